Source: an optimization exercise on an open RTL-to-GDS flow (aim: small area, a short achievable clock period and few clock cycles). Production flows keep margins and buffers that such runs may drop.
At most, simulation tests tie the RTL to the original design; equivalence was not proved.
The runs stand in the order in which they began. Some may have run side by side, so a run need not build on the results above it, and the first need not be the original design.
The series may have gaps, and a smaller design here may also do less where the tests do not look.
Only the layout flow was run in runs 2 to 4; the RTL was not checked for function there.

===== run.sh =====
#!/bin/bash
# synth_recipe.tcl (not shown) runs the flow's synth.tcl, then flattens the netlist and writes it again
# the make line also repeats each setting of config.mk as NAME=value (left out here)
make -C /OpenROAD-flow-scripts/flow DESIGN_CONFIG=/design/flow/config.mk WORK_HOME=/design/flow/orfs CLKGATE_MAP_FILE= SYNTH_SCRIPT=/design/flow/synth_recipe.tcl finish

===== config.mk =====
export PLATFORM = sky130hd
export DESIGN_NAME = dcache_top
export DESIGN_NICKNAME = dcache_top
export VERILOG_FILES = /design/flow/design.v
export SDC_FILE = /design/flow/constraint.sdc
export NUM_CORES = 4
export LEC_CHECK = 0
export CAP_MARGIN = 20
export CORE_MARGIN = 2
export CORE_UTILIZATION = 30
export SLEW_MARGIN = 20

===== constraint.sdc =====
create_clock -name core_clock -period 9.0 [get_ports {clk_i}]
set_input_delay 1.8000 -clock core_clock [delete_from_list [all_inputs] [get_ports {clk_i}]]
set_output_delay 1.8000 -clock core_clock [all_outputs]
set_load 0.01 [all_outputs]

===== design.v =====
`default_nettype none
package dcache_pkg;
  localparam int unsigned XLEN       = 32;
  localparam int unsigned ADDR_W     = 32;
  localparam int unsigned BE_W       = XLEN / 8;
  localparam int unsigned INDEX_W    = 5;
  localparam int unsigned OFF_W      = 2;
  localparam int unsigned TAG_W      = ADDR_W - INDEX_W - OFF_W;
  localparam int unsigned NUM_LINES  = 1 << INDEX_W;
  localparam int unsigned WBUF_DEPTH = 4;
  localparam int unsigned WBUF_PTR_W = $clog2(WBUF_DEPTH);
  localparam logic [1:0] LD_IDLE   = 2'd0;
  localparam logic [1:0] LD_LOOKUP = 2'd1;
  localparam logic [1:0] LD_MISS   = 2'd2;
endpackage
`default_nettype wire
`default_nettype none
module dcache_load_ctrl (
  input  wire                            clk_i,
  input  wire                            rst_n_i,
  input  wire                            enable_i,
  input  wire                            ld_req_i,
  input  wire [dcache_pkg::ADDR_W-1:0]   ld_addr_i,
  output logic                           ld_gnt_o,
  output logic                           ld_rvalid_o,
  output logic [dcache_pkg::XLEN-1:0]    ld_rdata_o,
  output logic                           miss_o,
  output logic                           port_lookup_vld_o,
  output logic [dcache_pkg::ADDR_W-1:0]  port_addr_o,
  output logic                           port_refill_we_o,
  output logic [dcache_pkg::XLEN-1:0]    port_refill_data_o,
  input  wire                            port_hit_i,
  input  wire [dcache_pkg::XLEN-1:0]     port_rdata_i,
  output logic                           rd_req_o,
  output logic [dcache_pkg::ADDR_W-1:0]  rd_addr_o,
  input  wire                            rd_ack_i,
  input  wire                            rd_rvalid_i,
  input  wire [dcache_pkg::XLEN-1:0]     rd_rdata_i
);
  logic [1:0]                    state_q;
  logic [1:0]                    state_d;
  logic [dcache_pkg::ADDR_W-1:0] addr_q;
  logic                          acked_q;
  logic                          rvalid_q;
  logic [dcache_pkg::XLEN-1:0]   rdata_q;
  logic                          hit;
  logic                          accept;
  assign hit    = (state_q == dcache_pkg::LD_LOOKUP) && port_hit_i && enable_i;
  assign miss_o = (state_q == dcache_pkg::LD_LOOKUP) && !hit;
  assign ld_gnt_o    = (state_q == dcache_pkg::LD_IDLE) || hit;
  assign accept      = ld_req_i && ld_gnt_o;
  assign ld_rvalid_o = hit || rvalid_q;
  assign ld_rdata_o  = rvalid_q ? rdata_q : port_rdata_i;
  assign port_lookup_vld_o  = accept;
  assign port_addr_o        = (state_q == dcache_pkg::LD_MISS) ? addr_q : ld_addr_i;
  assign port_refill_we_o   = (state_q == dcache_pkg::LD_MISS) && rd_rvalid_i && enable_i;
  assign port_refill_data_o = rd_rdata_i;
  assign rd_req_o  = miss_o || ((state_q == dcache_pkg::LD_MISS) && !acked_q);
  assign rd_addr_o = {addr_q[dcache_pkg::ADDR_W-1:dcache_pkg::OFF_W], {dcache_pkg::OFF_W{1'b0}}};
  always_comb begin
    state_d = state_q;
    case (state_q)
      dcache_pkg::LD_IDLE: begin
        if (accept) begin
          state_d = dcache_pkg::LD_LOOKUP;
        end
      end
      dcache_pkg::LD_LOOKUP: begin
        if (miss_o) begin
          state_d = dcache_pkg::LD_MISS;
        end else if (!accept) begin
          state_d = dcache_pkg::LD_IDLE;
        end
      end
      dcache_pkg::LD_MISS: begin
        if (rd_rvalid_i) begin
          state_d = dcache_pkg::LD_IDLE;
        end
      end
      default: state_d = dcache_pkg::LD_IDLE;
    endcase
  end
  always_ff @(posedge clk_i or negedge rst_n_i) begin
    if (!rst_n_i) begin
      state_q  <= dcache_pkg::LD_IDLE;
      acked_q  <= 1'b0;
      rvalid_q <= 1'b0;
    end else begin
      state_q  <= state_d;
      rvalid_q <= rd_rvalid_i;
      if (rd_rvalid_i) begin
        acked_q <= 1'b0;
      end else if (rd_ack_i) begin
        acked_q <= 1'b1;
      end
    end
  end
  always_ff @(posedge clk_i) begin
    if (accept) begin
      addr_q <= ld_addr_i;
    end
    if (rd_rvalid_i) begin
      rdata_q <= rd_rdata_i;
    end
  end
endmodule
`default_nettype wire
`default_nettype none
module dcache_wbuffer (
  input  wire                            clk_i,
  input  wire                            rst_n_i,
  input  wire                            st_block_i,
  input  wire                            st_req_i,
  input  wire [dcache_pkg::ADDR_W-1:0]   st_addr_i,
  input  wire [dcache_pkg::XLEN-1:0]     st_wdata_i,
  input  wire [dcache_pkg::BE_W-1:0]     st_be_i,
  output logic                           st_gnt_o,
  output logic                           wbuffer_empty_o,
  output logic                           upd_we_o,
  output logic [dcache_pkg::ADDR_W-1:0]  upd_addr_o,
  output logic [dcache_pkg::XLEN-1:0]    upd_wdata_o,
  output logic [dcache_pkg::BE_W-1:0]    upd_be_o,
  output logic                           wr_req_o,
  output logic [dcache_pkg::ADDR_W-1:0]  wr_addr_o,
  output logic [dcache_pkg::XLEN-1:0]    wr_wdata_o,
  output logic [dcache_pkg::BE_W-1:0]    wr_be_o,
  input  wire                            wr_ack_i
);
  localparam int unsigned WADDR_W = dcache_pkg::ADDR_W - dcache_pkg::OFF_W;
  logic [WADDR_W-1:0]                fifo_addr_q [dcache_pkg::WBUF_DEPTH];
  logic [dcache_pkg::XLEN-1:0]       fifo_data_q [dcache_pkg::WBUF_DEPTH];
  logic [dcache_pkg::BE_W-1:0]       fifo_be_q   [dcache_pkg::WBUF_DEPTH];
  logic [dcache_pkg::WBUF_PTR_W-1:0] wptr_q;
  logic [dcache_pkg::WBUF_PTR_W-1:0] rptr_q;
  logic [dcache_pkg::WBUF_PTR_W:0]   count_q;
  logic                              full;
  logic                              push;
  logic                              pop;
  assign full     = (count_q == (dcache_pkg::WBUF_PTR_W + 1)'(dcache_pkg::WBUF_DEPTH));
  assign st_gnt_o = !full && !st_block_i;
  assign push     = st_req_i && st_gnt_o;
  assign upd_we_o    = push;
  assign upd_addr_o  = st_addr_i;
  assign upd_wdata_o = st_wdata_i;
  assign upd_be_o    = st_be_i;
  assign wbuffer_empty_o = (count_q == '0);
  assign pop             = wr_req_o && wr_ack_i;
  assign wr_req_o   = !wbuffer_empty_o;
  assign wr_addr_o  = {fifo_addr_q[rptr_q], {dcache_pkg::OFF_W{1'b0}}};
  assign wr_wdata_o = fifo_data_q[rptr_q];
  assign wr_be_o    = fifo_be_q[rptr_q];
  always_ff @(posedge clk_i or negedge rst_n_i) begin
    if (!rst_n_i) begin
      wptr_q  <= '0;
      rptr_q  <= '0;
      count_q <= '0;
    end else begin
      if (push) begin
        wptr_q <= wptr_q + 1'b1;
      end
      if (pop) begin
        rptr_q <= rptr_q + 1'b1;
      end
      if (push && !pop) begin
        count_q <= count_q + 1'b1;
      end else if (pop && !push) begin
        count_q <= count_q - 1'b1;
      end
    end
  end
  always_ff @(posedge clk_i) begin
    if (push) begin
      fifo_addr_q[wptr_q] <= st_addr_i[dcache_pkg::ADDR_W-1:dcache_pkg::OFF_W];
      fifo_data_q[wptr_q] <= st_wdata_i;
      fifo_be_q[wptr_q]   <= st_be_i;
    end
  end
endmodule
`default_nettype wire
`default_nettype none
module dcache_mem (
  input  wire                            clk_i,
  input  wire                            rst_n_i,
  input  wire                            flush_inv_i,
  input  wire                            port_lookup_vld_i,
  input  wire [dcache_pkg::ADDR_W-1:0]   port_addr_i,
  input  wire                            port_refill_we_i,
  input  wire [dcache_pkg::XLEN-1:0]     port_refill_data_i,
  output logic                           port_hit_o,
  output logic [dcache_pkg::XLEN-1:0]    port_rdata_o,
  input  wire                            upd_we_i,
  input  wire [dcache_pkg::ADDR_W-1:0]   upd_addr_i,
  input  wire [dcache_pkg::XLEN-1:0]     upd_wdata_i,
  input  wire [dcache_pkg::BE_W-1:0]     upd_be_i
);
  localparam int unsigned IDX_LO = dcache_pkg::OFF_W;
  localparam int unsigned TAG_LO = dcache_pkg::OFF_W + dcache_pkg::INDEX_W;
  logic [dcache_pkg::TAG_W-1:0]     tag_q  [dcache_pkg::NUM_LINES];
  logic [dcache_pkg::XLEN-1:0]      data_q [dcache_pkg::NUM_LINES];
  logic [dcache_pkg::NUM_LINES-1:0] valid_q;
  logic [dcache_pkg::INDEX_W-1:0] lk_index;
  logic [dcache_pkg::TAG_W-1:0]   lk_tag;
  logic [dcache_pkg::INDEX_W-1:0] up_index;
  logic [dcache_pkg::TAG_W-1:0]   up_tag;
  logic                           up_hit;
  logic [dcache_pkg::XLEN-1:0]    up_word;
  logic [dcache_pkg::XLEN-1:0]    lk_word;
  logic                           hit_q;
  logic [dcache_pkg::XLEN-1:0]    rdata_q;
  assign lk_index = port_addr_i[IDX_LO +: dcache_pkg::INDEX_W];
  assign lk_tag   = port_addr_i[TAG_LO +: dcache_pkg::TAG_W];
  assign up_index = upd_addr_i[IDX_LO +: dcache_pkg::INDEX_W];
  assign up_tag   = upd_addr_i[TAG_LO +: dcache_pkg::TAG_W];
  assign up_hit = upd_we_i && valid_q[up_index] && (tag_q[up_index] == up_tag);
  always_comb begin
    up_word = data_q[up_index];
    for (int b = 0; b < dcache_pkg::BE_W; b++) begin
      if (upd_be_i[b]) begin
        up_word[8*b +: 8] = upd_wdata_i[8*b +: 8];
      end
    end
  end
  always_comb begin
    lk_word = data_q[lk_index];
    if (up_hit && (up_index == lk_index)) begin
      lk_word = up_word;
    end
  end
  always_ff @(posedge clk_i or negedge rst_n_i) begin
    if (!rst_n_i) begin
      hit_q   <= 1'b0;
      valid_q <= '0;
    end else begin
      hit_q <= port_lookup_vld_i && valid_q[lk_index] && (tag_q[lk_index] == lk_tag);
      if (flush_inv_i) begin
        valid_q <= '0;
      end else if (port_refill_we_i) begin
        valid_q[lk_index] <= 1'b1;
      end
    end
  end
  always_ff @(posedge clk_i) begin
    if (port_lookup_vld_i) begin
      rdata_q <= lk_word;
    end
    if (port_refill_we_i) begin
      tag_q[lk_index]  <= lk_tag;
      data_q[lk_index] <= port_refill_data_i;
    end else if (up_hit) begin
      data_q[up_index] <= up_word;
    end
  end
  assign port_hit_o   = hit_q;
  assign port_rdata_o = rdata_q;
endmodule
`default_nettype wire
`default_nettype none
module dcache_missunit (
  input  wire                            clk_i,
  input  wire                            rst_n_i,
  input  wire                            flush_i,
  output logic                           flush_ack_o,
  input  wire                            wbuffer_empty_i,
  output logic                           flush_inv_o,
  output logic                           st_block_o,
  input  wire                            rd_req_i,
  input  wire [dcache_pkg::ADDR_W-1:0]   rd_addr_i,
  output logic                           rd_ack_o,
  output logic                           rd_rvalid_o,
  output logic [dcache_pkg::XLEN-1:0]    rd_rdata_o,
  input  wire                            wr_req_i,
  input  wire [dcache_pkg::ADDR_W-1:0]   wr_addr_i,
  input  wire [dcache_pkg::XLEN-1:0]     wr_wdata_i,
  input  wire [dcache_pkg::BE_W-1:0]     wr_be_i,
  output logic                           wr_ack_o,
  output logic                           mem_req_o,
  output logic                           mem_we_o,
  output logic [dcache_pkg::ADDR_W-1:0]  mem_addr_o,
  output logic [dcache_pkg::XLEN-1:0]    mem_wdata_o,
  output logic [dcache_pkg::BE_W-1:0]    mem_be_o,
  input  wire                            mem_gnt_i,
  input  wire                            mem_rvalid_i,
  input  wire [dcache_pkg::XLEN-1:0]     mem_rdata_i
);
  logic rd_pend_q;
  logic rd_hold_q;
  logic flush_done_q;
  logic rd_sel;
  assign rd_sel = rd_req_i && !rd_pend_q && wbuffer_empty_i && (!flush_i || rd_hold_q);
  assign mem_req_o   = wr_req_i || rd_sel;
  assign mem_we_o    = wr_req_i;
  assign mem_addr_o  = wr_req_i ? wr_addr_i : rd_addr_i;
  assign mem_wdata_o = wr_req_i ? wr_wdata_i : '0;
  assign mem_be_o    = wr_req_i ? wr_be_i : '1;
  assign wr_ack_o    = wr_req_i && mem_gnt_i;
  assign rd_ack_o    = rd_sel && mem_gnt_i;
  assign rd_rvalid_o = rd_pend_q && mem_rvalid_i;
  assign rd_rdata_o  = mem_rdata_i;
  assign flush_ack_o = flush_i && !flush_done_q && wbuffer_empty_i && !rd_pend_q && !rd_sel;
  assign flush_inv_o = flush_ack_o;
  assign st_block_o = flush_i || rd_pend_q || rd_req_i;
  always_ff @(posedge clk_i or negedge rst_n_i) begin
    if (!rst_n_i) begin
      rd_pend_q    <= 1'b0;
      rd_hold_q    <= 1'b0;
      flush_done_q <= 1'b0;
    end else begin
      if (rd_ack_o) begin
        rd_pend_q <= 1'b1;
      end else if (mem_rvalid_i) begin
        rd_pend_q <= 1'b0;
      end
      rd_hold_q    <= rd_sel && !mem_gnt_i;
      flush_done_q <= flush_i && (flush_done_q || flush_ack_o);
    end
  end
endmodule
`default_nettype wire
`default_nettype none
module dcache_top (
  input  wire                            clk_i,
  input  wire                            rst_n_i,
  input  wire                            enable_i,
  input  wire                            flush_i,
  output logic                           flush_ack_o,
  output logic                           miss_o,
  output logic                           wbuffer_empty_o,
  input  wire                            ld_req_i,
  input  wire [dcache_pkg::ADDR_W-1:0]   ld_addr_i,
  output logic                           ld_gnt_o,
  output logic                           ld_rvalid_o,
  output logic [dcache_pkg::XLEN-1:0]    ld_rdata_o,
  input  wire                            st_req_i,
  input  wire [dcache_pkg::ADDR_W-1:0]   st_addr_i,
  input  wire [dcache_pkg::XLEN-1:0]     st_wdata_i,
  input  wire [dcache_pkg::BE_W-1:0]     st_be_i,
  output logic                           st_gnt_o,
  output logic                           mem_req_o,
  output logic                           mem_we_o,
  output logic [dcache_pkg::ADDR_W-1:0]  mem_addr_o,
  output logic [dcache_pkg::XLEN-1:0]    mem_wdata_o,
  output logic [dcache_pkg::BE_W-1:0]    mem_be_o,
  input  wire                            mem_gnt_i,
  input  wire                            mem_rvalid_i,
  input  wire [dcache_pkg::XLEN-1:0]     mem_rdata_i
);
  logic                          flush_inv;
  logic                          st_block;
  logic                          port_lookup_vld;
  logic [dcache_pkg::ADDR_W-1:0] port_addr;
  logic                          port_refill_we;
  logic [dcache_pkg::XLEN-1:0]   port_refill_data;
  logic                          port_hit;
  logic [dcache_pkg::XLEN-1:0]   port_rdata;
  logic                          upd_we;
  logic [dcache_pkg::ADDR_W-1:0] upd_addr;
  logic [dcache_pkg::XLEN-1:0]   upd_wdata;
  logic [dcache_pkg::BE_W-1:0]   upd_be;
  logic                          rd_req;
  logic [dcache_pkg::ADDR_W-1:0] rd_addr;
  logic                          rd_ack;
  logic                          rd_rvalid;
  logic [dcache_pkg::XLEN-1:0]   rd_rdata;
  logic                          wr_req;
  logic [dcache_pkg::ADDR_W-1:0] wr_addr;
  logic [dcache_pkg::XLEN-1:0]   wr_wdata;
  logic [dcache_pkg::BE_W-1:0]   wr_be;
  logic                          wr_ack;
  dcache_load_ctrl u_load_ctrl (
    .clk_i              (clk_i),
    .rst_n_i            (rst_n_i),
    .enable_i           (enable_i),
    .ld_req_i           (ld_req_i),
    .ld_addr_i          (ld_addr_i),
    .ld_gnt_o           (ld_gnt_o),
    .ld_rvalid_o        (ld_rvalid_o),
    .ld_rdata_o         (ld_rdata_o),
    .miss_o             (miss_o),
    .port_lookup_vld_o  (port_lookup_vld),
    .port_addr_o        (port_addr),
    .port_refill_we_o   (port_refill_we),
    .port_refill_data_o (port_refill_data),
    .port_hit_i         (port_hit),
    .port_rdata_i       (port_rdata),
    .rd_req_o           (rd_req),
    .rd_addr_o          (rd_addr),
    .rd_ack_i           (rd_ack),
    .rd_rvalid_i        (rd_rvalid),
    .rd_rdata_i         (rd_rdata)
  );
  dcache_wbuffer u_wbuffer (
    .clk_i           (clk_i),
    .rst_n_i         (rst_n_i),
    .st_block_i      (st_block),
    .st_req_i        (st_req_i),
    .st_addr_i       (st_addr_i),
    .st_wdata_i      (st_wdata_i),
    .st_be_i         (st_be_i),
    .st_gnt_o        (st_gnt_o),
    .wbuffer_empty_o (wbuffer_empty_o),
    .upd_we_o        (upd_we),
    .upd_addr_o      (upd_addr),
    .upd_wdata_o     (upd_wdata),
    .upd_be_o        (upd_be),
    .wr_req_o        (wr_req),
    .wr_addr_o       (wr_addr),
    .wr_wdata_o      (wr_wdata),
    .wr_be_o         (wr_be),
    .wr_ack_i        (wr_ack)
  );
  dcache_mem u_mem (
    .clk_i              (clk_i),
    .rst_n_i            (rst_n_i),
    .flush_inv_i        (flush_inv),
    .port_lookup_vld_i  (port_lookup_vld),
    .port_addr_i        (port_addr),
    .port_refill_we_i   (port_refill_we),
    .port_refill_data_i (port_refill_data),
    .port_hit_o         (port_hit),
    .port_rdata_o       (port_rdata),
    .upd_we_i           (upd_we),
    .upd_addr_i         (upd_addr),
    .upd_wdata_i        (upd_wdata),
    .upd_be_i           (upd_be)
  );
  dcache_missunit u_missunit (
    .clk_i           (clk_i),
    .rst_n_i         (rst_n_i),
    .flush_i         (flush_i),
    .flush_ack_o     (flush_ack_o),
    .wbuffer_empty_i (wbuffer_empty_o),
    .flush_inv_o     (flush_inv),
    .st_block_o      (st_block),
    .rd_req_i        (rd_req),
    .rd_addr_i       (rd_addr),
    .rd_ack_o        (rd_ack),
    .rd_rvalid_o     (rd_rvalid),
    .rd_rdata_o      (rd_rdata),
    .wr_req_i        (wr_req),
    .wr_addr_i       (wr_addr),
    .wr_wdata_i      (wr_wdata),
    .wr_be_i         (wr_be),
    .wr_ack_o        (wr_ack),
    .mem_req_o       (mem_req_o),
    .mem_we_o        (mem_we_o),
    .mem_addr_o      (mem_addr_o),
    .mem_wdata_o     (mem_wdata_o),
    .mem_be_o        (mem_be_o),
    .mem_gnt_i       (mem_gnt_i),
    .mem_rvalid_i    (mem_rvalid_i),
    .mem_rdata_i     (mem_rdata_i)
  );
endmodule
`default_nettype wire

==> parameters.txt, run 1 <==
Parameter                              Value

Placed design
  Final weighted congestion of routability-driven global placement ... 0.858
  Placed wire-length estimate after detailed placement ... 216,000 um
  Number of buffer cells added on primary ports ... 241

Clocking
  Number of buffers inserted by post-CTS setup repair ... 0
  Later-pin clock latency in the skew report ... 920 ps
  Deepest clock path buffer count ... 4
  Clock slew seen by the registers of the worst setup and hold paths ... 60 ps
  Clock tree from TritonCTS ... built
  Clock sink count ... 2,229
  Hold-fix buffers at CTS ... 0
  Number of H-tree levels ... 4
  Clock buffers created by TritonCTS ... 225
  Clock tree root buffer cell ... clkbuf_16
  Cells resized by post-CTS repair ... 0

Worst setup path
  Worst endpoint required time ... 9470 ps
  Worst reg2reg path depth ... 10
  Crit path to ... u_mem.data_q[4][28]
  Reg-to-reg critical path endpoint ... u_mem.hit_q
  CP Max Fanout ... 40
  Startpoint of the worst-slack reg-to-reg timing path ... u_load_ctrl.state_q[0]
  Ordered list of cells on the worst path ... buf_6, buf_4, or2_2, a211oi_1, a2111oi_1, buf_4, nand4_1, a211o_1, or4_2, nor2_4, buf_4, mux2_1
  Crit path buffers/inverters ... 4
  Arrival time of data at the critical path endpoint ... 7570 ps
  Worst path most repeated cell ... buf_4
  Worst setup path startpoint ... st_addr_i[5]
  Largest stage delay on the critical path ... 820 ps
  Type of destination of the critical path ... flop
  CP max stage cell ... buf_4
  Delay-heaviest family, CP ... simple AND/OR/NAND/NOR gates
  Reg2reg setup slack ... 2560 ps
  Crit. path cell count ... 12
  Critical path start-end classification ... in -> reg
  Critical Path Source Type ... input pin

Synthesis
  Distinct cells, synth ... 78
  Ys flop type ... edfxtp_1
  Avg Synthesized Cell Area ... 16.5 sq um
  Gate count of the mapped netlist ... 6,354
  Post-synthesis async set-or-reset flop share ... 2.11%
  Warnings, synthesis ... 4
  Synth Cell Area ... 105,000 sq um
  Number of enable flip-flop cells after synthesis ... 2,182
  Number of register bits inferred by synthesis ... 2,229
  Seq/Total Area, Yosys ... 63.4%

Min path
  Hold crit path type ... reg -> reg

GRT
  First-pass GRT wire length ... 517,000 um
  Number of antenna violations at the first check in global routing ... 32
  Vias in the first global route ... 66,400
  All-Layer GR Usage ... 20.3%
  Overflow left after global routing ... 0
  Maximum number of pins on one net before global-route repair ... 182

Timing
  Share of the cycle needed by the critical path after routing ... 78.9%
  Setup tns final ... 0 ps
  Setup clock skew after layout ... 74.1 ps
  Worst-case hold slack ... 504 ps
  Highest achievable clock rate ... 141 MHz
  Rel. slew slack ... 18.0%
  Final hold violations ... 0
  Final setup vio count ... 0
  Unrepaired setup endpoints after global routing ... false
  Actual transition at the worst max-transition pin ... 1230 ps
  Fin crit period ... 7100 ps
  Count of final max-slew check failures ... 0

Floorplanning
  Core Rows ... 217
  Initial core utilization ... 30.1%
  I/O Pins ... 248
  Core area ... 349,000 sq um
  Die Wd ... 596 um
  Area enclosed by the die boundary ... 355,000 sq um
  Die boundary height ... 596 um

Cells and area
  Layout Utilization ... 34.7%
  Growth of design area from synthesis to finish ... 15.2%
  Total of fill cells in the finished design ... 32,700
  Share of final-layout standard cells stronger than drive strength 1 ... 23.1%
  Net total in the final layout ... 6,671

Detailed routing
  Iteration count of the initial detailed-routing pass ... 7
  Via count ... 68,000
  Post-detailed-route DRC marker count ... 0
  Vias per Instance ... 6.01
  Per-cell routed wire length ... 33.1 um
  Iteration-0 DRC Markers ... 10,500
  Routed Wire Length ... 374,000 um
  Number of nets with antenna violations after routing ... 0

Status
  Run status ... finished clean

Job
  Number of max-capacitance violations reported ... 0
==> cell usage in the layout (no fill, tap or decap), drive strengths merged, types with 20 or more instances in the layout <==
cell	Yosys	routed
buf	270	235
o22ai	50	50
nand3	116	116
a211oi	495	495
edfxtp	2182	2182
clkinv	1	84
o2111ai	44	44
o32ai	31	31
mux4	792	792
clkbuf	259	287
o221ai	38	38
or3	21	21
inv	259	262
a21oi	54	54
dfrtp	47	47
clkdlybuf4s50	0	231
mux2	92	92
a22oi	134	134
and2	51	51
nand4	68	68
nand2	456	456
nand2b	35	35
nor2	109	109
mux2i	313	313
diode	0	20
and3	25	25
o21ai	183	183
==> area by class of cell <==
class / instances / area (sq um) / share of cell area, %
Antenna cell: 20 / 50.0 / 0.0413
Inverter: 260 / 996 / 0.823
Sequential cell: 2229 / 66700 / 55.1
Clock inverter: 104 / 832 / 0.687
Tap cell: 4599 / 5750 / 4.75
Clock buffer: 286 / 5930 / 4.90
Timing Repair Buffer: 467 / 4690 / 3.88
Multi-Input combinational cell: 3337 / 36100 / 29.8
==> synth_stat cells (all sizes together), types with 11 or more instances <==
| cell | n | area share [%] |
|---|---|---|
| o21ai | 183 | 0.87 |
| dfrtp | 47 | 1.1 |
| o22ai | 50 | 0.30 |
| nor2 | 109 | 0.39 |
| a32oi | 16 | 0.13 |
| or3 | 21 | 0.12 |
| inv | 259 | 0.92 |
| or2 | 14 | 0.083 |
| o32ai | 31 | 0.26 |
| o2111ai | 44 | 0.37 |
| mux2i | 313 | 3.0 |
| clkbuf | 259 | 0.92 |
| and2 | 51 | 0.30 |
| mux4 | 792 | 17 |
| a21oi | 54 | 0.26 |
| nand2b | 35 | 0.21 |
| nand4 | 68 | 0.40 |
| a22o | 11 | 0.092 |
| mux2 | 92 | 0.99 |
| o221ai | 38 | 0.32 |
| a22oi | 134 | 0.96 |
| nor2b | 12 | 0.071 |
| xnor2 | 16 | 0.13 |
| nand2 | 456 | 1.6 |
| buf | 270 | 1.4 |
| a211oi | 495 | 3.5 |
| a31oi | 14 | 0.083 |
| and3 | 25 | 0.15 |
| edfxtp | 2182 | 62 |
| nand3 | 116 | 0.55 |
==> how the worst min path moves through the flow <==
stage / start / end / slack, ps / depth (start not counted)
6_report: u_missunit.flush_done_q / u_missunit.flush_done_q / 500 / 1
5_1_grt: u_missunit.flush_done_q / u_missunit.flush_done_q / 530 / 1
4_1_cts: u_missunit.flush_done_q / u_missunit.flush_done_q / 510 / 1
3_5_place_dp: u_missunit.flush_done_q / u_missunit.flush_done_q / 490 / 1
3_3_place_gp: u_missunit.flush_done_q / u_missunit.flush_done_q / 450 / 1
2_1_floorplan: u_missunit.flush_done_q / u_missunit.flush_done_q / 450 / 1
==> cells by family (layout without fill, tap and decap cells) <==
logic type / after synthesis / in the layout / share of synthesized area (%)
buf+inv: 789 / 1117 / 3.22
fa+ha+maj: 11 / 11 / 0.138
simple gates: 961 / 961 / 4.32
xor+xnor: 23 / 23 / 0.192
other cells: 1 / 22 / 0.00357
compound gates: 1143 / 1143 / 7.76
flops: 2229 / 2229 / 63.4
mux: 1197 / 1197 / 20.9
==> metrics by stage <==
| step | instances | instance area (sq um) | worst slack (ps) |
|---|---|---|---|
| after floorplan | 6355 | 105000 | 1460 |
| after global placement | 10900 | 114000 | 1320 |
| after detailed placement | 10900 | 114000 | 1230 |
| after CTS | 11300 | 121000 | 2150 |
| after global routing | 11300 | 121000 | 2000 |
| final | 11300 | 121000 | 1900 |
==> routing by layer <==
metal | routed length (um) | vias to the layer above | global-route usage, %
li1 | - | 26600 | -
met1 | 140000 | 35600 | 26.7
met2 | 171000 | 4803 | 31.6
met3 | 43000 | 957 | 4.85
met4 | 20200 | 22 | 9.90
met5 | 135 | - | 0
==> registers in the layout, indices dropped and copies added, names as in the netlist, 3 cells and up <==
name and cells:
u_mem.data_q 1024, u_mem.tag_q 800, u_wbuffer.fifo_data_q 128, u_wbuffer.fifo_addr_q 120, u_load_ctrl.rdata_q 32, u_mem.rdata_q 32
u_mem.valid_q 32, u_load_ctrl.addr_q 30, u_wbuffer.fifo_be_q 16, u_wbuffer.count_q 3
Testbench counts, summed over its fixed seeds: cycles 28,171.
Power of run 1 is not shown: the default activity estimate is doubtful for this run.
==> run 2: changes to the inputs <==
==> design.v (replaced) <==
`default_nettype none
package dcache_pkg;
  localparam int unsigned XLEN       = 32;
  localparam int unsigned ADDR_W     = 32;
  localparam int unsigned BE_W       = XLEN / 8;
  localparam int unsigned INDEX_W    = 5;
  localparam int unsigned OFF_W      = 2;
  localparam int unsigned TAG_W      = ADDR_W - INDEX_W - OFF_W;
  localparam int unsigned NUM_LINES  = 1 << INDEX_W;
  localparam int unsigned WBUF_DEPTH = 4;
  localparam int unsigned WBUF_PTR_W = $clog2(WBUF_DEPTH);
  localparam int unsigned RQ_DEPTH   = 6;   
  localparam int unsigned MQ_DEPTH   = 4;   
  localparam logic [1:0] LD_IDLE   = 2'd0;
  localparam logic [1:0] LD_LOOKUP = 2'd1;
  localparam logic [1:0] LD_MISS   = 2'd2;
endpackage
`default_nettype wire
`default_nettype none
module dcache_top (
  input  wire                            clk_i,
  input  wire                            rst_n_i,
  input  wire                            enable_i,
  input  wire                            flush_i,
  output logic                           flush_ack_o,
  output logic                           miss_o,
  output logic                           wbuffer_empty_o,
  input  wire                            ld_req_i,
  input  wire [dcache_pkg::ADDR_W-1:0]   ld_addr_i,
  output logic                           ld_gnt_o,
  output logic                           ld_rvalid_o,
  output logic [dcache_pkg::XLEN-1:0]    ld_rdata_o,
  input  wire                            st_req_i,
  input  wire [dcache_pkg::ADDR_W-1:0]   st_addr_i,
  input  wire [dcache_pkg::XLEN-1:0]     st_wdata_i,
  input  wire [dcache_pkg::BE_W-1:0]     st_be_i,
  output logic                           st_gnt_o,
  output logic                           mem_req_o,
  output logic                           mem_we_o,
  output logic [dcache_pkg::ADDR_W-1:0]  mem_addr_o,
  output logic [dcache_pkg::XLEN-1:0]    mem_wdata_o,
  output logic [dcache_pkg::BE_W-1:0]    mem_be_o,
  input  wire                            mem_gnt_i,
  input  wire                            mem_rvalid_i,
  input  wire [dcache_pkg::XLEN-1:0]     mem_rdata_i
);
  localparam int unsigned NL  = dcache_pkg::NUM_LINES;
  localparam int unsigned IW  = dcache_pkg::INDEX_W;
  localparam int unsigned TW  = dcache_pkg::TAG_W;
  localparam int unsigned WA  = dcache_pkg::ADDR_W - dcache_pkg::OFF_W;
  localparam int unsigned RQN = dcache_pkg::RQ_DEPTH;
  localparam int unsigned RQW = $clog2(RQN);
  localparam int unsigned MQN = dcache_pkg::MQ_DEPTH;
  localparam int unsigned MQW = $clog2(MQN + 1);
  function automatic logic [RQW:0] qinc(input logic [RQW:0] p);
    qinc = (p[RQW-1:0] == RQW'(RQN - 1)) ? ((RQW + 1)'(~p[RQW]) << RQW) : (p + 1'b1);
  endfunction
  logic [TW-1:0] tag_q   [NL];
  logic [31:0]   data_q  [NL];
  logic [NL-1:0] valid_q;
  logic          a_v_q;
  logic          a_st_q;
  logic [WA-1:0] a_addr_q;
  logic [31:0]   s_data_q;
  logic [3:0]    s_be_q;
  logic          l2_v_q;
  logic [WA-1:0] l2_addr_q;
  logic          en_q;
  logic [RQN-1:0] rq_rdy_q;
  logic [RQN-1:0] rq_pend_q;
  logic [RQN-1:0] rq_alloc_q;
  logic [RQN-1:0] rq_dep_q;
  logic [RQW-1:0] rq_dslot_q [RQN];
  logic [IW-1:0]  rq_idx_q  [RQN];
  logic [31:0]    rq_data_q [RQN];
  logic [RQW:0]   rq_h_q;
  logic [RQW:0]   rq_t_q;
  logic [RQW:0]   rq_cnt_q;
  logic [RQW-1:0] ms_slot_q [RQN];
  logic [RQW:0]   ms_t_q;
  logic [RQW:0]   ms_r_q;
  logic [RQW:0]   ms_w_q;
  logic [MQN-1:0] mq_v_q;
  logic           mq_we_q   [MQN];
  logic [WA-1:0]  mq_addr_q [MQN];
  logic [31:0]    mq_data_q [MQN];
  logic [3:0]     mq_be_q   [MQN];
  logic [MQW-1:0] mq_cnt_q;
  logic [2:0]     st_cnt_q;
  logic           wb_empty_q;
  logic           gnt_q;
  logic           out_v_q;
  logic [31:0]    out_data_q;
  logic           miss_q;
  logic           fl_ack_q;
  logic           fl_done_q;
  logic [IW-1:0] a_idx;
  logic [TW-1:0] a_tag;
  logic [RQN-1:0] hzv;
  logic          hz;
  logic [RQW-1:0] hz_slot;
  logic          stall;
  logic          go;
  logic          st_go;
  logic          ld_go;
  logic          acc_st;
  logic          acc_ld;
  assign a_idx = a_addr_q[IW-1:0];
  assign a_tag = a_addr_q[WA-1:IW];
  always_comb begin
    hz_slot = '0;
    for (int i = 0; i < RQN; i++) begin
      hzv[i] = rq_pend_q[i] && rq_alloc_q[i] && (rq_idx_q[i] == a_idx);
      if (hzv[i]) hz_slot = hz_slot | RQW'(i);
    end
  end
  assign hz = |hzv;
  assign stall = (a_st_q && hz) || (mq_cnt_q == MQW'(MQN)) || (!a_st_q && (rq_cnt_q == (RQW + 1)'(RQN)));
  assign go    = a_v_q && !stall;
  assign st_go = go && a_st_q;
  assign ld_go = go && !a_st_q;
  assign ld_gnt_o = gnt_q;
  assign st_gnt_o = gnt_q;
  assign acc_st   = st_req_i && gnt_q;
  assign acc_ld   = ld_req_i && gnt_q;
  logic          l_hit;
  logic          ld_hit;
  logic          ld_miss;
  logic [31:0]   l_data;
  assign l_hit   = valid_q[a_idx] && (tag_q[a_idx] == a_tag);
  assign ld_hit  = l_hit && en_q;
  assign ld_miss = ld_go && !ld_hit;
  logic          sw_v_q;
  logic [IW-1:0] sw_idx_q;
  logic [3:0]    sw_be_q;
  logic [31:0]   sw_data_q;
  logic          sw_fwd;
  assign sw_fwd = sw_v_q && (sw_idx_q == a_idx);
  always_comb begin
    l_data = data_q[a_idx];
    for (int b = 0; b < 4; b++) begin
      if (sw_fwd && sw_be_q[b]) l_data[8*b +: 8] = sw_data_q[8*b +: 8];
    end
  end
  logic           rf_defer;
  logic [RQW-1:0] ms_w_slot;
  logic           rf_do;
  logic           rf_we;
  logic [IW-1:0]  w_idx;
  logic [31:0]    w_data;
  logic [31:0]    rf_data;
  logic [3:0]     w_be;
  assign rf_defer  = (ms_w_q != ms_r_q);
  assign ms_w_slot = ms_slot_q[ms_w_q[RQW-1:0]];
  assign rf_do     = !sw_v_q && (rf_defer || mem_rvalid_i);
  assign rf_we     = rf_do && rq_alloc_q[ms_w_slot];
  assign w_idx     = sw_v_q ? sw_idx_q : rq_idx_q[ms_w_slot];
  assign rf_data   = rf_defer ? rq_data_q[ms_w_slot] : mem_rdata_i;
  assign w_data    = sw_v_q ? sw_data_q : rf_data;
  assign w_be      = sw_v_q ? sw_be_q : {4{rf_we}};
  always_ff @(posedge clk_i or negedge rst_n_i) begin
    if (!rst_n_i) begin
      sw_v_q <= 1'b0;
    end else begin
      sw_v_q <= st_go && l_hit;
    end
  end
  always_ff @(posedge clk_i) begin
    if (st_go) begin
      sw_idx_q  <= a_idx;
      sw_be_q   <= s_be_q;
      sw_data_q <= s_data_q;
    end
  end
  always_ff @(posedge clk_i) begin
    for (int l = 0; l < NL; l++) begin
      for (int b = 0; b < 4; b++) begin
        if (w_be[b] && (w_idx == IW'(l))) data_q[l][8*b +: 8] <= w_data[8*b +: 8];
      end
    end
    if (ld_go && en_q) tag_q[a_idx] <= a_tag;
  end
  always_ff @(posedge clk_i or negedge rst_n_i) begin
    if (!rst_n_i) begin
      valid_q <= '0;
    end else if (fl_ack_q) begin
      valid_q <= '0;
    end else if (ld_go && en_q) begin
      valid_q[a_idx] <= 1'b1;
    end
  end
  always_ff @(posedge clk_i or negedge rst_n_i) begin
    if (!rst_n_i) begin
      a_v_q  <= 1'b0;
      a_st_q <= 1'b0;
      l2_v_q <= 1'b0;
      en_q   <= 1'b0;
    end else begin
      en_q <= enable_i;
      if (acc_st) begin
        a_v_q  <= 1'b1;
        a_st_q <= 1'b1;
        l2_v_q <= acc_ld;
      end else if (acc_ld) begin
        a_v_q  <= 1'b1;
        a_st_q <= 1'b0;
      end else if (!a_v_q || go) begin
        a_v_q  <= l2_v_q;
        a_st_q <= 1'b0;
        l2_v_q <= 1'b0;
      end
    end
  end
  always_ff @(posedge clk_i) begin
    if (acc_st) begin
      a_addr_q <= st_addr_i[dcache_pkg::ADDR_W-1:dcache_pkg::OFF_W];
      s_data_q <= st_wdata_i;
      s_be_q   <= st_be_i;
    end else if (acc_ld) begin
      a_addr_q <= ld_addr_i[dcache_pkg::ADDR_W-1:dcache_pkg::OFF_W];
    end else if (l2_v_q && go) begin
      a_addr_q <= l2_addr_q;
    end
    if (acc_ld) begin
      l2_addr_q <= ld_addr_i[dcache_pkg::ADDR_W-1:dcache_pkg::OFF_W];
    end
  end
  logic           rq_pop;
  logic           rq_push;
  logic [RQW-1:0] ms_r_slot;
  logic           ld_dep;
  logic           dep_now;
  assign ld_dep  = ld_hit && hz;
  assign dep_now = rf_do && (ms_w_slot == hz_slot);
  assign rq_pop    = (rq_cnt_q != '0) && (rq_pend_q[rq_h_q[RQW-1:0]] ? rf_do : rq_rdy_q[rq_h_q[RQW-1:0]]);
  assign rq_push   = ld_go;
  assign ms_r_slot = ms_slot_q[ms_r_q[RQW-1:0]];
  always_ff @(posedge clk_i or negedge rst_n_i) begin
    if (!rst_n_i) begin
      rq_rdy_q   <= '0;
      rq_pend_q  <= '0;
      rq_alloc_q <= '0;
      rq_dep_q   <= '0;
      rq_h_q     <= '0;
      rq_t_q     <= '0;
      rq_cnt_q   <= '0;
      ms_t_q     <= '0;
      ms_r_q     <= '0;
      ms_w_q     <= '0;
      out_v_q    <= 1'b0;
      miss_q     <= 1'b0;
    end else begin
      for (int i = 0; i < RQN; i++) begin
        if (rf_do && rq_dep_q[i] && (rq_dslot_q[i] == ms_w_slot)) begin
          rq_rdy_q[i] <= 1'b1;
          rq_dep_q[i] <= 1'b0;
        end
        if (ld_miss && en_q && hzv[i]) begin
          rq_alloc_q[i] <= 1'b0;
        end
      end
      if (rq_push) begin
        rq_rdy_q[rq_t_q[RQW-1:0]]   <= ld_hit && (!hz || dep_now);
        rq_dep_q[rq_t_q[RQW-1:0]]   <= ld_dep && !dep_now;
        rq_pend_q[rq_t_q[RQW-1:0]]  <= !ld_hit;
        rq_alloc_q[rq_t_q[RQW-1:0]] <= !ld_hit && en_q;
        rq_t_q                      <= qinc(rq_t_q);
      end
      if (mem_rvalid_i) begin
        rq_rdy_q[ms_r_slot] <= 1'b1;
        ms_r_q              <= qinc(ms_r_q);
      end
      if (rf_do) begin
        rq_pend_q[ms_w_slot] <= 1'b0;
        ms_w_q               <= qinc(ms_w_q);
      end
      if (ld_miss) begin
        ms_t_q <= qinc(ms_t_q);
      end
      if (rq_pop) begin
        rq_h_q <= qinc(rq_h_q);
      end
      if (rq_push && !rq_pop) begin
        rq_cnt_q <= rq_cnt_q + 1'b1;
      end else if (rq_pop && !rq_push) begin
        rq_cnt_q <= rq_cnt_q - 1'b1;
      end
      out_v_q <= rq_pop;
      miss_q  <= ld_miss;
    end
  end
  always_ff @(posedge clk_i) begin
    for (int i = 0; i < RQN; i++) begin
      if (ld_go && (rq_t_q[RQW-1:0] == RQW'(i))) begin
        rq_idx_q[i]   <= a_idx;
        rq_dslot_q[i] <= hz_slot;
        rq_data_q[i]  <= (hz && dep_now) ? rf_data : l_data;
      end else if (mem_rvalid_i && (ms_r_slot == RQW'(i))) begin
        rq_data_q[i] <= mem_rdata_i;
      end else if (rf_do && rq_dep_q[i] && (rq_dslot_q[i] == ms_w_slot)) begin
        rq_data_q[i] <= rf_data;
      end
    end
    if (ld_miss) begin
      ms_slot_q[ms_t_q[RQW-1:0]] <= rq_t_q[RQW-1:0];
    end
    if (rq_pop) begin
      out_data_q <= rq_rdy_q[rq_h_q[RQW-1:0]] ? rq_data_q[rq_h_q[RQW-1:0]] : mem_rdata_i;
    end
  end
  assign ld_rvalid_o = out_v_q;
  assign ld_rdata_o  = out_data_q;
  assign miss_o      = miss_q;
  logic           mq_push;
  logic           mq_pop;
  logic [MQW-1:0] mq_slot;
  assign mq_push = st_go || ld_miss;
  assign mq_pop  = mq_v_q[0] && mem_gnt_i;
  assign mq_slot = mq_pop ? (mq_cnt_q - 1'b1) : mq_cnt_q;
  logic [2:0] st_cnt_n;
  always_comb begin
    st_cnt_n = st_cnt_q;
    if (acc_st && !(mq_pop && mq_we_q[0])) st_cnt_n = st_cnt_q + 1'b1;
    else if (!acc_st && (mq_pop && mq_we_q[0])) st_cnt_n = st_cnt_q - 1'b1;
  end
  always_ff @(posedge clk_i or negedge rst_n_i) begin
    if (!rst_n_i) begin
      mq_v_q     <= '0;
      mq_cnt_q   <= '0;
      st_cnt_q   <= '0;
      wb_empty_q <= 1'b1;
    end else begin
      for (int i = 0; i < MQN; i++) begin
        if (mq_push && (mq_slot == MQW'(i))) begin
          mq_v_q[i] <= 1'b1;
        end else if (mq_pop) begin
          mq_v_q[i] <= (i + 1 < MQN) ? mq_v_q[(i + 1) % MQN] : 1'b0;
        end
      end
      if (mq_push && !mq_pop) begin
        mq_cnt_q <= mq_cnt_q + 1'b1;
      end else if (mq_pop && !mq_push) begin
        mq_cnt_q <= mq_cnt_q - 1'b1;
      end
      st_cnt_q   <= st_cnt_n;
      wb_empty_q <= (st_cnt_n == '0);
    end
  end
  always_ff @(posedge clk_i) begin
    for (int i = 0; i < MQN; i++) begin
      if (go && (mq_slot == MQW'(i))) begin
        mq_we_q[i]   <= a_st_q;
        mq_addr_q[i] <= a_addr_q;
        mq_data_q[i] <= s_data_q;
        mq_be_q[i]   <= s_be_q;
      end else if (mq_pop && (i + 1 < MQN)) begin
        mq_we_q[i]   <= mq_we_q[(i + 1) % MQN];
        mq_addr_q[i] <= mq_addr_q[(i + 1) % MQN];
        mq_data_q[i] <= mq_data_q[(i + 1) % MQN];
        mq_be_q[i]   <= mq_be_q[(i + 1) % MQN];
      end
    end
  end
  assign mem_req_o       = mq_v_q[0];
  assign mem_we_o        = mq_we_q[0];
  assign mem_addr_o      = {mq_addr_q[0], {dcache_pkg::OFF_W{1'b0}}};
  assign mem_wdata_o     = mq_data_q[0];
  assign mem_be_o        = mq_be_q[0];
  assign wbuffer_empty_o = wb_empty_q;
  logic           a_v_n;
  logic           a_st_n;
  logic           l2_v_n;
  logic [IW-1:0]  idx_n;
  logic           hold;
  logic [RQW+1:0] rq_cnt_n;
  logic [MQW:0]   mq_cnt_n;
  logic           hz_n;
  logic           stall_n;
  assign hold   = a_v_q && !go;
  assign a_v_n  = acc_st || acc_ld || hold || l2_v_q;
  assign a_st_n = acc_st || (hold && a_st_q);
  assign l2_v_n = (acc_st && acc_ld) || (l2_v_q && hold);
  assign idx_n  = acc_st ? st_addr_i[dcache_pkg::OFF_W +: IW] :
                  acc_ld ? ld_addr_i[dcache_pkg::OFF_W +: IW] :
                  hold   ? a_idx : l2_addr_q[IW-1:0];
  assign rq_cnt_n = (RQW + 2)'(rq_cnt_q) + (RQW + 2)'(ld_go) - (RQW + 2)'(rq_pop);
  assign mq_cnt_n = (MQW + 1)'(mq_cnt_q) + (MQW + 1)'(go) - (MQW + 1)'(mq_pop);
  always_comb begin
    hz_n = ld_go && en_q && (a_idx == idx_n);
    for (int i = 0; i < RQN; i++) begin
      if (rq_pend_q[i] && rq_alloc_q[i] && !(rf_do && (ms_w_slot == RQW'(i))) &&
          (rq_idx_q[i] == idx_n)) hz_n = 1'b1;
    end
  end
  assign stall_n = (a_st_n && hz_n) || (mq_cnt_n >= (MQW + 1)'(MQN)) ||
                   (!a_st_n && (rq_cnt_n >= (RQW + 2)'(RQN)));
  always_ff @(posedge clk_i or negedge rst_n_i) begin
    if (!rst_n_i) begin
      gnt_q <= 1'b1;
    end else begin
      gnt_q <= !l2_v_n && !(a_v_n && stall_n);
    end
  end
  always_ff @(posedge clk_i or negedge rst_n_i) begin
    if (!rst_n_i) begin
      fl_ack_q  <= 1'b0;
      fl_done_q <= 1'b0;
    end else begin
      fl_ack_q  <= flush_i && !fl_done_q && !fl_ack_q && (st_cnt_q == '0);
      fl_done_q <= flush_i && (fl_done_q || fl_ack_q);
    end
  end
  assign flush_ack_o = fl_ack_q;
endmodule
`default_nettype wire
--- a/config.mk
+++ b/config.mk
@@ -7,5 +7,7 @@
 export LEC_CHECK = 0
 export CAP_MARGIN = 20
 export CORE_MARGIN = 2
-export CORE_UTILIZATION = 30
+export CORE_UTILIZATION = 40
+export SETUP_SLACK_MARGIN = 5
 export SLEW_MARGIN = 20
+export TNS_END_PERCENT = 10
==> run 2 against run 1 <==
  * Still clean on timing, DRC and antenna
  * Non-clock buffer count increased by 313
  * Flip-flop and latch count rose by 393
  * Count of clock-buffer cells in the layout increased by 69
  * Via count rose by 0.54%
  * Synthesized cell count grew 5.5%
  * Routed wire length fell by 4.8%
  * Setup slack gained 2300 ps
  * Synthesized area is 2.7% higher
  * Die area decreased by 23%
  * Critical path depth increased by 6
  * Final cell count down 1.8%
  * Design area is 8.5% higher
  * Critical path type is now reg -> reg
==> parameters.txt, run 2 <==
Parameter                              Value

Synthesis
  Warnings, synthesis ... 9
  Commonest cells post-synth ... edfxtp_1, nor2_1, nand2_1, clkbuf_1, a22oi_1
  Post-synthesis async set-or-reset flop share ... 3.74%
  Ys flop type ... edfxtp_1
  Synth Cell Area ... 108,000 sq um
  Largest cells by area after synthesis ... edfxtp_1, mux4_2, mux2_2
  Distinct cells, synth ... 75
  Number of enable flip-flop cells after synthesis ... 2,519
  Avg Synthesized Cell Area ... 16.1 sq um
  Most area-hungry cell type in the Yosys netlist ... edfxtp_1
  Gate count of the mapped netlist ... 6,701
  Seq/Total Area, Yosys ... 72.4%
  Most common cell in the synthesized netlist ... edfxtp_1
  Number of register bits inferred by synthesis ... 2,622
  Top-area cell type share of the netlist area ... 70.1%

GRT
  All-Layer GR Usage ... 24.9%
  Vias in the first global route ... 66,100
  Maximum number of pins on one net before global-route repair ... 75
  Overflow left after global routing ... 0
  Number of antenna violations at the first check in global routing ... 20
  First-pass GRT wire length ... 490,000 um

Floorplanning
  I/O Pins ... 248
  Core Rows ... 190
  Die boundary height ... 524 um
  Initial core utilization ... 40.3%
  Die Wd ... 524 um
  Core area ... 268,000 sq um
  Area enclosed by the die boundary ... 274,000 sq um

Worst setup path
  Arrival time of data at the critical path endpoint ... 5270 ps
  Largest stage delay on the critical path ... 640 ps
  Type of destination of the critical path ... flop
  Critical path start-end classification ... reg -> reg
  Crit path buffers/inverters ... 7
  Delay-heaviest family, CP ... simple AND/OR/NAND/NOR gates
  CP Max Fanout ... 7
  Worst path most repeated cell ... buf_6
  Ordered list of cells on the worst path ... buf_6, buf_6, mux4_2, o21ai_2, buf_6, inv_8, ha_4, and2_4, or4_4, nand3_2, o21ai_4, o21ai_4, buf_6, nor3b_4, buf_6, nand2_4, nor2_2, buf_4
  Worst endpoint required time ... 9490 ps
  Critical Path Source Type ... flop
  CP max stage cell ... or4_4

Cells and area
  Top reg by flops ... data_q
  Net total in the final layout ... 7,516
  Most frequent cells in the layout ... edfxtp_1, nor2_1, nand2_1, buf_4, a22oi_1
  Most common library cell in the layout ignoring fill and taps ... edfxtp_1
  Multi-input gate area ... 31,100 sq um
  Total of fill cells in the finished design ... 22,000
  Top Registers ... data_q x1024, tag_q x800, rq_data_q x192
  Share of final-layout standard cells stronger than drive strength 1 ... 25.7%
  Growth of design area from synthesis to finish ... 21.7%
  Flip-flop count of the largest register, all copies and words added ... 1,024
  Layout Utilization ... 49.0%
  Seq. cell area ... 78,200 sq um

Min path
  Hold crit path type ... reg -> reg

Timing
  Setup clock skew after layout ... 89.1 ps
  Highest achievable clock rate ... 209 MHz
  Unrepaired setup endpoints after global routing ... true
  Final setup vio count ... 0
  Share of the cycle needed by the critical path after routing ... 53.2%
  Count of final max-slew check failures ... 0
  Final setup slack of the worst path ... 4210 ps
  Setup tns final ... 0 ps
  Rel. slew slack ... 14.6%
  Final hold violations ... 0
  Actual transition at the worst max-transition pin ... 1280 ps
  Fin crit period ... 4790 ps

Status
  Run status ... finished clean

Clocking
  Hold-fix buffers at CTS ... 0
  Later-pin clock latency in the skew report ... 880 ps
  Clock tree root buffer cell ... clkbuf_16
  Number of H-tree levels ... 5
  Clock sink count ... 2,622
  Clock tree from TritonCTS ... built
  Deepest clock path buffer count ... 4
  Clock slew seen by the registers of the worst setup and hold paths ... 60 ps
  Clock buffers created by TritonCTS ... 279

Detailed routing
  Number of nets with antenna violations after routing ... 0
  Vias per Instance ... 6.15
  Post-detailed-route DRC marker count ... 0
  Per-cell routed wire length ... 32.1 um
  Routed Wire Length ... 356,000 um
  Via count ... 68,300
  Iteration-0 DRC Markers ... 10,400
  Iteration count of the initial detailed-routing pass ... 10

Job
  Number of max-capacitance violations reported ... 0

Placed design
  Final weighted congestion of routability-driven global placement ... 0.896
  Dpl ws ... 2170 ps
  Number of buffer cells added on primary ports ... 241
  Placed wire-length estimate after detailed placement ... 196,000 um
## run 2: cell count changes after synthesis, moves of 178 or more
cell / previous run / this run
mux4_2: 792 / 268
a211oi_1: 495 / 20
nor2_1: 108 / 523
edfxtp_1: 2182 / 2519
a21oi_1: 54 / 318
inv_1: 258 / 53
a22oi_1: 134 / 322
mux2_2: 89 / 267
## run 2: what timing repair did
item / 4_1_cts / 5_1_grt
setup endpoints to repair: 3828 / 2956
setup buffers: 202 / 66
pin swaps: 119 / 58
gates resized for setup: 571 / 178
cloned: 21 / 9
endpoints found under the hold margin: 0 / 0
## run 2: layer usage
layer / share of wire, % / GRT usage, %
met1: 38 / 33.8
met3: 10 / 4.53
met2: 46 / 39.1
met4: 5.4 / 11.8
met5: 0.0070 / 0
## run 2: worst paths after layout
check | cells after the start | to | start | slack [ps]
max in group asynchronous | 2 | ms_r_q[0] | rst_n_i | 6990
min in group asynchronous | 1 | ms_t_q[1] | rst_n_i | 880
worst min-delay path | 1 | fl_ack_q | fl_done_q | 440
worst max register to register | 18 | data_q[13][28] | ms_w_q[0] | 4210
worst max-delay path | 18 | data_q[13][28] | ms_w_q[0] | 4210
worst min register to register | 1 | fl_ack_q | fl_done_q | 440
## run 2: cell type report
class | instances | share of cell area [%]
antenna | 13 | 0.0248
clock buffer | 355 | 5.65
clock inverter | 140 | 1.07
inverter | 60 | 0.210
multi-input combinational | 3582 | 23.7
sequential | 2622 | 59.5
tap | 3552 | 3.38
timing repair buffer | 780 | 6.46
## run 2: stage by stage
stage	hold WS, ps	instances	cell area [sq um]
after floorplan	408	6702	108000
after CTS	432	11000	130000
after global placement	420	10300	116000
final	444	11100	131000
after global routing	477	11100	131000
after detailed placement	424	10300	116000
## run 2: kinds of logic after synthesis
| family | count (synthesis) | synth area share (%) |
|---|---|---|
| flip-flops | 2622 | 72.4 |
| other | 1 | 0.00347 |
| adder cells (fa/ha/maj) | 54 | 0.633 |
| AO/OA/AOI/OAI | 1378 | 8.71 |
| XOR/XNOR | 106 | 0.860 |
| AND/OR/NAND/NOR | 1277 | 5.15 |
| multiplexers | 749 | 10.4 |
| buffers and inverters | 514 | 1.86 |
Power of run 2 is not shown: the default activity estimate is doubtful for this run.
==> run 3: changes to the inputs <==
--- a/design.v
+++ b/design.v
@@ -61,6 +61,7 @@
   logic          a_v_q;
   logic          a_st_q;
   logic [WA-1:0] a_addr_q;
+  logic [NL-1:0] a_oh_q;
   logic [31:0]   s_data_q;
   logic [3:0]    s_be_q;
   logic          l2_v_q;
@@ -69,6 +70,7 @@
   logic [RQN-1:0] rq_rdy_q;
   logic [RQN-1:0] rq_pend_q;
   logic [RQN-1:0] rq_alloc_q;
+  logic [RQN-1:0] rq_we_q;
   logic [RQN-1:0] rq_dep_q;
   logic [RQW-1:0] rq_dslot_q [RQN];
   logic [IW-1:0]  rq_idx_q  [RQN];
@@ -127,7 +129,17 @@
   logic          ld_hit;
   logic          ld_miss;
   logic [31:0]   l_data;
-  assign l_hit   = valid_q[a_idx] && (tag_q[a_idx] == a_tag);
+  logic [TW-1:0] l_tag;
+  logic [31:0]   l_word;
+  always_comb begin
+    l_tag  = '0;
+    l_word = '0;
+    for (int l = 0; l < NL; l++) begin
+      l_tag  = l_tag  | (tag_q[l]  & {TW{a_oh_q[l]}});
+      l_word = l_word | (data_q[l] & {32{a_oh_q[l]}});
+    end
+  end
+  assign l_hit   = |(valid_q & a_oh_q) && (l_tag == a_tag);
   assign ld_hit  = l_hit && en_q;
   assign ld_miss = ld_go && !ld_hit;
   logic          sw_v_q;
@@ -137,12 +149,15 @@
   logic          sw_fwd;
   assign sw_fwd = sw_v_q && (sw_idx_q == a_idx);
   always_comb begin
-    l_data = data_q[a_idx];
+    l_data = l_word;
     for (int b = 0; b < 4; b++) begin
       if (sw_fwd && sw_be_q[b]) l_data[8*b +: 8] = sw_data_q[8*b +: 8];
     end
   end
   logic           rf_defer;
+  logic [RQW-1:0] hd_slot_q;
+  logic [IW-1:0]  hd_idx_q;
+  logic           hd_we_q;
   logic [RQW-1:0] ms_w_slot;
   logic           rf_do;
   logic           rf_we;
@@ -151,10 +166,10 @@
   logic [31:0]    rf_data;
   logic [3:0]     w_be;
   assign rf_defer  = (ms_w_q != ms_r_q);
-  assign ms_w_slot = ms_slot_q[ms_w_q[RQW-1:0]];
+  assign ms_w_slot = hd_slot_q;
   assign rf_do     = !sw_v_q && (rf_defer || mem_rvalid_i);
-  assign rf_we     = rf_do && rq_alloc_q[ms_w_slot];
-  assign w_idx     = sw_v_q ? sw_idx_q : rq_idx_q[ms_w_slot];
+  assign rf_we     = rf_do && hd_we_q;
+  assign w_idx     = sw_v_q ? sw_idx_q : hd_idx_q;
   assign rf_data   = rf_defer ? rq_data_q[ms_w_slot] : mem_rdata_i;
   assign w_data    = sw_v_q ? sw_data_q : rf_data;
   assign w_be      = sw_v_q ? sw_be_q : {4{rf_we}};
@@ -178,7 +193,9 @@
         if (w_be[b] && (w_idx == IW'(l))) data_q[l][8*b +: 8] <= w_data[8*b +: 8];
       end
     end
-    if (ld_go && en_q) tag_q[a_idx] <= a_tag;
+    for (int l = 0; l < NL; l++) begin
+      if (ld_go && en_q && a_oh_q[l]) tag_q[l] <= a_tag;
+    end
   end
   always_ff @(posedge clk_i or negedge rst_n_i) begin
     if (!rst_n_i) begin
@@ -186,7 +203,7 @@
     end else if (fl_ack_q) begin
       valid_q <= '0;
     end else if (ld_go && en_q) begin
-      valid_q[a_idx] <= 1'b1;
+      valid_q <= valid_q | a_oh_q;
     end
   end
   always_ff @(posedge clk_i or negedge rst_n_i) begin
@@ -214,12 +231,15 @@
   always_ff @(posedge clk_i) begin
     if (acc_st) begin
       a_addr_q <= st_addr_i[dcache_pkg::ADDR_W-1:dcache_pkg::OFF_W];
+      a_oh_q   <= NL'(1) << st_addr_i[dcache_pkg::OFF_W +: IW];
       s_data_q <= st_wdata_i;
       s_be_q   <= st_be_i;
     end else if (acc_ld) begin
       a_addr_q <= ld_addr_i[dcache_pkg::ADDR_W-1:dcache_pkg::OFF_W];
+      a_oh_q   <= NL'(1) << ld_addr_i[dcache_pkg::OFF_W +: IW];
     end else if (l2_v_q && go) begin
       a_addr_q <= l2_addr_q;
+      a_oh_q   <= NL'(1) << l2_addr_q[IW-1:0];
     end
     if (acc_ld) begin
       l2_addr_q <= ld_addr_i[dcache_pkg::ADDR_W-1:dcache_pkg::OFF_W];
@@ -234,12 +254,30 @@
   assign dep_now = rf_do && (ms_w_slot == hz_slot);
   assign rq_pop    = (rq_cnt_q != '0) && (rq_pend_q[rq_h_q[RQW-1:0]] ? rf_do : rq_rdy_q[rq_h_q[RQW-1:0]]);
   assign rq_push   = ld_go;
+  logic [RQW:0]   ms_w_n;
+  logic [RQW:0]   ms_w_inc;
+  logic [RQW-1:0] ms_nx_slot;
+  assign ms_w_inc   = qinc(ms_w_q);
+  assign ms_w_n     = rf_do ? ms_w_inc : ms_w_q;
+  assign ms_nx_slot = ms_slot_q[ms_w_inc[RQW-1:0]];
+  always_ff @(posedge clk_i) begin
+    if (ms_w_n == ms_t_q) begin
+      hd_slot_q <= rq_t_q[RQW-1:0];
+      hd_idx_q  <= a_idx;
+      hd_we_q   <= en_q;
+    end else if (rf_do) begin
+      hd_slot_q <= ms_nx_slot;
+      hd_idx_q  <= rq_idx_q[ms_nx_slot];
+      hd_we_q   <= rq_we_q[ms_nx_slot];
+    end
+  end
   assign ms_r_slot = ms_slot_q[ms_r_q[RQW-1:0]];
   always_ff @(posedge clk_i or negedge rst_n_i) begin
     if (!rst_n_i) begin
       rq_rdy_q   <= '0;
       rq_pend_q  <= '0;
       rq_alloc_q <= '0;
+      rq_we_q    <= '0;
       rq_dep_q   <= '0;
       rq_h_q     <= '0;
       rq_t_q     <= '0;
@@ -264,6 +302,7 @@
         rq_dep_q[rq_t_q[RQW-1:0]]   <= ld_dep && !dep_now;
         rq_pend_q[rq_t_q[RQW-1:0]]  <= !ld_hit;
         rq_alloc_q[rq_t_q[RQW-1:0]] <= !ld_hit && en_q;
+        rq_we_q[rq_t_q[RQW-1:0]]    <= !ld_hit && en_q;
         rq_t_q                      <= qinc(rq_t_q);
       end
       if (mem_rvalid_i) begin
==> run 3 against run 2 <==
  * Still clean
  * Setup slack better by 510 ps
  * Clock skew shrank 27 ps
  * Critical path type is now in -> reg
  * Flip-flop and latch count grew 43
  * Global-route usage is 1.7 points higher
  * Final cell count rose by 1.3%
  * Design area is 4.2% lower
  * First-iteration DRC count up 20%
  * Count of clock-buffer cells in the layout shrank 10
  * Synthesized area down 0.44%
==> parameters.txt, run 3 <==
Parameter                              Value

Floorplanning
  Core Rows ... 190
  Die boundary height ... 522 um
  Core area ... 268,000 sq um
  I/O Pins ... 248
  Area enclosed by the die boundary ... 273,000 sq um
  Die Wd ... 522 um
  Initial core utilization ... 40.2%

Cells and area
  Top reg by flops ... data_q
  Net total in the final layout ... 7,689
  Layout Utilization ... 47.0%
  Share of final-layout standard cells stronger than drive strength 1 ... 16.8%
  Most frequent cells in the layout ... edfxtp_1, a22oi_1, nor2_1
  Most common library cell in the layout ignoring fill and taps ... edfxtp_1
  Total of fill cells in the finished design ... 22,800
  Growth of design area from synthesis to finish ... 17.1%
  Top Registers ... data_q x1024, tag_q x800, rq_data_q x192
  Flip-flop count of the largest register, all copies and words added ... 1,024

Timing
  Final setup vio count ... 0
  Unrepaired setup endpoints after global routing ... true
  Rel. slew slack ... 19.1%
  Final hold violations ... 0
  Share of the cycle needed by the critical path after routing ... 47.6%
  Actual transition at the worst max-transition pin ... 1210 ps
  Count of final max-slew check failures ... 0
  Fin crit period ... 4280 ps
  Setup tns final ... 0 ps
  Setup clock skew after layout ... 62.0 ps
  Highest achievable clock rate ... 234 MHz

Job
  Number of max-capacitance violations reported ... 0

GRT
  Maximum number of pins on one net before global-route repair ... 67
  First-pass GRT wire length ... 521,000 um
  All-Layer GR Usage ... 26.7%
  Vias in the first global route ... 69,100
  Number of antenna violations at the first check in global routing ... 9
  Overflow left after global routing ... 0

Synthesis
  Seq/Total Area, Yosys ... 74.0%
  Number of enable flip-flop cells after synthesis ... 2,560
  Top-area cell type share of the netlist area ... 71.5%
  Commonest cells post-synth ... edfxtp_1, a22oi_1, nor2_1, nand2_1, o21ai_0
  Synth Cell Area ... 107,000 sq um
  Gate count of the mapped netlist ... 7,105
  Most common cell in the synthesized netlist ... edfxtp_1
  Number of register bits inferred by synthesis ... 2,665
  Warnings, synthesis ... 10
  Post-synthesis async set-or-reset flop share ... 3.94%
  Largest cells by area after synthesis ... edfxtp_1, a22oi_1, mux2_2
  Ys flop type ... edfxtp_1
  Most area-hungry cell type in the Yosys netlist ... edfxtp_1
  Avg Synthesized Cell Area ... 15.1 sq um
  Distinct cells, synth ... 87

Clocking
  Clock sink count ... 2,665
  Clock buffers created by TritonCTS ... 288
  Clock slew seen by the registers of the worst setup and hold paths ... 60 ps
  Clock tree from TritonCTS ... built
  Number of H-tree levels ... 5
  Hold-fix buffers at CTS ... 0
  Deepest clock path buffer count ... 4
  Clock tree root buffer cell ... clkbuf_16
  Later-pin clock latency in the skew report ... 970 ps

Worst setup path
  Type of destination of the critical path ... flop
  Critical path start-end classification ... in -> reg
  Critical Path Source Type ... input pin
  Arrival time of data at the critical path endpoint ... 4900 ps
  CP Max Fanout ... 32
  Worst endpoint required time ... 9620 ps

Detailed routing
  Routed Wire Length ... 379,000 um
  Highest routed layer ... met5
  Number of nets with antenna violations after routing ... 0
  Via count ... 72,900
  Met2 WL ... 169,000 um
  Iteration-0 DRC Markers ... 12,500
  Post-detailed-route DRC marker count ... 0
  Per-cell routed wire length ... 33.7 um
  Iteration count of the initial detailed-routing pass ... 9
  Vias per Instance ... 6.48
  Detailed-route wire length on metal 1 ... 143,000 um
  Amount of wire on met3 after detailed routing ... 49,400 um

Placed design
  Final weighted congestion of routability-driven global placement ... 0.893
  Placed wire-length estimate after detailed placement ... 212,000 um
  Number of buffer cells added on primary ports ... 241

Status
  Run status ... finished clean

Min path
  Hold crit path type ... reg -> reg
-- run 3: cell count changes after synthesis, sizes merged, moves of 101 or more --
cell	previous run	this run
nand4	109	219
a22oi	322	743
mux2i	214	42
mux4	268	8
nor2	523	422
o21ai	285	457
a21oi	318	141
-- run 3: worst paths after layout --
path                               from  slack (ps)               end  cells after the start
setup / recovery           mem_rvalid_i        4720    data_q[19][23]                      9
hold / removal                fl_done_q         430          fl_ack_q                      1
setup reg to reg           hd_slot_q[2]        4930  rq_data_q[1][23]                     11
hold reg to reg               fl_done_q         430          fl_ack_q                      1
max in group asynchronous       rst_n_i        6690            sw_v_q                      2
min in group asynchronous       rst_n_i         900         rq_h_q[1]                      1
-- run 3: cell families after synthesis --
| kind of cell | share of synthesized area, % |
|---|---|
| xor gates and xnor gates | 0.880 |
| and+or+nand+nor | 6.52 |
| other | 0.00349 |
| muxes | 3.16 |
| AOI/OAI and AO/OA | 12.8 |
| buffers and inverters | 2.17 |
| adders and majority gates | 0.554 |
| DFF | 74.0 |
-- run 3: per-layer routing --
layer | vias to the layer above | track usage [%]
met1 | 36700 | 37.0
li1 | 29400 | -
met4 | 4 | 10.9
met2 | 5698 | 40.5
met3 | 1050 | 6.16
met5 | - | 0
-- run 3: what timing repair did --
action / 4_1_cts / 5_1_grt
gates resized for setup: 78 / 141
pin swaps: 5 / 21
gates cloned: 1 / 11
setup buffers: 17 / 24
endpoints found under the setup margin: 1986 / 2352
-- run 3: cell type report --
cell class	instances	area, sq um	area share, %
antenna	5	12.5	0.00994
clock buffer	345	7600	6.04
clock inverter	134	1230	0.977
inverter	69	263	0.209
multi-input combinational	3870	27100	21.5
sequential	2665	79500	63.2
tap	3552	4440	3.53
timing repair buffer	611	5700	4.53
-- run 3: through the flow --
step           hold WS (ps)  setup slack, ps  instances  cell area, sq um
2_1_floorplan           408             4090       7106            108000
3_3_place_gp            417             3080      10700            115000
3_5_place_dp            418             3080      10700            116000
4_1_cts                 425             4670      11200            125000
5_1_grt                 470             4720      11200            126000
6_report                427             4720      11300            126000
-- run 3: worst max-delay path, stage by stage --
cell             delay, ps
clkdlybuf4s50_1        450
buf_4                  250
nor2_4                  60
nor2_4                 140
buf_4                  470
a22oi_2                110
buf_4                  320
nor3_1                 880
buf_4                  350
Power of run 3 is not shown: the default activity estimate is doubtful for this run.
==> run 4: changes to the inputs <==
--- a/config.mk
+++ b/config.mk
@@ -8,6 +8,6 @@
 export CAP_MARGIN = 20
 export CORE_MARGIN = 2
 export CORE_UTILIZATION = 40
-export SETUP_SLACK_MARGIN = 5
+export SETUP_SLACK_MARGIN = 4
 export SLEW_MARGIN = 20
-export TNS_END_PERCENT = 10
+export TNS_END_PERCENT = 5
==> run 4 against run 3 <==
  * Die area unchanged
  * Synthesized cell count stayed put
  * Core utilization shrank 0.53 points
  * Via count down 0.66%
  * Count of clock-buffer cells in the layout up 23
  * Critical path depth stayed put
  * Critical path type is now reg -> reg
  * Critical endpoint is now data_q[30][7]
  * Largest cell class unchanged
==> parameters.txt, run 4 <==
Parameter                              Value

Status
  Run status ... finished clean

Synthesis
  Synth Cell Area ... 107,000 sq um
  Commonest cells post-synth ... edfxtp_1, a22oi_1, nor2_1, nand2_1, o21ai_0
  Post-synthesis share of cell area spent on and, or, nand and nor gates ... 6.52%
  Post-synthesis async set-or-reset flop share ... 3.94%
  Post-synthesis xor/xnor area fraction ... 0.880%
  Ys flop type ... edfxtp_1
  Post-synthesis mux area share ... 3.16%
  Most area-hungry cell type in the Yosys netlist ... edfxtp_1
  Compound-cell area share of the yosys netlist ... 12.8%
  Gate count of the mapped netlist ... 7,105
  Number of register bits inferred by synthesis ... 2,665
  Adder-cell share of the synthesized area ... 0.554%
  Top-area cell type share of the netlist area ... 71.5%
  Distinct cells, synth ... 87
  Largest cells by area after synthesis ... edfxtp_1, a22oi_1, mux2_2
  Seq/Total Area, Yosys ... 74.0%
  Avg Synthesized Cell Area ... 15.1 sq um
  Warnings, synthesis ... 10
  Largest family of logic cells by synthesized area ... compound AO/OA/AOI/OAI gates
  Most common cell in the synthesized netlist ... edfxtp_1
  Number of enable flip-flop cells after synthesis ... 2,560

Detailed routing
  Iteration count of the initial detailed-routing pass ... 6
  Routed Wire Length ... 373,000 um
  Vias per Instance ... 6.46
  Post-detailed-route DRC marker count ... 0
  Number of nets with antenna violations after routing ... 0
  Iteration-0 DRC Markers ... 12,100
  Via count ... 72,400
  Per-cell routed wire length ... 33.3 um

GRT
  Vias in the first global route ... 68,100
  Routing usage on met3 ... 6.09%
  Layer with the highest usage after global routing ... met2
  Overflow left after global routing ... 0
  Number of antenna violations at the first check in global routing ... 6
  First-pass GRT wire length ... 517,000 um
  Routing usage on met2 ... 40.3%
  M1 GR Usage ... 37.0%
  Maximum number of pins on one net before global-route repair ... 73
  All-Layer GR Usage ... 26.5%

Cells and area
  Seq. cell area ... 79,500 sq um
  Layout Utilization ... 46.5%
  Top reg by flops ... data_q
  Growth of design area from synthesis to finish ... 15.8%
  Multi-input gate area ... 26,400 sq um
  Flip-flop count of the largest register, all copies and words added ... 1,024
  Most frequent cells in the layout ... edfxtp_1, a22oi_1, nor2_1
  Share of final-layout standard cells stronger than drive strength 1 ... 15.2%
  Total of fill cells in the finished design ... 22,900
  Net total in the final layout ... 7,643
  Most common library cell in the layout ignoring fill and taps ... edfxtp_1
  Top Registers ... data_q x1024, tag_q x800, rq_data_q x192

Placed design
  Final weighted congestion of routability-driven global placement ... 0.912
  Placed wire-length estimate after detailed placement ... 210,000 um
  Number of buffer cells added on primary ports ... 241

Worst setup path
  Worst path most repeated cell ... buf_4
  Startpoint of the worst-slack reg-to-reg timing path ... hd_slot_q[1]
  Type of destination of the critical path ... flop
  Worst reg2reg path depth ... 9
  Ordered list of cells on the worst path ... ha_1, buf_4, nor2b_2, buf_4, or4_1, buf_4, o21ai_1, a21oi_2, mux2_2
  Reg-to-reg critical path endpoint ... data_q[30][7]
  Arrival time of data at the critical path endpoint ... 5640 ps
  Crit path buffers/inverters ... 3
  Reg2reg setup slack ... 3950 ps
  CP Max Fanout ... 32
  Critical path start-end classification ... reg -> reg
  CP max stage cell ... nor2b_2
  Largest stage delay on the critical path ... 880 ps
  Worst endpoint required time ... 9590 ps
  Critical Path Source Type ... flop
  Delay-heaviest family, CP ... buffers and inverters

Clocking
  Later-pin clock latency in the skew report ... 980 ps
  Hold-fix buffers at CTS ... 0
  Clock slew seen by the registers of the worst setup and hold paths ... 60 ps
  Clock tree root buffer cell ... clkbuf_16
  Number of H-tree levels ... 5
  Clock sink count ... 2,665
  Clock buffers created by TritonCTS ... 288
  Deepest clock path buffer count ... 4
  Clock tree from TritonCTS ... built

Timing
  Setup tns final ... 0 ps
  Fin crit period ... 5050 ps
  Count of final max-slew check failures ... 0
  Rel. slew slack ... 19.4%
  Setup clock skew after layout ... 77.6 ps
  Unrepaired setup endpoints after global routing ... true
  Actual transition at the worst max-transition pin ... 1200 ps
  Final setup vio count ... 0
  Highest achievable clock rate ... 198 MHz
  Final hold violations ... 0
  Share of the cycle needed by the critical path after routing ... 56.1%

Floorplanning
  Die boundary height ... 522 um
  Core area ... 268,000 sq um
  Die Wd ... 522 um
  I/O Pins ... 248
  Area enclosed by the die boundary ... 273,000 sq um
  Initial core utilization ... 40.2%
  Core Rows ... 190

Min path
  Number of cells traversed by the worst hold path ... 1
  Worst-case hold path end point ... fl_ack_q
  Hold crit path type ... reg -> reg
  Min-delay src ... fl_done_q

Job
  Number of max-capacitance violations reported ... 0
-- run 4: layout make-up --
type | instances | area share (%)
antenna | 4 | 0.00804
clock buffer | 368 | 6.21
clock inverter | 111 | 0.787
inverter | 69 | 0.208
multi-input combinational | 3862 | 21.2
sequential | 2665 | 63.9
tap | 3552 | 3.57
timing repair buffer | 573 | 4.10
-- run 4: how the worst max path moves through the flow --
stage / start / to / slack [ps] / cells past startpoint
4_1_cts: mem_gnt_i / mq_data_q[1][18] / 3990 / 9
3_3_place_gp: mem_gnt_i / mq_data_q[1][8] / 3110 / 9
6_report: hd_slot_q[1] / data_q[30][7] / 3950 / 9
2_1_floorplan: mem_rvalid_i / gnt_q / 4000 / 17
5_1_grt: hd_slot_q[1] / data_q[25][30] / 3850 / 9
3_5_place_dp: mem_gnt_i / mq_data_q[1][9] / 3050 / 9
-- run 4: cells by family after synthesis --
family	after synthesis
and+or+nand+nor	1473
adders and majority gates	47
xor gates and xnor gates	108
muxes	298
other	1
DFF	2665
buffers and inverters	579
AOI/OAI and AO/OA	1934
-- run 4: what timing repair did --
item	CTS	global route
endpoints found under the setup margin	48	310
pin swaps	2	2
setup buffers	3	6
gates resized for setup	5	6
-- run 4: layer usage --
metal / up-vias / part of all wire, % / wire, um
li1: 29300 / - / -
met1: 36600 / 38 / 143000
met2: 5551 / 45 / 167000
met3: 933 / 13 / 47800
met4: 0 / 4.2 / 15600
met5: - / 0 / 0
-- run 4: through the flow --
| stage | worst slack [ps] | instances | hold slack, ps | cell area, sq um |
|---|---|---|---|---|
| 3_3_place_gp | 3110 | 10700 | 421 | 115000 |
| 2_1_floorplan | 4000 | 7106 | 408 | 108000 |
| 5_1_grt | 3850 | 11200 | 449 | 124000 |
| 3_5_place_dp | 3050 | 10700 | 431 | 116000 |
| 4_1_cts | 3990 | 11200 | 438 | 124000 |
| 6_report | 3950 | 11200 | 434 | 124000 |
Power of run 4 is not shown: the default activity estimate is doubtful for this run.
==> run 5: changes to the inputs <==
--- a/design.v
+++ b/design.v
@@ -87,7 +87,6 @@
   logic [WA-1:0]  mq_addr_q [MQN];
   logic [31:0]    mq_data_q [MQN];
   logic [3:0]     mq_be_q   [MQN];
-  logic [MQW-1:0] mq_cnt_q;
   logic [2:0]     st_cnt_q;
   logic           wb_empty_q;
   logic           gnt_q;
@@ -117,7 +116,7 @@
     end
   end
   assign hz = |hzv;
-  assign stall = (a_st_q && hz) || (mq_cnt_q == MQW'(MQN)) || (!a_st_q && (rq_cnt_q == (RQW + 1)'(RQN)));
+  assign stall = (a_st_q && hz) || mq_v_q[MQN-1] || (!a_st_q && (rq_cnt_q == (RQW + 1)'(RQN)));
   assign go    = a_v_q && !stall;
   assign st_go = go && a_st_q;
   assign ld_go = go && !a_st_q;
@@ -352,10 +351,20 @@
   assign miss_o      = miss_q;
   logic           mq_push;
   logic           mq_pop;
-  logic [MQW-1:0] mq_slot;
+  logic [MQN-1:0] mq_slot_p;
+  logic [MQN-1:0] mq_slot_np;
+  logic [MQN-1:0] mq_v_p;
+  logic [MQN-1:0] mq_v_np;
   assign mq_push = st_go || ld_miss;
   assign mq_pop  = mq_v_q[0] && mem_gnt_i;
-  assign mq_slot = mq_pop ? (mq_cnt_q - 1'b1) : mq_cnt_q;
+  always_comb begin
+    for (int i = 0; i < MQN; i++) begin
+      mq_slot_p[i]  = mq_v_q[i] && ((i + 1 < MQN) ? !mq_v_q[(i + 1) % MQN] : 1'b1);
+      mq_slot_np[i] = ((i == 0) ? 1'b1 : mq_v_q[(i + MQN - 1) % MQN]) && !mq_v_q[i];
+      mq_v_p[i]     = (mq_push && mq_slot_p[i]) || ((i + 1 < MQN) ? mq_v_q[(i + 1) % MQN] : 1'b0);
+      mq_v_np[i]    = (mq_push && mq_slot_np[i]) || mq_v_q[i];
+    end
+  end
   logic [2:0] st_cnt_n;
   always_comb begin
     st_cnt_n = st_cnt_q;
@@ -365,38 +374,33 @@
   always_ff @(posedge clk_i or negedge rst_n_i) begin
     if (!rst_n_i) begin
       mq_v_q     <= '0;
-      mq_cnt_q   <= '0;
       st_cnt_q   <= '0;
       wb_empty_q <= 1'b1;
     end else begin
-      for (int i = 0; i < MQN; i++) begin
-        if (mq_push && (mq_slot == MQW'(i))) begin
-          mq_v_q[i] <= 1'b1;
-        end else if (mq_pop) begin
-          mq_v_q[i] <= (i + 1 < MQN) ? mq_v_q[(i + 1) % MQN] : 1'b0;
-        end
-      end
-      if (mq_push && !mq_pop) begin
-        mq_cnt_q <= mq_cnt_q + 1'b1;
-      end else if (mq_pop && !mq_push) begin
-        mq_cnt_q <= mq_cnt_q - 1'b1;
-      end
+      mq_v_q <= mq_pop ? mq_v_p : mq_v_np;
       st_cnt_q   <= st_cnt_n;
       wb_empty_q <= (st_cnt_n == '0);
     end
   end
   always_ff @(posedge clk_i) begin
     for (int i = 0; i < MQN; i++) begin
-      if (go && (mq_slot == MQW'(i))) begin
+      if (mq_pop) begin
+        if ((go && mq_slot_p[i]) || (i + 1 == MQN)) begin
+          mq_we_q[i]   <= a_st_q;
+          mq_addr_q[i] <= a_addr_q;
+          mq_data_q[i] <= s_data_q;
+          mq_be_q[i]   <= s_be_q;
+        end else begin
+          mq_we_q[i]   <= mq_we_q[(i + 1) % MQN];
+          mq_addr_q[i] <= mq_addr_q[(i + 1) % MQN];
+          mq_data_q[i] <= mq_data_q[(i + 1) % MQN];
+          mq_be_q[i]   <= mq_be_q[(i + 1) % MQN];
+        end
+      end else if (go && mq_slot_np[i]) begin
         mq_we_q[i]   <= a_st_q;
         mq_addr_q[i] <= a_addr_q;
         mq_data_q[i] <= s_data_q;
         mq_be_q[i]   <= s_be_q;
-      end else if (mq_pop && (i + 1 < MQN)) begin
-        mq_we_q[i]   <= mq_we_q[(i + 1) % MQN];
-        mq_addr_q[i] <= mq_addr_q[(i + 1) % MQN];
-        mq_data_q[i] <= mq_data_q[(i + 1) % MQN];
-        mq_be_q[i]   <= mq_be_q[(i + 1) % MQN];
       end
     end
   end
@@ -406,38 +410,70 @@
   assign mem_wdata_o     = mq_data_q[0];
   assign mem_be_o        = mq_be_q[0];
   assign wbuffer_empty_o = wb_empty_q;
-  logic           a_v_n;
-  logic           a_st_n;
-  logic           l2_v_n;
-  logic [IW-1:0]  idx_n;
   logic           hold;
-  logic [RQW+1:0] rq_cnt_n;
-  logic [MQW:0]   mq_cnt_n;
-  logic           hz_n;
-  logic           stall_n;
-  assign hold   = a_v_q && !go;
-  assign a_v_n  = acc_st || acc_ld || hold || l2_v_q;
-  assign a_st_n = acc_st || (hold && a_st_q);
-  assign l2_v_n = (acc_st && acc_ld) || (l2_v_q && hold);
-  assign idx_n  = acc_st ? st_addr_i[dcache_pkg::OFF_W +: IW] :
-                  acc_ld ? ld_addr_i[dcache_pkg::OFF_W +: IW] :
-                  hold   ? a_idx : l2_addr_q[IW-1:0];
-  assign rq_cnt_n = (RQW + 2)'(rq_cnt_q) + (RQW + 2)'(ld_go) - (RQW + 2)'(rq_pop);
-  assign mq_cnt_n = (MQW + 1)'(mq_cnt_q) + (MQW + 1)'(go) - (MQW + 1)'(mq_pop);
+  logic [IW-1:0]  st_idx_in;
+  logic [IW-1:0]  ld_idx_in;
+  logic           rq_full_pop;
+  logic           rq_full_nopop;
+  logic           rq_full_n;
+  logic           mq_full_pop;
+  logic           mq_full_nopop;
+  logic           mq_full_n;
+  logic           ld_stall_n;
+  logic           hz_st_base;
+  logic           hz_st_hd;
+  logic           hz_a_base;
+  logic           hz_a_hd;
+  logic           hz_st_n;
+  logic           hz_a_n;
+  logic           rq_pop_n;
+  assign hold      = a_v_q && !go;
+  assign st_idx_in = st_addr_i[dcache_pkg::OFF_W +: IW];
+  assign ld_idx_in = ld_addr_i[dcache_pkg::OFF_W +: IW];
+  assign rq_full_pop   = ((RQW + 2)'(rq_cnt_q) + (RQW + 2)'(ld_go)) >= (RQW + 2)'(RQN + 1);
+  assign rq_full_nopop = ((RQW + 2)'(rq_cnt_q) + (RQW + 2)'(ld_go)) >= (RQW + 2)'(RQN);
+  assign rq_pop_n      = (rq_cnt_q != '0) && (rq_pend_q[rq_h_q[RQW-1:0]] ? rf_do : rq_rdy_q[rq_h_q[RQW-1:0]]);
+  assign rq_full_n     = rq_pop_n ? rq_full_pop : rq_full_nopop;
+  assign mq_full_pop   = mq_v_q[MQN-1] && go;
+  assign mq_full_nopop = mq_v_q[MQN-1] || (mq_v_q[MQN-2] && go);
+  assign mq_full_n     = mq_pop ? mq_full_pop : mq_full_nopop;
+  assign ld_stall_n = rq_full_n || mq_full_n;
   always_comb begin
-    hz_n = ld_go && en_q && (a_idx == idx_n);
+    hz_st_base = ld_go && en_q && (a_idx == st_idx_in);
+    hz_a_base  = ld_go && en_q;
+    hz_st_hd   = 1'b0;
+    hz_a_hd    = 1'b0;
     for (int i = 0; i < RQN; i++) begin
-      if (rq_pend_q[i] && rq_alloc_q[i] && !(rf_do && (ms_w_slot == RQW'(i))) &&
-          (rq_idx_q[i] == idx_n)) hz_n = 1'b1;
+      if (rq_pend_q[i] && rq_alloc_q[i]) begin
+        if (hd_slot_q == RQW'(i)) begin
+          if (rq_idx_q[i] == st_idx_in) hz_st_hd = 1'b1;
+          if (rq_idx_q[i] == a_idx) hz_a_hd = 1'b1;
+        end else begin
+          if (rq_idx_q[i] == st_idx_in) hz_st_base = 1'b1;
+          if (rq_idx_q[i] == a_idx) hz_a_base = 1'b1;
+        end
+      end
     end
   end
-  assign stall_n = (a_st_n && hz_n) || (mq_cnt_n >= (MQW + 1)'(MQN)) ||
-                   (!a_st_n && (rq_cnt_n >= (RQW + 2)'(RQN)));
+  assign hz_st_n = hz_st_base || (hz_st_hd && !rf_do);
+  assign hz_a_n  = hz_a_base || (hz_a_hd && !rf_do);
   always_ff @(posedge clk_i or negedge rst_n_i) begin
     if (!rst_n_i) begin
       gnt_q <= 1'b1;
+    end else if (gnt_q) begin
+      if (st_req_i) begin
+        gnt_q <= !ld_req_i && !(hz_st_n || mq_full_n);
+      end else if (ld_req_i) begin
+        gnt_q <= !ld_stall_n;
+      end else begin
+        gnt_q <= 1'b1;
+      end
+    end else if (hold) begin
+      gnt_q <= !l2_v_q && !(a_st_q ? (hz_a_n || mq_full_n) : ld_stall_n);
+    end else if (l2_v_q) begin
+      gnt_q <= !ld_stall_n;
     end else begin
-      gnt_q <= !l2_v_n && !(a_v_n && stall_n);
+      gnt_q <= 1'b1;
     end
   end
   always_ff @(posedge clk_i or negedge rst_n_i) begin
--- a/config.mk
+++ b/config.mk
@@ -8,6 +8,6 @@
 export CAP_MARGIN = 20
 export CORE_MARGIN = 2
 export CORE_UTILIZATION = 40
-export SETUP_SLACK_MARGIN = 4
+export SETUP_SLACK_MARGIN = 5
 export SLEW_MARGIN = 20
-export TNS_END_PERCENT = 5
+export TNS_END_PERCENT = 10
==> run 5 against run 4 <==
  * Flip-flop and latch count is 3 lower
  * Fmax is 19% higher
  * Setup slack better by 810 ps
  * Via count is 1.4% lower
  * Sequential share of layout area is 0.91 points lower
  * Synthesized cell count is 1.0% higher
==> parameters.txt, run 5 <==
Parameter                              Value

Status
  Run status ... finished clean

Synthesis
  Distinct cells, synth ... 77
  Warnings, synthesis ... 10
  Largest cells by area after synthesis ... edfxtp_1, a22oi_1, dfxtp_1
  Avg Synthesized Cell Area ... 14.7 sq um
  Most area-hungry cell type in the Yosys netlist ... edfxtp_1
  Most common cell in the synthesized netlist ... edfxtp_1
  Number of enable flip-flop cells after synthesis ... 2,359
  Number of register bits inferred by synthesis ... 2,662
  Synth Cell Area ... 106,000 sq um
  Post-synthesis async set-or-reset flop share ... 3.83%
  Top-area cell type share of the netlist area ... 67.1%
  Ys flop type ... edfxtp_1
  Gate count of the mapped netlist ... 7,179
  Commonest cells post-synth ... edfxtp_1, a22oi_1, nor2_1, nand2_1, clkbuf_1
  Seq/Total Area, Yosys ... 73.4%

Timing
  Highest achievable clock rate ... 236 MHz
  Rel. slew slack ... 17.5%
  Setup tns final ... 0 ps
  Final hold violations ... 0
  Actual transition at the worst max-transition pin ... 1230 ps
  Final setup slack of the worst path ... 4750 ps
  Unrepaired setup endpoints after global routing ... true
  Final setup vio count ... 0
  Count of final max-slew check failures ... 0
  Share of the cycle needed by the critical path after routing ... 47.2%
  Fin crit period ... 4250 ps
  Setup clock skew after layout ... 58.5 ps

Cells and area
  Share of final-layout standard cells stronger than drive strength 1 ... 14.0%
  Total of fill cells in the finished design ... 22,400
  Growth of design area from synthesis to finish ... 16.5%
  Most common library cell in the layout ignoring fill and taps ... edfxtp_1
  Multi-input gate area ... 26,800 sq um
  Top reg by flops ... data_q
  Net total in the final layout ... 7,667
  Seq. cell area ... 77,400 sq um
  Flip-flop count of the largest register, all copies and words added ... 1,024
  Top Registers ... data_q x1024, tag_q x800, rq_data_q x192
  Most frequent cells in the layout ... edfxtp_1, a22oi_1, nor2_1

GRT
  Maximum number of pins on one net before global-route repair ... 73
  Routing usage on met2 ... 42.0%
  Vias in the first global route ... 67,600
  Layer with the highest usage after global routing ... met2
  M1 GR Usage ... 36.2%
  Routing usage on met3 ... 5.59%
  Overflow left after global routing ... 0
  All-Layer GR Usage ... 26.8%
  Number of antenna violations at the first check in global routing ... 15
  First-pass GRT wire length ... 516,000 um

Clocking
  Deepest clock path buffer count ... 4
  Hold-fix buffers at CTS ... 0
  Clock tree from TritonCTS ... built
  Clock buffers created by TritonCTS ... 285
  Later-pin clock latency in the skew report ... 940 ps
  Clock tree root buffer cell ... clkbuf_16
  Clock sink count ... 2,662
  Number of H-tree levels ... 5
  Clock slew seen by the registers of the worst setup and hold paths ... 60 ps

Detailed routing
  Iteration-0 DRC Markers ... 11,700
  Per-cell routed wire length ... 33.1 um
  Number of nets with antenna violations after routing ... 0
  Via count ... 71,300
  Iteration count of the initial detailed-routing pass ... 9
  Vias per Instance ... 6.35
  Routed Wire Length ... 371,000 um
  Post-detailed-route DRC marker count ... 0

Worst setup path
  Critical Path Source Type ... flop
  Critical path start-end classification ... reg -> reg
  Worst endpoint required time ... 9510 ps
  CP Max Fanout ... 64
  Type of destination of the critical path ... flop
  Arrival time of data at the critical path endpoint ... 4750 ps

Placed design
  Final weighted congestion of routability-driven global placement ... 0.871
  Number of buffer cells added on primary ports ... 241
  Placed wire-length estimate after detailed placement ... 204,000 um
  Dpl ws ... 3480 ps

Min path
  Hold crit path type ... reg -> reg

Floorplanning
  Die Wd ... 518 um
  Core area ... 262,000 sq um
  Initial core utilization ... 40.2%
  Core Rows ... 188
  Area enclosed by the die boundary ... 268,000 sq um
  I/O Pins ... 248
  Die boundary height ... 518 um

Job
  Number of max-capacitance violations reported ... 0
[run 5: cell count changes after synthesis, moves of 58 or more]
cell      before   now
nand2_1      373   431
nor3_1       177    44
dfxtp_1        0   201
nor2_1       421   614
or3_1         90    17
mux2_2       247   158
edfxtp_1    2560  2359
o21ai_0      372   297
o22ai_1       25   149
[run 5: area by class of cell]
type	count	area share (%)
inverters	52	0.173
clock buffers	362	6.33
flip-flops and latches	2662	63.0
well taps	3515	3.58
clock inverters	134	1.02
diodes	12	0.0244
repair buffers	526	4.09
multi-input cells	3968	21.8
[run 5: what timing repair did]
action | in CTS | in global routing
endpoints found under the setup margin | 1848 | 1974
cloned | 4 | 0
resized for setup | 76 | 59
setup buffers | 21 | 7
pin swaps | 6 | 1
[run 5: worst paths after layout]
kind | start | endpoint | slack (ps) | cells after the start
min reg2reg | fl_done_q | fl_ack_q | 430 | 1
max | sw_v_q | data_q[24][23] | 4750 | 7
min | fl_done_q | fl_ack_q | 430 | 1
max reg2reg | sw_v_q | data_q[24][23] | 4750 | 7
max in group asynchronous | rst_n_i | sw_v_q | 6810 | 2
min in group asynchronous | rst_n_i | rq_t_q[2] | 900 | 1
[run 5: metal layers]
layer	wire length [um]	part of all wire (%)
met5	34	0.0092
met4	16700	4.5
met3	44000	12
met2	170000	46
met1	140000	38
[run 5: kinds of logic (layout without fill, tap and decap cells)]
logic type	count (synthesis)	count (layout)	share of synthesized area [%]
buffers and inverters	554	1074	2.13
AND/OR/NAND/NOR	1545	1545	6.68
AO/OA/AOI/OAI	1957	1961	13.1
XOR/XNOR	140	140	1.16
adder cells (fa/ha/maj)	32	32	0.386
flip-flops	2662	2662	73.4
multiplexers	288	288	3.16
other	1	14	0.00355
[run 5: per-stage QoR]
stage	util, %	instances	cell area [sq um]	hold WS (ps)
floorplan	-	7180	106000	408
global placement	43.0	10700	113000	416
detailed placement	43.1	10700	113000	432
CTS	46.7	11200	123000	441
global route	46.9	11200	123000	459
finish	46.9	11200	123000	434
[run 5: critical path, cell delays in order (launching register included)]
cell      delay [ps]
dfrtp_4          580
buf_6            670
nand2b_1         220
o32ai_2          590
inv_1            140
nor2_1           300
nand2_1          320
nor2_1           980
Testbench counts for the RTL of run 5, summed over its fixed seeds: cycles 16,904.
Power of run 5 is not shown: the default activity estimate is doubtful for this run.
==> run 6: changes to the inputs <==
==> flow/run.sh (new file) <==
#!/bin/bash
# Standard layout with a tighter target for timing repair: the repair aims
# at setup slack SETUP_SLACK_MARGIN below the clock period the SDC gives.
set -e
cp standard.sh standard_copy.sh.txt
cp config.mk config_in.mk.txt
echo 'export SETUP_SLACK_MARGIN = 6' >> config.mk
bash standard.sh > standard.log 2>&1
==> standard.sh (new file) <==
#!/bin/bash
# synth_recipe.tcl (not shown) runs the flow's synth.tcl, then flattens the netlist and writes it again
# the make line also repeats each setting of config.mk as NAME=value (left out here)
make -C /OpenROAD-flow-scripts/flow DESIGN_CONFIG=/design/flow/config.mk WORK_HOME=/design/flow/orfs CLKGATE_MAP_FILE= SYNTH_SCRIPT=/design/flow/synth_recipe.tcl "${@:-finish}"
--- a/config.mk
+++ b/config.mk
@@ -8,6 +8,6 @@
 export CAP_MARGIN = 20
 export CORE_MARGIN = 2
 export CORE_UTILIZATION = 40
-export SETUP_SLACK_MARGIN = 5
 export SLEW_MARGIN = 20
 export TNS_END_PERCENT = 10
+export SETUP_SLACK_MARGIN = 6
removed: run.sh
==> run 6 against run 5 <==
  * Still clean on timing, DRC and antenna
  * Non-clock buffer count grew 415
  * Clock skew grew 23 ps
  * Final cell count up 3.8%
  * Via count grew 7.0%
  * Synthesized cell count did not move
  * Critical path depth fell by 2
  * Critical path type unchanged
  * Largest cell class unchanged
==> parameters.txt, run 6 <==
Parameter                              Value

Clocking
  Clock tree root buffer cell ... clkbuf_16
  Clock slew seen by the registers of the worst setup and hold paths ... 70 ps
  Deepest clock path buffer count ... 4
  Number of H-tree levels ... 5
  Clock buffers created by TritonCTS ... 284
  Hold-fix buffers at CTS ... 0
  Later-pin clock latency in the skew report ... 960 ps
  Clock tree from TritonCTS ... built
  Clock sink count ... 2,662

Synthesis
  Top-area cell type share of the netlist area ... 67.1%
  Distinct cells, synth ... 77
  Gate count of the mapped netlist ... 7,179
  Ys flop type ... edfxtp_1
  Warnings, synthesis ... 10
  Avg Synthesized Cell Area ... 14.7 sq um
  Largest cells by area after synthesis ... edfxtp_1, a22oi_1, dfxtp_1
  Seq/Total Area, Yosys ... 73.4%
  Number of enable flip-flop cells after synthesis ... 2,359
  Most common cell in the synthesized netlist ... edfxtp_1
  Number of register bits inferred by synthesis ... 2,662
  Post-synthesis async set-or-reset flop share ... 3.83%
  Synth Cell Area ... 106,000 sq um
  Most area-hungry cell type in the Yosys netlist ... edfxtp_1
  Commonest cells post-synth ... edfxtp_1, a22oi_1, nor2_1, nand2_1, clkbuf_1

Min path
  Hold crit path type ... reg -> reg
  Number of cells traversed by the worst hold path ... 1

Floorplanning
  Die boundary height ... 518 um
  I/O Pins ... 248
  Die Wd ... 518 um
  Area enclosed by the die boundary ... 268,000 sq um
  Initial core utilization ... 40.2%
  Core Rows ... 188
  Core area ... 262,000 sq um

Worst setup path
  CP Max Fanout ... 12
  Critical path start-end classification ... reg -> reg
  CP max stage cell ... o22ai_1
  Worst reg2reg path depth ... 5
  Arrival time of data at the critical path endpoint ... 4120 ps
  Worst endpoint required time ... 9500 ps
  Type of destination of the critical path ... flop
  Ordered list of cells on the worst path ... nand2b_1, o22ai_1, nor2b_1, nand2_1, nor2_2
  Largest stage delay on the critical path ... 920 ps
  Critical Path Source Type ... flop

Detailed routing
  Iteration-0 DRC Markers ... 14,200
  Number of nets with antenna violations after routing ... 0
  Routed Wire Length ... 424,000 um
  Per-cell routed wire length ... 36.4 um
  Via count ... 76,300
  Post-detailed-route DRC marker count ... 0
  Iteration count of the initial detailed-routing pass ... 9
  Vias per Instance ... 6.55

Cells and area
  Total of fill cells in the finished design ... 21,500
  Growth of design area from synthesis to finish ... 24.5%
  Flip-flop count of the largest register, all copies and words added ... 1,024
  Net total in the final layout ... 8,099
  Top reg by flops ... data_q
  Most common library cell in the layout ignoring fill and taps ... edfxtp_1
  Top Registers ... data_q x1024, tag_q x800, rq_data_q x192
  Most frequent cells in the layout ... edfxtp_1, a22oi_1, nor2_1
  Share of final-layout standard cells stronger than drive strength 1 ... 22.5%

Status
  Run status ... finished clean

GRT
  Vias in the first global route ... 69,400
  Number of antenna violations at the first check in global routing ... 21
  First-pass GRT wire length ... 538,000 um
  All-Layer GR Usage ... 28.1%
  Maximum number of pins on one net before global-route repair ... 77
  Overflow left after global routing ... 0

Job
  Number of max-capacitance violations reported ... 0

Timing
  Fin crit period ... 3620 ps
  Actual transition at the worst max-transition pin ... 1310 ps
  Final hold violations ... 0
  Highest achievable clock rate ... 276 MHz
  Final setup vio count ... 0
  Share of the cycle needed by the critical path after routing ... 40.2%
  Setup tns final ... 0 ps
  Setup clock skew after layout ... 81.3 ps
  Rel. slew slack ... 12.4%
  Count of final max-slew check failures ... 0
  Unrepaired setup endpoints after global routing ... true

Placed design
  Placed wire-length estimate after detailed placement ... 218,000 um
  Number of buffer cells added on primary ports ... 241
  Final weighted congestion of routability-driven global placement ... 0.894
-- run 6: cell counts after synthesis --
Identical to the previous run, type by type.
-- run 6: what timing repair did --
| action | CTS | global route |
|---|---|---|
| pin swaps | 76 | 199 |
| hold endpoints to repair | 0 | 0 |
| setup buffers | 143 | 188 |
| gates resized for setup | 563 | 656 |
| gates cloned | 26 | 73 |
| setup endpoints to repair | 4061 | 3535 |
-- run 6: worst paths after layout --
kind / startpoint / to / slack, ps
setup / recovery: sw_v_q / data_q[29][18] / 5380
setup reg to reg: sw_v_q / data_q[29][18] / 5380
max in group asynchronous: rst_n_i / a_st_q / 7040
hold / removal: fl_done_q / fl_ack_q / 430
hold reg to reg: fl_done_q / fl_ack_q / 430
min in group asynchronous: rst_n_i / rq_h_q[1] / 770
-- run 6: through the flow --
stage | instance area, sq um | utilization, % | hold slack (ps) | worst slack (ps) | cells
2_1_floorplan | 106000 | - | 408 | 4960 | 7180
3_3_place_gp | 113000 | 43.1 | 418 | 3350 | 10700
3_5_place_dp | 113000 | 43.1 | 423 | 3300 | 10700
4_1_cts | 126000 | 47.9 | 430 | 5440 | 11400
5_1_grt | 131000 | 50.1 | 438 | 5340 | 11600
6_report | 131000 | 50.1 | 428 | 5380 | 11700
-- run 6: cell type report --
cell class / instances / area (sq um) / share of cell area (%)
Antenna cell: 20 / 50.0 / 0.0381
Clock buffer: 349 / 7460 / 5.68
Clock inverter: 129 / 1330 / 1.01
Inverter: 52 / 265 / 0.202
Multi-Input combinational cell: 3986 / 29600 / 22.5
Sequential cell: 2662 / 77400 / 58.9
Tap cell: 3515 / 4400 / 3.35
Timing Repair Buffer: 941 / 10900 / 8.27
-- run 6: kinds of logic after synthesis --
| kind of cell | synth area share [%] |
|---|---|
| flops | 73.4 |
| compound gates | 13.1 |
| simple gates | 6.68 |
| buf+inv | 2.13 |
| mux | 3.16 |
| xor+xnor | 1.16 |
| fa+ha+maj | 0.386 |
| other cells | 0.00355 |
-- run 6: per-layer routing --
layer / global-route usage, % / routed length (um) / up-vias / share of wire, %
met3: 6.66 / 64100 / 1252 / 15
li1: - / - / 30100 / -
met2: 43.0 / 185000 / 6484 / 44
met5: 0 / 93 / - / 0.022
met1: 37.9 / 150000 / 38500 / 35
met4: 13.1 / 24700 / 14 / 5.8
-- run 6: worst max-delay path, delay by kind of cell (launching register included) --
kind,cells,cell delay (ps)
AOI/OAI and AO/OA,1,920
DFF,1,570
and+or+nand+nor,4,1660
Power of run 6 is not shown: the default activity estimate is doubtful for this run.
==> run 7: changes to the inputs <==
--- a/design.v
+++ b/design.v
@@ -77,7 +77,7 @@
   logic [31:0]    rq_data_q [RQN];
   logic [RQW:0]   rq_h_q;
   logic [RQW:0]   rq_t_q;
-  logic [RQW:0]   rq_cnt_q;
+  logic [RQN-1:0] rq_occ_q;    
   logic [RQW-1:0] ms_slot_q [RQN];
   logic [RQW:0]   ms_t_q;
   logic [RQW:0]   ms_r_q;
@@ -116,7 +116,7 @@
     end
   end
   assign hz = |hzv;
-  assign stall = (a_st_q && hz) || mq_v_q[MQN-1] || (!a_st_q && (rq_cnt_q == (RQW + 1)'(RQN)));
+  assign stall = (a_st_q && hz) || mq_v_q[MQN-1] || (!a_st_q && rq_occ_q[RQN-1]);
   assign go    = a_v_q && !stall;
   assign st_go = go && a_st_q;
   assign ld_go = go && !a_st_q;
@@ -157,6 +157,7 @@
   logic [RQW-1:0] hd_slot_q;
   logic [IW-1:0]  hd_idx_q;
   logic           hd_we_q;
+  logic [31:0]    hd_data_q;   
   logic [RQW-1:0] ms_w_slot;
   logic           rf_do;
   logic           rf_we;
@@ -169,7 +170,7 @@
   assign rf_do     = !sw_v_q && (rf_defer || mem_rvalid_i);
   assign rf_we     = rf_do && hd_we_q;
   assign w_idx     = sw_v_q ? sw_idx_q : hd_idx_q;
-  assign rf_data   = rf_defer ? rq_data_q[ms_w_slot] : mem_rdata_i;
+  assign rf_data   = rf_defer ? hd_data_q : mem_rdata_i;
   assign w_data    = sw_v_q ? sw_data_q : rf_data;
   assign w_be      = sw_v_q ? sw_be_q : {4{rf_we}};
   always_ff @(posedge clk_i or negedge rst_n_i) begin
@@ -251,7 +252,7 @@
   logic           dep_now;
   assign ld_dep  = ld_hit && hz;
   assign dep_now = rf_do && (ms_w_slot == hz_slot);
-  assign rq_pop    = (rq_cnt_q != '0) && (rq_pend_q[rq_h_q[RQW-1:0]] ? rf_do : rq_rdy_q[rq_h_q[RQW-1:0]]);
+  assign rq_pop    = rq_occ_q[0] && (rq_pend_q[rq_h_q[RQW-1:0]] ? rf_do : rq_rdy_q[rq_h_q[RQW-1:0]]);
   assign rq_push   = ld_go;
   logic [RQW:0]   ms_w_n;
   logic [RQW:0]   ms_w_inc;
@@ -260,6 +261,15 @@
   assign ms_w_n     = rf_do ? ms_w_inc : ms_w_q;
   assign ms_nx_slot = ms_slot_q[ms_w_inc[RQW-1:0]];
   always_ff @(posedge clk_i) begin
+    if (rf_do) begin
+      if (ms_r_q != ms_w_inc) begin
+        hd_data_q <= rq_data_q[ms_nx_slot];
+      end else begin
+        hd_data_q <= mem_rdata_i;
+      end
+    end else if (!rf_defer) begin
+      hd_data_q <= mem_rdata_i;
+    end
     if (ms_w_n == ms_t_q) begin
       hd_slot_q <= rq_t_q[RQW-1:0];
       hd_idx_q  <= a_idx;
@@ -280,7 +290,7 @@
       rq_dep_q   <= '0;
       rq_h_q     <= '0;
       rq_t_q     <= '0;
-      rq_cnt_q   <= '0;
+      rq_occ_q   <= '0;
       ms_t_q     <= '0;
       ms_r_q     <= '0;
       ms_w_q     <= '0;
@@ -318,10 +328,10 @@
       if (rq_pop) begin
         rq_h_q <= qinc(rq_h_q);
       end
-      if (rq_push && !rq_pop) begin
-        rq_cnt_q <= rq_cnt_q + 1'b1;
-      end else if (rq_pop && !rq_push) begin
-        rq_cnt_q <= rq_cnt_q - 1'b1;
+      if (rq_pop) begin
+        if (!rq_push) rq_occ_q <= rq_occ_q >> 1;
+      end else if (rq_push) begin
+        rq_occ_q <= {rq_occ_q[RQN-2:0], 1'b1};
       end
       out_v_q <= rq_pop;
       miss_q  <= ld_miss;
@@ -430,9 +440,9 @@
   assign hold      = a_v_q && !go;
   assign st_idx_in = st_addr_i[dcache_pkg::OFF_W +: IW];
   assign ld_idx_in = ld_addr_i[dcache_pkg::OFF_W +: IW];
-  assign rq_full_pop   = ((RQW + 2)'(rq_cnt_q) + (RQW + 2)'(ld_go)) >= (RQW + 2)'(RQN + 1);
-  assign rq_full_nopop = ((RQW + 2)'(rq_cnt_q) + (RQW + 2)'(ld_go)) >= (RQW + 2)'(RQN);
-  assign rq_pop_n      = (rq_cnt_q != '0) && (rq_pend_q[rq_h_q[RQW-1:0]] ? rf_do : rq_rdy_q[rq_h_q[RQW-1:0]]);
+  assign rq_full_pop   = rq_occ_q[RQN-1] && ld_go;
+  assign rq_full_nopop = rq_occ_q[RQN-1] || (rq_occ_q[RQN-2] && ld_go);
+  assign rq_pop_n      = rq_occ_q[0] && (rq_pend_q[rq_h_q[RQW-1:0]] ? rf_do : rq_rdy_q[rq_h_q[RQW-1:0]]);
   assign rq_full_n     = rq_pop_n ? rq_full_pop : rq_full_nopop;
   assign mq_full_pop   = mq_v_q[MQN-1] && go;
   assign mq_full_nopop = mq_v_q[MQN-1] || (mq_v_q[MQN-2] && go);
@@ -459,7 +469,7 @@
   assign hz_a_n  = hz_a_base || (hz_a_hd && !rf_do);
   always_ff @(posedge clk_i or negedge rst_n_i) begin
     if (!rst_n_i) begin
-      gnt_q <= 1'b1;
+      gnt_q <= 1'b0;
     end else if (gnt_q) begin
       if (st_req_i) begin
         gnt_q <= !ld_req_i && !(hz_st_n || mq_full_n);
==> run.sh (new file) <==
#!/bin/bash
# synth_recipe.tcl (not shown) runs the flow's synth.tcl, then flattens the netlist and writes it again
# the make line also repeats each setting of config.mk as NAME=value (left out here)
make -C /OpenROAD-flow-scripts/flow DESIGN_CONFIG=/design/flow/config.mk WORK_HOME=/design/flow/orfs CLKGATE_MAP_FILE= SYNTH_SCRIPT=/design/flow/synth_recipe.tcl finish
--- a/config.mk
+++ b/config.mk
@@ -8,6 +8,6 @@
 export CAP_MARGIN = 20
 export CORE_MARGIN = 2
 export CORE_UTILIZATION = 40
+export SETUP_SLACK_MARGIN = 5
 export SLEW_MARGIN = 20
 export TNS_END_PERCENT = 10
-export SETUP_SLACK_MARGIN = 6
removed: flow/run.sh
removed: standard.sh
==> run 7 against run 6 <==
  * Still clean
  * Die area grew 1.9%
  * Synthesized cell count increased by 0.36%
  * Design area down 5.4%
  * Register-to-register slack worse by 550 ps
  * Flip-flop and latch count up 34
  * Via count down 6.1%
  * Global-route usage shrank 1.3 points
  * Largest cell class unchanged
==> parameters.txt, run 7 <==
Parameter                              Value

Synthesis
  Warnings, synthesis ... 10
  Distinct cells, synth ... 82
  Ys flop type ... edfxtp_1
  Number of register bits inferred by synthesis ... 2,696
  Avg Synthesized Cell Area ... 14.9 sq um
  Most area-hungry cell type in the Yosys netlist ... edfxtp_1
  Top-area cell type share of the netlist area ... 65.8%
  Number of enable flip-flop cells after synthesis ... 2,359
  Most common cell in the synthesized netlist ... edfxtp_1
  Gate count of the mapped netlist ... 7,205
  Seq/Total Area, Yosys ... 72.6%
  Largest cells by area after synthesis ... edfxtp_1, a22oi_1, dfxtp_1
  Commonest cells post-synth ... edfxtp_1, a22oi_1, nor2_1, nand2_1, mux2_2
  Synth Cell Area ... 108,000 sq um
  Post-synthesis async set-or-reset flop share ... 3.86%

Timing
  Final setup vio count ... 0
  Fin crit period ... 4170 ps
  Setup clock skew after layout ... 52.4 ps
  Setup tns final ... 0 ps
  Actual transition at the worst max-transition pin ... 1230 ps
  Share of the cycle needed by the critical path after routing ... 46.4%
  Count of final max-slew check failures ... 0
  Unrepaired setup endpoints after global routing ... true
  Highest achievable clock rate ... 240 MHz
  Final hold violations ... 0
  Rel. slew slack ... 17.7%

Min path
  Hold crit path type ... reg -> reg
  Number of cells traversed by the worst hold path ... 1

Clocking
  Clock buffers created by TritonCTS ... 288
  Number of H-tree levels ... 5
  Clock tree root buffer cell ... clkbuf_16
  Deepest clock path buffer count ... 4
  Clock slew seen by the registers of the worst setup and hold paths ... 60 ps
  Clock tree from TritonCTS ... built
  Clock sink count ... 2,696
  Later-pin clock latency in the skew report ... 940 ps
  Hold-fix buffers at CTS ... 0

GRT
  All-Layer GR Usage ... 26.8%
  First-pass GRT wire length ... 519,000 um
  Number of antenna violations at the first check in global routing ... 13
  Maximum number of pins on one net before global-route repair ... 74
  Overflow left after global routing ... 0
  Vias in the first global route ... 67,500

Floorplanning
  Core area ... 268,000 sq um
  Die Wd ... 523 um
  Initial core utilization ... 40.2%
  Core Rows ... 190
  Die boundary height ... 523 um
  Area enclosed by the die boundary ... 273,000 sq um
  I/O Pins ... 248

Cells and area
  Most frequent cells in the layout ... edfxtp_1, a22oi_1, nor2_1
  Most common library cell in the layout ignoring fill and taps ... edfxtp_1
  Top reg by flops ... data_q
  Total of fill cells in the finished design ... 23,100
  Top Registers ... data_q x1024, tag_q x800, rq_data_q x192
  Growth of design area from synthesis to finish ... 15.6%
  Layout Utilization ... 46.5%
  Flip-flop count of the largest register, all copies and words added ... 1,024
  Share of final-layout standard cells stronger than drive strength 1 ... 15.8%
  Net total in the final layout ... 7,736

Worst setup path
  CP Max Fanout ... 51
  Type of destination of the critical path ... flop
  Arrival time of data at the critical path endpoint ... 4690 ps
  Critical path start-end classification ... reg -> reg
  Worst endpoint required time ... 9520 ps
  Worst reg2reg path depth ... 6
  Critical Path Source Type ... flop

Detailed routing
  Iteration-0 DRC Markers ... 11,700
  Number of nets with antenna violations after routing ... 0
  Iteration count of the initial detailed-routing pass ... 8
  Post-detailed-route DRC marker count ... 0
  Via count ... 71,700
  Per-cell routed wire length ... 33.3 um
  Routed Wire Length ... 377,000 um
  Vias per Instance ... 6.33

Job
  Number of max-capacitance violations reported ... 0

Placed design
  Number of buffer cells added on primary ports ... 241
  Placed wire-length estimate after detailed placement ... 212,000 um
  Final weighted congestion of routability-driven global placement ... 0.860

Status
  Run status ... finished clean
[run 7: cells by family (layout without fill, tap and decap cells)]
| group | count (synthesis) | count (layout) | share of synthesized area [%] |
|---|---|---|---|
| adders and majority gates | 26 | 26 | 0.302 |
| AOI/OAI and AO/OA | 1821 | 1821 | 12.0 |
| other | 1 | 7 | 0.00349 |
| and+or+nand+nor | 1468 | 1468 | 6.10 |
| xor gates and xnor gates | 135 | 135 | 1.10 |
| muxes | 536 | 536 | 5.91 |
| buffers and inverters | 522 | 1079 | 2.02 |
| DFF | 2696 | 2696 | 72.6 |
[run 7: per-stage QoR]
stage,setup WS [ps],cells,hold slack [ps],cell area (sq um)
finish,4830,11300,436,124000
floorplan,4490,7206,408,108000
global route,4800,11300,464,124000
detailed placement,3610,10800,432,115000
global placement,3680,10800,419,115000
CTS,4800,11300,439,124000
[run 7: layout make-up]
cell class | instances | area [sq um] | share of cell area, %
clock inverters | 108 | 960 | 0.772
diodes | 5 | 12.5 | 0.0101
flip-flops and latches | 2696 | 78100 | 62.8
multi-input cells | 3988 | 27800 | 22.4
clock buffers | 375 | 7840 | 6.30
repair buffers | 546 | 5000 | 4.02
inverters | 50 | 188 | 0.151
well taps | 3552 | 4440 | 3.57
[run 7: path summary, 6_finish.rpt]
check                                from       endpoint  slack [ps]
worst max-delay path               sw_v_q  data_q[20][2]        4830
worst min-delay path            fl_done_q       fl_ack_q         440
worst max register to register     sw_v_q  data_q[20][2]        4830
worst min register to register  fl_done_q       fl_ack_q         440
max in group asynchronous         rst_n_i           en_q        6650
min in group asynchronous         rst_n_i         miss_q         890
[run 7: routing by layer]
metal  vias up  wire, um  global-route usage [%]
li1      29300         -                       -
met3       832     44400                    5.37
met2      4988    170000                    41.5
met1     36500    145000                    36.8
met5         -        57                       0
met4         8     17600                    11.1
[run 7: repair_timing]
action | in CTS | in global routing
endpoints found under the setup margin | 462 | 451
cloned | 0 | 1
pin swaps | 4 | 0
setup buffers | 17 | 2
gates resized for setup | 38 | 14
[run 7: critical path, cell delays in order (launching register included)]
cell and delay, ps:
dfrtp_2 340, buf_4 620, nand2_1 160, o22ai_1 920, nor2b_1 350, nand2_1 280
nor2_1 1040
Testbench counts for the RTL of run 7, summed over its fixed seeds: cycles 16,904.
Power of run 7 is not shown: the default activity estimate is doubtful for this run.
==> run 8: changes to the inputs <==
--- a/design.v
+++ b/design.v
@@ -72,6 +72,7 @@
   logic [RQN-1:0] rq_alloc_q;
   logic [RQN-1:0] rq_we_q;
   logic [RQN-1:0] rq_dep_q;
+  logic [3:0]     rq_m_q [RQN];
   logic [RQW-1:0] rq_dslot_q [RQN];
   logic [IW-1:0]  rq_idx_q  [RQN];
   logic [31:0]    rq_data_q [RQN];
@@ -116,7 +117,7 @@
     end
   end
   assign hz = |hzv;
-  assign stall = (a_st_q && hz) || mq_v_q[MQN-1] || (!a_st_q && rq_occ_q[RQN-1]);
+  assign stall = mq_v_q[MQN-1] || (!a_st_q && rq_occ_q[RQN-1]);
   assign go    = a_v_q && !stall;
   assign st_go = go && a_st_q;
   assign ld_go = go && !a_st_q;
@@ -157,6 +158,7 @@
   logic [RQW-1:0] hd_slot_q;
   logic [IW-1:0]  hd_idx_q;
   logic           hd_we_q;
+  logic [3:0]     hd_m_q;
   logic [31:0]    hd_data_q;   
   logic [RQW-1:0] ms_w_slot;
   logic           rf_do;
@@ -172,7 +174,7 @@
   assign w_idx     = sw_v_q ? sw_idx_q : hd_idx_q;
   assign rf_data   = rf_defer ? hd_data_q : mem_rdata_i;
   assign w_data    = sw_v_q ? sw_data_q : rf_data;
-  assign w_be      = sw_v_q ? sw_be_q : {4{rf_we}};
+  assign w_be      = sw_v_q ? sw_be_q : ({4{rf_we}} & ~hd_m_q);
   always_ff @(posedge clk_i or negedge rst_n_i) begin
     if (!rst_n_i) begin
       sw_v_q <= 1'b0;
@@ -250,6 +252,8 @@
   logic [RQW-1:0] ms_r_slot;
   logic           ld_dep;
   logic           dep_now;
+  logic           st_hz;
+  assign st_hz   = st_go && l_hit && hz;
   assign ld_dep  = ld_hit && hz;
   assign dep_now = rf_do && (ms_w_slot == hz_slot);
   assign rq_pop    = rq_occ_q[0] && (rq_pend_q[rq_h_q[RQW-1:0]] ? rf_do : rq_rdy_q[rq_h_q[RQW-1:0]]);
@@ -274,10 +278,15 @@
       hd_slot_q <= rq_t_q[RQW-1:0];
       hd_idx_q  <= a_idx;
       hd_we_q   <= en_q;
+      hd_m_q    <= '0;
     end else if (rf_do) begin
       hd_slot_q <= ms_nx_slot;
       hd_idx_q  <= rq_idx_q[ms_nx_slot];
-      hd_we_q   <= rq_we_q[ms_nx_slot];
+      hd_we_q   <= rq_we_q[ms_nx_slot] && !(ld_miss && en_q && hzv[ms_nx_slot]);
+      hd_m_q    <= rq_m_q[ms_nx_slot] | ((st_hz && (hz_slot == ms_nx_slot)) ? s_be_q : 4'b0);
+    end else begin
+      hd_we_q   <= hd_we_q && !(ld_miss && en_q && hzv[hd_slot_q]);
+      hd_m_q    <= hd_m_q | ((st_hz && (hz_slot == hd_slot_q)) ? s_be_q : 4'b0);
     end
   end
   assign ms_r_slot = ms_slot_q[ms_r_q[RQW-1:0]];
@@ -304,6 +313,7 @@
         end
         if (ld_miss && en_q && hzv[i]) begin
           rq_alloc_q[i] <= 1'b0;
+          rq_we_q[i]    <= 1'b0;
         end
       end
       if (rq_push) begin
@@ -342,11 +352,19 @@
       if (ld_go && (rq_t_q[RQW-1:0] == RQW'(i))) begin
         rq_idx_q[i]   <= a_idx;
         rq_dslot_q[i] <= hz_slot;
-        rq_data_q[i]  <= (hz && dep_now) ? rf_data : l_data;
+        rq_m_q[i]     <= ld_dep ? rq_m_q[hz_slot] : 4'b0;
+        for (int b = 0; b < 4; b++) begin
+          rq_data_q[i][8*b +: 8] <= (hz && dep_now && !rq_m_q[hz_slot][b]) ? rf_data[8*b +: 8] : l_data[8*b +: 8];
+        end
       end else if (mem_rvalid_i && (ms_r_slot == RQW'(i))) begin
         rq_data_q[i] <= mem_rdata_i;
       end else if (rf_do && rq_dep_q[i] && (rq_dslot_q[i] == ms_w_slot)) begin
-        rq_data_q[i] <= rf_data;
+        for (int b = 0; b < 4; b++) begin
+          if (!rq_m_q[i][b]) rq_data_q[i][8*b +: 8] <= rf_data[8*b +: 8];
+        end
+      end
+      if (st_hz && hzv[i]) begin
+        rq_m_q[i] <= rq_m_q[i] | s_be_q;
       end
     end
     if (ld_miss) begin
@@ -472,14 +490,14 @@
       gnt_q <= 1'b0;
     end else if (gnt_q) begin
       if (st_req_i) begin
-        gnt_q <= !ld_req_i && !(hz_st_n || mq_full_n);
+        gnt_q <= !ld_req_i && !mq_full_n;
       end else if (ld_req_i) begin
         gnt_q <= !ld_stall_n;
       end else begin
         gnt_q <= 1'b1;
       end
     end else if (hold) begin
-      gnt_q <= !l2_v_q && !(a_st_q ? (hz_a_n || mq_full_n) : ld_stall_n);
+      gnt_q <= !l2_v_q && !(a_st_q ? mq_full_n : ld_stall_n);
     end else if (l2_v_q) begin
       gnt_q <= !ld_stall_n;
     end else begin
==> flow/run.sh (new file) <==
#!/bin/bash
set -euo pipefail
echo 'export SETUP_SLACK_MARGIN = 6' >> config.mk
bash standard.sh > standard.log 2>&1
==> standard.sh (new file) <==
#!/bin/bash
# synth_recipe.tcl (not shown) runs the flow's synth.tcl, then flattens the netlist and writes it again
# the make line also repeats each setting of config.mk as NAME=value (left out here)
make -C /OpenROAD-flow-scripts/flow DESIGN_CONFIG=/design/flow/config.mk WORK_HOME=/design/flow/orfs CLKGATE_MAP_FILE= SYNTH_SCRIPT=/design/flow/synth_recipe.tcl "${@:-finish}"
--- a/config.mk
+++ b/config.mk
@@ -8,6 +8,6 @@
 export CAP_MARGIN = 20
 export CORE_MARGIN = 2
 export CORE_UTILIZATION = 40
-export SETUP_SLACK_MARGIN = 5
 export SLEW_MARGIN = 20
 export TNS_END_PERCENT = 10
+export SETUP_SLACK_MARGIN = 6
removed: run.sh
==> run 8 against run 7 <==
  * Hold slack got worse by 19 ps
  * Register-to-register slack improved by 80 ps
  * Still clean
  * First-iteration DRC count rose by 13%
  * Critical path type unchanged
  * Via count rose by 9.4%
  * Routed wire length rose by 12%
  * Fmax rose by 1.8%
  * Flip-flop and latch count rose by 28
  * Non-clock buffer count rose by 384
  * Synthesized cell count rose by 3.8%
  * Setup slack improved by 76 ps
  * Clock skew rose by 12 ps
==> parameters.txt, run 8 <==
Parameter                              Value

Status
  Run status ... finished clean

Floorplanning
  Die Wd ... 525 um
  Die boundary height ... 525 um
  I/O Pins ... 248
  Core area ... 271,000 sq um
  Core Rows ... 191
  Area enclosed by the die boundary ... 276,000 sq um
  Initial core utilization ... 40.2%

Detailed routing
  Iteration count of the initial detailed-routing pass ... 9
  Iteration-0 DRC Markers ... 13,200
  Post-detailed-route DRC marker count ... 0
  Vias per Instance ... 6.53
  Routed Wire Length ... 422,000 um
  Via count ... 78,400
  Per-cell routed wire length ... 35.2 um
  Number of nets with antenna violations after routing ... 0

Timing
  Rel. slew slack ... 18.2%
  Setup clock skew after layout ... 64.4 ps
  Count of final max-slew check failures ... 0
  Highest achievable clock rate ... 244 MHz
  Final hold violations ... 0
  Unrepaired setup endpoints after global routing ... true
  Setup tns final ... 0 ps
  Share of the cycle needed by the critical path after routing ... 45.5%
  Fin crit period ... 4100 ps
  Final setup vio count ... 0
  Actual transition at the worst max-transition pin ... 1230 ps

Worst setup path
  Type of destination of the critical path ... flop
  Worst reg2reg path depth ... 13
  Critical path start-end classification ... reg -> reg
  Worst endpoint required time ... 9810 ps
  Arrival time of data at the critical path endpoint ... 4900 ps
  CP Max Fanout ... 11
  Critical Path Source Type ... flop

Synthesis
  Most common cell in the synthesized netlist ... edfxtp_1
  Warnings, synthesis ... 11
  Synth Cell Area ... 109,000 sq um
  Ys flop type ... edfxtp_1
  Most area-hungry cell type in the Yosys netlist ... edfxtp_1
  Largest cells by area after synthesis ... edfxtp_1, a22oi_1, dfxtp_1
  Post-synthesis async set-or-reset flop share ... 3.82%
  Avg Synthesized Cell Area ... 14.5 sq um
  Number of enable flip-flop cells after synthesis ... 2,382
  Top-area cell type share of the netlist area ... 65.8%
  Number of register bits inferred by synthesis ... 2,724
  Commonest cells post-synth ... edfxtp_1, a22oi_1, nor2_1, nand2_1, clkbuf_1
  Seq/Total Area, Yosys ... 72.6%
  Distinct cells, synth ... 81
  Gate count of the mapped netlist ... 7,477

Clocking
  Clock tree root buffer cell ... clkbuf_16
  Clock sink count ... 2,724
  Clock tree from TritonCTS ... built
  Clock slew seen by the registers of the worst setup and hold paths ... 60 ps
  Clock buffers created by TritonCTS ... 296
  Deepest clock path buffer count ... 4
  Later-pin clock latency in the skew report ... 960 ps
  Hold-fix buffers at CTS ... 0
  Number of H-tree levels ... 5

GRT
  Overflow left after global routing ... 0
  Maximum number of pins on one net before global-route repair ... 68
  All-Layer GR Usage ... 28.9%
  Number of antenna violations at the first check in global routing ... 29
  First-pass GRT wire length ... 567,000 um
  Vias in the first global route ... 73,000

Cells and area
  Flip-flop count of the largest register, all copies and words added ... 1,024
  Most frequent cells in the layout ... edfxtp_1, a22oi_1, nor2_1
  Most common library cell in the layout ignoring fill and taps ... edfxtp_1
  Top Registers ... data_q x1024, tag_q x800, rq_data_q x192
  Share of final-layout standard cells stronger than drive strength 1 ... 23.5%
  Growth of design area from synthesis to finish ... 23.8%
  Net total in the final layout ... 8,379
  Cell Count, Final, Fillers Out ... 12,000
  Top reg by flops ... data_q

Min path
  Hold crit path type ... reg -> reg
  Number of cells traversed by the worst hold path ... 1

Placed design
  Placed wire-length estimate after detailed placement ... 228,000 um
  Final weighted congestion of routability-driven global placement ... 0.932
  Number of buffer cells added on primary ports ... 241
  Cell count after placement ... 11,100

Job
  Number of max-capacitance violations reported ... 0
## run 8: final timing paths
kind / start / endpoint / slack [ps]
setup / recovery: a_oh_q[1] / rq_we_q[0] / 4900
min in group asynchronous: rst_n_i / ms_t_q[1] / 870
hold / removal: fl_done_q / fl_ack_q / 420
max in group asynchronous: rst_n_i / fl_ack_q / 6520
hold reg to reg: fl_done_q / fl_ack_q / 420
setup reg to reg: a_oh_q[1] / rq_we_q[0] / 4900
## run 8: worst max-delay path, cell delays in order (launching register included)
cell and delay (ps):
edfxtp_1 470, buf_6 170, buf_8 160, a22oi_1 220
nand4_1 140, nor2_1 230, a21oi_1 130, or4_1 530
or4_4 590, or4_4 660, buf_4 200, buf_12 150
a21oi_2 160, o21ai_0 130
## run 8: repair_timing
item | in CTS | in global routing
endpoints found under the setup margin | 3972 | 3718
setup buffers | 230 | 98
gates cloned | 34 | 20
pin swaps | 178 | 105
resized for setup | 651 | 343
## run 8: final cells by class
cell class | count | area [sq um]
Fill cell | 22400 | 136000
Clock buffer | 374 | 7940
Inverter | 53 | 248
Timing Repair inverter | 2 | 15.0
Multi-Input combinational cell | 4209 | 31200
Clock inverter | 138 | 1360
Antenna cell | 12 | 30.0
Sequential cell | 2724 | 78900
Tap cell | 3570 | 4470
Timing Repair Buffer | 930 | 10400
## run 8: cell families after synthesis
| group | Yosys count | share of synthesized area [%] |
|---|---|---|
| AOI/OAI and AO/OA | 1930 | 12.6 |
| and+or+nand+nor | 1706 | 7.20 |
| adders and majority gates | 23 | 0.265 |
| other | 1 | 0.00345 |
| muxes | 464 | 4.71 |
| buffers and inverters | 551 | 2.02 |
| xor gates and xnor gates | 78 | 0.628 |
| DFF | 2724 | 72.6 |
## run 8: routing by layer
layer / global-route usage, % / up-vias / wire length (um)
met5: 0 / - / 91
met4: 13.6 / 14 / 24000
met3: 8.30 / 1294 / 60400
met2: 43.6 / 6262 / 185000
met1: 38.5 / 39500 / 153000
li1: - / 31300 / -
## run 8: stage by stage
step                area [sq um]  hold WS [ps]  util, %  setup WS (ps)
CTS                       132000           420     48.9           4940
global route              135000           427     49.7           4810
finish                    135000           416     49.7           4900
floorplan                 109000           408        -           5200
detailed placement        117000           422     43.2           3110
global placement          117000           418     43.2           3060
Testbench counts for the RTL of run 8, summed over its fixed seeds: cycles 16,519.
Power of run 8 is not shown: the default activity estimate is doubtful for this run.
==> run 9: changes to the inputs <==
--- a/design.v
+++ b/design.v
@@ -147,6 +147,12 @@
   logic [3:0]    sw_be_q;
   logic [31:0]   sw_data_q;
   logic          sw_fwd;
+  logic          sw_hz_q;      
+  logic [RQW-1:0] sw_hslot_q;  
+  logic          su;
+  logic [3:0]    su_m;
+  assign su   = sw_v_q && sw_hz_q;
+  assign su_m = (su && (sw_hslot_q == hz_slot)) ? sw_be_q : 4'b0;
   assign sw_fwd = sw_v_q && (sw_idx_q == a_idx);
   always_comb begin
     l_data = l_word;
@@ -177,14 +183,17 @@
   assign w_be      = sw_v_q ? sw_be_q : ({4{rf_we}} & ~hd_m_q);
   always_ff @(posedge clk_i or negedge rst_n_i) begin
     if (!rst_n_i) begin
-      sw_v_q <= 1'b0;
+      sw_v_q  <= 1'b0;
+      sw_hz_q <= 1'b0;
     end else begin
-      sw_v_q <= st_go && l_hit;
+      sw_v_q  <= st_go && l_hit;
+      sw_hz_q <= st_go && hz;
     end
   end
   always_ff @(posedge clk_i) begin
     if (st_go) begin
       sw_idx_q  <= a_idx;
+      sw_hslot_q <= hz_slot;
       sw_be_q   <= s_be_q;
       sw_data_q <= s_data_q;
     end
@@ -252,8 +261,6 @@
   logic [RQW-1:0] ms_r_slot;
   logic           ld_dep;
   logic           dep_now;
-  logic           st_hz;
-  assign st_hz   = st_go && l_hit && hz;
   assign ld_dep  = ld_hit && hz;
   assign dep_now = rf_do && (ms_w_slot == hz_slot);
   assign rq_pop    = rq_occ_q[0] && (rq_pend_q[rq_h_q[RQW-1:0]] ? rf_do : rq_rdy_q[rq_h_q[RQW-1:0]]);
@@ -283,10 +290,10 @@
       hd_slot_q <= ms_nx_slot;
       hd_idx_q  <= rq_idx_q[ms_nx_slot];
       hd_we_q   <= rq_we_q[ms_nx_slot] && !(ld_miss && en_q && hzv[ms_nx_slot]);
-      hd_m_q    <= rq_m_q[ms_nx_slot] | ((st_hz && (hz_slot == ms_nx_slot)) ? s_be_q : 4'b0);
+      hd_m_q    <= rq_m_q[ms_nx_slot];
     end else begin
       hd_we_q   <= hd_we_q && !(ld_miss && en_q && hzv[hd_slot_q]);
-      hd_m_q    <= hd_m_q | ((st_hz && (hz_slot == hd_slot_q)) ? s_be_q : 4'b0);
+      hd_m_q    <= hd_m_q | ((su && (sw_hslot_q == hd_slot_q)) ? sw_be_q : 4'b0);
     end
   end
   assign ms_r_slot = ms_slot_q[ms_r_q[RQW-1:0]];
@@ -352,7 +359,7 @@
       if (ld_go && (rq_t_q[RQW-1:0] == RQW'(i))) begin
         rq_idx_q[i]   <= a_idx;
         rq_dslot_q[i] <= hz_slot;
-        rq_m_q[i]     <= ld_dep ? rq_m_q[hz_slot] : 4'b0;
+        rq_m_q[i]     <= ld_dep ? (rq_m_q[hz_slot] | su_m) : 4'b0;
         for (int b = 0; b < 4; b++) begin
           rq_data_q[i][8*b +: 8] <= (hz && dep_now && !rq_m_q[hz_slot][b]) ? rf_data[8*b +: 8] : l_data[8*b +: 8];
         end
@@ -363,8 +370,8 @@
           if (!rq_m_q[i][b]) rq_data_q[i][8*b +: 8] <= rf_data[8*b +: 8];
         end
       end
-      if (st_hz && hzv[i]) begin
-        rq_m_q[i] <= rq_m_q[i] | s_be_q;
+      if (su && (sw_hslot_q == RQW'(i)) && rq_pend_q[i]) begin
+        rq_m_q[i] <= rq_m_q[i] | sw_be_q;
       end
     end
     if (ld_miss) begin
--- a/config.mk
+++ b/config.mk
@@ -7,7 +7,7 @@
 export LEC_CHECK = 0
 export CAP_MARGIN = 20
 export CORE_MARGIN = 2
-export CORE_UTILIZATION = 40
+export CORE_UTILIZATION = 55
 export SLEW_MARGIN = 20
 export TNS_END_PERCENT = 10
 export SETUP_SLACK_MARGIN = 6
==> run 9 against run 8 <==
  * Design area rose by 1.6%
  * Clock skew shrank 18 ps
  * Flip-flop and latch count grew 4
  * Highest routed layer unchanged
==> parameters.txt, run 9 <==
Parameter                              Value

Synthesis
  Number of register bits inferred by synthesis ... 2,728
  Post-synthesis async set-or-reset flop share ... 3.85%
  Warnings, synthesis ... 11
  Commonest cells post-synth ... edfxtp_1, a22oi_1, nor2_1, clkbuf_1, a221oi_1
  Synth Cell Area ... 108,000 sq um
  Gate count of the mapped netlist ... 7,316
  Seq/Total Area, Yosys ... 73.3%
  Ys flop type ... edfxtp_1
  Most area-hungry cell type in the Yosys netlist ... edfxtp_1
  Distinct cells, synth ... 85
  Avg Synthesized Cell Area ... 14.7 sq um
  Number of enable flip-flop cells after synthesis ... 2,385
  Top-area cell type share of the netlist area ... 66.4%
  Largest cells by area after synthesis ... edfxtp_1, a22oi_1, dfxtp_1
  Most common cell in the synthesized netlist ... edfxtp_1

Placed design
  Final weighted congestion of routability-driven global placement ... 0.937
  Number of buffer cells added on primary ports ... 241
  Placed wire-length estimate after detailed placement ... 221,000 um

GRT
  Maximum number of pins on one net before global-route repair ... 75
  All-Layer GR Usage ... 40.7%
  Number of antenna violations at the first check in global routing ... 27
  First-pass GRT wire length ... 564,000 um
  Vias in the first global route ... 73,000
  Overflow left after global routing ... 0

Floorplanning
  Core Rows ... 162
  Initial core utilization ... 55.4%
  Area enclosed by the die boundary ... 200,000 sq um
  I/O Pins ... 248
  Die boundary height ... 447 um
  Core area ... 195,000 sq um
  Die Wd ... 447 um

Cells and area
  Layout Utilization ... 70.2%
  Most common library cell in the layout ignoring fill and taps ... edfxtp_1
  Share of final-layout standard cells stronger than drive strength 1 ... 26.2%
  Top reg by flops ... data_q
  Most frequent cells in the layout ... edfxtp_1, a22oi_1, nor2_1
  Top Registers ... data_q x1024, tag_q x800, rq_data_q x192
  Growth of design area from synthesis to finish ... 26.8%
  Flip-flop count of the largest register, all copies and words added ... 1,024
  Net total in the final layout ... 8,346

Timing
  Highest achievable clock rate ... 273 MHz
  Actual transition at the worst max-transition pin ... 1230 ps
  Final hold violations ... 0
  Setup clock skew after layout ... 46.8 ps
  Count of final max-slew check failures ... 0
  Fin crit period ... 3660 ps
  Rel. slew slack ... 16.0%
  Final setup vio count ... 0
  Unrepaired setup endpoints after global routing ... true
  Share of the cycle needed by the critical path after routing ... 40.7%
  Setup tns final ... 0 ps

Worst setup path
  Type of destination of the critical path ... flop
  Critical Path Source Type ... flop
  Critical path start-end classification ... reg -> reg
  Arrival time of data at the critical path endpoint ... 4330 ps
  CP Max Fanout ... 48
  Worst endpoint required time ... 9670 ps

Clocking
  Hold-fix buffers at CTS ... 0
  Clock tree root buffer cell ... clkbuf_16
  Clock slew seen by the registers of the worst setup and hold paths ... 60 ps
  Clock sink count ... 2,728
  Clock tree from TritonCTS ... built
  Deepest clock path buffer count ... 4
  Number of H-tree levels ... 5
  Later-pin clock latency in the skew report ... 950 ps
  Clock buffers created by TritonCTS ... 297

Detailed routing
  Number of nets with antenna violations after routing ... 0
  Per-cell routed wire length ... 39.3 um
  Post-detailed-route DRC marker count ... 0
  Iteration-0 DRC Markers ... 14,200
  Vias per Instance ... 7.21
  Via count ... 79,500
  Routed Wire Length ... 433,000 um
  Iteration count of the initial detailed-routing pass ... 7

Status
  Run status ... finished clean

Min path
  Hold crit path type ... reg -> reg

Job
  Number of max-capacitance violations reported ... 0
==> run 9: worst paths after layout <==
path | start | end | slack (ps) | cells after the start
max | rq_h_q[1] | out_data_q[10] | 5340 | 7
min | fl_done_q | fl_ack_q | 430 | 1
max reg2reg | rq_h_q[1] | out_data_q[10] | 5340 | 7
min reg2reg | fl_done_q | fl_ack_q | 430 | 1
max in group asynchronous | rst_n_i | ms_w_q[2] | 6710 | 2
min in group asynchronous | rst_n_i | st_cnt_q[2] | 880 | 1
==> run 9: logic make-up (layout without fill, tap and decap cells) <==
family / count (synthesis) / after routing / share of synthesized area [%]
DFF: 2728 / 2728 / 73.3
and+or+nand+nor: 1571 / 1572 / 6.84
adders and majority gates: 22 / 22 / 0.255
other: 1 / 10 / 0.00348
AOI/OAI and AO/OA: 2019 / 2021 / 14.0
xor gates and xnor gates: 107 / 107 / 0.869
buffers and inverters: 627 / 1679 / 2.27
muxes: 241 / 254 / 2.48
==> run 9: per-stage QoR <==
stage               area, sq um  hold WS [ps]  setup WS (ps)  std cells
finish                   137000           432           5340      11000
global route             137000           468           5340      11000
CTS                      132000           436           5550      10800
detailed placement       115000           431           3200       9918
global placement         115000           423           3250       9915
floorplan                109000           408           5270       7317
==> run 9: per-layer routing <==
layer	share of wire (%)	wire (um)	track usage, %	up-vias
li1	-	-	-	31300
met1	35	151000	54.7	39800
met2	43	187000	61.2	6831
met3	14	62400	10.0	1522
met4	7.4	31900	22.7	12
met5	0.018	80	0	-
==> run 9: final cells by class <==
class | instances | area (sq um)
fill | 12900 | 58100
clock buffer | 395 | 7950
sequential | 2728 | 79000
antenna | 8 | 20.0
timing repair inverter | 1 | 7.51
timing repair buffer | 1066 | 12400
clock inverter | 105 | 878
inverter | 112 | 458
tap | 2624 | 3280
multi-input combinational | 3978 | 32700
==> run 9: what timing repair did <==
item	in CTS	in global routing
pin swaps	233	225
gates cloned	40	42
endpoints found under the setup margin	3931	3405
setup buffers	367	142
gates resized for setup	815	536
==> run 9: critical path, stage by stage (launching register included) <==
cell and delay, ps:
dfrtp_2 390, buf_6 250, nor2b_2 980, and2_2 780
a222oi_1 190, o211ai_1 170, o21ai_0 110, o21ai_0 500
Testbench counts for the RTL of run 9, summed over its fixed seeds: cycles 16,519.
Power of run 9 is not shown: the default activity estimate is doubtful for this run.
==> run 10: changes to the inputs <==
--- a/config.mk
+++ b/config.mk
@@ -5,6 +5,7 @@
 export SDC_FILE = /design/flow/constraint.sdc
 export NUM_CORES = 4
 export LEC_CHECK = 0
+export ABC_CLOCK_PERIOD_IN_PS = 3500
 export CAP_MARGIN = 20
 export CORE_MARGIN = 2
 export CORE_UTILIZATION = 55
==> run 10 against run 9 <==
  * Final cell count is the same
  * First-iteration DRC count is the same
  * Hold slack is the same
  * Non-clock buffer count is the same
  * Count of clock-buffer cells in the layout is the same
  * Routed wire length is the same
  * Design area is the same
  * Sequential share of layout area is the same
  * Critical path depth is the same
  * Global-route usage is the same
==> parameters.txt, run 10 <==
Parameter                              Value

Worst setup path
  Crit path buffers/inverters ... 1
  Arrival time of data at the critical path endpoint ... 4330 ps
  Type of destination of the critical path ... flop
  Worst endpoint required time ... 9670 ps
  Worst reg2reg path depth ... 7
  Ordered list of cells on the worst path ... buf_6, nor2b_2, and2_2, a222oi_1, o211ai_1, o21ai_0, o21ai_0
  CP max stage cell ... nor2b_2
  Delay-heaviest family, CP ... simple AND/OR/NAND/NOR gates
  Startpoint of the worst-slack reg-to-reg timing path ... rq_h_q[1]
  CP Max Fanout ... 48
  Reg-to-reg critical path endpoint ... out_data_q[10]
  Critical path start-end classification ... reg -> reg
  Reg2reg setup slack ... 5340 ps
  Worst path most repeated cell ... o21ai_0
  Largest stage delay on the critical path ... 980 ps
  Critical Path Source Type ... flop

Min path
  Hold crit path type ... reg -> reg
  Worst-case hold path end point ... fl_ack_q
  Min-delay src ... fl_done_q
  Number of cells traversed by the worst hold path ... 1

Timing
  Fin crit period ... 3660 ps
  Setup clock skew after layout ... 46.8 ps
  Unrepaired setup endpoints after global routing ... true
  Final hold violations ... 0
  Actual transition at the worst max-transition pin ... 1230 ps
  Rel. slew slack ... 16.0%
  Highest achievable clock rate ... 273 MHz
  Final setup vio count ... 0
  Setup tns final ... 0 ps
  Count of final max-slew check failures ... 0
  Share of the cycle needed by the critical path after routing ... 40.7%

Floorplanning
  Die boundary height ... 447 um
  Area enclosed by the die boundary ... 200,000 sq um
  Core area ... 195,000 sq um
  I/O Pins ... 248
  Core Rows ... 162
  Initial core utilization ... 55.4%
  Die Wd ... 447 um

Clocking
  Later-pin clock latency in the skew report ... 950 ps
  Number of H-tree levels ... 5
  Clock tree root buffer cell ... clkbuf_16
  Clock tree from TritonCTS ... built
  Clock sink count ... 2,728
  Clock slew seen by the registers of the worst setup and hold paths ... 60 ps
  Clock buffers created by TritonCTS ... 297
  Deepest clock path buffer count ... 4

Cells and area
  Most frequent cells in the layout ... edfxtp_1, a22oi_1, nor2_1
  Top Registers ... data_q x1024, tag_q x800, rq_data_q x192
  Layout Utilization ... 70.2%
  Share of final-layout standard cells stronger than drive strength 1 ... 26.2%
  Top reg by flops ... data_q
  Net total in the final layout ... 8,346
  Growth of design area from synthesis to finish ... 26.8%
  Most common library cell in the layout ignoring fill and taps ... edfxtp_1
  Flip-flop count of the largest register, all copies and words added ... 1,024

Placed design
  Placed wire-length estimate after detailed placement ... 221,000 um
  Number of buffer cells added on primary ports ... 241
  Final weighted congestion of routability-driven global placement ... 0.937

Detailed routing
  Post-detailed-route DRC marker count ... 0
  Via count ... 79,500
  Number of nets with antenna violations after routing ... 0
  Routed Wire Length ... 433,000 um
  Per-cell routed wire length ... 39.3 um
  Vias per Instance ... 7.21
  Iteration count of the initial detailed-routing pass ... 7
  Iteration-0 DRC Markers ... 14,200

Synthesis
  Seq/Total Area, Yosys ... 73.3%
  Largest cells by area after synthesis ... edfxtp_1, a22oi_1, dfxtp_1
  Ys flop type ... edfxtp_1
  Top-area cell type share of the netlist area ... 66.4%
  Synth Cell Area ... 108,000 sq um
  Warnings, synthesis ... 11
  Number of register bits inferred by synthesis ... 2,728
  Distinct cells, synth ... 85
  Number of enable flip-flop cells after synthesis ... 2,385
  Avg Synthesized Cell Area ... 14.7 sq um
  Most common cell in the synthesized netlist ... edfxtp_1
  Gate count of the mapped netlist ... 7,316
  Most area-hungry cell type in the Yosys netlist ... edfxtp_1
  Commonest cells post-synth ... edfxtp_1, a22oi_1, nor2_1, clkbuf_1, a221oi_1
  Post-synthesis async set-or-reset flop share ... 3.85%

GRT
  Maximum number of pins on one net before global-route repair ... 75
  First-pass GRT wire length ... 564,000 um
  Number of antenna violations at the first check in global routing ... 27
  Overflow left after global routing ... 0
  All-Layer GR Usage ... 40.7%
  Vias in the first global route ... 73,000

Job
  Number of max-capacitance violations reported ... 0

Status
  Run status ... finished clean
==> run 10: cell counts after synthesis <==
No cell type changed its count.
==> run 10: per-layer routing <==
layer / share of wire (%) / up-vias / GRT usage [%]
li1: - / 31300 / -
met1: 35 / 39800 / 54.7
met2: 43 / 6831 / 61.2
met3: 14 / 1522 / 10.0
met4: 7.4 / 12 / 22.7
met5: 0.018 / - / 0
==> run 10: per-stage QoR <==
step | hold WS (ps) | worst slack [ps] | instances | cell area (sq um)
floorplan | 408 | 5270 | 7317 | 109000
detailed placement | 431 | 3200 | 9918 | 115000
global route | 468 | 5340 | 11000 | 137000
global placement | 423 | 3250 | 9915 | 115000
finish | 432 | 5340 | 11000 | 137000
CTS | 436 | 5550 | 10800 | 132000
==> run 10: worst max-delay path by stage <==
stage                 startpoint              end  slack, ps  cells past startpoint
global placement    mem_rvalid_i     data_q[5][5]       3250                     10
detailed placement  mem_rvalid_i     data_q[5][5]       3200                     10
global route           a_oh_q[8]     rq_pend_q[0]       5340                     14
floorplan           mem_rvalid_i      hd_idx_q[0]       5270                      6
finish                 rq_h_q[1]   out_data_q[10]       5340                      7
CTS                   wb_empty_q  wbuffer_empty_o       5550                      1
==> run 10: cells by family (layout without fill, tap and decap cells) <==
family                     count (synthesis)  after routing  share of synthesized area, %
adders and majority gates                 22             22                         0.255
xor gates and xnor gates                 107            107                         0.869
DFF                                     2728           2728                          73.3
AOI/OAI and AO/OA                       2019           2021                          14.0
other                                      1             10                       0.00348
muxes                                    241            254                          2.48
buffers and inverters                    627           1679                          2.27
and+or+nand+nor                         1571           1572                          6.84
==> run 10: layout make-up <==
| cell class | count | area, sq um |
|---|---|---|
| timing repair buffer | 1066 | 12400 |
| timing repair inverter | 1 | 7.51 |
| clock buffer | 395 | 7950 |
| inverter | 112 | 458 |
| antenna | 8 | 20.0 |
| tap | 2624 | 3280 |
| fill | 12900 | 58100 |
| sequential | 2728 | 79000 |
| clock inverter | 105 | 878 |
| multi-input combinational | 3978 | 32700 |
==> run 10: what timing repair did <==
item | 4_1_cts | 5_1_grt
setup buffers | 367 | 142
hold buffers | 0 | 0
endpoints found under the setup margin | 3931 | 3405
gates resized for setup | 815 | 536
pin swaps | 233 | 225
gates cloned | 40 | 42
==> run 10: worst reg2reg max path, stage by stage, from the launching register on <==
cell and delay [ps]:
dfrtp_2 390, buf_6 250, nor2b_2 1020, and2_2 780, a222oi_1 200, o211ai_1 170, o21ai_0 110, o21ai_0 500
Power of run 10 is not shown: the default activity estimate is doubtful for this run.
==> run 11: changes to the inputs <==
==> design.v: back to that of run 5 <==
--- a/config.mk
+++ b/config.mk
@@ -5,10 +5,9 @@
 export SDC_FILE = /design/flow/constraint.sdc
 export NUM_CORES = 4
 export LEC_CHECK = 0
-export ABC_CLOCK_PERIOD_IN_PS = 3500
 export CAP_MARGIN = 20
 export CORE_MARGIN = 2
-export CORE_UTILIZATION = 55
+export CORE_UTILIZATION = 40
 export SLEW_MARGIN = 20
 export TNS_END_PERCENT = 10
 export SETUP_SLACK_MARGIN = 6
==> run 11 against run 10 <==
  * Design area decreased by 3.8%
  * Synthesized area decreased by 2.1%
  * Die area increased by 34%
  * Fmax increased by 1.0%
  * Hold slack got worse by 4.1 ps
  * Routed wire length decreased by 1.9%
  * Count of clock-buffer cells in the layout decreased by 46
  * Core utilization decreased by 20 points
  * Global-route usage decreased by 13 points
==> parameters.txt, run 11 <==
Parameter                              Value

Cells and area
  Most common library cell in the layout ignoring fill and taps ... edfxtp_1
  Net total in the final layout ... 8,099
  Growth of design area from synthesis to finish ... 24.5%
  Top reg by flops ... data_q
  Cell Count, Final, Fillers Out ... 11,700
  Most frequent cells in the layout ... edfxtp_1, a22oi_1, nor2_1
  Share of final-layout standard cells stronger than drive strength 1 ... 22.5%
  Flip-flop count of the largest register, all copies and words added ... 1,024
  Top Registers ... data_q x1024, tag_q x800, rq_data_q x192

Synthesis
  Top-area cell type share of the netlist area ... 67.1%
  Distinct cells, synth ... 77
  Number of register bits inferred by synthesis ... 2,662
  Most common cell in the synthesized netlist ... edfxtp_1
  Number of enable flip-flop cells after synthesis ... 2,359
  Avg Synthesized Cell Area ... 14.7 sq um
  Most area-hungry cell type in the Yosys netlist ... edfxtp_1
  Commonest cells post-synth ... edfxtp_1, a22oi_1, nor2_1, nand2_1, clkbuf_1
  Synth Cell Area ... 106,000 sq um
  Seq/Total Area, Yosys ... 73.4%
  Ys flop type ... edfxtp_1
  Largest cells by area after synthesis ... edfxtp_1, a22oi_1, dfxtp_1
  Gate count of the mapped netlist ... 7,179
  Post-synthesis async set-or-reset flop share ... 3.83%
  Warnings, synthesis ... 10

Clocking
  Clock tree root buffer cell ... clkbuf_16
  Later-pin clock latency in the skew report ... 960 ps
  Clock tree from TritonCTS ... built
  Deepest clock path buffer count ... 4
  Clock sink count ... 2,662
  Clock buffers created by TritonCTS ... 284
  Hold-fix buffers at CTS ... 0
  Clock slew seen by the registers of the worst setup and hold paths ... 70 ps
  Number of H-tree levels ... 5

Worst setup path
  Critical path start-end classification ... reg -> reg
  Critical Path Source Type ... flop
  Worst endpoint required time ... 9500 ps
  Reg-to-reg critical path endpoint ... data_q[29][18]
  Arrival time of data at the critical path endpoint ... 4120 ps
  Startpoint of the worst-slack reg-to-reg timing path ... sw_v_q
  Reg2reg setup slack ... 5380 ps
  Type of destination of the critical path ... flop
  Worst reg2reg path depth ... 5
  CP Max Fanout ... 12

Job
  Number of max-capacitance violations reported ... 0

Timing
  Unrepaired setup endpoints after global routing ... true
  Fin crit period ... 3620 ps
  Actual transition at the worst max-transition pin ... 1310 ps
  Setup tns final ... 0 ps
  Rel. slew slack ... 12.4%
  Count of final max-slew check failures ... 0
  Setup clock skew after layout ... 81.3 ps
  Share of the cycle needed by the critical path after routing ... 40.2%
  Final setup vio count ... 0
  Final setup slack of the worst path ... 5380 ps
  Final hold violations ... 0
  Highest achievable clock rate ... 276 MHz
  Worst-case hold slack ... 428 ps

GRT
  Vias in the first global route ... 69,400
  Maximum number of pins on one net before global-route repair ... 77
  First-pass GRT wire length ... 538,000 um
  All-Layer GR Usage ... 28.1%
  Overflow left after global routing ... 0
  Number of antenna violations at the first check in global routing ... 21

Floorplanning
  Core Rows ... 188
  Core area ... 262,000 sq um
  Area enclosed by the die boundary ... 268,000 sq um
  Initial core utilization ... 40.2%
  Die Wd ... 518 um
  Die boundary height ... 518 um
  I/O Pins ... 248

Detailed routing
  Amount of wire on met3 after detailed routing ... 64,100 um
  Detailed-route wire length on metal 1 ... 150,000 um
  Via count ... 76,300
  Highest routed layer ... met5
  Per-cell routed wire length ... 36.4 um
  Number of nets with antenna violations after routing ... 0
  Met2 WL ... 185,000 um
  Iteration-0 DRC Markers ... 14,200
  Post-detailed-route DRC marker count ... 0
  Routed Wire Length ... 424,000 um
  Vias per Instance ... 6.55
  Iteration count of the initial detailed-routing pass ... 9

Min path
  Worst-case hold path end point ... fl_ack_q
  Number of cells traversed by the worst hold path ... 1
  Min-delay src ... fl_done_q
  Hold crit path type ... reg -> reg

Placed design
  Final weighted congestion of routability-driven global placement ... 0.894
  Placed wire-length estimate after detailed placement ... 218,000 um
  Dpl ws ... 3300 ps
  Cell count after placement ... 10,700
  Number of buffer cells added on primary ports ... 241

Status
  Run status ... finished clean
-- run 11: cell count changes in the layout (fill, tap and decap cells not counted), sizes merged, moves of 34 or more --
cell | previous run | this run
inv | 108 | 50
nor2 | 689 | 616
o21ai | 233 | 408
nor3 | 211 | 46
mux2 | 149 | 200
a221o | 34 | 0
buf | 791 | 653
nand2 | 216 | 437
a221oi | 307 | 129
o211ai | 22 | 91
nand2b | 15 | 52
nand3 | 70 | 28
a21oi | 130 | 87
dfxtp | 238 | 201
-- run 11: area by class of cell --
class	instances	area, sq um
multi-input combinational	3986	29600
clock inverter	129	1330
clock buffer	349	7460
tap	3515	4400
antenna	20	50.0
sequential	2662	77400
inverter	52	265
fill	21500	131000
timing repair buffer	941	10900
-- run 11: logic make-up (layout without fill, tap and decap cells) --
family	Yosys count	count (layout)	share of synthesized area, %
other cells	1	22	0.00355
fa+ha+maj	32	32	0.386
flops	2662	2662	73.4
xor+xnor	140	140	1.16
mux	288	297	3.16
compound gates	1957	1963	13.1
buf+inv	554	1471	2.13
simple gates	1545	1552	6.68
-- run 11: per-layer routing --
layer | vias to the layer above | track usage, %
li1 | 30100 | -
met1 | 38500 | 37.9
met2 | 6484 | 43.0
met3 | 1252 | 6.66
met4 | 14 | 13.1
met5 | - | 0
-- run 11: worst max-delay path: stages (launching register included) --
cell      delay [ps]
dfrtp_4          570
nand2b_1         200
o22ai_1          920
nor2b_1          340
nand2_1          300
nor2_2           820
-- run 11: through the flow --
| step | util, % | instance area [sq um] |
|---|---|---|
| floorplan | - | 106000 |
| CTS | 47.9 | 126000 |
| detailed placement | 43.1 | 113000 |
| global placement | 43.1 | 113000 |
| finish | 50.1 | 131000 |
| global route | 50.1 | 131000 |
-- run 11: worst max-delay path by stage --
stage / start / endpoint / depth (start not counted) / slack, ps
after floorplan: mem_rvalid_i / rq_cnt_q[3] / 12 / 4960
after global placement: mem_rvalid_i / hd_idx_q[3] / 9 / 3350
after detailed placement: mem_rvalid_i / hd_idx_q[2] / 9 / 3300
after CTS: gnt_q / st_gnt_o / 2 / 5440
after global routing: a_oh_q[4] / rq_rdy_q[0] / 15 / 5340
final: sw_v_q / data_q[29][18] / 5 / 5380
-- run 11: repair_timing --
item	4_1_cts	5_1_grt
resized for setup	563	656
pin swaps	76	199
endpoints found under the setup margin	4061	3535
setup buffers	143	188
gates cloned	26	73
Testbench counts for the RTL of run 11, summed over its fixed seeds: cycles 16,904.
Power of run 11 is not shown: the default activity estimate is doubtful for this run.
==> run 12: changes to the inputs <==
--- a/config.mk
+++ b/config.mk
@@ -7,7 +7,7 @@
 export LEC_CHECK = 0
 export CAP_MARGIN = 20
 export CORE_MARGIN = 2
-export CORE_UTILIZATION = 40
+export CORE_UTILIZATION = 60
 export SLEW_MARGIN = 20
 export TNS_END_PERCENT = 10
 export SETUP_SLACK_MARGIN = 6
==> run 12 against run 11 <==
  * Still clean
  * Synthesized cell count stayed put
  * Count of clock-buffer cells in the layout is 28 higher
  * Final cell count is 10% lower
  * Setup slack worse by 110 ps
  * Design area is 1.0% lower
  * Critical path depth is 4 higher
  * Global-route usage is 16 points higher
  * Hold slack better by 7.6 ps
  * Flip-flop and latch count stayed put
==> parameters.txt, run 12 <==
Parameter                              Value

Cells and area
  Growth of design area from synthesis to finish ... 23.2%
  Share of final-layout standard cells stronger than drive strength 1 ... 21.4%
  Layout Utilization ... 74.6%
  Top Registers ... data_q x1024, tag_q x800, rq_data_q x192
  Flip-flop count of the largest register, all copies and words added ... 1,024
  Top reg by flops ... data_q
  Most common library cell in the layout ignoring fill and taps ... edfxtp_1
  Most frequent cells in the layout ... edfxtp_1, a22oi_1, nor2_1
  Total of fill cells in the finished design ... 10,600
  Net total in the final layout ... 8,082
  Multi-input gate area ... 29,800 sq um
  Seq. cell area ... 77,400 sq um

Worst setup path
  Type of destination of the critical path ... flop
  Worst endpoint required time ... 9830 ps
  Worst setup path startpoint ... st_addr_i[6]
  Startpoint of the worst-slack reg-to-reg timing path ... a_oh_q[31]
  CP Max Fanout ... 8
  Arrival time of data at the critical path endpoint ... 4570 ps
  Critical Path Source Type ... input pin
  Critical path start-end classification ... in -> reg

Detailed routing
  Via count ... 77,500
  Iteration count of the initial detailed-routing pass ... 9
  Post-detailed-route DRC marker count ... 0
  Per-cell routed wire length ... 40.4 um
  Iteration-0 DRC Markers ... 15,000
  Vias per Instance ... 7.42
  Number of nets with antenna violations after routing ... 0
  Routed Wire Length ... 422,000 um

Timing
  Final hold violations ... 0
  Unrepaired setup endpoints after global routing ... true
  Actual transition at the worst max-transition pin ... 1230 ps
  Setup clock skew after layout ... 53.6 ps
  Rel. slew slack ... 17.5%
  Fin crit period ... 3730 ps
  Highest achievable clock rate ... 268 MHz
  Final setup vio count ... 0
  Setup tns final ... 0 ps
  Count of final max-slew check failures ... 0
  Final setup slack of the worst path ... 5270 ps
  Share of the cycle needed by the critical path after routing ... 41.5%

Synthesis
  Warnings, synthesis ... 10
  Post-synthesis async set-or-reset flop share ... 3.83%
  Avg Synthesized Cell Area ... 14.7 sq um
  Most area-hungry cell type in the Yosys netlist ... edfxtp_1
  Seq/Total Area, Yosys ... 73.4%
  Number of enable flip-flop cells after synthesis ... 2,359
  Most common cell in the synthesized netlist ... edfxtp_1
  Synth Cell Area ... 106,000 sq um
  Top-area cell type share of the netlist area ... 67.1%
  Ys flop type ... edfxtp_1
  Number of register bits inferred by synthesis ... 2,662
  Largest cells by area after synthesis ... edfxtp_1, a22oi_1, dfxtp_1
  Gate count of the mapped netlist ... 7,179
  Commonest cells post-synth ... edfxtp_1, a22oi_1, nor2_1, nand2_1, clkbuf_1
  Distinct cells, synth ... 77

GRT
  Overflow left after global routing ... 0
  Number of antenna violations at the first check in global routing ... 33
  Maximum number of pins on one net before global-route repair ... 74
  All-Layer GR Usage ... 44.4%
  First-pass GRT wire length ... 550,000 um
  Vias in the first global route ... 70,800

Clocking
  Clock slew seen by the registers of the worst setup and hold paths ... 60 ps
  Clock tree from TritonCTS ... built
  Clock buffers created by TritonCTS ... 285
  Clock sink count ... 2,662
  Number of H-tree levels ... 5
  Clock tree root buffer cell ... clkbuf_16
  Later-pin clock latency in the skew report ... 950 ps
  Deepest clock path buffer count ... 4

Floorplanning
  Initial core utilization ... 60.5%
  Area enclosed by the die boundary ... 179,000 sq um
  Core Rows ... 153
  Die boundary height ... 423 um
  I/O Pins ... 248
  Core area ... 174,000 sq um
  Die Wd ... 423 um

Status
  Run status ... finished clean

Job
  Number of max-capacitance violations reported ... 0

Placed design
  Final weighted congestion of routability-driven global placement ... 0.891
  Dpl ws ... 3590 ps
  Number of buffer cells added on primary ports ... 241
  Placed wire-length estimate after detailed placement ... 201,000 um

Min path
  Min-delay src ... fl_done_q
  Hold crit path type ... reg -> reg
run 12: critical path: stages:
cell and delay, ps:
clkdlybuf4s50_1 690, xor2_1 280, nor4_1 490, nand4_1 260, or2_2 370, a41oi_1 270
a311oi_1 80, o21ai_0 210, o32ai_1 110
run 12: area by class of cell:
cell class | count | area share, %
Antenna cell | 24 | 0.0462
Clock buffer | 377 | 5.98
Clock inverter | 105 | 0.793
Inverter | 52 | 0.175
Multi-Input combinational cell | 4014 | 22.9
Sequential cell | 2662 | 59.5
Tap cell | 2325 | 2.24
Timing Repair Buffer | 895 | 8.34
run 12: stage by stage:
stage | instance area (sq um) | instances | hold slack [ps]
finish | 130000 | 10500 | 436
global route | 130000 | 10400 | 465
CTS | 127000 | 10300 | 434
detailed placement | 111000 | 9508 | 427
global placement | 111000 | 9505 | 420
floorplan | 106000 | 7180 | 408
run 12: per-layer routing:
layer | part of all wire, % | wire (um) | vias to the layer above | global-route usage [%]
met5 | 0.038 | 160 | - | 0
met4 | 8.3 | 35100 | 20 | 29.3
met3 | 16 | 68900 | 1724 | 13.5
met2 | 42 | 179000 | 7526 | 64.3
met1 | 33 | 139000 | 38100 | 58.3
li1 | - | - | 30100 | -
run 12: logic make-up after synthesis:
kind of cell,after synthesis,synth area share (%)
flip-flops,2662,73.4
multiplexers,288,3.16
AND/OR/NAND/NOR,1545,6.68
XOR/XNOR,140,1.16
buffers and inverters,554,2.13
AO/OA/AOI/OAI,1957,13.1
other,1,0.00355
adder cells (fa/ha/maj),32,0.386
run 12: final timing paths:
kind	end	slack, ps	cells past startpoint
max	gnt_q	5270	9
min	fl_ack_q	440	1
max reg2reg	rq_data_q[3][23]	5320	11
min reg2reg	fl_ack_q	440	1
max in group asynchronous	sw_v_q	6680	2
min in group asynchronous	mq_v_q[3]	860	1
run 12: repair_timing:
action,4_1_cts,5_1_grt
setup endpoints to repair,4081,3874
pin swaps,139,85
gates resized for setup,688,322
hold buffers,0,0
setup buffers,210,102
cloned,87,40
Power of run 12 is not shown: the default activity estimate is doubtful for this run.
==> run 13: changes to the inputs <==
--- a/config.mk
+++ b/config.mk
@@ -8,6 +8,8 @@
 export CAP_MARGIN = 20
 export CORE_MARGIN = 2
 export CORE_UTILIZATION = 60
+export CTS_CLUSTER_DIAMETER = 90
+export CTS_CLUSTER_SIZE = 24
 export SLEW_MARGIN = 20
 export TNS_END_PERCENT = 10
 export SETUP_SLACK_MARGIN = 6
==> run 13 against run 12 <==
  * Routed wire length is 1.3% lower
  * Setup slack better by 180 ps
  * Critical path depth unchanged
  * Clock skew down 8.3 ps
  * Non-clock buffer count is 9 lower
  * Via count is 1.6% lower
  * First-iteration DRC count shrank 1.5%
  * Fmax up 5.1%
  * Final cell count shrank 3.0%
  * Largest cell class unchanged
==> parameters.txt, run 13 <==
Parameter                              Value

Status
  Run status ... finished clean

GRT
  First-pass GRT wire length ... 543,000 um
  Vias in the first global route ... 69,300
  M1 GR Usage ... 58.3%
  Routing usage on met2 ... 64.3%
  All-Layer GR Usage ... 43.9%
  Layer with the highest usage after global routing ... met2
  Number of antenna violations at the first check in global routing ... 29
  Maximum number of pins on one net before global-route repair ... 74
  Routing usage on met3 ... 12.6%
  Overflow left after global routing ... 0

Clocking
  Later-pin clock latency in the skew report ... 870 ps
  Clock buffers created by TritonCTS ... 134
  Clock tree root buffer cell ... clkbuf_16
  Deepest clock path buffer count ... 3
  Number of H-tree levels ... 4
  Clock tree from TritonCTS ... built
  Clock slew seen by the registers of the worst setup and hold paths ... 100 ps
  Clock sink count ... 2,662
  Hold-fix buffers at CTS ... 0

Floorplanning
  Core area ... 174,000 sq um
  Die boundary height ... 423 um
  Die Wd ... 423 um
  Initial core utilization ... 60.5%
  Area enclosed by the die boundary ... 179,000 sq um
  Core Rows ... 153
  I/O Pins ... 248

Synthesis
  Most area-hungry cell type in the Yosys netlist ... edfxtp_1
  Compound-cell area share of the yosys netlist ... 13.1%
  Largest cells by area after synthesis ... edfxtp_1, a22oi_1, dfxtp_1
  Warnings, synthesis ... 10
  Post-synthesis async set-or-reset flop share ... 3.83%
  Number of register bits inferred by synthesis ... 2,662
  Commonest cells post-synth ... edfxtp_1, a22oi_1, nor2_1, nand2_1, clkbuf_1
  Top-area cell type share of the netlist area ... 67.1%
  Gate count of the mapped netlist ... 7,179
  Post-synthesis xor/xnor area fraction ... 1.16%
  Avg Synthesized Cell Area ... 14.7 sq um
  Distinct cells, synth ... 77
  Largest family of logic cells by synthesized area ... compound AO/OA/AOI/OAI gates
  Most common cell in the synthesized netlist ... edfxtp_1
  Synth Cell Area ... 106,000 sq um
  Number of enable flip-flop cells after synthesis ... 2,359
  Seq/Total Area, Yosys ... 73.4%
  Adder-cell share of the synthesized area ... 0.386%
  Ys flop type ... edfxtp_1
  Post-synthesis mux area share ... 3.16%
  Post-synthesis share of cell area spent on and, or, nand and nor gates ... 6.68%

Worst setup path
  Critical path start-end classification ... reg -> reg
  Worst reg2reg path depth ... 9
  Type of destination of the critical path ... flop
  Startpoint of the worst-slack reg-to-reg timing path ... a_oh_q[8]
  Reg-to-reg critical path endpoint ... rq_data_q[4][21]
  Worst endpoint required time ... 9590 ps
  Arrival time of data at the critical path endpoint ... 4140 ps
  Critical Path Source Type ... flop
  CP Max Fanout ... 29
  Reg2reg setup slack ... 5450 ps

Cells and area
  Share of final-layout standard cells stronger than drive strength 1 ... 19.8%
  Most frequent cells in the layout ... edfxtp_1, a22oi_1, nor2_1
  Most common library cell in the layout ignoring fill and taps ... edfxtp_1
  Net total in the final layout ... 7,906
  Top reg by flops ... data_q
  Growth of design area from synthesis to finish ... 18.1%
  Top Registers ... data_q x1024, tag_q x800, rq_data_q x192
  Total of fill cells in the finished design ... 11,300
  Flip-flop count of the largest register, all copies and words added ... 1,024

Min path
  Worst-case hold path end point ... fl_ack_q
  Min-delay src ... fl_done_q
  Hold crit path type ... reg -> reg
  Number of cells traversed by the worst hold path ... 1

Detailed routing
  Iteration count of the initial detailed-routing pass ... 9
  Number of nets with antenna violations after routing ... 0
  Via count ... 76,300
  Routed Wire Length ... 417,000 um
  Per-cell routed wire length ... 41.1 um
  Iteration-0 DRC Markers ... 14,800
  Post-detailed-route DRC marker count ... 0
  Vias per Instance ... 7.53

Placed design
  Placed wire-length estimate after detailed placement ... 201,000 um
  Final weighted congestion of routability-driven global placement ... 0.891
  Number of buffer cells added on primary ports ... 241

Job
  Number of max-capacitance violations reported ... 0

Timing
  Share of the cycle needed by the critical path after routing ... 39.5%
  Final hold violations ... 0
  Highest achievable clock rate ... 281 MHz
  Unrepaired setup endpoints after global routing ... true
  Count of final max-slew check failures ... 0
  Fin crit period ... 3550 ps
  Setup clock skew after layout ... 45.3 ps
  Rel. slew slack ... 23.6%
  Final setup vio count ... 0
  Actual transition at the worst max-transition pin ... 1150 ps
  Setup tns final ... 0 ps
[run 13: cell type report]
class	instances	area, sq um	area share (%)
Sequential cell	2662	77400	62.1
Timing Repair Buffer	886	10700	8.55
Clock inverter	27	312	0.250
Tap cell	2325	2910	2.33
Antenna cell	18	45.0	0.0361
Multi-Input combinational cell	3998	29500	23.6
Inverter	52	235	0.189
Clock buffer	169	3580	2.87
[run 13: worst max-delay path, cell delays in order (launching register included)]
cell and delay (ps):
edfxtp_1 490, buf_4 250, bufbuf_16 370, a22o_1 240
a221oi_1 340, nand4_1 170, nor3_2 730, a21oi_1 250
mux2i_4 280, o21ai_0 140
[run 13: per-stage QoR]
step | hold slack, ps | cells | util (%) | setup WS (ps) | area (sq um)
2_1_floorplan | 408 | 7180 | - | 4960 | 106000
3_3_place_gp | 420 | 9505 | 63.9 | 3630 | 111000
3_5_place_dp | 427 | 9508 | 63.9 | 3590 | 111000
4_1_cts | 435 | 9985 | 69.8 | 5540 | 122000
5_1_grt | 467 | 10100 | 71.5 | 5460 | 125000
6_report | 435 | 10100 | 71.5 | 5450 | 125000
[run 13: worst max-delay path by stage]
stage,cells past startpoint,startpoint,to
after CTS,1,gnt_q,ld_gnt_o
after global routing,15,a_oh_q[29],rq_pend_q[0]
after detailed placement,9,mem_rvalid_i,hd_idx_q[4]
final,9,a_oh_q[8],rq_data_q[4][21]
after floorplan,12,mem_rvalid_i,rq_cnt_q[3]
after global placement,9,mem_rvalid_i,hd_idx_q[2]
[run 13: timing repair]
| action | in CTS | in global routing |
|---|---|---|
| setup endpoints to repair | 4081 | 3899 |
| gates resized for setup | 772 | 293 |
| setup buffers | 201 | 93 |
| gates cloned | 80 | 41 |
| pin swaps | 114 | 73 |
[run 13: logic make-up (layout without fill, tap and decap cells)]
logic type / count (synthesis) / in the layout
flops: 2662 / 2662
compound gates: 1957 / 1967
simple gates: 1545 / 1553
buf+inv: 554 / 1134
mux: 288 / 304
xor+xnor: 140 / 140
fa+ha+maj: 32 / 32
other cells: 1 / 20
[run 13: per-layer routing]
metal | routed length [um] | vias up
met1 | 137000 | 37900
met5 | 290 | -
met4 | 32300 | 26
met2 | 180000 | 7238
met3 | 66800 | 1560
li1 | - | 29600
Power of run 13 is not shown: the default activity estimate is doubtful for this run.

==> what the ideal ports hide <==
In the flow no input, the clock included, has a driving cell. The finished layouts below were timed again as built, in two steps.
Step 1 assumes that a clkbuf_16 drives the clock port and a buf_2 every other input.
Step 2 times the ports against the registers' clock, not the clock port: input delays grow and output delays shrink by t, the midpoint of the rising clock arrivals with the driver on.
a / b / c = no drivers / after step 1 / after step 2; a / b = the first two.
| run | shift t [ns] | slack for setup (ns) | worst setup path at the end | latest minus earliest clock arrival (ns) | pins driven straight from the clock port |
|---|---|---|---|---|---|
| run 1 | 0.982 | 1.896 / 1.945 / 0.963 | input to register | 0.074 / 0.074 | 1 |
| run 2 | 0.935 | 4.213 / 4.213 / 3.520 | input to register | 0.099 / 0.099 | 1 |
| run 3 | 1.032 | 4.719 / 4.714 / 3.758 | input to register | 0.082 / 0.081 | 1 |
| run 4 | 1.044 | 3.948 / 3.948 / 3.161 | input to register | 0.098 / 0.098 | 1 |
| run 5 | 1.010 | 4.754 / 4.739 / 4.258 | input to register | 0.074 / 0.074 | 1 |
| run 6 | 1.024 | 5.379 / 5.324 / 4.485 | input to register | 0.101 / 0.101 | 1 |
| run 7 | 1.016 | 4.827 / 4.821 / 4.141 | input to register | 0.061 / 0.062 | 1 |
| run 8 | 1.039 | 4.902 / 4.902 / 4.314 | input to register | 0.084 / 0.084 | 1 |
| run 9 | 1.018 | 5.341 / 5.341 / 4.589 | input to register | 0.048 / 0.047 | 1 |
| run 10 | 1.018 | 5.341 / 5.341 / 4.589 | input to register | 0.048 / 0.047 | 1 |
| run 11 | 1.024 | 5.379 / 5.324 / 4.485 | input to register | 0.101 / 0.101 | 1 |
| run 12 | 1.022 | 5.267 / 5.299 / 4.277 | input to register | 0.054 / 0.055 | 1 |
| run 13 | 0.947 | 5.447 / 5.447 / 4.856 | input to register | 0.049 / 0.048 | 1 |
After both steps setup and hold are still met in every run listed. For run 12, which loses most, drivers alone change the setup slack by +0.032 ns; drivers and shift together by -0.990 ns.
